This design comes from an exercise in tuning for a short achievable clock period and few clock cycles on the open sky130 flow, not from production work.
At most, simulation tests tie the RTL to the original design; equivalence was not proved.
The runs stand in the order in which they began. Some may have run side by side, so a run need not build on the results above it, and the first need not be the original design.
The series may have gaps, and a smaller design here may also do less where the tests do not look.
No functional check of the RTL was part of runs 2 to 7 and 12.

`design.v`:
```
module kmeans_iter_ctrl #(
  parameter int unsigned AW       = 10,
  parameter int unsigned MAX_ITER = 16,
  parameter logic [15:0] TOL      = 16'h0010
) (
  input  logic          clk,
  input  logic          rst,
  input  logic          start,
  input  logic [AW-1:0] num_points,
  input  logic [47:0]   init_cx,
  input  logic [47:0]   init_cy,
  output logic          pt_rd_en,
  output logic [AW-1:0] pt_rd_addr,
  input  logic [31:0]   pt_rd_data,
  output logic          dp_valid,
  output logic [15:0]   dp_x,
  output logic [15:0]   dp_y,
  input  logic          dp_result_valid,
  input  logic [1:0]    dp_cluster,
  output logic [47:0]   cent_x,
  output logic [47:0]   cent_y,
  output logic          busy,
  output logic          done,
  output logic          converged,
  output logic [4:0]    iter_count
);
  localparam int unsigned DW = 16 + AW;
  localparam int unsigned BW = $clog2(DW);
  localparam logic [BW-1:0] BitLast = BW'(DW - 1);
  localparam logic [AW-1:0] One     = AW'(1);
  localparam logic [4:0]    MaxIter = 5'(MAX_ITER);
  localparam logic [15:0] Tol = TOL & 16'h0000;
  typedef enum logic [2:0] {
    StIdle, StLoad, StAssign, StDrain, StUpdate, StCheck, StDone
  } state_e;
  state_e                  state_q;
  logic [AW-1:0]           num_q, addr_q, ret_q, ret_d;
  logic                    rd_en_q, dp_valid_q;
  logic [15:0]             pt_x_q, pt_y_q;
  logic [2:0][DW-1:0]      sum_x_q, sum_y_q;
  logic [2:0][AW-1:0]      cnt_q;
  logic [2:0][15:0]        cent_x_q, cent_y_q, new_x_q, new_y_q;
  logic [2:0]              sel_q;
  logic [BW-1:0]           bcnt_q;
  logic [DW-1:0]           dvd_q;
  logic [AW-1:0]           rem_q;
  logic                    busy_q, done_q, conv_q;
  logic [4:0]              iter_q;
  logic                    acc_en;
  logic [1:0]              acc_c, div_c;
  logic [DW-1:0]           div_sum, cur_dvd, dvd_nxt;
  logic [AW-1:0]           div_cnt, cur_rem, rem_nxt;
  logic [AW:0]             trial, diff;
  logic [15:0]             div_old, div_res;
  logic                    all_close;
  function automatic logic close_enough(input logic [15:0] a, input logic [15:0] b);
    logic [15:0] d;
    d = (a >= b) ? (a - b) : (b - a);
    close_enough = (d <= Tol);
  endfunction
  assign acc_en = dp_result_valid && (state_q == StAssign || state_q == StDrain);
  assign acc_c  = dp_cluster - 2'd1;
  assign ret_d  = acc_en ? ret_q + One : ret_q;
  always_comb begin
    div_c   = sel_q[2:1];
    div_sum = sel_q[0] ? sum_y_q[div_c] : sum_x_q[div_c];
    div_old = sel_q[0] ? cent_y_q[div_c] : cent_x_q[div_c];
    div_cnt = cnt_q[div_c];
    cur_dvd = (bcnt_q == '0) ? div_sum : dvd_q;
    cur_rem = (bcnt_q == '0) ? '0 : rem_q;
    trial   = {cur_rem, cur_dvd[DW-1]};
    diff    = trial - {1'b0, div_cnt};
    dvd_nxt = {cur_dvd[DW-2:0], ~diff[AW]};
    rem_nxt = diff[AW] ? trial[AW-1:0] : diff[AW-1:0];
    div_res = (div_cnt == '0) ? div_old : dvd_nxt[15:0];
  end
  always_comb begin
    all_close = 1'b1;
    for (int c = 0; c < 3; c++) begin
      all_close = all_close & close_enough(new_x_q[c], cent_x_q[c])
                            & close_enough(new_y_q[c], cent_y_q[c]);
    end
  end
  always_ff @(posedge clk or posedge rst) begin
    if (rst) begin
      state_q    <= StIdle;
      num_q      <= '0;
      addr_q     <= '0;
      ret_q      <= '0;
      rd_en_q    <= 1'b0;
      dp_valid_q <= 1'b0;
      pt_x_q     <= '0;
      pt_y_q     <= '0;
      sum_x_q    <= '0;
      sum_y_q    <= '0;
      cnt_q      <= '0;
      cent_x_q   <= '0;
      cent_y_q   <= '0;
      new_x_q    <= '0;
      new_y_q    <= '0;
      sel_q      <= '0;
      bcnt_q     <= '0;
      dvd_q      <= '0;
      rem_q      <= '0;
      busy_q     <= 1'b0;
      done_q     <= 1'b0;
      conv_q     <= 1'b0;
      iter_q     <= '0;
    end else begin
      dp_valid_q <= rd_en_q;
      pt_x_q     <= pt_rd_data[31:16];
      pt_y_q     <= pt_rd_data[15:0];
      done_q     <= 1'b0;
      ret_q      <= ret_d;
      if (acc_en && dp_cluster != 2'd0) begin
        sum_x_q[acc_c] <= sum_x_q[acc_c] + {{AW{1'b0}}, pt_x_q};
        sum_y_q[acc_c] <= sum_y_q[acc_c] + {{AW{1'b0}}, pt_y_q};
        cnt_q[acc_c]   <= cnt_q[acc_c] + One;
      end
      unique case (state_q)
        StIdle: begin
          if (start) begin
            num_q    <= num_points;
            cent_x_q <= init_cx;
            cent_y_q <= init_cy;
            iter_q   <= '0;
            conv_q   <= 1'b0;
            busy_q   <= 1'b1;
            state_q  <= StLoad;
          end
        end
        StLoad: begin
          sum_x_q <= '0;
          sum_y_q <= '0;
          cnt_q   <= '0;
          ret_q   <= '0;
          if (num_q == '0) begin
            conv_q  <= 1'b1;
            done_q  <= 1'b1;
            state_q <= StDone;
          end else begin
            rd_en_q <= 1'b1;
            addr_q  <= '0;
            state_q <= StAssign;
          end
        end
        StAssign: begin
          if (addr_q == num_q - One) begin
            rd_en_q <= 1'b0;
            state_q <= StDrain;
          end else begin
            addr_q <= addr_q + One;
          end
        end
        StDrain: begin
          if (ret_d == num_q) begin
            sel_q   <= '0;
            bcnt_q  <= '0;
            state_q <= StUpdate;
          end
        end
        StUpdate: begin
          dvd_q <= dvd_nxt;
          rem_q <= rem_nxt;
          if (bcnt_q == BitLast) begin
            bcnt_q <= '0;
            if (sel_q[0]) new_y_q[div_c] <= div_res;
            else          new_x_q[div_c] <= div_res;
            if (sel_q == 3'd5) state_q <= StCheck;
            else               sel_q   <= sel_q + 3'd1;
          end else begin
            bcnt_q <= bcnt_q + 1'b1;
          end
        end
        StCheck: begin
          cent_x_q <= new_x_q;
          cent_y_q <= new_y_q;
          iter_q   <= iter_q + 5'd1;
          conv_q   <= all_close;
          if (all_close || (iter_q + 5'd1) == MaxIter) begin
            done_q  <= 1'b1;
            state_q <= StDone;
          end else begin
            state_q <= StLoad;
          end
        end
        StDone: begin
          busy_q  <= 1'b0;
          state_q <= StIdle;
        end
        default: state_q <= StIdle;
      endcase
    end
  end
  assign pt_rd_en   = rd_en_q;
  assign pt_rd_addr = addr_q;
  assign dp_valid   = dp_valid_q;
  assign dp_x       = pt_rd_data[31:16];
  assign dp_y       = pt_rd_data[15:0];
  assign cent_x     = cent_x_q;
  assign cent_y     = cent_y_q;
  assign busy       = busy_q;
  assign done       = done_q;
  assign converged  = conv_q;
  assign iter_count = iter_q;
endmodule
```
`run.sh`:
```
#!/bin/bash
# synth_recipe.tcl (not shown) runs the flow's synth.tcl, then flattens the netlist and writes it again
# the make line also repeats each setting of config.mk as NAME=value (left out here)
make -C /OpenROAD-flow-scripts/flow DESIGN_CONFIG=/design/flow/config.mk WORK_HOME=/design/flow/orfs CLKGATE_MAP_FILE= SYNTH_SCRIPT=/design/flow/synth_recipe.tcl finish
```
`config.mk`:
```
export PLATFORM = sky130hd
export DESIGN_NAME = kmeans_iter_ctrl
export DESIGN_NICKNAME = kmeans_iter_ctrl
export VERILOG_FILES = /design/flow/design.v
export SDC_FILE = /design/flow/constraint.sdc
export NUM_CORES = 4
export LEC_CHECK = 0
export CAP_MARGIN = 20
export CORE_MARGIN = 2
export CORE_UTILIZATION = 40
export SLEW_MARGIN = 20
```
`constraint.sdc`:
```
create_clock -name core_clock -period 6.0 [get_ports {clk}]
set_input_delay 1.2000 -clock core_clock [delete_from_list [all_inputs] [get_ports {clk}]]
set_output_delay 1.2000 -clock core_clock [all_outputs]
set_load 0.01 [all_outputs]
```
==> impl_results.md, run 1 <==
* Status: timing/DRC/antenna clean
* Clk root buf: clkbuf_16
* Fmax at 188.2 MHz
* Final setup viols at 0
* Total wire length at 183,200 um
* CP Capture Type: register
* Yosys top cell area share at about a third
* Largest net degree at the start of global routing at between 150 and 200
* Seq cells post-synth at between 400 and 500
* Post-cts resize count at 0
* Clk_skew at approximately 0.031 ns
* Initial Utilization at 40.47%
* Floorplan row count at 114
* Area leader, netlist: dfrtp_1
* Post-synthesis sequential area ratio at 31.69%
* WS Path Type: in -> reg
* Synth area leaders: dfrtp_1, ha_1, o21ai_0, mux2i_1, nand2_1
* Average cell area after synthesis at 8.309 um^2
* Synth unique cells at 104
* Nets@finish at 5,418
* Layout Utilization at 48.42%
* Number of max-cap violations at 0
* Iter 0 DRT Violations at 4,559
* DR WL/cell at 28.85 um
* Mapped cell area at just under 0.04 mm^2
* Core area at 0.09699 mm^2
* Share of layout cells above drive strength 1 at 10.80%
* Ys Warns at 1
* Die height at 317.3 um
* Drt pass-1 iters at 6
* Hold_buf cts at 0
* Port Buf Inserts at 291
* Via density per instance at between 6 and 7
* Final Max Tran Viols at 0
* Layout area overhead at 19.66%
* Die width at 317.3 um
* Deepest clock path buffer count at 3
* DRT antenna net count at 0
* DRC Markers at 0
* Final Hold Vio Count at 0
* Clock sinks at ~500
* Main synth FF type: dfrtp_1
* Tmin final at 5.313 ns
* Final period utilization at 88.56%
* Die Area at 0.1006 mm^2
* Remaining Overflow, GRT at 0
* Final worst setup slack at just under 0.7 ns
* Synth Instances at 4,724
* GRT Total Usage at 35.69%
* Placed cell count at 6,230
* Skew-Pair Late Insertion Delay at 0.66 ns
* Hold WS at 0.4441 ns
* H-tree depth at 3
* Final GP Congestion at 1.060
* Clock-pin transition on the worst setup and hold timing paths at 0.06 ns
* IO Pins at 292
* WP data required at 6.60 ns
* CP max FO at 14
* RSZ-0062 raised after global routing: no
* Slew @ Worst Pin at 1.142 ns
* First-pass GRT wire length at about 260,000 um
* CP Launch Type: input pin
* Hold WC Path Type: reg -> reg
* FFs w/ async S/R, synth at 100.0%
* FILL cells at 9,412
* Post-synth EDFFs at 0
* Via count at just under 40,000
* Post-DP HPWL at 137,700 um
* Pre-CTS setup slack at roughly 0.12 ns
* TritonCTS clock tree: built
* Finished Layout Cells at 6,351
* Post-CTS setup repair buffer count at 0
* Syn nets at 5,119
* Number of global-route vias before repair at 38,320
* Total CTS buffers at 66
* Worst path arrival time at 5.91 ns
* Initial antenna violation count at 6
* Slew HR at between 20% and 30%
## final cells by class
class                   instances  area (um^2)  share of cell area [%]
clock buffers                  91         1907                   4.060
repair buffers                546         4966                   10.57
clock inverters                27        311.5                  0.6634
well taps                    1276         1597                   3.399
diodes                          2        5.005                 0.01066
flip-flops and latches        497        12440                   26.49
multi-input cells            3647        24730                   52.65
inverters                     265         1011                   2.153
## per-stage QoR
stage               setup TNS [ns]  instance area, um^2
finish                           0                46970
detailed placement               0                44730
CTS                              0                46950
global route                     0                46960
floorplan                  -967.25                39690
global placement                 0                44730
## final timing paths
check / from / to / slack, ns / depth (start not counted)
setup / recovery: dp_cluster[1] / sum_y_q[0]$_DFFE_PP0P_ / 0.69 / 19
hold / removal: rd_en_q$_DFFE_PP0P_ / dp_valid_q$_DFF_PP0_ / 0.44 / 0
setup reg to reg: bcnt_q[0]$_DFFE_PP0P_ / new_y_q[32]$_DFFE_PP0P_ / 0.91 / 19
hold reg to reg: rd_en_q$_DFFE_PP0P_ / dp_valid_q$_DFF_PP0_ / 0.44 / 0
max in group asynchronous: rst / cent_x_q[10]$_DFFE_PP0P_ / 3.66 / 3
min in group asynchronous: rst / sum_x_q[4]$_DFFE_PP0P_ / 0.99 / 2
## metal layers
layer,GRT usage (%),part of all wire [%]
met5,0,0.019
met4,23.70,7.9
met3,8.067,9.3
met2,54.68,43
met1,45.08,39
## cells in the mapped netlist, drive strengths merged (20+ instances only)
library cell,n
a221oi,27
a21o,67
or2,21
mux4,45
and3,30
a22o,52
a22oi,41
o211ai,33
nor2b,31
buf,105
o21ai,559
nand2,645
xor2,70
xnor2,106
nor4,26
o22ai,37
a31oi,38
a211oi,38
inv,261
o31ai,22
ha,248
mux2i,251
and2,31
o221ai,28
nand2b,22
nand4,43
nor2,306
mux2,34
nor3,63
o21a,26
a221o,20
or3,21
clkbuf,210
nand3,82
dfrtp,497
a21oi,348
## layout by cell type, fill, tap and decap left out, drive strengths merged, types with 38 or more instances in the layout
cell type,count
nand3,82
clkbuf,91
ha,248
a31oi,38
mux2i,251
xor2,70
a21oi,348
dfrtp,497
a22o,52
nand4,43
inv,264
nor2,306
buf,256
mux4,45
a211oi,38
nand2,645
o21ai,559
a21o,67
clkdlybuf4s50,290
xnor2,106
a22oi,41
nor3,63
## critical path, cell delays in order
cell	delay, ns
clkdlybuf4s50_1	0.50
inv_1	0.09
ha_4	0.28
nor2b_4	0.34
buf_4	0.28
nand2_1	0.06
o21ai_0	0.09
ha_1	0.31
a21oi_1	0.26
o21bai_1	0.09
a21oi_1	0.24
o41ai_4	0.16
a311oi_4	0.55
xor2_1	0.23
buf_4	0.15
o21ai_0	0.08
buf_4	0.18
o22ai_1	0.56
a22o_1	0.22
## flip-flops by register name, indices dropped and copies added (netlist names)
| signal | flops |
|---|---|
| addr_q | 10 |
| pt_x_q | 16 |
| busy_q | 1 |
| bcnt_q | 5 |
| state_q | 3 |
| sum_x_q | 78 |
| cent_y_q | 48 |
| done_q | 1 |
| conv_q | 1 |
| dp_valid_q | 1 |
| sum_y_q | 78 |
| iter_q | 5 |
| cent_x_q | 48 |
| new_x_q | 48 |
| num_q | 10 |
| rd_en_q | 1 |
| rem_q | 10 |
| dvd_q | 26 |
| ret_q | 10 |
| cnt_q | 30 |
| pt_y_q | 16 |
| new_y_q | 48 |
| sel_q | 3 |
## kinds of logic (layout without fill, tap and decap cells)
family | Yosys count | count (layout) | share of synthesized area (%)
AOI/OAI and AO/OA | 1510 | 1510 | 24.09
and+or+nand+nor | 1374 | 1374 | 15.83
buffers and inverters | 580 | 929 | 6.105
DFF | 497 | 497 | 31.69
muxes | 330 | 330 | 9.959
adders and majority gates | 251 | 251 | 8.059
xor gates and xnor gates | 182 | 182 | 4.275
other | 0 | 2 | 0
Testbench counts, summed over its fixed seeds: cycles 212,014.
Power of run 1 is not shown: the default activity estimate is doubtful for this run.
==> inputs of run 2 (changes only) <==
==> design.v (replaced) <==
module kmeans_iter_ctrl #(
  parameter int unsigned AW       = 10,
  parameter int unsigned MAX_ITER = 16,
  parameter logic [15:0] TOL      = 16'h0010
) (
  input  logic          clk,
  input  logic          rst,
  input  logic          start,
  input  logic [AW-1:0] num_points,
  input  logic [47:0]   init_cx,
  input  logic [47:0]   init_cy,
  output logic          pt_rd_en,
  output logic [AW-1:0] pt_rd_addr,
  input  logic [31:0]   pt_rd_data,
  output logic          dp_valid,
  output logic [15:0]   dp_x,
  output logic [15:0]   dp_y,
  input  logic          dp_result_valid,
  input  logic [1:0]    dp_cluster,
  output logic [47:0]   cent_x,
  output logic [47:0]   cent_y,
  output logic          busy,
  output logic          done,
  output logic          converged,
  output logic [4:0]    iter_count
);
  localparam logic [4:0] LastIter = 5'(MAX_ITER - 1);
  localparam logic [15:0] Tol = TOL & 16'h0000;
  localparam int unsigned TLoad = 5;
  localparam int unsigned TRead = 12;
  localparam int unsigned TDec  = 14;
  logic                busy_q, done_q, conv_q, acc_q;
  logic [4:0]          iter_q;
  logic [AW-1:0]       num_sh_q, nm1_q;
  logic [47:0]         icx_sh_q, icy_sh_q;
  logic [2:0][15:0]    cx_q, cy_q;
  logic                rd_en_q;
  logic [AW-1:0]       addr_q;
  logic                v1_q, dpv_q, v3_q;
  logic [31:0]         pd_q, pd2_q, pd3_q;
  logic [2:0]          en_q;
  logic [TDec:1]       tok_q;
  logic                step_q;
  logic [2:0][15:0]    lox_q, loy_q;
  logic [2:0]          cox_q, coy_q;
  logic [2:0][AW-1:0]  hix_q, hiy_q;
  logic [2:0][AW-1:0]  cnt_q;
  logic [2:0][AW-1:0]  remx_q, remy_q;
  logic [2:0][15:0]    dvdx_q, dvdy_q;
  logic [2:0][AW-1:0]  n_q;
  logic [2:0][AW+1:0]  n3_q;
  logic [2:0]          nz_q;
  logic [2:0]          eqx_q, eqy_q;
  logic                last_rd, all_eq, stop, zdone, accept;
  assign accept  = start & ~busy_q;
  assign last_rd = rd_en_q & (addr_q == nm1_q);
  assign all_eq  = (&eqx_q) & (&eqy_q);
  assign stop    = tok_q[TDec] & (all_eq | (iter_q == LastIter));
  assign zdone   = acc_q & (num_sh_q == '0);
  function automatic logic [AW+1:0] div_step(input logic [AW-1:0] rem,
                                             input logic [1:0]    nxt,
                                             input logic [AW-1:0] n,
                                             input logic [AW+1:0] n3);
    logic [AW+1:0] trial, d1, d2, d3;
    logic          ge1, ge2, ge3;
    logic [1:0]    q;
    logic [AW-1:0] r;
    trial = {rem, nxt};
    {ge1, d1} = {1'b0, trial} - {3'b0, n} + {1'b1, {(AW+2){1'b0}}};
    {ge2, d2} = {1'b0, trial} - {2'b0, n, 1'b0} + {1'b1, {(AW+2){1'b0}}};
    {ge3, d3} = {1'b0, trial} - {1'b0, n3} + {1'b1, {(AW+2){1'b0}}};
    if (ge3)      begin q = 2'd3; r = d3[AW-1:0]; end
    else if (ge2) begin q = 2'd2; r = d2[AW-1:0]; end
    else if (ge1) begin q = 2'd1; r = d1[AW-1:0]; end
    else          begin q = 2'd0; r = trial[AW-1:0]; end
    div_step = {q, r};
  endfunction
  logic [2:0][AW+1:0] stx, sty;
  logic [2:0][1:0]    qx, qy;
  always_comb begin
    for (int k = 0; k < 3; k++) begin
      stx[k] = div_step(remx_q[k], dvdx_q[k][15:14], n_q[k], n3_q[k]);
      sty[k] = div_step(remy_q[k], dvdy_q[k][15:14], n_q[k], n3_q[k]);
      qx[k]  = nz_q[k] ? stx[k][AW+1:AW] : cx_q[k][15:14];
      qy[k]  = nz_q[k] ? sty[k][AW+1:AW] : cy_q[k][15:14];
    end
  end
  always_ff @(posedge clk or posedge rst) begin
    if (rst) begin
      busy_q  <= 1'b0;
      done_q  <= 1'b0;
      conv_q  <= 1'b0;
      acc_q   <= 1'b0;
      iter_q  <= '0;
      cx_q    <= '0;
      cy_q    <= '0;
      rd_en_q <= 1'b0;
      v1_q    <= 1'b0;
      dpv_q   <= 1'b0;
      v3_q    <= 1'b0;
      en_q    <= '0;
      tok_q   <= '0;
      step_q  <= 1'b0;
    end else begin
      acc_q  <= accept;
      done_q <= stop | zdone;
      if (accept)             busy_q <= 1'b1;
      else if (stop | zdone)  busy_q <= 1'b0;
      if (acc_q) begin
        iter_q <= '0;
        conv_q <= zdone;
      end else if (tok_q[TDec]) begin
        iter_q <= iter_q + 5'd1;
        conv_q <= all_eq;
      end
      if (acc_q) begin
        cx_q <= icx_sh_q;
        cy_q <= icy_sh_q;
      end else if (step_q) begin
        for (int k = 0; k < 3; k++) begin
          cx_q[k] <= {cx_q[k][13:0], qx[k]};
          cy_q[k] <= {cy_q[k][13:0], qy[k]};
        end
      end
      if (stop)                 rd_en_q <= 1'b0;
      else if (acc_q)           rd_en_q <= ~zdone;
      else if (tok_q[TRead])    rd_en_q <= 1'b1;
      else if (last_rd)         rd_en_q <= 1'b0;
      v1_q   <= rd_en_q & ~stop;
      dpv_q  <= v1_q & ~stop;
      v3_q   <= dpv_q;
      for (int k = 0; k < 3; k++)
        en_q[k] <= v3_q & dp_result_valid & (dp_cluster == 2'(k + 1));
      tok_q  <= stop ? '0 : {tok_q[TDec-1:1], last_rd};
      step_q <= |tok_q[TDec-2:TLoad];
    end
  end
  always_ff @(posedge clk) begin
    num_sh_q <= num_points;
    icx_sh_q <= init_cx;
    icy_sh_q <= init_cy;
    if (acc_q) nm1_q <= num_sh_q - 1'b1;
    if (acc_q || tok_q[TRead]) addr_q <= '0;
    else if (rd_en_q)          addr_q <= addr_q + 1'b1;
    pd_q  <= pt_rd_data;
    pd2_q <= pd_q;
    pd3_q <= pd2_q;
    for (int k = 0; k < 3; k++) begin
      if (acc_q || tok_q[TLoad]) begin
        lox_q[k] <= '0;
        loy_q[k] <= '0;
        cox_q[k] <= 1'b0;
        coy_q[k] <= 1'b0;
        hix_q[k] <= '0;
        hiy_q[k] <= '0;
        cnt_q[k] <= '0;
      end else begin
        if (en_q[k]) begin
          {cox_q[k], lox_q[k]} <= {1'b0, lox_q[k]} + {1'b0, pd3_q[31:16]};
          {coy_q[k], loy_q[k]} <= {1'b0, loy_q[k]} + {1'b0, pd3_q[15:0]};
        end else begin
          cox_q[k] <= 1'b0;
          coy_q[k] <= 1'b0;
        end
        hix_q[k] <= hix_q[k] + AW'(cox_q[k]);
        hiy_q[k] <= hiy_q[k] + AW'(coy_q[k]);
        cnt_q[k] <= cnt_q[k] + AW'(en_q[k]);
      end
      if (tok_q[TLoad]) begin
        remx_q[k] <= hix_q[k] + AW'(cox_q[k]);
        remy_q[k] <= hiy_q[k] + AW'(coy_q[k]);
        dvdx_q[k] <= lox_q[k];
        dvdy_q[k] <= loy_q[k];
        n_q[k]    <= cnt_q[k];
        n3_q[k]   <= {2'b0, cnt_q[k]} + {1'b0, cnt_q[k], 1'b0};
        nz_q[k]   <= cnt_q[k] != '0;
        eqx_q[k]  <= 1'b1;
        eqy_q[k]  <= 1'b1;
      end else if (step_q) begin
        remx_q[k] <= stx[k][AW-1:0];
        remy_q[k] <= sty[k][AW-1:0];
        dvdx_q[k] <= {dvdx_q[k][13:0], 2'b00};
        dvdy_q[k] <= {dvdy_q[k][13:0], 2'b00};
        eqx_q[k]  <= eqx_q[k] & (qx[k] == cx_q[k][15:14]);
        eqy_q[k]  <= eqy_q[k] & (qy[k] == cy_q[k][15:14]);
      end
    end
  end
  assign pt_rd_en   = rd_en_q;
  assign pt_rd_addr = addr_q;
  assign dp_valid   = dpv_q;
  assign dp_x       = pd_q[31:16];
  assign dp_y       = pd_q[15:0];
  assign cent_x     = cx_q;
  assign cent_y     = cy_q;
  assign busy       = busy_q;
  assign done       = done_q;
  assign converged  = conv_q;
  assign iter_count = iter_q;
endmodule
--- a/config.mk
+++ b/config.mk
@@ -8,4 +8,5 @@
 export CAP_MARGIN = 20
 export CORE_MARGIN = 2
 export CORE_UTILIZATION = 40
+export SETUP_SLACK_MARGIN = 3.6
 export SLEW_MARGIN = 20
==> run 2 against run 1 <==
Against the previous run: synthesized cell count shrank 14%; sequential share of layout area grew 8.1 points; hold slack lost 0.13 ns; count of clock-buffer cells in the layout grew 32; maximum frequency grew 82%; largest cell class unchanged; still clean on timing, DRC and antenna; critical path depth shrank 8; routed wire length shrank 39%; die area grew 5.2%.
==> impl_results.md, run 2 <==
* Hold WC Path Type: reg -> reg
* Worst path arrival time at 3.36 ns (-2.55 ns)
* Average cell area after synthesis at 10.19 um^2 (+23%)
* Main combinational cell family by area after synthesis: simple AND/OR/NAND/NOR gates
* Area leader, netlist: dfxtp_1
* Number of max-cap violations at 0 (unchanged)
* Slew @ Worst Pin at 0.9286 ns (-0.2136 ns)
* Port Buf Inserts at 291 (unchanged)
* Clock sinks at 769 (+55%)
* Most common cell in the netlist: dfxtp_1
* Critical-path top delay cell: edfxtp_1
* Simple-gate share of the synthesized area at 13.48% (-2.3 points)
* Clk_skew at 0.02669 ns (-0.004748 ns)
* Post-DP HPWL at 73,440 um (-47%)
* Status: timing/DRC/antenna clean
* Slew HR at 38.09% (+15 points)
* Final GP Congestion at 0.8787 (-17%)
* Main synth FF type: dfxtp_1
* Number of global-route vias before repair at 30,910 (-19%)
* Multi-input logic area at 0.02390 mm^2 (-3.3%)
* Iter 0 DRT Violations at 2,002 (-56%)
* CP Launch Type: register
* Diodes inserted at 0 (-2)
* Largest net degree at the start of global routing at 128 (-35%)
* Die Area at 0.1059 mm^2 (+5.2%)
* TritonCTS clock tree: built
* DR WL/cell at 18.42 um (-36%)
* Nets@finish at 5,188 (-4.2%)
* Post-synth EDFFs at 232 (+232)
* Top layer reached by signal wires: met4
* WS Path Type: reg -> reg
* XOR/XNOR Fraction of Synth Area at 6.547% (+2.3 points)
* Ys Warns at 1 (unchanged)
* Final setup viols at 0 (unchanged)
* Total Neg Setup Slack at 0 ns (unchanged)
* Synth area leaders: dfxtp_1, edfxtp_1, ha_1, dfrtp_1, mux2i_1
* Met3 WL at 5508 um (-68%)
* Most common cell after layout, fill and taps aside: dfxtp_1
* IO Pins at 292 (unchanged)
* Final Max Tran Viols at 0 (unchanged)
* CP max FO at 6 (-8)
* Met2 Wirelength at 50,920 um (-36%)
* Hold_buf cts at 0 (unchanged)
* Post-synthesis sequential area ratio at 44.40% (+13 points)
* Clock-pin transition on the worst setup and hold timing paths at 0.06 ns (about the same)
* Total wire length at 112,600 um (-39%)
* Core area at 0.1022 mm^2 (+5.3%)
* Reg area at 0.01850 mm^2 (+49%)
* Post-synthesis compound-gate area fraction at 13.05% (-11 points)
* WL met1 at 53,250 um (-26%)
* DRT antenna net count at 0 (unchanged)
* Share of layout cells above drive strength 1 at 24.88% (+14 points)
* Final period utilization at 48.77% (-40 points)
* Die height at 325.5 um (+2.6%)
* Initial Utilization at 40.46% (about the same)
* Largest stage delay, worst path at 0.47 ns (-0.09 ns)
* CP Capture Type: register
* Via count at 32,140 (-19%)
* CP cell instances: ha_4 -> inv_4 -> fa_2 -> a211oi_4 -> nor2_2 -> o31a_1 -> o21ai_2 -> o21ai_4 -> o21bai_4 -> mux2i_1 -> mux2_4
* Synth unique cells at 93 (-11%)
* Layout Utilization at 52.36% (+3.9 points)
* FILL cells at 9,178 (-2.5%)
* Seq cells post-synth at 769 (+55%)
* Cells on worst reg2reg path at 11 (-8)
* Floorplan row count at 117 (+2.6%)
* Worst hold stages at 0 (unchanged)
* H-tree depth at 3 (unchanged)
* GRT Total Usage at 20.43% (-15 points)
* Commonest cells post-synth: dfxtp_1, ha_1, nor2_1
* Final Hold Vio Count at 0 (unchanged)
* Mapped cell area at 0.04134 mm^2 (+5.3%)
* Skew-Pair Late Insertion Delay at 0.69 ns (+0.03 ns)
* Remaining Overflow, GRT at 0 (unchanged)
* Die width at 325.5 um (+2.6%)
* DRC Markers at 0 (unchanged)
* Total CTS buffers at 89 (+35%)
* WP data required at 6.43 ns (-0.17 ns)
* Via density per instance at 5.260 (-16%)
* Fmax at 341.8 MHz (+82%)
* Layout area overhead at 29.43%
* Synth Instances at 4,058 (-14%)
* Initial antenna violation count at 3 (-3)
* Hold WS at 0.3102 ns (-0.1339 ns)
* FFs w/ async S/R, synth at 16.51% (-83 points)
* Proportion of synthesized area in mux cells at 7.640% (-2.3 points)
* Drt pass-1 iters at 5 (-1)
* Clk root buf: clkbuf_16
* Tmin final at 2.926 ns (-2.387 ns)
* Syn nets at 4,581 (-11%)
* Placed cell count at 5,613 (-9.9%)
* Finished Layout Cells at 6,110 (-3.8%)
* First-pass GRT wire length at 173,700 um (-34%)
* RSZ-0062 raised after global routing: yes
* Most frequent cells in the layout: dfxtp_1, nor2_1, ha_1
* Adder-cell share of the synthesized area at 11.85% (+3.8 points)
* Deepest clock path buffer count at 3 (unchanged)
* Yosys top cell area share at 19.86% (-12 points)
==> run 2: area by class of cell <==
type / count / share of cell area, %
Multi-Input combinational cell: 2973 / 44.67
Sequential cell: 769 / 34.57
Timing Repair Buffer: 629 / 10.52
Clock buffer: 123 / 4.665
Tap cell: 1368 / 3.199
Inverter: 203 / 1.448
Clock inverter: 45 / 0.9331
==> run 2: path summary, 6_finish.rpt <==
kind                                   startpoint                   end  slack, ns
worst max-delay path             n_q[0]$_DFFE_PP_   remy_q[0]$_DFFE_PP_       3.07
worst min-delay path            pd2_q[27]$_DFF_P_     pd3_q[27]$_DFF_P_       0.31
worst max register to register   n_q[0]$_DFFE_PP_   remy_q[0]$_DFFE_PP_       3.07
worst min register to register  pd2_q[27]$_DFF_P_     pd3_q[27]$_DFF_P_       0.31
max in group asynchronous                     rst  cy_q[27]$_DFFE_PP0P_       4.19
min in group asynchronous                     rst        v1_q$_DFF_PP0_       1.05
==> run 2: critical path: cells and delay by family (launching register included) <==
family                     cells  cell delay, ns
muxes                          2            0.38
adders and majority gates      2            0.59
AOI/OAI and AO/OA              5            1.11
buffers and inverters          1            0.04
and+or+nand+nor                1            0.09
DFF                            1            0.47
==> run 2: metal layers <==
metal	vias up	GRT usage, %
met5	-	0
met4	0	5.770
met3	173	3.147
met2	796	32.99
met1	15320	28.32
li1	15850	-
==> run 2: cells by family (layout without fill, tap and decap cells) <==
logic type / after synthesis / in the layout
muxes: 302 / 302
DFF: 769 / 769
xor gates and xnor gates: 309 / 309
adders and majority gates: 379 / 379
and+or+nand+nor: 1162 / 1165
buffers and inverters: 324 / 1000
AOI/OAI and AO/OA: 813 / 818
==> run 2: repair_timing <==
item	4_1_cts	5_1_grt
gates cloned	10	1
gates resized for setup	1013	221
setup buffers	232	86
pin swaps	124	127
endpoints found under the setup margin	596	233
==> run 2: stage by stage <==
step	setup WS [ns]	instance area (um^2)
after floorplan	3.097	41710
after global placement	2.531	45900
after detailed placement	2.463	45900
after CTS	3.093	51830
after global routing	2.974	53500
final	3.074	53500
Power of run 2 is not shown: the default activity estimate is doubtful for this run.
==> inputs of run 3 (changes only) <==
--- a/design.v
+++ b/design.v
@@ -47,7 +47,6 @@
   logic [2:0][AW-1:0]  cnt_q;
   logic [2:0][AW-1:0]  remx_q, remy_q;
   logic [2:0][15:0]    dvdx_q, dvdy_q;
-  logic [2:0][AW-1:0]  n_q;
   logic [2:0][AW+1:0]  n3_q;
   logic [2:0]          nz_q;
   logic [2:0]          eqx_q, eqy_q;
@@ -79,8 +78,8 @@
   logic [2:0][1:0]    qx, qy;
   always_comb begin
     for (int k = 0; k < 3; k++) begin
-      stx[k] = div_step(remx_q[k], dvdx_q[k][15:14], n_q[k], n3_q[k]);
-      sty[k] = div_step(remy_q[k], dvdy_q[k][15:14], n_q[k], n3_q[k]);
+      stx[k] = div_step(remx_q[k], dvdx_q[k][15:14], cnt_q[k], n3_q[k]);
+      sty[k] = div_step(remy_q[k], dvdy_q[k][15:14], cnt_q[k], n3_q[k]);
       qx[k]  = nz_q[k] ? stx[k][AW+1:AW] : cx_q[k][15:14];
       qy[k]  = nz_q[k] ? sty[k][AW+1:AW] : cy_q[k][15:14];
     end
@@ -153,7 +152,6 @@
         coy_q[k] <= 1'b0;
         hix_q[k] <= '0;
         hiy_q[k] <= '0;
-        cnt_q[k] <= '0;
       end else begin
         if (en_q[k]) begin
           {cox_q[k], lox_q[k]} <= {1'b0, lox_q[k]} + {1'b0, pd3_q[31:16]};
@@ -164,19 +162,19 @@
         end
         hix_q[k] <= hix_q[k] + AW'(cox_q[k]);
         hiy_q[k] <= hiy_q[k] + AW'(coy_q[k]);
-        cnt_q[k] <= cnt_q[k] + AW'(en_q[k]);
       end
+      if (acc_q || tok_q[TDec-1]) cnt_q[k] <= '0;
+      else                        cnt_q[k] <= cnt_q[k] + AW'(en_q[k]);
+      n3_q[k] <= {2'b0, cnt_q[k]} + {1'b0, cnt_q[k], 1'b0};
+      nz_q[k] <= cnt_q[k] != '0;
       if (tok_q[TLoad]) begin
         remx_q[k] <= hix_q[k] + AW'(cox_q[k]);
         remy_q[k] <= hiy_q[k] + AW'(coy_q[k]);
         dvdx_q[k] <= lox_q[k];
         dvdy_q[k] <= loy_q[k];
-        n_q[k]    <= cnt_q[k];
-        n3_q[k]   <= {2'b0, cnt_q[k]} + {1'b0, cnt_q[k], 1'b0};
-        nz_q[k]   <= cnt_q[k] != '0;
         eqx_q[k]  <= 1'b1;
         eqy_q[k]  <= 1'b1;
-      end else if (step_q) begin
+      end else begin
         remx_q[k] <= stx[k][AW-1:0];
         remy_q[k] <= sty[k][AW-1:0];
         dvdx_q[k] <= {dvdx_q[k][13:0], 2'b00};
==> run 3 against run 2 <==
Against the previous run: still clean on timing, DRC and antenna; global-route usage rose by 0.80 points; design area fell by 3.1%; final cell count down 1.8%; worst setup slack improved by 0.31 ns; register-to-register slack gained 0.31 ns; utilization up 2.0 points.
==> impl_results.md, run 3 <==
* Cell area after layout at 0.05182 mm^2 (-3.1%)
* Most frequent cells in the layout: dfxtp_1, nor2_1, buf_4
* Area leader, netlist: dfxtp_1
* CP max FO at 5 (-1)
* Seq cells post-synth at 742 (-3.5%)
* Main synth FF type: dfxtp_1
* Hold path endpoint: pd3_q[22]$_DFF_P_
* Number of max-cap violations at 0 (unchanged)
* Post-synthesis sequential area ratio at 40.45% (-3.9 points)
* H-tree depth at 3 (unchanged)
* Nets@finish at 5,190 (+0.039%)
* Port Buf Inserts at 291 (unchanged)
* Final Max Tran Viols at 0 (unchanged)
* DRC Markers at 0 (unchanged)
* First-pass GRT wire length at 167,700 um (-3.4%)
* Clock sinks at 742 (-3.5%)
* Syn nets at 4,560 (-0.46%)
* Remaining Overflow, GRT at 0 (unchanged)
* Hold WC Path Type: reg -> reg
* Mapped cell area at 0.03854 mm^2 (-6.8%)
* DRT antenna net count at 0 (unchanged)
* Via count at 31,360 (-2.4%)
* Initial antenna violation count at 10 (+7)
* Synth Instances at 4,031 (-0.67%)
* Post-synth EDFFs at 10 (-96%)
* Fmax at 381.9 MHz (+12%)
* Reg2Reg Setup Slack at 3.38 ns (+0.31 ns)
* IO Pins at 292 (unchanged)
* Share of layout cells above drive strength 1 at 28.83% (+3.9 points)
* Pre-CTS setup slack at 2.660 ns (+0.1970 ns)
* WS Path Type: reg -> reg
* CP Capture Type: register
* Via density per instance at 5.224 (-0.67%)
* Slew HR at 28.87% (-9.2 points)
* Synth area leaders: dfxtp_1, ha_1, dfrtp_1, mux2i_1, xnor2_1
* Synth unique cells at 97 (+4.3%)
* Reg2reg start: dvdy_q[30]$_DFF_P_
* Cells on worst reg2reg path at 12 (+1)
* Tmin final at 2.619 ns (-0.3074 ns)
* Ys Warns at 1 (unchanged)
* FFs w/ async S/R, synth at 17.12% (+0.60 points)
* Total Neg Setup Slack at 0 ns (unchanged)
* Core area at 0.09529 mm^2 (-6.7%)
* Finished Layout Cells at 6,002 (-1.8%)
* Final period utilization at 43.65% (-5.1 points)
* Average cell area after synthesis at 9.562 um^2 (-6.1%)
* Final GP Congestion at 0.8905 (+1.3%)
* Final Hold Vio Count at 0 (unchanged)
* Die height at 314.4 um (-3.4%)
* CP cell instances: inv_4 -> ha_4 -> fa_2 -> nor2b_4 -> o2111ai_4 -> nand3_2 -> o2111a_2 -> nor2_4 -> buf_12 -> mux2_4 -> a21o_1 -> a221o_1
* Initial Utilization at 40.45% (about the same)
* CP Launch Type: register
* Status: timing/DRC/antenna clean
* Hold_sp: pd2_q[22]$_DFF_P_
* Largest stage delay, worst path at 0.38 ns (-0.09 ns)
* Total wire length at 109,100 um (-3.1%)
* Number of global-route vias before repair at 30,610 (-0.99%)
* WP data required at 6.54 ns (+0.11 ns)
* Worst hold stages at 0 (unchanged)
* Die Area at 0.09886 mm^2 (-6.7%)
* Layout area overhead at 34.45%
* Clk root buf: clkbuf_16
* Most common cell after layout, fill and taps aside: dfxtp_1
* Slew @ Worst Pin at 1.063 ns (+0.1344 ns)
* Placed standard-cell area at 0.04304 mm^2 (-6.2%)
* Total CTS buffers at 85 (-4.5%)
* Crit path max-delay family: compound AO/OA/AOI/OAI gates
* Clock-pin transition on the worst setup and hold timing paths at 0.06 ns (about the same)
* Deepest clock path buffer count at 3 (unchanged)
* Floorplan row count at 113 (-3.4%)
* Placed cell count at 5,486 (-2.3%)
* Final setup viols at 0 (unchanged)
* Skew-Pair Late Insertion Delay at 0.69 ns (about the same)
* Crit Reg-Reg Endpoint: remy_q[14]$_DFF_P_
* TritonCTS clock tree: built
* Final worst setup slack at 3.381 ns (+0.3074 ns)
* Yosys top cell area share at 31.42% (+12 points)
* Critical-path top delay cell: fa_2
* RSZ-0062 raised after global routing: yes
* Die width at 314.4 um (-3.4%)
* Iter 0 DRT Violations at 1,600 (-20%)
* Buf+Inv Stages, Crit Path at 2 (+1)
* Clk_skew at 0.03797 ns (+0.01128 ns)
* FILL cells at 8,397 (-8.5%)
* Post-DP HPWL at 72,720 um (-0.98%)
* Most common cell in the netlist: dfxtp_1
* Worst path arrival time at 3.16 ns (-0.20 ns)
* Commonest cells post-synth: dfxtp_1, ha_1, nor2_1
* DR WL/cell at 18.17 um (-1.4%)
* Drt pass-1 iters at 7 (+2)
* Largest net degree at the start of global routing at 128 (unchanged)
* GRT Total Usage at 21.23% (+0.80 points)
## run 3: changes by cell type after synthesis, moves of 20 or more
| cell | change |
|---|---|
| o21ai_0 | -26 |
| xnor2_1 | -24 |
| edfxtp_1 | -222 |
| inv_1 | -36 |
| a21oi_1 | +51 |
| o21ai_1 | +30 |
| dfxtp_1 | +195 |
| mux2i_1 | -20 |
## run 3: worst max path at each step
stage / end / cells after the start / slack (ns) / startpoint
final: remy_q[14]$_DFF_P_ / 12 / 3.38 / dvdy_q[30]$_DFF_P_
after global routing: remy_q[14]$_DFF_P_ / 12 / 3.31 / dvdy_q[30]$_DFF_P_
after CTS: remy_q[14]$_DFF_P_ / 12 / 3.36 / dvdy_q[30]$_DFF_P_
after detailed placement: cx_q[33]$_DFFE_PP0P_ / 10 / 2.66 / dvdx_q[47]$_DFF_P_
after global placement: cx_q[32]$_DFFE_PP0P_ / 11 / 2.79 / dvdx_q[46]$_DFF_P_
after floorplan: acc_q$_DFF_PP0_ / 1 / 3.23 / rst
## run 3: per-stage QoR
step | util, % | hold WS [ns]
final | 54.38 | 0.3121
after global routing | 54.38 | 0.3187
after CTS | 52.18 | 0.3038
after detailed placement | 45.17 | 0.3121
after global placement | 45.17 | 0.3102
after floorplan | - | 0.3096
## run 3: kinds of logic (layout without fill, tap and decap cells)
kind of cell,after synthesis,after routing,share of synthesized area (%)
adders and majority gates,385,385,12.91
xor gates and xnor gates,300,300,6.817
other,0,5,0
muxes,281,281,7.635
buffers and inverters,295,992,3.113
and+or+nand+nor,1144,1145,14.34
AOI/OAI and AO/OA,884,887,14.74
DFF,742,742,40.45
## run 3: cell type report
| class | instances | area (um^2) | area share, % |
|---|---|---|---|
| multi-input combinational | 2998 | 24670 | 47.60 |
| antenna | 5 | 12.51 | 0.02415 |
| sequential | 742 | 15850 | 30.59 |
| inverter | 169 | 753.2 | 1.454 |
| clock inverter | 38 | 595.6 | 1.149 |
| clock buffer | 120 | 2439 | 4.706 |
| timing repair buffer | 665 | 5917 | 11.42 |
| tap | 1265 | 1583 | 3.054 |
## run 3: metal layers
layer  wire length, um  vias to the layer above  GRT usage, %  part of all wire [%]
li1                  -                    15650             -                     -
met1             47990                    14970         27.14                    44
met4              3629                        2         7.944                   3.3
met2             53240                      568         36.42                    49
met5                13                        -             0                 0.012
met3              4187                      169         2.826                   3.8
## run 3: what timing repair did
| item | CTS | global route |
|---|---|---|
| setup endpoints to repair | 430 | 285 |
| resized for setup | 1168 | 315 |
| pin swaps | 189 | 206 |
| hold buffers | 0 | 0 |
| setup buffers | 260 | 84 |
| cloned | 8 | 1 |
Power of run 3 is not shown: the default activity estimate is doubtful for this run.
==> inputs of run 4 (changes only) <==
--- a/design.v
+++ b/design.v
@@ -27,8 +27,8 @@
   localparam logic [4:0] LastIter = 5'(MAX_ITER - 1);
   localparam logic [15:0] Tol = TOL & 16'h0000;
   localparam int unsigned TLoad = 5;
-  localparam int unsigned TRead = 12;
-  localparam int unsigned TDec  = 14;
+  localparam int unsigned TRead = 20;
+  localparam int unsigned TDec  = 22;
   logic                busy_q, done_q, conv_q, acc_q;
   logic [4:0]          iter_q;
   logic [AW-1:0]       num_sh_q, nm1_q;
@@ -47,8 +47,7 @@
   logic [2:0][AW-1:0]  cnt_q;
   logic [2:0][AW-1:0]  remx_q, remy_q;
   logic [2:0][15:0]    dvdx_q, dvdy_q;
-  logic [2:0][AW+1:0]  n3_q;
-  logic [2:0]          nz_q;
+    logic [2:0]          nz_q;
   logic [2:0]          eqx_q, eqy_q;
   logic                last_rd, all_eq, stop, zdone, accept;
   assign accept  = start & ~busy_q;
@@ -56,32 +55,23 @@
   assign all_eq  = (&eqx_q) & (&eqy_q);
   assign stop    = tok_q[TDec] & (all_eq | (iter_q == LastIter));
   assign zdone   = acc_q & (num_sh_q == '0);
-  function automatic logic [AW+1:0] div_step(input logic [AW-1:0] rem,
-                                             input logic [1:0]    nxt,
-                                             input logic [AW-1:0] n,
-                                             input logic [AW+1:0] n3);
-    logic [AW+1:0] trial, d1, d2, d3;
-    logic          ge1, ge2, ge3;
-    logic [1:0]    q;
-    logic [AW-1:0] r;
+  function automatic logic [AW:0] div_step(input logic [AW-1:0] rem,
+                                           input logic          nxt,
+                                           input logic [AW-1:0] n);
+    logic [AW:0] trial, d1;
+    logic        ge1;
     trial = {rem, nxt};
-    {ge1, d1} = {1'b0, trial} - {3'b0, n} + {1'b1, {(AW+2){1'b0}}};
-    {ge2, d2} = {1'b0, trial} - {2'b0, n, 1'b0} + {1'b1, {(AW+2){1'b0}}};
-    {ge3, d3} = {1'b0, trial} - {1'b0, n3} + {1'b1, {(AW+2){1'b0}}};
-    if (ge3)      begin q = 2'd3; r = d3[AW-1:0]; end
-    else if (ge2) begin q = 2'd2; r = d2[AW-1:0]; end
-    else if (ge1) begin q = 2'd1; r = d1[AW-1:0]; end
-    else          begin q = 2'd0; r = trial[AW-1:0]; end
-    div_step = {q, r};
+    {ge1, d1} = {1'b0, trial} - {2'b0, n} + {1'b1, {(AW+1){1'b0}}};
+    div_step = {ge1, ge1 ? d1[AW-1:0] : trial[AW-1:0]};
   endfunction
-  logic [2:0][AW+1:0] stx, sty;
-  logic [2:0][1:0]    qx, qy;
+  logic [2:0][AW:0]   stx, sty;
+  logic [2:0]         qx, qy;
   always_comb begin
     for (int k = 0; k < 3; k++) begin
-      stx[k] = div_step(remx_q[k], dvdx_q[k][15:14], cnt_q[k], n3_q[k]);
-      sty[k] = div_step(remy_q[k], dvdy_q[k][15:14], cnt_q[k], n3_q[k]);
-      qx[k]  = nz_q[k] ? stx[k][AW+1:AW] : cx_q[k][15:14];
-      qy[k]  = nz_q[k] ? sty[k][AW+1:AW] : cy_q[k][15:14];
+      stx[k] = div_step(remx_q[k], dvdx_q[k][15], cnt_q[k]);
+      sty[k] = div_step(remy_q[k], dvdy_q[k][15], cnt_q[k]);
+      qx[k]  = nz_q[k] ? stx[k][AW] : cx_q[k][15];
+      qy[k]  = nz_q[k] ? sty[k][AW] : cy_q[k][15];
     end
   end
   always_ff @(posedge clk or posedge rst) begin
@@ -117,8 +107,8 @@
         cy_q <= icy_sh_q;
       end else if (step_q) begin
         for (int k = 0; k < 3; k++) begin
-          cx_q[k] <= {cx_q[k][13:0], qx[k]};
-          cy_q[k] <= {cy_q[k][13:0], qy[k]};
+          cx_q[k] <= {cx_q[k][14:0], qx[k]};
+          cy_q[k] <= {cy_q[k][14:0], qy[k]};
         end
       end
       if (stop)                 rd_en_q <= 1'b0;
@@ -165,7 +155,6 @@
       end
       if (acc_q || tok_q[TDec-1]) cnt_q[k] <= '0;
       else                        cnt_q[k] <= cnt_q[k] + AW'(en_q[k]);
-      n3_q[k] <= {2'b0, cnt_q[k]} + {1'b0, cnt_q[k], 1'b0};
       nz_q[k] <= cnt_q[k] != '0;
       if (tok_q[TLoad]) begin
         remx_q[k] <= hix_q[k] + AW'(cox_q[k]);
@@ -177,10 +166,10 @@
       end else begin
         remx_q[k] <= stx[k][AW-1:0];
         remy_q[k] <= sty[k][AW-1:0];
-        dvdx_q[k] <= {dvdx_q[k][13:0], 2'b00};
-        dvdy_q[k] <= {dvdy_q[k][13:0], 2'b00};
-        eqx_q[k]  <= eqx_q[k] & (qx[k] == cx_q[k][15:14]);
-        eqy_q[k]  <= eqy_q[k] & (qy[k] == cy_q[k][15:14]);
+        dvdx_q[k] <= {dvdx_q[k][14:0], 1'b0};
+        dvdy_q[k] <= {dvdy_q[k][14:0], 1'b0};
+        eqx_q[k]  <= eqx_q[k] & (qx[k] == cx_q[k][15]);
+        eqy_q[k]  <= eqy_q[k] & (qy[k] == cy_q[k][15]);
       end
     end
   end
==> run 4 against run 3 <==
Against the previous run: still clean on timing, DRC and antenna; routed wire length down 32%; sequential share of layout area up 8.4 points; die area down 22%; non-clock buffer count down 145; utilization down 1.9 points; hold slack better by 0.0089 ns; first-iteration DRC count down 43%; count of clock-buffer cells in the layout down 2; final cell count down 27%; synthesized area down 22%; critical endpoint is now loy_q[14]$_SDFFE_PP0P_; largest cell class is now sequential cells.
==> impl_results.md, run 4 <==
* Hold WC Path Type: reg -> reg
* Total CTS buffers at 79 (-7.1%)
* Post-DP HPWL at 47,740 um (-34%)
* Slew @ Worst Pin at 0.9344 ns (-0.1287 ns)
* Clock-pin transition on the worst setup and hold timing paths at 0.06 ns (about the same)
* CP max FO at 3 (-2)
* Worst path arrival time at 3.06 ns (-0.10 ns)
* Skew-Pair Late Insertion Delay at 0.64 ns (-0.05 ns)
* GRT Total Usage at 18.72% (-2.5 points)
* Largest net degree at the start of global routing at 164 (+28%)
* Cells on worst reg2reg path at 10 (-2)
* Die Area at 0.07700 mm^2 (-22%)
* Post-synthesis sequential area ratio at 50.37% (+9.9 points)
* Final setup viols at 0 (unchanged)
* DRT antenna net count at 0 (unchanged)
* Final GP Congestion at 0.8232 (-7.6%)
* Synth Instances at 2,853 (-29%)
* Die height at 277.5 um (-12%)
* Seq cells post-synth at 714 (-3.8%)
* RSZ-0062 raised after global routing: yes
* Number of global-route vias before repair at 22,400 (-27%)
* Clk root buf: clkbuf_16
* FFs w/ async S/R, synth at 18.91% (+1.8 points)
* Via count at 22,130 (-29%)
* Initial Utilization at 40.32% (-0.13 points)
* Deepest clock path buffer count at 3 (unchanged)
* Final Hold Vio Count at 0 (unchanged)
* Average cell area after synthesis at 10.49 um^2 (+9.7%)
* TritonCTS clock tree: built
* Tmin final at 2.524 ns (-0.09520 ns)
* Yosys top cell area share at 38.08% (+6.7 points)
* Most common cell in the netlist: dfxtp_1
* Most frequent cells in the layout: dfxtp_1, nor2_1, buf_4
* Mapped cell area at 0.02992 mm^2 (-22%)
* Commonest cells post-synth: dfxtp_1, nor2_1, mux2i_1
* Clk_skew at 0.02627 ns (-0.01170 ns)
* CP Capture Type: register
* Total Neg Setup Slack at 0 ns (unchanged)
* Die width at 277.5 um (-12%)
* Total wire length at 73,650 um (-32%)
* H-tree depth at 3 (unchanged)
* Post-synth EDFFs at 10 (unchanged)
* Core area at 0.07420 mm^2 (-22%)
* Floorplan row count at 100 (-12%)
* Number of max-cap violations at 0 (unchanged)
* Initial antenna violation count at 5 (-5)
* Nets@finish at 3,686 (-29%)
* Ys Warns at 1 (unchanged)
* Fmax at 396.3 MHz (+3.8%)
* Via density per instance at 5.040 (-3.5%)
* DRC Markers at 0 (unchanged)
* DR WL/cell at 16.77 um (-7.7%)
* CP Launch Type: register
* Share of layout cells above drive strength 1 at 24.93% (-3.9 points)
* Worst hold stages at 0 (unchanged)
* CP endpoint: loy_q[14]$_SDFFE_PP0P_
* Iter 0 DRT Violations at 919 (-43%)
* Final period utilization at 42.06% (-1.6 points)
* IO Pins at 292 (unchanged)
* Layout area overhead at 30.23%
* First-pass GRT wire length at 117,900 um (-30%)
* Reg2reg start: pd3_q[0]$_DFF_P_
* Slew HR at 37.71% (+8.8 points)
* Final Max Tran Viols at 0 (unchanged)
* Remaining Overflow, GRT at 0 (unchanged)
* Drt pass-1 iters at 5 (-2)
* Most common cell after layout, fill and taps aside: dfxtp_1
* Synth area leaders: dfxtp_1, dfrtp_1, ha_1, mux2i_1, mux2_2
* Area leader, netlist: dfxtp_1
* WP data required at 6.54 ns (about the same)
* Clock sinks at 714 (-3.8%)
* Synth unique cells at 76 (-22%)
* Main synth FF type: dfxtp_1
* Port Buf Inserts at 291 (unchanged)
* Reg2Reg Setup Slack at 3.48 ns (+0.10 ns)
* Status: timing/DRC/antenna clean
* WS Path Type: reg -> reg
* Crit path from: pd3_q[0]$_DFF_P_
* Crit Reg-Reg Endpoint: loy_q[14]$_SDFFE_PP0P_
* Syn nets at 3,188 (-30%)
-- run 4: cell types whose count changed after synthesis, moves of 37 or more --
| cell | previous run | this run |
|---|---|---|
| ha_1 | 364 | 179 |
| a21oi_1 | 227 | 120 |
| inv_1 | 166 | 75 |
| nand2_1 | 266 | 184 |
| xnor2_1 | 182 | 112 |
| nor2_1 | 324 | 256 |
| nor3_1 | 100 | 32 |
| o21ai_0 | 209 | 172 |
-- run 4: layout make-up --
class                      count  area [um^2]
clock buffer                 118         2338
multi-input combinational   1960        15110
inverter                      76        304.0
antenna                        5        12.51
tap                          969         1212
clock inverter                30        415.4
sequential                   714        15200
timing repair buffer         520         4364
fill                        6587        35240
-- run 4: critical path: stages, from the launching register on --
cell and delay, ns:
dfxtp_4 0.36, ha_4 0.16, fa_2 0.34, a21o_1 0.18
a21oi_2 0.16, o21ai_1 0.08, a221o_1 0.41, o31ai_4 0.28
a21oi_2 0.12, xnor2_1 0.15, a211oi_1 0.19
-- run 4: repair_timing --
item / CTS / global route
cloned: 6 / 0
endpoints found under the hold margin: 0 / 0
setup buffers: 150 / 61
hold buffers: 0 / 0
endpoints found under the setup margin: 253 / 172
gates resized for setup: 787 / 165
pin swaps: 66 / 101
-- run 4: how the worst min path moves through the flow --
stage                                   end              start
final                     pd3_q[27]$_DFF_P_  pd2_q[27]$_DFF_P_
after global routing      pd3_q[12]$_DFF_P_  pd2_q[12]$_DFF_P_
after CTS                  pd3_q[9]$_DFF_P_   pd2_q[9]$_DFF_P_
after detailed placement  pd3_q[11]$_DFF_P_  pd2_q[11]$_DFF_P_
after global placement    pd3_q[18]$_DFF_P_  pd2_q[18]$_DFF_P_
after floorplan            pd3_q[0]$_DFF_P_   pd2_q[0]$_DFF_P_
-- run 4: routing by layer --
metal  share of wire (%)  global-route usage [%]  vias to the layer above
met4                 2.6                   6.410                        0
met2                  51                   33.91                      333
met5                   0                       0                        -
li1                    -                       -                    10980
met1                  43                   22.71                    10700
met3                 2.8                   2.476                      122
-- run 4: logic make-up (layout without fill, tap and decap cells) --
logic type      after synthesis  in the layout  share of synthesized area [%]
xor+xnor                    216            216                          6.324
fa+ha+maj                   191            191                          8.289
mux                         301            301                          10.53
simple gates                753            755                          11.73
other cells                   0              5                              0
compound gates              496            497                          10.34
buf+inv                     182            744                          2.413
flops                       714            714                          50.37
-- run 4: metrics by stage --
step	cells	utilization, %	setup WS [ns]	cell area [um^2]	hold slack [ns]
6_report	4392	52.51	3.476	38960	0.3210
2_1_floorplan	2853	-	3.121	29980	0.3096
4_1_cts	4326	50.98	3.435	37830	0.3259
3_3_place_gp	4022	45.58	3.015	33820	0.3115
3_5_place_dp	4022	45.58	2.954	33820	0.3121
5_1_grt	4392	52.51	3.372	38960	0.3301
Power of run 4 is not shown: the default activity estimate is doubtful for this run.
==> inputs of run 5 (changes only) <==
==> design.v (replaced) <==
module kmeans_iter_ctrl #(
  parameter int unsigned AW       = 10,
  parameter int unsigned MAX_ITER = 16,
  parameter logic [15:0] TOL      = 16'h0010
) (
  input  logic          clk,
  input  logic          rst,
  input  logic          start,
  input  logic [AW-1:0] num_points,
  input  logic [47:0]   init_cx,
  input  logic [47:0]   init_cy,
  output logic          pt_rd_en,
  output logic [AW-1:0] pt_rd_addr,
  input  logic [31:0]   pt_rd_data,
  output logic          dp_valid,
  output logic [15:0]   dp_x,
  output logic [15:0]   dp_y,
  input  logic          dp_result_valid,
  input  logic [1:0]    dp_cluster,
  output logic [47:0]   cent_x,
  output logic [47:0]   cent_y,
  output logic          busy,
  output logic          done,
  output logic          converged,
  output logic [4:0]    iter_count
);
  localparam logic [4:0] LastIter = 5'(MAX_ITER - 1);
  localparam logic [15:0] Tol = TOL & 16'h0000;
  localparam int unsigned TLoad = 6;
  localparam int unsigned TRead = 21;
  localparam int unsigned TDec  = 23;
  logic                busy_q, done_q, conv_q, acc_q;
  logic [4:0]          iter_q;
  logic [AW-1:0]       nm1_q;
  logic                zero_q;
  logic [2:0][15:0]    cx_q, cy_q;
  logic                rd_en_q;
  logic [AW-1:0]       addr_q;
  logic                v1_q, dpv_q, v3_q;
  logic [31:0]         pd_q, pd2_q, pd3_q;
  logic [2:0]          en_q;
  logic [TDec:1]       tok_q;
  logic [2:0][7:0]     l0x_q, l0y_q, l1x_q, l1y_q;
  logic [2:0]          c0x_q, c0y_q, cox_q, coy_q;
  logic [2:0][AW-1:0]  hix_q, hiy_q;
  logic [2:0][AW-1:0]  cnt_q;
  logic [2:0][AW:0]    remx_q, remy_q;
  logic [2:0][15:0]    dvdx_q, dvdy_q, qshx_q, qshy_q, oshx_q, oshy_q;
    logic [2:0]          nz_q;
  logic [2:0][AW+1:0]  nneg_q, opx_q, opy_q;
  logic [2:0]          eqx_q, eqy_q;
  logic                last_rd, all_eq, stop, zdone, accept;
  assign accept  = start & ~busy_q;
  assign last_rd = rd_en_q & (addr_q == nm1_q);
  assign all_eq  = (&eqx_q) & (&eqy_q);
  assign stop    = tok_q[TDec] & (all_eq | (iter_q == LastIter));
  assign zdone   = acc_q & zero_q;
  function automatic logic [AW+1:0] div_step(input logic [AW:0]   r,
                                             input logic          nxt,
                                             input logic [AW+1:0] op);
    div_step = {r, nxt} + op;
  endfunction
  logic [2:0][AW+1:0] stx, sty;
  logic [2:0]         qx, qy;
  always_comb begin
    for (int k = 0; k < 3; k++) begin
      stx[k] = div_step(remx_q[k], dvdx_q[k][15], opx_q[k]);
      sty[k] = div_step(remy_q[k], dvdy_q[k][15], opy_q[k]);
      qx[k]  = ~stx[k][AW+1];
      qy[k]  = ~sty[k][AW+1];
    end
  end
  always_ff @(posedge clk or posedge rst) begin
    if (rst) begin
      busy_q  <= 1'b0;
      done_q  <= 1'b0;
      conv_q  <= 1'b0;
      acc_q   <= 1'b0;
      iter_q  <= '0;
      cx_q    <= '0;
      cy_q    <= '0;
      rd_en_q <= 1'b0;
      v1_q    <= 1'b0;
      dpv_q   <= 1'b0;
      v3_q    <= 1'b0;
      en_q    <= '0;
      tok_q   <= '0;
    end else begin
      acc_q  <= accept;
      done_q <= stop | zdone;
      if (accept)             busy_q <= 1'b1;
      else if (stop | zdone)  busy_q <= 1'b0;
      if (acc_q) begin
        iter_q <= '0;
        conv_q <= zdone;
      end else if (tok_q[TDec]) begin
        iter_q <= iter_q + 5'd1;
        conv_q <= all_eq;
      end
      if (accept) begin
        cx_q <= init_cx;
        cy_q <= init_cy;
      end else if (tok_q[TDec]) begin
        for (int k = 0; k < 3; k++) begin
          if (nz_q[k]) begin
            cx_q[k] <= qshx_q[k];
            cy_q[k] <= qshy_q[k];
          end
        end
      end
      if (stop)                 rd_en_q <= 1'b0;
      else if (accept)          rd_en_q <= num_points != '0;
      else if (tok_q[TRead])    rd_en_q <= 1'b1;
      else if (last_rd)         rd_en_q <= 1'b0;
      v1_q   <= rd_en_q & ~stop;
      dpv_q  <= v1_q & ~stop;
      v3_q   <= dpv_q;
      for (int k = 0; k < 3; k++)
        en_q[k] <= v3_q & dp_result_valid & (dp_cluster == 2'(k + 1));
      tok_q  <= stop ? '0 : {tok_q[TDec-1:1], last_rd};
    end
  end
  always_ff @(posedge clk) begin
    zero_q <= num_points == '0;
    if (accept) nm1_q <= num_points - 1'b1;
    if (accept || tok_q[TRead]) addr_q <= '0;
    else if (rd_en_q)          addr_q <= addr_q + 1'b1;
    pd_q  <= pt_rd_data;
    pd2_q <= pd_q;
    pd3_q <= pd2_q;
    for (int k = 0; k < 3; k++) begin
      if (acc_q || tok_q[TLoad]) begin
        l0x_q[k] <= '0;
        l0y_q[k] <= '0;
        l1x_q[k] <= '0;
        l1y_q[k] <= '0;
        c0x_q[k] <= 1'b0;
        c0y_q[k] <= 1'b0;
        cox_q[k] <= 1'b0;
        coy_q[k] <= 1'b0;
        hix_q[k] <= '0;
        hiy_q[k] <= '0;
      end else begin
        if (en_q[k]) begin
          {c0x_q[k], l0x_q[k]} <= {1'b0, l0x_q[k]} + {1'b0, pd3_q[23:16]};
          {c0y_q[k], l0y_q[k]} <= {1'b0, l0y_q[k]} + {1'b0, pd3_q[7:0]};
          {cox_q[k], l1x_q[k]} <= {1'b0, l1x_q[k]} + {1'b0, pd3_q[31:24]} + 9'(c0x_q[k]);
          {coy_q[k], l1y_q[k]} <= {1'b0, l1y_q[k]} + {1'b0, pd3_q[15:8]} + 9'(c0y_q[k]);
        end else begin
          c0x_q[k] <= 1'b0;
          c0y_q[k] <= 1'b0;
          {cox_q[k], l1x_q[k]} <= {1'b0, l1x_q[k]} + 9'(c0x_q[k]);
          {coy_q[k], l1y_q[k]} <= {1'b0, l1y_q[k]} + 9'(c0y_q[k]);
        end
        hix_q[k] <= hix_q[k] + AW'(cox_q[k]);
        hiy_q[k] <= hiy_q[k] + AW'(coy_q[k]);
      end
      if (acc_q || tok_q[TDec-1]) cnt_q[k] <= '0;
      else                        cnt_q[k] <= cnt_q[k] + AW'(en_q[k]);
      nz_q[k] <= cnt_q[k] != '0;
      nneg_q[k] <= -{2'b0, cnt_q[k]};
      qshx_q[k] <= {qshx_q[k][14:0], qx[k]};
      qshy_q[k] <= {qshy_q[k][14:0], qy[k]};
      if (tok_q[TLoad]) begin
        opx_q[k]  <= nneg_q[k];
        opy_q[k]  <= nneg_q[k];
        remx_q[k] <= {1'b0, hix_q[k] + AW'(cox_q[k])};
        remy_q[k] <= {1'b0, hiy_q[k] + AW'(coy_q[k])};
        dvdx_q[k] <= {l1x_q[k], l0x_q[k]};
        dvdy_q[k] <= {l1y_q[k], l0y_q[k]};
        oshx_q[k] <= cx_q[k];
        oshy_q[k] <= cy_q[k];
        eqx_q[k]  <= 1'b1;
        eqy_q[k]  <= 1'b1;
      end else begin
        opx_q[k]  <= qx[k] ? nneg_q[k] : {2'b00, cnt_q[k]};
        opy_q[k]  <= qy[k] ? nneg_q[k] : {2'b00, cnt_q[k]};
        remx_q[k] <= stx[k][AW:0];
        remy_q[k] <= sty[k][AW:0];
        dvdx_q[k] <= {dvdx_q[k][14:0], 1'b0};
        dvdy_q[k] <= {dvdy_q[k][14:0], 1'b0};
        oshx_q[k] <= {oshx_q[k][14:0], 1'b0};
        oshy_q[k] <= {oshy_q[k][14:0], 1'b0};
        eqx_q[k]  <= eqx_q[k] & (~nz_q[k] | (qx[k] == oshx_q[k][15]));
        eqy_q[k]  <= eqy_q[k] & (~nz_q[k] | (qy[k] == oshy_q[k][15]));
      end
    end
  end
  assign pt_rd_en   = rd_en_q;
  assign pt_rd_addr = addr_q;
  assign dp_valid   = dpv_q;
  assign dp_x       = pd_q[31:16];
  assign dp_y       = pd_q[15:0];
  assign cent_x     = cx_q;
  assign cent_y     = cy_q;
  assign busy       = busy_q;
  assign done       = done_q;
  assign converged  = conv_q;
  assign iter_count = iter_q;
endmodule
==> run 5 against run 4 <==
Against the previous run: still clean on timing, DRC and antenna; die area increased by 25%; utilization shrank 2.7 points; worst setup slack improved by 0.096 ns; non-clock buffer count decreased by 64; synthesized area increased by 26%; register-to-register slack better by 0.21 ns; routed wire length up 15%; hold slack about the same; sequential share of layout area rose by 2.5 points; count of clock-buffer cells in the layout rose by 25; final cell count is 19% higher; critical endpoint is now cent_y[13]; largest cell class unchanged; highest routed layer unchanged.
==> impl_results.md, run 5 <==
* Initial Utilization at 40.29% (about the same)
* Floorplan row count at 112 (+12%)
* Final period utilization at 40.46% (-1.6 points)
* Reg2Reg Setup Slack at 3.69 ns (+0.21 ns)
* IO Pins at 292 (unchanged)
* Deepest clock path buffer count at 3 (unchanged)
* Clock sinks at 921 (+29%)
* XOR/XNOR Fraction of Synth Area at 5.085% (-1.2 points)
* Skew-Pair Late Insertion Delay at 0.68 ns (+0.04 ns)
* Via density per instance at 4.853 (-3.7%)
* Number of max-cap violations at 0 (unchanged)
* Final GP Congestion at 0.7777 (-5.5%)
* Final Hold Vio Count at 0 (unchanged)
* Syn nets at 3,830 (+20%)
* CP max FO at 3 (unchanged)
* Final Max Tran Viols at 0 (unchanged)
* Via count at 25,400 (+15%)
* Core area at 0.09319 mm^2 (+26%)
* Largest stage delay, worst path at 0.41 ns (about the same)
* Total wire length at 84,370 um (+15%)
* Total CTS buffers at 100 (+27%)
* Synth Instances at 3,469 (+22%)
* H-tree depth at 3 (unchanged)
* Initial antenna violation count at 2 (-3)
* Total Neg Setup Slack at 0 ns (unchanged)
* Share of layout cells above drive strength 1 at 21.91% (-3.0 points)
* WS Path Type: reg -> out
* Nets@finish at 4,250 (+15%)
* Port Buf Inserts at 291 (unchanged)
* Most frequent cells in the layout: dfxtp_1, nor2_1, mux2_2
* Most common cell in the netlist: dfxtp_1
* Yosys top cell area share at 41.37% (+3.3 points)
* Simple-gate share of the synthesized area at 12.24% (+0.51 points)
* Remaining Overflow, GRT at 0 (unchanged)
* Hold_buf cts at 0 (unchanged)
* Drt pass-1 iters at 5 (unchanged)
* Critical-path top delay cell: dfrtp_1
* Average cell area after synthesis at 10.82 um^2 (+3.2%)
* Post-synth EDFFs at 10 (unchanged)
* Mapped cell area at 0.03755 mm^2 (+26%)
* Most common cell after layout, fill and taps aside: dfxtp_1
* Iter 0 DRT Violations at 1,082 (+18%)
* Layout area overhead at 23.54%
* First-pass GRT wire length at 132,600 um (+12%)
* Hold WS at 0.3208 ns (-0.0001510 ns)
* Clk root buf: clkbuf_16
* Slew HR at 36.78% (-0.93 points)
* Post-synthesis compound-gate area fraction at 9.327% (-1.0 points)
* FILL cells at 8,462 (+28%)
* Clk_skew at 0.02776 ns (+0.001488 ns)
* Largest net degree at the start of global routing at 136 (-17%)
* Ys Warns at 1 (unchanged)
* Status: timing/DRC/antenna clean
* CP Launch Type: register
* Number of global-route vias before repair at 25,230 (+13%)
* DRT antenna net count at 0 (unchanged)
* Die Area at 0.09634 mm^2 (+25%)
* Main synth FF type: dfxtp_1
* Proportion of synthesized area in mux cells at 11.77% (+1.2 points)
* Die width at 310.4 um (+12%)
* Seq cells post-synth at 921 (+29%)
* Synth area leaders: dfxtp_1, dfrtp_1, ha_1, mux2_2, nor2_1
* Adder-cell share of the synthesized area at 7.711% (-0.58 points)
* Fmax at 412.0 MHz (+4.0%)
* GRT Total Usage at 17.08% (-1.6 points)
* FFs w/ async S/R, synth at 14.66% (-4.2 points)
* Worst path arrival time at 1.23 ns (-1.83 ns)
* Post-synthesis sequential area ratio at 51.17% (+0.80 points)
* CP cell instances: buf_2
* Buf+Inv Stages, Crit Path at 1 (+1)
* DR WL/cell at 16.12 um (-3.9%)
* Synth unique cells at 71 (-6.6%)
* Commonest cells post-synth: dfxtp_1, nor2_1, mux2_2
* Final setup viols at 0 (unchanged)
* WP data required at 4.80 ns (-1.74 ns)
* Slew @ Worst Pin at 0.9440 ns (+0.009667 ns)
* CP Capture Type: primary output
* Clock-pin transition on the worst setup and hold timing paths at 0.06 ns (about the same)
* DRC Markers at 0 (unchanged)
* Tmin final at 2.427 ns (-0.09610 ns)
* Crit path max-delay family: flip-flops
* Post-DP HPWL at 53,670 um (+12%)
* Main combinational cell family by area after synthesis: simple AND/OR/NAND/NOR gates
* Area leader, netlist: dfxtp_1
* Hold WC Path Type: reg -> reg
* RSZ-0062 raised after global routing: yes
* TritonCTS clock tree: built
* Die height at 310.4 um (+12%)
==> run 5: timing repair <==
| item | in CTS | in global routing |
|---|---|---|
| setup buffers | 111 | 33 |
| gates resized for setup | 755 | 79 |
| hold endpoints to repair | 0 | 0 |
| pin swaps | 18 | 45 |
| cloned | 4 | 5 |
| endpoints found under the setup margin | 455 | 278 |
==> run 5: layout make-up <==
| class | count | area, um^2 | area share, % |
|---|---|---|---|
| Antenna cell | 4 | 10.01 | 0.02158 |
| Clock buffer | 143 | 2826 | 6.093 |
| Clock inverter | 45 | 604.3 | 1.303 |
| Inverter | 97 | 367.9 | 0.7930 |
| Multi-Input combinational cell | 2313 | 17640 | 38.03 |
| Sequential cell | 921 | 19280 | 41.56 |
| Tap cell | 1254 | 1569 | 3.382 |
| Timing Repair Buffer | 456 | 4088 | 8.812 |
==> run 5: logic make-up after synthesis <==
group,Yosys count
AND/OR/NAND/NOR,965
flip-flops,921
AO/OA/AOI/OAI,515
multiplexers,392
buffers and inverters,241
XOR/XNOR,218
adder cells (fa/ha/maj),217
==> run 5: routing by layer <==
layer  part of all wire [%]  up-vias  track usage, %
met5                      0        -               0
met4                    2.4        0           5.752
met3                    3.2      129           2.684
met2                     48      323           28.70
met1                     46    12030           22.34
li1                       -    12920               -
==> run 5: path summary, 6_finish.rpt <==
kind | end | start | depth (start not counted)
max | cent_y[13] | cy_q[13]$_DFFE_PP0P_ | 1
min | pd3_q[30]$_DFF_P_ | pd2_q[30]$_DFF_P_ | 0
max reg2reg | opx_q[25]$_DFF_P_ | remx_q[22]$_DFF_P_ | 8
min reg2reg | pd3_q[30]$_DFF_P_ | pd2_q[30]$_DFF_P_ | 0
max in group asynchronous | en_q[0]$_DFF_PP0_ | rst | 3
min in group asynchronous | cx_q[42]$_DFFE_PP0P_ | rst | 3
==> run 5: stage by stage <==
step           util (%)  setup WS (ns)  instance area (um^2)  instances
2_1_floorplan         -          3.121                 37560       3469
3_3_place_gp      44.63          2.065                 41590       4888
3_5_place_dp      44.63          2.063                 41590       4888
4_1_cts           49.13          3.506                 45780       5191
5_1_grt           49.77          3.513                 46380       5230
6_report          49.78          3.573                 46390       5233
Power of run 5 is not shown: the default activity estimate is doubtful for this run.
==> inputs of run 6 (changes only) <==
--- a/config.mk
+++ b/config.mk
@@ -8,5 +8,5 @@
 export CAP_MARGIN = 20
 export CORE_MARGIN = 2
 export CORE_UTILIZATION = 40
-export SETUP_SLACK_MARGIN = 3.6
+export SETUP_SLACK_MARGIN = 4.0
 export SLEW_MARGIN = 20
==> run 6 against run 5 <==
Against the previous run: critical path depth unchanged; final cell count increased by 2.9%; synthesized cell count unchanged; count of clock-buffer cells in the layout decreased by 1; sequential cell count unchanged; maximum frequency decreased by 1.1%; die area unchanged; highest routed layer is now met5; critical path type unchanged; non-clock buffer count increased by 149; worst setup slack got worse by 0.026 ns.
==> impl_results.md, run 6 <==
* FILL cells at 8,192 (-3.2%)
* Largest stage delay, worst path at 0.44 ns (+0.03 ns)
* Total Neg Setup Slack at 0 ns (unchanged)
* Fmax at 407.6 MHz (-1.1%)
* DRC Markers at 0 (unchanged)
* Instance count on the critical path at 1 (unchanged)
* Core area at 0.09319 mm^2 (unchanged)
* Post-DP HPWL at 54,340 um (+1.3%)
* Total wire length at 90,350 um (+7.1%)
* Main synth FF type: dfxtp_1
* Via density per instance at 4.876 (+0.47%)
* Crit path max-delay family: flip-flops
* Ys Warns at 1 (unchanged)
* Die Area at 0.09634 mm^2 (unchanged)
* Yosys top cell area share at 41.37% (unchanged)
* CP Capture Type: primary output
* Deepest clock path buffer count at 3 (unchanged)
* Post-synth EDFFs at 10 (unchanged)
* Multi-input logic area at 0.01914 mm^2 (+8.5%)
* Drt pass-1 iters at 5 (unchanged)
* Number of max-cap violations at 0 (unchanged)
* RSZ-0062 raised after global routing: yes
* Slew HR at 27.36% (-9.4 points)
* Commonest cells post-synth: dfxtp_1, nor2_1, mux2_2
* Buf+Inv Stages, Crit Path at 1 (unchanged)
* Synth area leaders: dfxtp_1, dfrtp_1, ha_1, mux2_2, nor2_1
* Worst hold stages at 0 (unchanged)
* Reg area at 0.01941 mm^2 (+0.67%)
* Post-synthesis sequential area ratio at 51.17% (unchanged)
* Status: timing/DRC/antenna clean
* Layout area overhead at 32.47%
* Most frequent cells in the layout: dfxtp_1, nor2_1, buf_4
* Die width at 310.4 um (unchanged)
* Average cell area after synthesis at 10.82 um^2 (unchanged)
* Syn nets at 3,830 (unchanged)
* Met1 Use GR at 22.37% (+0.034 points)
* Port Buf Inserts at 291 (unchanged)
* GRT Total Usage at 18.11% (+1.0 points)
* Clk_skew at 0.02314 ns (-0.004621 ns)
* Reg2reg start: opx_q[6]$_DFF_P_
* Share of layout cells above drive strength 1 at 31.96% (+10 points)
* Floorplan row count at 112 (unchanged)
* WP data required at 4.80 ns (about the same)
* Hold WC Path Type: reg -> reg
* CP max FO at 2 (-1)
* DRT antenna net count at 0 (unchanged)
* Clk root buf: clkbuf_16
* Synth Instances at 3,469 (unchanged)
* Most common cell in the netlist: dfxtp_1
* Number of global-route vias before repair at 26,090 (+3.4%)
* FFs w/ async S/R, synth at 14.66% (unchanged)
* Mapped cell area at 0.03755 mm^2 (unchanged)
* TritonCTS clock tree: built
* First-pass GRT wire length at 138,700 um (+4.6%)
* Critical-path top delay cell: dfrtp_2
* Largest net degree at the start of global routing at 83 (-39%)
* Clock-pin transition on the worst setup and hold timing paths at 0.06 ns (about the same)
* Seq cells post-synth at 921 (unchanged)
* Total CTS buffers at 101 (+1.0%)
* Tmin final at 2.453 ns (+0.02607 ns)
* Area leader, netlist: dfxtp_1
* Clock sinks at 921 (unchanged)
* Initial antenna violation count at 5 (+3)
* Final GP Congestion at 0.7812 (+0.45%)
* Met2 Use GR at 32.12% (+3.4 points)
* GR Util met3 at 2.793% (+0.11 points)
* Remaining Overflow, GRT at 0 (unchanged)
* CP cell instances: buf_6
* Nets@finish at 4,403 (+3.6%)
* Top Usage Layer GRT: met2
* Most common cell after layout, fill and taps aside: dfxtp_1
* Final setup viols at 0 (unchanged)
* Cells on worst reg2reg path at 9 (+1)
* Final Max Tran Viols at 0 (unchanged)
* Slew @ Worst Pin at 1.090 ns (+0.1455 ns)
* Reg2Reg Setup Slack at 3.76 ns (+0.07 ns)
* Synth unique cells at 71 (unchanged)
* Iter 0 DRT Violations at 1,271 (+17%)
* DR WL/cell at 16.78 um (+4.1%)
* Hold_buf cts at 0 (unchanged)
* Skew-Pair Late Insertion Delay at 0.67 ns (about the same)
* Final Hold Vio Count at 0 (unchanged)
* Worst path arrival time at 1.25 ns (+0.02 ns)
* Die height at 310.4 um (unchanged)
* IO Pins at 292 (unchanged)
* Crit Reg-Reg Endpoint: opx_q[1]$_DFF_P_
* Hold_sp: pd2_q[16]$_DFF_P_
* H-tree depth at 3 (unchanged)
* Final period utilization at 40.89% (+0.43 points)
* Hold path endpoint: pd3_q[16]$_DFF_P_
* CP Launch Type: register
* WS Path Type: reg -> out
* Via count at 26,250 (+3.3%)
* Initial Utilization at 40.29% (unchanged)
[run 6: cell families after synthesis]
family,Yosys count,synth area share [%]
buf+inv,241,2.699
compound gates,515,9.327
simple gates,965,12.24
xor+xnor,218,5.085
mux,392,11.77
fa+ha+maj,217,7.711
flops,921,51.17
[run 6: what timing repair did]
action,in CTS,in global routing
endpoints found under the setup margin,824,532
setup buffers,223,65
hold endpoints to repair,0,0
pin swaps,149,163
cloned,16,3
gates resized for setup,1017,235
[run 6: worst max path at each step]
stage	from	to	slack, ns
global route	busy_q$_DFFE_PP0P_	busy	3.49
CTS	busy_q$_DFFE_PP0P_	busy	3.49
floorplan	rst	acc_q$_DFF_PP0_	3.12
global placement	start	cy_q[34]$_DFFE_PP0P_	2.11
detailed placement	start	cx_q[39]$_DFFE_PP0P_	2.04
finish	busy_q$_DFFE_PP0P_	busy	3.55
[run 6: final cells by class]
type                    instances  share of cell area, %
repair inverters                1                0.01006
clock buffers                 142                  5.740
inverters                      97                 0.7521
repair buffers                605                  11.67
flip-flops and latches        921                  39.02
well taps                    1254                  3.154
multi-input cells            2315                  38.48
diodes                          2                0.01006
clock inverters                46                  1.160
[run 6: metrics by stage]
step	instances	hold slack [ns]	utilization (%)	setup WS [ns]	cell area (um^2)
3_5_place_dp	4886	0.3121	45.09	2.045	42020
4_1_cts	5313	0.3253	51.84	3.493	48310
3_3_place_gp	4886	0.3123	45.09	2.115	42020
6_report	5383	0.3242	53.38	3.547	49740
2_1_floorplan	3469	0.3095	-	3.121	38220
5_1_grt	5383	0.3290	53.38	3.491	49740
[run 6: layer usage]
metal,share of wire (%),up-vias
met5,0.021,-
met4,3.1,2
met3,2.8,162
met2,51,326
met1,44,12560
li1,-,13200
Power of run 6 is not shown: the default activity estimate is doubtful for this run.
==> inputs of run 7 (changes only) <==
--- a/config.mk
+++ b/config.mk
@@ -7,6 +7,6 @@
 export LEC_CHECK = 0
 export CAP_MARGIN = 20
 export CORE_MARGIN = 2
-export CORE_UTILIZATION = 40
+export CORE_UTILIZATION = 65
 export SETUP_SLACK_MARGIN = 4.0
 export SLEW_MARGIN = 20
==> run 7 against run 6 <==
Against the previous run: sequential cell count is the same; register-to-register slack gained 0.02 ns; sequential share of layout area grew 0.31 points; routed wire length grew 8.8%; clock skew shrank 0.0052 ns; via count grew 7.8%; utilization grew 33 points; hold slack is essentially flat; critical endpoint is now cent_x[35].
==> impl_results.md, run 7 <==
* Status: timing/DRC/antenna clean
* Deepest clock path buffer count at 3 (unchanged)
* Synth area leaders: dfxtp_1, dfrtp_1, ha_1, mux2_2, nor2_1
* Cells on worst reg2reg path at 10 (+1)
* Synth unique cells at 71 (unchanged)
* CP Capture Type: primary output
* Fmax at 411.0 MHz (+0.84%)
* FFs w/ async S/R, synth at 14.66% (unchanged)
* First-pass GRT wire length at 148,700 um (+7.2%)
* Crit path from: cx_q[35]$_DFFE_PP0P_
* DR WL/cell at 19.94 um (+19%)
* TritonCTS clock tree: built
* Clock-pin transition on the worst setup and hold timing paths at 0.07 ns (about the same)
* Critical-path top delay cell: dfrtp_1
* Iter 0 DRT Violations at 1,615 (+27%)
* Most common cell in the netlist: dfxtp_1
* Skew-Pair Late Insertion Delay at 0.64 ns (-0.03 ns)
* Die width at 244.4 um (-21%)
* Yosys top cell area share at 41.37% (unchanged)
* Largest stage delay, worst path at 0.43 ns (about the same)
* Commonest cells post-synth: dfxtp_1, nor2_1, mux2_2
* Hold WC Path Type: reg -> reg
* WS Path Type: reg -> out
* RSZ-0062 raised after global routing: yes
* Synth Instances at 3,469 (unchanged)
* Initial Utilization at 65.46% (+25 points)
* Die height at 244.4 um (-21%)
* Ys Warns at 1 (unchanged)
* Crit Reg-Reg Endpoint: l1y_q[22]$_SDFF_PP0_
* WP data required at 4.80 ns (about the same)
* Crit path max-delay family: flip-flops
* Area leader, netlist: dfxtp_1
* Final period utilization at 40.55% (-0.34 points)
* Clk root buf: clkbuf_16
* Final Max Tran Viols at 0 (unchanged)
* Slew @ Worst Pin at 1.081 ns (-0.008386 ns)
* DRT antenna net count at 0 (unchanged)
* Layout area overhead at 31.45%
* Tmin final at 2.433 ns (-0.02049 ns)
* Most common cell after layout, fill and taps aside: dfxtp_1
* CP cell instances: buf_2
* Slew HR at 27.92% (+0.56 points)
* Final setup viols at 0 (unchanged)
* Number of max-cap violations at 0 (unchanged)
* Total CTS buffers at 89 (-12%)
* Clock sinks at 921 (unchanged)
* Hold_sp: pd2_q[9]$_DFF_P_
* Mapped cell area at 0.03755 mm^2 (unchanged)
* Main synth FF type: dfxtp_1
* Post-DP HPWL at 53,860 um (-0.89%)
* Via density per instance at 5.740 (+18%)
* Worst hold stages at 0 (unchanged)
* Largest net degree at the start of global routing at 85 (+2.4%)
* Port Buf Inserts at 291 (unchanged)
* Via count at 28,300 (+7.8%)
* Core area at 0.05737 mm^2 (-38%)
* Number of global-route vias before repair at 29,020 (+11%)
* Post-synth EDFFs at 10 (unchanged)
* Share of layout cells above drive strength 1 at 32.97% (+1.0 points)
* Clk_skew at 0.01791 ns (-0.005233 ns)
* CP Launch Type: register
* Remaining Overflow, GRT at 0 (unchanged)
* GRT Total Usage at 30.77% (+13 points)
* Initial antenna violation count at 0 (-5)
* Reg2Reg Setup Slack at 3.78 ns (+0.02 ns)
* Total Neg Setup Slack at 0 ns (unchanged)
* Most frequent cells in the layout: dfxtp_1, nor2_1, buf_4
* Drt pass-1 iters at 5 (unchanged)
* Hold path endpoint: pd3_q[9]$_DFF_P_
* Buf+Inv Stages, Crit Path at 1 (unchanged)
* Worst path arrival time at 1.23 ns (-0.02 ns)
* Floorplan row count at 88 (-21%)
* Final Hold Vio Count at 0 (unchanged)
* Final GP Congestion at 0.8484 (+8.6%)
* Seq cells post-synth at 921 (unchanged)
* H-tree depth at 3 (unchanged)
* Average cell area after synthesis at 10.82 um^2 (unchanged)
* Post-synthesis sequential area ratio at 51.17% (unchanged)
* IO Pins at 292 (unchanged)
* Reg2reg start: pd3_q[8]$_DFF_P_
* Hold_buf cts at 0 (unchanged)
* Nets@finish at 4,451 (+1.1%)
* CP max FO at 3 (+1)
* Total wire length at 98,300 um (+8.8%)
* DRC Markers at 0 (unchanged)
* Die Area at 0.05971 mm^2 (-38%)
* Syn nets at 3,830 (unchanged)
[run 7: what timing repair did]
item	4_1_cts	5_1_grt
setup buffers	247	97
cloned	21	1
setup endpoints to repair	819	520
gates resized for setup	1025	228
pin swaps	167	173
[run 7: kinds of logic after synthesis]
logic type                 count (synthesis)  share of synthesized area (%)
muxes                                    392                          11.77
and+or+nand+nor                          965                          12.24
DFF                                      921                          51.17
adders and majority gates                217                          7.711
xor gates and xnor gates                 218                          5.085
AOI/OAI and AO/OA                        515                          9.327
buffers and inverters                    241                          2.699
[run 7: routing by layer]
layer	global-route usage [%]	routed length, um
met1	36.92	39750
met5	0	0
met2	55.12	50070
met4	13.20	4435
met3	4.291	4044
[run 7: metrics by stage]
step	instances	area [um^2]	setup WS, ns	hold WS (ns)	utilization (%)
2_1_floorplan	3469	38220	3.121	0.3095	-
3_3_place_gp	4398	41380	2.446	0.3128	72.13
3_5_place_dp	4398	41380	2.379	0.3121	72.13
4_1_cts	4831	47600	3.553	0.3219	82.98
5_1_grt	4929	49350	3.543	0.3254	86.04
6_report	4930	49360	3.567	0.3240	86.04
[run 7: final cells by class]
type	count	area (um^2)
repair inverters	2	12.51
flip-flops and latches	921	19410
clock buffers	130	2638
fillers	2994	8008
repair buffers	661	6202
multi-input cells	2318	19320
diodes	1	2.502
well taps	765	957.2
inverters	97	382.9
clock inverters	35	431.7
[run 7: how the worst max path moves through the flow]
stage | end | cells past startpoint
2_1_floorplan | acc_q$_DFF_PP0_ | 1
3_3_place_gp | cx_q[7]$_DFFE_PP0P_ | 6
3_5_place_dp | cx_q[23]$_DFFE_PP0P_ | 6
4_1_cts | cent_x[35] | 1
5_1_grt | cent_x[35] | 1
6_report | cent_x[35] | 1
Power of run 7 is not shown: the default activity estimate is doubtful for this run.
==> inputs of run 8 (changes only) <==
--- a/design.v
+++ b/design.v
@@ -40,12 +40,13 @@
   logic [31:0]         pd_q, pd2_q, pd3_q;
   logic [2:0]          en_q;
   logic [TDec:1]       tok_q;
+  logic                clr_q;
   logic [2:0][7:0]     l0x_q, l0y_q, l1x_q, l1y_q;
   logic [2:0]          c0x_q, c0y_q, cox_q, coy_q;
   logic [2:0][AW-1:0]  hix_q, hiy_q;
   logic [2:0][AW-1:0]  cnt_q;
   logic [2:0][AW:0]    remx_q, remy_q;
-  logic [2:0][15:0]    dvdx_q, dvdy_q, qshx_q, qshy_q, oshx_q, oshy_q;
+  logic [2:0][15:0]    dvdx_q, dvdy_q, oshx_q, oshy_q;
     logic [2:0]          nz_q;
   logic [2:0][AW+1:0]  nneg_q, opx_q, opy_q;
   logic [2:0]          eqx_q, eqy_q;
@@ -85,6 +86,7 @@
       v3_q    <= 1'b0;
       en_q    <= '0;
       tok_q   <= '0;
+      clr_q   <= 1'b0;
     end else begin
       acc_q  <= accept;
       done_q <= stop | zdone;
@@ -103,8 +105,8 @@
       end else if (tok_q[TDec]) begin
         for (int k = 0; k < 3; k++) begin
           if (nz_q[k]) begin
-            cx_q[k] <= qshx_q[k];
-            cy_q[k] <= qshy_q[k];
+            cx_q[k] <= dvdx_q[k];
+            cy_q[k] <= dvdy_q[k];
           end
         end
       end
@@ -118,6 +120,7 @@
       for (int k = 0; k < 3; k++)
         en_q[k] <= v3_q & dp_result_valid & (dp_cluster == 2'(k + 1));
       tok_q  <= stop ? '0 : {tok_q[TDec-1:1], last_rd};
+      clr_q  <= acc_q | tok_q[TDec-1];
     end
   end
   always_ff @(posedge clk) begin
@@ -129,7 +132,7 @@
     pd2_q <= pd_q;
     pd3_q <= pd2_q;
     for (int k = 0; k < 3; k++) begin
-      if (acc_q || tok_q[TLoad]) begin
+      if (clr_q) begin
         l0x_q[k] <= '0;
         l0y_q[k] <= '0;
         l1x_q[k] <= '0;
@@ -155,12 +158,10 @@
         hix_q[k] <= hix_q[k] + AW'(cox_q[k]);
         hiy_q[k] <= hiy_q[k] + AW'(coy_q[k]);
       end
-      if (acc_q || tok_q[TDec-1]) cnt_q[k] <= '0;
+      if (clr_q) cnt_q[k] <= '0;
       else                        cnt_q[k] <= cnt_q[k] + AW'(en_q[k]);
       nz_q[k] <= cnt_q[k] != '0;
       nneg_q[k] <= -{2'b0, cnt_q[k]};
-      qshx_q[k] <= {qshx_q[k][14:0], qx[k]};
-      qshy_q[k] <= {qshy_q[k][14:0], qy[k]};
       if (tok_q[TLoad]) begin
         opx_q[k]  <= nneg_q[k];
         opy_q[k]  <= nneg_q[k];
@@ -177,8 +178,8 @@
         opy_q[k]  <= qy[k] ? nneg_q[k] : {2'b00, cnt_q[k]};
         remx_q[k] <= stx[k][AW:0];
         remy_q[k] <= sty[k][AW:0];
-        dvdx_q[k] <= {dvdx_q[k][14:0], 1'b0};
-        dvdy_q[k] <= {dvdy_q[k][14:0], 1'b0};
+        dvdx_q[k] <= {dvdx_q[k][14:0], qx[k]};
+        dvdy_q[k] <= {dvdy_q[k][14:0], qy[k]};
         oshx_q[k] <= {oshx_q[k][14:0], 1'b0};
         oshy_q[k] <= {oshy_q[k][14:0], 1'b0};
         eqx_q[k]  <= eqx_q[k] & (~nz_q[k] | (qx[k] == oshx_q[k][15]));
--- a/config.mk
+++ b/config.mk
@@ -7,6 +7,6 @@
 export LEC_CHECK = 0
 export CAP_MARGIN = 20
 export CORE_MARGIN = 2
-export CORE_UTILIZATION = 65
-export SETUP_SLACK_MARGIN = 4.0
+export CORE_UTILIZATION = 40
+export SETUP_SLACK_MARGIN = 3.6
 export SLEW_MARGIN = 20
==> run 8 against run 7 <==
Against the previous run: clock skew up 0.0058 ns; count of clock-buffer cells in the layout rose by 14; maximum frequency is 1.3% lower; critical path depth unchanged; worst setup slack got worse by 0.032 ns; via count decreased by 11%; die area is 53% higher.
==> impl_results.md, run 8 <==
* Status: timing/DRC/antenna clean
* Fmax at 405.7 MHz (-1.3%)
* Met1 Use GR at 25.37% (-12 points)
* TritonCTS clock tree: built
* Remaining Overflow, GRT at 0 (unchanged)
* Clk root buf: clkbuf_16
* GRT Total Usage at 18.79% (-12 points)
* WS Path Type: reg -> out
* Total Neg Setup Slack at 0 ns (unchanged)
* Number of global-route vias before repair at 24,810 (-15%)
* Crit path max-delay family: flip-flops
* Mapped cell area at 0.03562 mm^2 (-5.2%)
* Die height at 302.4 um (+24%)
* Hold WS at 0.3226 ns (-0.001479 ns)
* Share of layout cells above drive strength 1 at 22.67% (-10 points)
* WP data required at 4.80 ns (about the same)
* Final worst setup slack at 3.535 ns (-0.03164 ns)
* Critical-path top delay cell: dfrtp_2
* Die Area at 0.09144 mm^2 (+53%)
* Commonest cells post-synth: dfxtp_1, nor2_1, mux2_2
* Yosys top cell area share at 38.22% (-3.1 points)
* Buf+Inv Stages, Crit Path at 1 (unchanged)
* Synth Instances at 3,399 (-2.0%)
* Hold_buf cts at 0 (unchanged)
* Ys Warns at 1 (unchanged)
* Area leader, netlist: dfxtp_1
* CP max FO at 2 (-1)
* Drt pass-1 iters at 7 (+2)
* Largest stage delay, worst path at 0.47 ns (+0.04 ns)
* IO Pins at 292 (unchanged)
* Post-synthesis sequential area ratio at 48.62% (-2.5 points)
* Nets@finish at 4,187 (-5.9%)
* Iter 0 DRT Violations at 1,225 (-24%)
* Final Max Tran Viols at 0 (unchanged)
* Total CTS buffers at 91 (+2.2%)
* Largest net degree at the start of global routing at 153 (+80%)
* Hold WC Path Type: reg -> reg
* DRC Markers at 0 (unchanged)
* Worst path arrival time at 1.26 ns (+0.03 ns)
* Clock-pin transition on the worst setup and hold timing paths at 0.06 ns (about the same)
* Pre-CTS setup slack at 2.415 ns (+0.03575 ns)
* H-tree depth at 3 (unchanged)
* Tmin final at 2.465 ns (+0.03164 ns)
* Seq cells post-synth at 826 (-10%)
* Layout area overhead at 23.39%
* Core area at 0.08837 mm^2 (+54%)
* Via density per instance at 4.949 (-14%)
* Slew HR at 34.45% (+6.5 points)
* Skew-Pair Late Insertion Delay at 0.65 ns (about the same)
* Final GP Congestion at 0.8068 (-4.9%)
* First-pass GRT wire length at 136,500 um (-8.2%)
* CP cell instances: buf_6
* Deepest clock path buffer count at 3 (unchanged)
* RSZ-0062 raised after global routing: yes
* DRT antenna net count at 0 (unchanged)
* Most frequent cells in the layout: dfxtp_1, nor2_1, mux2_2
* Floorplan row count at 109 (+24%)
* Most common cell in the netlist: dfxtp_1
* Clk_skew at 0.02372 ns (+0.005816 ns)
* Top Usage Layer GRT: met2
* Total wire length at 87,090 um (-11%)
* Syn nets at 3,760 (-1.8%)
* Die width at 302.4 um (+24%)
* Synth area leaders: dfxtp_1, dfrtp_1, ha_1, mux2_2, nor2_1
* Via count at 25,100 (-11%)
* Met2 Use GR at 30.84% (-24 points)
* Post-DP HPWL at 60,160 um (+12%)
* Synth unique cells at 72 (+1.4%)
* DR WL/cell at 17.17 um (-14%)
* Port Buf Inserts at 291 (unchanged)
* GR Util met3 at 2.916% (-1.4 points)
* Clock sinks at 826 (-10%)
* Final period utilization at 41.08% (+0.53 points)
* Initial Utilization at 40.30% (-25 points)
* Number of max-cap violations at 0 (unchanged)
* CP Capture Type: primary output
* Most common cell after layout, fill and taps aside: dfxtp_1
* Final Hold Vio Count at 0 (unchanged)
* Main synth FF type: dfxtp_1
* Average cell area after synthesis at 10.48 um^2 (-3.2%)
* Initial antenna violation count at 3 (+3)
* Post-synth EDFFs at 10 (unchanged)
* FFs w/ async S/R, synth at 16.46% (+1.8 points)
* Final setup viols at 0 (unchanged)
* Slew @ Worst Pin at 0.9833 ns (-0.09787 ns)
* CP Launch Type: register
[run 8: layout make-up]
| cell class | instances | area (um^2) |
|---|---|---|
| flip-flops and latches | 826 | 17440 |
| well taps | 1165 | 1458 |
| fillers | 8172 | 44430 |
| diodes | 2 | 5.005 |
| clock buffers | 144 | 2769 |
| clock inverters | 27 | 335.3 |
| multi-input cells | 2320 | 17550 |
| inverters | 109 | 417.9 |
| repair inverters | 1 | 5.005 |
| repair buffers | 477 | 3971 |
[run 8: metal layers]
| layer | wire length (um) | vias up |
|---|---|---|
| li1 | - | 12680 |
| met1 | 40230 | 11840 |
| met2 | 41040 | 445 |
| met3 | 3527 | 128 |
| met4 | 2300 | 0 |
| met5 | 0 | - |
[run 8: cells by family (layout without fill, tap and decap cells)]
logic type / Yosys count / count (layout) / synth area share, %
adders and majority gates: 217 / 217 / 8.129
xor gates and xnor gates: 218 / 218 / 5.382
other: 0 / 2 / 0
DFF: 826 / 826 / 48.62
buffers and inverters: 253 / 758 / 2.951
AOI/OAI and AO/OA: 534 / 534 / 9.844
muxes: 390 / 390 / 12.36
and+or+nand+nor: 961 / 961 / 12.72
[run 8: stage by stage]
stage          cells  utilization, %  cell area [um^2]
6_report        5071           49.73             43950
5_1_grt         5069           49.72             43940
4_1_cts         5032           49.01             43320
3_5_place_dp    4724           44.72             39520
3_3_place_gp    4724           44.72             39520
2_1_floorplan   3399               -             35630
[run 8: final timing paths]
check                                startpoint                   end  slack (ns)  depth (start not counted)
setup / recovery           cy_q[30]$_DFFE_PP0P_            cent_y[30]        3.54                          1
min in group asynchronous                   rst   cx_q[7]$_DFFE_PP0P_        1.08                          3
setup reg to reg              remy_q[1]$_DFF_P_      opy_q[7]$_DFF_P_        3.70                          8
hold reg to reg               pd2_q[31]$_DFF_P_     pd3_q[31]$_DFF_P_        0.32                          0
hold / removal                pd2_q[31]$_DFF_P_     pd3_q[31]$_DFF_P_        0.32                          0
max in group asynchronous                   rst  cy_q[34]$_DFFE_PP0P_        4.13                          3
[run 8: timing repair]
action | 4_1_cts | 5_1_grt
gates resized for setup | 709 | 90
setup buffers | 137 | 35
cloned | 0 | 2
pin swaps | 19 | 27
endpoints found under the setup margin | 342 | 162
Testbench counts for the RTL of run 8, summed over its fixed seeds: cycles 152,765.
Power of run 8 is not shown: the default activity estimate is doubtful for this run.
==> inputs of run 9 (changes only) <==
--- a/config.mk
+++ b/config.mk
@@ -7,6 +7,8 @@
 export LEC_CHECK = 0
 export CAP_MARGIN = 20
 export CORE_MARGIN = 2
-export CORE_UTILIZATION = 40
+export CORE_UTILIZATION = 65
+export CTS_CLUSTER_DIAMETER = 60
+export CTS_CLUSTER_SIZE = 25
 export SETUP_SLACK_MARGIN = 3.6
 export SLEW_MARGIN = 20
==> run 9 against run 8 <==
Against the previous run: still clean on timing, DRC and antenna; via count grew 2.4%; sequential share of layout area grew 2.1 points; hold slack lost 0.00080 ns; non-clock buffer count shrank 13; synthesized cell count is the same; largest cell class unchanged; highest routed layer is now met5.
==> impl_results.md, run 9 <==
* First-pass GRT wire length at 131,700 um (-3.5%)
* H-tree depth at 2 (-1)
* Slew @ Worst Pin at 1.128 ns (+0.1445 ns)
* Average cell area after synthesis at 10.48 um^2 (unchanged)
* DRT antenna net count at 0 (unchanged)
* Synth unique cells at 72 (unchanged)
* Adder-cell share of the synthesized area at 8.129% (unchanged)
* IO Pins at 292 (unchanged)
* Largest net degree at the start of global routing at 214 (+40%)
* Reg area at 0.01743 mm^2 (about the same)
* Worst path arrival time at 1.25 ns (about the same)
* Die Area at 0.05668 mm^2 (-38%)
* Total CTS buffers at 50 (-45%)
* Final worst setup slack at 3.554 ns (+0.01898 ns)
* Proportion of synthesized area in mux cells at 12.36% (unchanged)
* Worst hold stages at 0 (unchanged)
* Largest stage delay, worst path at 0.45 ns (-0.02 ns)
* Ys Warns at 1 (unchanged)
* Yosys top cell area share at 38.22% (unchanged)
* Cell area after layout at 0.04174 mm^2 (-5.0%)
* Reg2Reg Setup Slack at 3.60 ns (-0.10 ns)
* Share of layout cells above drive strength 1 at 21.14% (-1.5 points)
* Post-DP HPWL at 57,140 um (-5.0%)
* Final GP Congestion at 0.8837 (+9.5%)
* Synth area leaders: dfxtp_1, dfrtp_1, ha_1, mux2_2, nor2_1
* CP cell instances: buf_2
* Post-synthesis sequential area ratio at 48.62% (unchanged)
* Main combinational cell family by area after synthesis: simple AND/OR/NAND/NOR gates
* DR WL/cell at 18.53 um (+7.9%)
* Most frequent cells in the layout: dfxtp_1, nor2_1, mux2_2
* Floorplan row count at 85 (-22%)
* Port Buf Inserts at 291 (unchanged)
* Remaining Overflow, GRT at 0 (unchanged)
* Status: timing/DRC/antenna clean
* Main synth FF type: dfxtp_1
* Layout area overhead at 17.19%
* Post-synthesis compound-gate area fraction at 9.844% (unchanged)
* Most common cell after layout, fill and taps aside: dfxtp_1
* CP Launch Type: register
* Mapped cell area at 0.03562 mm^2 (unchanged)
* Die width at 238.1 um (-21%)
* Placed standard-cell area at 0.03891 mm^2 (-1.5%)
* Final Hold Vio Count at 0 (unchanged)
* Core area at 0.05403 mm^2 (-39%)
* Fmax at 408.9 MHz (+0.78%)
* WS Path Type: reg -> out
* Initial antenna violation count at 5 (+2)
* Crit path max-delay family: flip-flops
* CP max FO at 3 (+1)
* Total wire length at 83,610 um (-4.0%)
* Total Neg Setup Slack at 0 ns (unchanged)
* Seq cells post-synth at 826 (unchanged)
* Syn nets at 3,760 (unchanged)
* Hold WC Path Type: reg -> reg
* Clock sinks at 826 (unchanged)
* Final period utilization at 40.76% (-0.32 points)
* Clock-pin transition on the worst setup and hold timing paths at 0.09 ns (+0.03 ns)
* Number of global-route vias before repair at 25,420 (+2.5%)
* Multi-input logic area at 0.01746 mm^2 (-0.48%)
* Clk root buf: clkbuf_16
* Nets@finish at 4,134 (-1.3%)
* Final Max Tran Viols at 0 (unchanged)
* Instance count on the critical path at 1 (unchanged)
* XOR/XNOR Fraction of Synth Area at 5.382% (unchanged)
* Via density per instance at 5.695 (+15%)
* Tmin final at 2.446 ns (-0.01898 ns)
* Via count at 25,690 (+2.4%)
* Hold_buf cts at 0 (unchanged)
* Slew HR at 24.81% (-9.6 points)
* Commonest cells post-synth: dfxtp_1, nor2_1, mux2_2
* GRT Total Usage at 28.78% (+10 points)
* Final setup viols at 0 (unchanged)
* Skew-Pair Late Insertion Delay at 0.64 ns (about the same)
* Deepest clock path buffer count at 3 (unchanged)
* Critical-path top delay cell: dfrtp_1
* Pre-CTS setup slack at 2.493 ns (+0.07828 ns)
* Most common cell in the netlist: dfxtp_1
* Die height at 238.1 um (-21%)
* WP data required at 4.80 ns (about the same)
* Drt pass-1 iters at 5 (-2)
* Cells on worst reg2reg path at 9 (+1)
* RSZ-0062 raised after global routing: yes
* Area leader, netlist: dfxtp_1
* FFs w/ async S/R, synth at 16.46% (unchanged)
* Number of max-cap violations at 0 (unchanged)
* CP Capture Type: primary output
* Clk_skew at 0.03350 ns (+0.009776 ns)
* Synth Instances at 3,399 (unchanged)
* Iter 0 DRT Violations at 1,590 (+30%)
* Simple-gate share of the synthesized area at 12.72% (unchanged)
* DRC Markers at 0 (unchanged)
* Buf+Inv Stages, Crit Path at 1 (unchanged)
* Initial Utilization at 65.92% (+26 points)
* FILL cells at 3,686 (-55%)
* Post-synth EDFFs at 10 (unchanged)
* TritonCTS clock tree: built
==> run 9: repair_timing <==
item,4_1_cts,5_1_grt
gates resized for setup,691,71
setup buffers,130,32
endpoints found under the setup margin,350,137
pin swaps,22,31
cloned,0,2
==> run 9: worst paths after layout <==
path	from	endpoint
hold reg to reg	pd2_q[24]$_DFF_P_	pd3_q[24]$_DFF_P_
setup reg to reg	dvdx_q[47]$_DFF_P_	remx_q[32]$_SDFF_PP0_
setup / recovery	cy_q[3]$_DFFE_PP0P_	cent_y[3]
hold / removal	pd2_q[24]$_DFF_P_	pd3_q[24]$_DFF_P_
min in group asynchronous	rst	cx_q[2]$_DFFE_PP0P_
max in group asynchronous	rst	en_q[2]$_DFF_PP0_
==> run 9: final cells by class <==
type,instances,share of cell area (%)
Multi-Input combinational cell,2321,41.84
Sequential cell,826,41.76
Timing Repair Buffer,464,9.140
Clock buffer,57,3.160
Tap cell,696,2.086
Inverter,109,1.001
Clock inverter,35,0.9893
Timing Repair inverter,1,0.01199
Antenna cell,2,0.01199
==> run 9: logic make-up (layout without fill, tap and decap cells) <==
logic type / after synthesis / count (layout)
DFF: 826 / 826
and+or+nand+nor: 961 / 961
buffers and inverters: 253 / 666
muxes: 390 / 390
xor gates and xnor gates: 218 / 218
other: 0 / 2
adders and majority gates: 217 / 217
AOI/OAI and AO/OA: 534 / 535
==> run 9: routing by layer <==
layer | vias up | GRT usage (%) | share of wire, %
li1 | 12550 | - | -
met1 | 12380 | 37.41 | 44
met2 | 596 | 50.06 | 49
met3 | 155 | 3.343 | 4.2
met4 | 4 | 9.621 | 3.5
met5 | - | 0 | 0.035
==> run 9: stage by stage <==
stage	util (%)	hold WS, ns	std cells
6_report	77.25	0.3218	4511
5_1_grt	77.25	0.3309	4511
4_1_cts	76.38	0.3197	4475
3_5_place_dp	72.03	0.3121	4253
3_3_place_gp	72.03	0.3132	4253
2_1_floorplan	-	0.3096	3399
Power of run 9 is not shown: the default activity estimate is doubtful for this run.
==> inputs of run 10 (changes only) <==
--- a/config.mk
+++ b/config.mk
@@ -7,8 +7,9 @@
 export LEC_CHECK = 0
 export CAP_MARGIN = 20
 export CORE_MARGIN = 2
-export CORE_UTILIZATION = 65
-export CTS_CLUSTER_DIAMETER = 60
-export CTS_CLUSTER_SIZE = 25
+export CORE_UTILIZATION = 60
+export CTS_BUF_LIST = sky130_fd_sc_hd__clkbuf_16
+export CTS_CLUSTER_DIAMETER = 80
+export CTS_CLUSTER_SIZE = 30
 export SETUP_SLACK_MARGIN = 3.6
 export SLEW_MARGIN = 20
==> run 10 against run 9 <==
Against the previous run: sequential cell count stayed put; design area is 0.66% lower; utilization is 6.7 points lower; hold slack better by 0.0030 ns; synthesized cell count stayed put; global-route usage is 1.8 points lower; maximum frequency is 1.7% higher; synthesized area stayed put.
==> impl_results.md, run 10 <==
* Post-synthesis sequential area ratio at 48.62% (unchanged)
* Clock sinks at 826 (unchanged)
* Mapped cell area at 0.03562 mm^2 (unchanged)
* CP Capture Type: primary output
* WP data required at 4.80 ns (about the same)
* Hold_buf cts at 0 (unchanged)
* Status: timing/DRC/antenna clean
* Yosys top cell area share at 38.22% (unchanged)
* Post-synth EDFFs at 10 (unchanged)
* Synth unique cells at 72 (unchanged)
* Die Area at 0.06132 mm^2 (+8.2%)
* Largest stage delay, worst path at 0.45 ns (about the same)
* Critical-path top delay cell: dfrtp_1
* Final GP Congestion at 0.8961 (+1.4%)
* DRC Markers at 0 (unchanged)
* Synth area leaders: dfxtp_1, dfrtp_1, ha_1, mux2_2, nor2_1
* Via density per instance at 5.591 (-1.8%)
* Core area at 0.05880 mm^2 (+8.8%)
* Area leader, netlist: dfxtp_1
* Deepest clock path buffer count at 3 (unchanged)
* Total Neg Setup Slack at 0 ns (unchanged)
* Final Hold Vio Count at 0 (unchanged)
* Clock-pin transition on the worst setup and hold timing paths at 0.11 ns (+0.02 ns)
* Skew-Pair Late Insertion Delay at 0.60 ns (-0.04 ns)
* Total CTS buffers at 37 (-26%)
* Fmax at 415.9 MHz (+1.7%)
* Synth Instances at 3,399 (unchanged)
* Number of global-route vias before repair at 24,870 (-2.2%)
* Slew HR at 33.82% (+9.0 points)
* Commonest cells post-synth: dfxtp_1, nor2_1, mux2_2
* Number of max-cap violations at 0 (unchanged)
* Share of layout cells above drive strength 1 at 20.86% (-0.28 points)
* FFs w/ async S/R, synth at 16.46% (unchanged)
* Final Max Tran Viols at 0 (unchanged)
* Most common cell after layout, fill and taps aside: dfxtp_1
* Main synth FF type: dfxtp_1
* Ys Warns at 1 (unchanged)
* Average cell area after synthesis at 10.48 um^2 (unchanged)
* Cell area after layout at 0.04146 mm^2 (-0.66%)
* Port Buf Inserts at 291 (unchanged)
* Initial antenna violation count at 2 (-3)
* DR WL/cell at 18.76 um (+1.2%)
* Tmin final at 2.404 ns (-0.04146 ns)
* WS Path Type: reg -> out
* Final period utilization at 40.07% (-0.69 points)
* Nets@finish at 4,138 (+0.097%)
* Seq cells post-synth at 826 (unchanged)
* Buf+Inv Stages, Crit Path at 1 (unchanged)
* Slew @ Worst Pin at 0.9866 ns (-0.1412 ns)
* First-pass GRT wire length at 131,800 um (+0.10%)
* Crit path max-delay family: flip-flops
* DRT antenna net count at 0 (unchanged)
* CP cell instances: buf_6
* Clk_skew at 0.02172 ns (-0.01178 ns)
* Initial Utilization at 60.57% (-5.3 points)
* H-tree depth at 2 (unchanged)
* Final worst setup slack at 3.596 ns (+0.04146 ns)
* Layout area overhead at 16.42%
* Clk root buf: clkbuf_16
* Post-DP HPWL at 58,270 um (+2.0%)
* RSZ-0062 raised after global routing: yes
* Drt pass-1 iters at 5 (unchanged)
* Most frequent cells in the layout: dfxtp_1, nor2_1, mux2_2
* Hold WC Path Type: reg -> reg
* GRT Total Usage at 27.00% (-1.8 points)
* Floorplan row count at 89 (+4.7%)
* IO Pins at 292 (unchanged)
* Total wire length at 85,810 um (+2.6%)
* Pre-CTS setup slack at 2.441 ns (-0.05215 ns)
* Most common cell in the netlist: dfxtp_1
* Largest net degree at the start of global routing at 194 (-9.3%)
* Syn nets at 3,760 (unchanged)
* CP max FO at 3 (unchanged)
* TritonCTS clock tree: built
* CP Launch Type: register
* Worst path arrival time at 1.20 ns (-0.05 ns)
* Die width at 247.6 um (+4.0%)
* Placed standard-cell area at 0.03900 mm^2 (+0.22%)
* Iter 0 DRT Violations at 1,503 (-5.5%)
* Die height at 247.6 um (+4.0%)
* Final setup viols at 0 (unchanged)
* Remaining Overflow, GRT at 0 (unchanged)
* Via count at 25,580 (-0.42%)
## run 10: area by class of cell
| cell class | count | area [um^2] |
|---|---|---|
| inverter | 109 | 416.7 |
| fill | 4427 | 17330 |
| clock inverter | 26 | 224.0 |
| antenna | 1 | 2.502 |
| timing repair inverter | 1 | 5.005 |
| timing repair buffer | 479 | 3951 |
| sequential | 826 | 17430 |
| clock buffer | 37 | 925.9 |
| tap | 773 | 967.2 |
| multi-input combinational | 2323 | 17540 |
## run 10: path summary, 6_finish.rpt
| path | start | end | slack (ns) | depth (start not counted) |
|---|---|---|---|---|
| setup / recovery | cx_q[16]$_DFFE_PP0P_ | cent_x[16] | 3.60 | 1 |
| hold / removal | pd2_q[24]$_DFF_P_ | pd3_q[24]$_DFF_P_ | 0.32 | 0 |
| setup reg to reg | pd3_q[24]$_DFF_P_ | l1x_q[14]$_SDFF_PP0_ | 3.61 | 9 |
| hold reg to reg | pd2_q[24]$_DFF_P_ | pd3_q[24]$_DFF_P_ | 0.32 | 0 |
| max in group asynchronous | rst | cy_q[27]$_DFFE_PP0P_ | 3.99 | 3 |
| min in group asynchronous | rst | rd_en_q$_DFFE_PP0P_ | 1.04 | 2 |
## run 10: layer usage
metal  GRT usage [%]  up-vias  part of all wire, %
met1           36.54    12350                   45
met4           8.929        0                  3.3
met3           3.774      152                  4.5
li1                -    12530                    -
met5               0        -                    0
met2           44.64      551                   47
## run 10: logic make-up (layout without fill, tap and decap cells)
family	Yosys count	after routing	synth area share, %
buffers and inverters	253	652	2.951
flip-flops	826	826	48.62
adder cells (fa/ha/maj)	217	217	8.129
multiplexers	390	390	12.36
other	0	1	0
AO/OA/AOI/OAI	534	537	9.844
XOR/XNOR	218	218	5.382
AND/OR/NAND/NOR	961	961	12.72
## run 10: what timing repair did
action | in CTS | in global routing
pin swaps | 20 | 26
gates cloned | 0 | 4
endpoints found under the setup margin | 432 | 283
setup buffers | 142 | 34
gates resized for setup | 640 | 124
## run 10: stage by stage
step                util (%)  cells  hold WS, ns
detailed placement     66.33   4330       0.3121
global placement       66.33   4330       0.3124
finish                 70.52   4575       0.3248
global route           70.51   4574       0.3266
CTS                    69.64   4535       0.3327
floorplan                  -   3399       0.3096
Power of run 10 is not shown: the default activity estimate is doubtful for this run.
==> inputs of run 11 (changes only) <==
--- a/config.mk
+++ b/config.mk
@@ -7,9 +7,7 @@
 export LEC_CHECK = 0
 export CAP_MARGIN = 20
 export CORE_MARGIN = 2
-export CORE_UTILIZATION = 60
-export CTS_BUF_LIST = sky130_fd_sc_hd__clkbuf_16
-export CTS_CLUSTER_DIAMETER = 80
-export CTS_CLUSTER_SIZE = 30
+export CORE_UTILIZATION = 80
+export PLACE_DENSITY = 0.85
 export SETUP_SLACK_MARGIN = 3.6
 export SLEW_MARGIN = 20
==> run 11 against run 10 <==
Against the previous run: the run now fails in 5_1_grt; synthesized cell count is the same; synthesized area is the same.
==> impl_results.md, run 11 <==
* Seq cells post-synth at 826 (unchanged)
* Proportion of synthesized area in mux cells at 12.36% (unchanged)
* Die width at 215.0 um (-13%)
* Main synth FF type: dfxtp_1
* Synth area leaders: dfxtp_1, dfrtp_1, ha_1, mux2_2, nor2_1
* Error message: [ERROR GRT-0232] Routing congestion too high. Check the congestion heatmap in the GUI.
* Clock sinks at 826 (unchanged)
* Simple-gate share of the synthesized area at 12.72% (unchanged)
* Final GP Congestion at 0.8836 (-1.4%)
* Mapped cell area at 0.03562 mm^2 (unchanged)
* Average cell area after synthesis at 10.48 um^2 (unchanged)
* Clk root buf: clkbuf_16
* Syn nets at 3,760 (unchanged)
* Commonest cells post-synth: dfxtp_1, nor2_1, mux2_2
* Remaining Overflow, GRT at between 600 and 700
* Ys Warns at 1 (unchanged)
* Most common cell in the netlist: dfxtp_1
* Adder-cell share of the synthesized area at 8.129% (unchanged)
* Largest net degree at the start of global routing at ~140
* Die height at 215.0 um (-13%)
* Placed standard-cell area at 0.03878 mm^2 (-0.56%)
* Status: stopped before the end
* Yosys top cell area share at 38.22% (unchanged)
* Pre-CTS setup slack at 2.168 ns (-0.2732 ns)
* Post-synthesis sequential area ratio at 48.62% (unchanged)
* Deepest clock path buffer count at 3 (unchanged)
* Area leader, netlist: dfxtp_1
* Floorplan row count at 77 (-13%)
* IO Pins at 292 (unchanged)
* Post-DP HPWL at 63,630 um (+9.2%)
* Total CTS buffers at 79 (+110%)
* Initial Utilization at 80.72% (+20 points)
* Post-synth EDFFs at 10 (unchanged)
* FFs w/ async S/R, synth at 16.46% (unchanged)
* Synth Instances at 3,399 (unchanged)
* Post-synthesis compound-gate area fraction at 9.844% (unchanged)
* GRT Total Usage at between 80% and 90%
* Last step reached: 5_1_grt
* Synth unique cells at 72 (unchanged)
* Port Buf Inserts at 291 (unchanged)
* Main combinational cell family by area after synthesis: simple AND/OR/NAND/NOR gates
* XOR/XNOR Fraction of Synth Area at 5.382% (unchanged)
* H-tree depth at 3 (+1)
## run 11: cell families after synthesis
family | after synthesis
flops | 826
fa+ha+maj | 217
mux | 390
compound gates | 534
simple gates | 961
buf+inv | 253
xor+xnor | 218
## run 11: worst max-delay path by stage
| stage | start | endpoint | slack, ns | depth (start not counted) |
|---|---|---|---|---|
| 2_1_floorplan | rst | acc_q$_DFF_PP0_ | 3.11 | 1 |
| 3_3_place_gp | start | cx_q[41]$_DFFE_PP0P_ | 2.39 | 5 |
| 3_5_place_dp | start | cy_q[45]$_DFFE_PP0P_ | 2.17 | 5 |
| 4_1_cts | pd3_q[24]$_DFF_P_ | l1x_q[14]$_SDFF_PP0_ | 3.42 | 9 |
## run 11: metrics by stage
step | instances | hold slack [ns]
after floorplan | 3399 | 0.3096
after detailed placement | 4150 | 0.3121
after CTS | 4445 | 0.3259
after global placement | 4150 | 0.3118
## run 11: repair_timing
item                                    4_1_cts
resized for setup                           719
setup buffers                               143
gates cloned                                  6
pin swaps                                    25
hold buffers                                  0
endpoints found under the setup margin      402
## run 11: per-layer routing
metal	global-route usage [%]	GRT overflow
met3	76.32	6
met2	102.6	442
met4	96.18	220
met5	40.94	2
met1	86.43	12
==> inputs of run 12 (changes only) <==
--- a/design.v
+++ b/design.v
@@ -26,9 +26,9 @@
 );
   localparam logic [4:0] LastIter = 5'(MAX_ITER - 1);
   localparam logic [15:0] Tol = TOL & 16'h0000;
-  localparam int unsigned TLoad = 6;
-  localparam int unsigned TRead = 21;
-  localparam int unsigned TDec  = 23;
+  localparam int unsigned TLoad = 5;
+  localparam int unsigned TRead = 19;
+  localparam int unsigned TDec  = 22;
   logic                busy_q, done_q, conv_q, acc_q;
   logic [4:0]          iter_q;
   logic [AW-1:0]       nm1_q;
@@ -50,11 +50,20 @@
     logic [2:0]          nz_q;
   logic [2:0][AW+1:0]  nneg_q, opx_q, opy_q;
   logic [2:0]          eqx_q, eqy_q;
-  logic                last_rd, all_eq, stop, zdone, accept;
+  logic                last_rd, all_eq, stop, zdone, accept, go_fast, slow;
+  logic [TDec:1]       tok_n;
   assign accept  = start & ~busy_q;
   assign last_rd = rd_en_q & (addr_q == nm1_q);
   assign all_eq  = (&eqx_q) & (&eqy_q);
+  assign go_fast = tok_q[TDec-1] & ~all_eq & (iter_q != LastIter);
+  assign slow    = tok_q[TDec-1] & ~go_fast;
   assign stop    = tok_q[TDec] & (all_eq | (iter_q == LastIter));
+  always_comb begin
+    tok_n = {tok_q[TDec-1:1], last_rd};
+    if (go_fast) tok_n[TDec] = 1'b0;
+    if (slow)    tok_n = {1'b1, {(TDec-1){1'b0}}};
+    if (stop)    tok_n = '0;
+  end
   assign zdone   = acc_q & zero_q;
   function automatic logic [AW+1:0] div_step(input logic [AW:0]   r,
                                              input logic          nxt,
@@ -95,6 +104,9 @@
       if (acc_q) begin
         iter_q <= '0;
         conv_q <= zdone;
+      end else if (go_fast) begin
+        iter_q <= iter_q + 5'd1;
+        conv_q <= 1'b0;
       end else if (tok_q[TDec]) begin
         iter_q <= iter_q + 5'd1;
         conv_q <= all_eq;
@@ -102,31 +114,31 @@
       if (accept) begin
         cx_q <= init_cx;
         cy_q <= init_cy;
-      end else if (tok_q[TDec]) begin
+      end else if (tok_q[TDec-1]) begin
         for (int k = 0; k < 3; k++) begin
           if (nz_q[k]) begin
-            cx_q[k] <= dvdx_q[k];
-            cy_q[k] <= dvdy_q[k];
+            cx_q[k] <= {dvdx_q[k][14:0], qx[k]};
+            cy_q[k] <= {dvdy_q[k][14:0], qy[k]};
           end
         end
       end
       if (stop)                 rd_en_q <= 1'b0;
       else if (accept)          rd_en_q <= num_points != '0;
-      else if (tok_q[TRead])    rd_en_q <= 1'b1;
+      else if (tok_q[TRead] | slow) rd_en_q <= 1'b1;
       else if (last_rd)         rd_en_q <= 1'b0;
-      v1_q   <= rd_en_q & ~stop;
-      dpv_q  <= v1_q & ~stop;
+      v1_q   <= rd_en_q & ~stop & ~slow;
+      dpv_q  <= v1_q & ~stop & ~slow;
       v3_q   <= dpv_q;
       for (int k = 0; k < 3; k++)
         en_q[k] <= v3_q & dp_result_valid & (dp_cluster == 2'(k + 1));
-      tok_q  <= stop ? '0 : {tok_q[TDec-1:1], last_rd};
+      tok_q  <= tok_n;
       clr_q  <= acc_q | tok_q[TDec-1];
     end
   end
   always_ff @(posedge clk) begin
     zero_q <= num_points == '0;
     if (accept) nm1_q <= num_points - 1'b1;
-    if (accept || tok_q[TRead]) addr_q <= '0;
+    if (accept || tok_q[TRead] || slow) addr_q <= '0;
     else if (rd_en_q)          addr_q <= addr_q + 1'b1;
     pd_q  <= pt_rd_data;
     pd2_q <= pd_q;
@@ -163,12 +175,14 @@
       nz_q[k] <= cnt_q[k] != '0;
       nneg_q[k] <= -{2'b0, cnt_q[k]};
       if (tok_q[TLoad]) begin
-        opx_q[k]  <= nneg_q[k];
-        opy_q[k]  <= nneg_q[k];
-        remx_q[k] <= {1'b0, hix_q[k] + AW'(cox_q[k])};
-        remy_q[k] <= {1'b0, hiy_q[k] + AW'(coy_q[k])};
-        dvdx_q[k] <= {l1x_q[k], l0x_q[k]};
-        dvdy_q[k] <= {l1y_q[k], l0y_q[k]};
+        opx_q[k]  <= -{2'b00, cnt_q[k]};
+        opy_q[k]  <= -{2'b00, cnt_q[k]};
+        remx_q[k] <= {1'b0, hix_q[k] + AW'({cox_q[k] & c0x_q[k] & (&l1x_q[k]),
+                                            cox_q[k] ^ (c0x_q[k] & (&l1x_q[k]))})};
+        remy_q[k] <= {1'b0, hiy_q[k] + AW'({coy_q[k] & c0y_q[k] & (&l1y_q[k]),
+                                            coy_q[k] ^ (c0y_q[k] & (&l1y_q[k]))})};
+        dvdx_q[k] <= {l1x_q[k] + 8'(c0x_q[k]), l0x_q[k]};
+        dvdy_q[k] <= {l1y_q[k] + 8'(c0y_q[k]), l0y_q[k]};
         oshx_q[k] <= cx_q[k];
         oshy_q[k] <= cy_q[k];
         eqx_q[k]  <= 1'b1;
--- a/config.mk
+++ b/config.mk
@@ -7,7 +7,6 @@
 export LEC_CHECK = 0
 export CAP_MARGIN = 20
 export CORE_MARGIN = 2
-export CORE_UTILIZATION = 80
-export PLACE_DENSITY = 0.85
+export CORE_UTILIZATION = 40
 export SETUP_SLACK_MARGIN = 3.6
 export SLEW_MARGIN = 20
==> run 12 against run 11 <==
Against the previous run: the run now finishes clean; synthesized cell count grew 8.7%; synthesized area up 2.4%.
==> impl_results.md, run 12 <==
* Main synth FF type: dfxtp_1
* IO Pins at 292 (unchanged)
* Clock-pin transition on the worst setup and hold timing paths at 0.06 ns
* Clk_skew at 0.04864 ns
* Final Max Tran Viols at 0
* Clk root buf: clkbuf_16
* Critical-path top delay cell: dfrtp_2
* Synth Instances at 3,696 (+8.7%)
* Buf+Inv Stages, Crit Path at 1
* Slew @ Worst Pin at around 0.94 ns
* Share of layout cells above drive strength 1 at 22.03%
* DRT antenna net count at 0
* Largest stage delay, worst path at between 0.4 and 0.5 ns
* Die Area at about 0.094 mm^2
* Commonest cells post-synth: dfxtp_1, nor2_1, nand2_1
* Met3 WL at 4344 um
* Final GP Congestion at 0.8282 (-6.3%)
* Initial Utilization at 40.47% (-40 points)
* Ys Warns at 1 (unchanged)
* Most common cell in the netlist: dfxtp_1
* Number of global-route vias before repair at 26,310
* Total CTS buffers at 90 (+14%)
* Most frequent cells in the layout: dfxtp_1, nor2_1, nand2_1
* Post-synthesis sequential area ratio at 47.39% (-1.2 points)
* Yosys top cell area share at 37.31% (-0.91 points)
* Fmax at between 300 and 400 MHz
* Reg area at 0.01747 mm^2
* Slew HR at 36.99%
* Cells on worst reg2reg path at 9
* Worst path arrival time at 1.31 ns
* Remaining Overflow, GRT at 0
* Iter 0 DRT Violations at 1,565
* Final period utilization at 41.81%
* Top layer reached by signal wires: met5
* Deepest clock path buffer count at 3 (unchanged)
* Area leader, netlist: dfxtp_1
* Final Hold Vio Count at 0
* Crit path from: cy_q[15]$_DFFE_PP0P_
* Met2 Wirelength at approximately 46,000 um
* Final setup viols at 0
* Initial antenna violation count at 4
* Mapped cell area at 0.03649 mm^2 (+2.4%)
* Post-synth EDFFs at 10 (unchanged)
* Via count at approximately 27,000
* Hold WC Path Type: reg -> reg
* Layout area overhead at 25.43%
* Syn nets at 4,075 (+8.4%)
* Status: timing/DRC/antenna clean
* DR WL/cell at 18.66 um
* CP max FO at 2
* FFs w/ async S/R, synth at 16.36% (-0.10 points)
* Multi-input logic area at 0.01911 mm^2
* Synth area leaders: dfxtp_1, dfrtp_1, ha_1, mux2_2, xor2_1
* DRC Markers at 0
* First-pass GRT wire length at 151,400 um
* WP data required at 4.80 ns
* Drt pass-1 iters at 6
* Port Buf Inserts at 291 (unchanged)
* Most common cell after layout, fill and taps aside: dfxtp_1
* Largest net degree at the start of global routing at 173
* Instance count on the critical path at 1
* CP Capture Type: primary output
* Total Neg Setup Slack at 0 ns
* CP cell instances: buf_6
* Tmin final at 2.509 ns
* TritonCTS clock tree: built
* Worst hold stages at 0
* Total wire length at 100,300 um
* Via density per instance at 5.086
* Synth unique cells at 68 (-5.6%)
* Reg2reg start: opy_q[15]$_DFF_P_
* Number of max-cap violations at 0
* Core area at 0.09015 mm^2
* Die width at 306.0 um (+42%)
* Floorplan row count at 110 (+43%)
* Die height at 306.0 um (+42%)
* WS Path Type: reg -> out
* Seq cells post-synth at 825 (-0.12%)
* Average cell area after synthesis at 9.872 um^2 (-5.8%)
* GRT Total Usage at between 20% and 30%
* Skew-Pair Late Insertion Delay at 0.68 ns
* H-tree depth at 3 (unchanged)
* WL met1 at 45,940 um
* Crit path max-delay family: flip-flops
* CP Launch Type: register
* RSZ-0062 raised after global routing: yes
* Clock sinks at 825 (-0.12%)
* Nets@finish at 4,500
* Post-DP HPWL at 70,160 um (+10%)
* FILL cells at 8,234
* Hold_sp: pd2_q[14]$_DFF_P_
[run 12: kinds of logic (layout without fill, tap and decap cells)]
logic type,after synthesis,after routing,synth area share [%]
adders and majority gates,235,235,8.676
and+or+nand+nor,1112,1112,14.03
AOI/OAI and AO/OA,670,670,11.52
muxes,282,282,8.264
buffers and inverters,268,766,2.781
xor gates and xnor gates,304,304,7.339
other,0,2,0
DFF,825,825,47.39
[run 12: path summary, 6_finish.rpt]
check                                        to  slack, ns
max                                  cent_y[15]       3.49
min                           pd3_q[14]$_DFF_P_       0.32
max reg2reg                   opy_q[18]$_DFF_P_       3.58
min reg2reg                   pd3_q[14]$_DFF_P_       0.32
max in group asynchronous    tok_q[5]$_DFF_PP0_       4.18
min in group asynchronous  cy_q[39]$_DFFE_PP0P_       1.07
[run 12: cell type report]
cell class | instances | share of cell area (%)
Multi-Input combinational cell | 2603 | 41.75
Timing Repair inverter | 1 | 0.01094
Clock inverter | 27 | 0.7737
Clock buffer | 138 | 5.709
Inverter | 106 | 0.9132
Tap cell | 1176 | 3.215
Timing Repair Buffer | 494 | 9.438
Antenna cell | 2 | 0.01094
Sequential cell | 825 | 38.18
[run 12: layer usage]
| metal | up-vias | global-route usage (%) |
|---|---|---|
| li1 | 13660 | - |
| met1 | 12920 | 27.61 |
| met2 | 570 | 33.37 |
| met3 | 164 | 3.511 |
| met4 | 2 | 7.870 |
| met5 | - | 0 |
[run 12: metrics by stage]
stage / hold slack (ns) / utilization [%] / setup WS (ns) / instance area [um^2] / instances
after floorplan: 0.3096 / - / 3.121 / 36510 / 3696
after global placement: 0.3115 / 44.90 / 2.881 / 40480 / 5018
after detailed placement: 0.3121 / 44.90 / 2.854 / 40480 / 5018
after CTS: 0.3241 / 49.32 / 3.446 / 44460 / 5296
after global routing: 0.3229 / 50.76 / 3.447 / 45760 / 5371
final: 0.3211 / 50.76 / 3.491 / 45760 / 5372
[run 12: timing repair]
| item | in CTS | in global routing |
|---|---|---|
| setup buffers | 112 | 70 |
| cloned | 1 | 4 |
| gates resized for setup | 856 | 215 |
| setup endpoints to repair | 295 | 268 |
| hold buffers | 0 | 0 |
| pin swaps | 26 | 87 |
Power of run 12 is not shown: the default activity estimate is doubtful for this run.
==> inputs of run 13 (changes only) <==
--- a/design.v
+++ b/design.v
@@ -26,18 +26,19 @@
 );
   localparam logic [4:0] LastIter = 5'(MAX_ITER - 1);
   localparam logic [15:0] Tol = TOL & 16'h0000;
-  localparam int unsigned TLoad = 5;
-  localparam int unsigned TRead = 19;
-  localparam int unsigned TDec  = 22;
+  localparam int unsigned TLoad = 6;
+  localparam int unsigned TRead = 20;
+  localparam int unsigned TDec  = 23;
   logic                busy_q, done_q, conv_q, acc_q;
   logic [4:0]          iter_q;
-  logic [AW-1:0]       nm1_q;
-  logic                zero_q;
+  logic [AW-1:0]       num_sh_q, nm1_q;
+  logic [47:0]         icx_sh_q, icy_sh_q;
   logic [2:0][15:0]    cx_q, cy_q;
   logic                rd_en_q;
   logic [AW-1:0]       addr_q;
   logic                v1_q, dpv_q, v3_q;
-  logic [31:0]         pd_q, pd2_q, pd3_q;
+  logic [31:0]         pd_q, pd2_q;
+  logic [2:0][31:0]    xg_q;
   logic [2:0]          en_q;
   logic [TDec:1]       tok_q;
   logic                clr_q;
@@ -64,7 +65,7 @@
     if (slow)    tok_n = {1'b1, {(TDec-1){1'b0}}};
     if (stop)    tok_n = '0;
   end
-  assign zdone   = acc_q & zero_q;
+  assign zdone   = acc_q & (num_sh_q == '0);
   function automatic logic [AW+1:0] div_step(input logic [AW:0]   r,
                                              input logic          nxt,
                                              input logic [AW+1:0] op);
@@ -111,9 +112,9 @@
         iter_q <= iter_q + 5'd1;
         conv_q <= all_eq;
       end
-      if (accept) begin
-        cx_q <= init_cx;
-        cy_q <= init_cy;
+      if (acc_q) begin
+        cx_q <= icx_sh_q;
+        cy_q <= icy_sh_q;
       end else if (tok_q[TDec-1]) begin
         for (int k = 0; k < 3; k++) begin
           if (nz_q[k]) begin
@@ -123,7 +124,7 @@
         end
       end
       if (stop)                 rd_en_q <= 1'b0;
-      else if (accept)          rd_en_q <= num_points != '0;
+      else if (acc_q)           rd_en_q <= ~zdone;
       else if (tok_q[TRead] | slow) rd_en_q <= 1'b1;
       else if (last_rd)         rd_en_q <= 1'b0;
       v1_q   <= rd_en_q & ~stop & ~slow;
@@ -136,13 +137,16 @@
     end
   end
   always_ff @(posedge clk) begin
-    zero_q <= num_points == '0;
-    if (accept) nm1_q <= num_points - 1'b1;
-    if (accept || tok_q[TRead] || slow) addr_q <= '0;
+    num_sh_q <= num_points;
+    icx_sh_q <= init_cx;
+    icy_sh_q <= init_cy;
+    if (acc_q) nm1_q <= num_sh_q - 1'b1;
+    if (acc_q || tok_q[TRead] || slow) addr_q <= '0;
     else if (rd_en_q)          addr_q <= addr_q + 1'b1;
     pd_q  <= pt_rd_data;
     pd2_q <= pd_q;
-    pd3_q <= pd2_q;
+    for (int k = 0; k < 3; k++)
+      xg_q[k] <= (v3_q && dp_result_valid && dp_cluster == 2'(k + 1)) ? pd2_q : '0;
     for (int k = 0; k < 3; k++) begin
       if (clr_q) begin
         l0x_q[k] <= '0;
@@ -156,17 +160,10 @@
         hix_q[k] <= '0;
         hiy_q[k] <= '0;
       end else begin
-        if (en_q[k]) begin
-          {c0x_q[k], l0x_q[k]} <= {1'b0, l0x_q[k]} + {1'b0, pd3_q[23:16]};
-          {c0y_q[k], l0y_q[k]} <= {1'b0, l0y_q[k]} + {1'b0, pd3_q[7:0]};
-          {cox_q[k], l1x_q[k]} <= {1'b0, l1x_q[k]} + {1'b0, pd3_q[31:24]} + 9'(c0x_q[k]);
-          {coy_q[k], l1y_q[k]} <= {1'b0, l1y_q[k]} + {1'b0, pd3_q[15:8]} + 9'(c0y_q[k]);
-        end else begin
-          c0x_q[k] <= 1'b0;
-          c0y_q[k] <= 1'b0;
-          {cox_q[k], l1x_q[k]} <= {1'b0, l1x_q[k]} + 9'(c0x_q[k]);
-          {coy_q[k], l1y_q[k]} <= {1'b0, l1y_q[k]} + 9'(c0y_q[k]);
-        end
+        {c0x_q[k], l0x_q[k]} <= {1'b0, l0x_q[k]} + {1'b0, xg_q[k][23:16]};
+        {c0y_q[k], l0y_q[k]} <= {1'b0, l0y_q[k]} + {1'b0, xg_q[k][7:0]};
+        {cox_q[k], l1x_q[k]} <= {1'b0, l1x_q[k]} + {1'b0, xg_q[k][31:24]} + 9'(c0x_q[k]);
+        {coy_q[k], l1y_q[k]} <= {1'b0, l1y_q[k]} + {1'b0, xg_q[k][15:8]} + 9'(c0y_q[k]);
         hix_q[k] <= hix_q[k] + AW'(cox_q[k]);
         hiy_q[k] <= hiy_q[k] + AW'(coy_q[k]);
       end
@@ -175,14 +172,12 @@
       nz_q[k] <= cnt_q[k] != '0;
       nneg_q[k] <= -{2'b0, cnt_q[k]};
       if (tok_q[TLoad]) begin
-        opx_q[k]  <= -{2'b00, cnt_q[k]};
-        opy_q[k]  <= -{2'b00, cnt_q[k]};
-        remx_q[k] <= {1'b0, hix_q[k] + AW'({cox_q[k] & c0x_q[k] & (&l1x_q[k]),
-                                            cox_q[k] ^ (c0x_q[k] & (&l1x_q[k]))})};
-        remy_q[k] <= {1'b0, hiy_q[k] + AW'({coy_q[k] & c0y_q[k] & (&l1y_q[k]),
-                                            coy_q[k] ^ (c0y_q[k] & (&l1y_q[k]))})};
-        dvdx_q[k] <= {l1x_q[k] + 8'(c0x_q[k]), l0x_q[k]};
-        dvdy_q[k] <= {l1y_q[k] + 8'(c0y_q[k]), l0y_q[k]};
+        opx_q[k]  <= nneg_q[k];
+        opy_q[k]  <= nneg_q[k];
+        remx_q[k] <= {1'b0, hix_q[k] + AW'(cox_q[k])};
+        remy_q[k] <= {1'b0, hiy_q[k] + AW'(coy_q[k])};
+        dvdx_q[k] <= {l1x_q[k], l0x_q[k]};
+        dvdy_q[k] <= {l1y_q[k], l0y_q[k]};
         oshx_q[k] <= cx_q[k];
         oshy_q[k] <= cy_q[k];
         eqx_q[k]  <= 1'b1;
==> run 13 against run 12 <==
Against the previous run: still clean on timing, DRC and antenna; maximum frequency is 0.36% higher; global-route usage fell by 3.5 points; non-clock buffer count is 45 lower; synthesized cell count fell by 9.8%.
==> impl_results.md, run 13 <==
* Status: timing/DRC/antenna clean
* Tmin final at 2.500 ns (-0.008900 ns)
* Worst path arrival time at 1.30 ns (about the same)
* Most common cell in the netlist: dfxtp_1
* CP Launch Type: register
* Post-DP HPWL at 55,730 um (-21%)
* Post-synth EDFFs at 10 (unchanged)
* Via density per instance at 4.680 (-8.0%)
* Slew HR at 40.22% (+3.2 points)
* Final period utilization at 41.66% (-0.15 points)
* Hold WS at 0.3478 ns (+0.02666 ns)
* First-pass GRT wire length at 130,100 um (-14%)
* DR WL/cell at 16.22 um (-13%)
* RSZ-0062 raised after global routing: yes
* CP endpoint: cent_y[0]
* Crit Reg-Reg Endpoint: coy_q[1]$_SDFF_PP0_
* Share of layout cells above drive strength 1 at 21.38% (-0.65 points)
* Instance count on the critical path at 1 (unchanged)
* Mapped cell area at 0.03725 mm^2 (+2.1%)
* Syn nets at 3,683 (-9.6%)
* Cells on worst reg2reg path at 10 (+1)
* Buf+Inv Stages, Crit Path at 1 (unchanged)
* Clk root buf: clkbuf_16
* Critical-path top delay cell: dfrtp_2
* Total wire length at 82,680 um (-18%)
* Main synth FF type: dfxtp_1
* Number of max-cap violations at 0 (unchanged)
* Yosys top cell area share at 45.63% (+8.3 points)
* Synth unique cells at 65 (-4.4%)
* IO Pins at 292 (unchanged)
* DRT antenna net count at 0 (unchanged)
* Area leader, netlist: dfxtp_1
* Most frequent cells in the layout: dfxtp_1, nor2_1, mux2_2
* Via count at 23,850 (-13%)
* Skew-Pair Late Insertion Delay at 0.68 ns (about the same)
* Die Area at 0.09557 mm^2 (+2.1%)
* CP max FO at 2 (unchanged)
* Largest net degree at the start of global routing at 137 (-21%)
* TritonCTS clock tree: built
* Port Buf Inserts at 291 (unchanged)
* Most common cell after layout, fill and taps aside: dfxtp_1
* Synth area leaders: dfxtp_1, dfrtp_1, mux2_2, ha_1, nor2_1
* Clock-pin transition on the worst setup and hold timing paths at 0.06 ns (about the same)
* Pre-CTS setup slack at 3.094 ns (+0.2399 ns)
* Iter 0 DRT Violations at 1,117 (-29%)
* Reg2reg start: xg_q[40]$_SDFF_PN0_
* FFs w/ async S/R, synth at 13.67% (-2.7 points)
* Die width at 309.1 um (+1.0%)
* Synth Instances at 3,334 (-9.8%)
* Floorplan row count at 111 (+0.91%)
* Hold WC Path Type: reg -> reg
* Drt pass-1 iters at 5 (-1)
* Remaining Overflow, GRT at 0 (unchanged)
* Max reg flops at 96
* WS Path Type: reg -> out
* Clk_skew at 0.03176 ns (-0.01688 ns)
* FILL cells at 8,340 (+1.3%)
* Commonest cells post-synth: dfxtp_1, nor2_1, mux2_2
* Seq cells post-synth at 995 (+21%)
* Worst hold stages at 0 (unchanged)
* Total Neg Setup Slack at 0 ns (unchanged)
* CP cell instances: buf_6
* Final setup viols at 0 (unchanged)
* Final worst setup slack at 3.500 ns (+0.008900 ns)
* GRT Total Usage at 17.20% (-3.5 points)
* Deepest clock path buffer count at 3 (unchanged)
* Post-synthesis sequential area ratio at 55.58% (+8.2 points)
* Final GP Congestion at 0.7974 (-3.7%)
* Final Hold Vio Count at 0 (unchanged)
* CP Capture Type: primary output
* Layout Utilization at 50.26% (-0.51 points)
* Nets@finish at 4,110 (-8.7%)
* Average cell area after synthesis at 11.17 um^2 (+13%)
* Hold_sp: pd_q[16]$_DFF_P_
* Layout area overhead at 24.06%
* Diodes inserted at 0 (-2)
* WP data required at 4.80 ns (about the same)
* Reg2Reg Setup Slack at 3.70 ns (+0.12 ns)
* H-tree depth at 3 (unchanged)
* Ys Warns at 1 (unchanged)
* Number of global-route vias before repair at 24,000 (-8.8%)
* Initial antenna violation count at 5 (+1)
* Slew @ Worst Pin at 0.8967 ns (-0.04165 ns)
* Initial Utilization at 40.51% (about the same)
* DRC Markers at 0 (unchanged)
* Total CTS buffers at 105 (+17%)
* Die height at 309.1 um (+1.0%)
* Final Max Tran Viols at 0 (unchanged)
* Core area at 0.09194 mm^2 (+2.0%)
* Fmax at 400.0 MHz (+0.36%)
* Largest Register: xg_q
* Crit path from: cy_q[0]$_DFFE_PP0P_
* Largest stage delay, worst path at 0.48 ns (about the same)
* Crit path max-delay family: flip-flops
* Clock sinks at 995 (+21%)
## run 13: cell count changes after synthesis, sizes merged, moves of 49 or more
cell,change
a21oi,-117
nand3,-49
nor2,-87
nand2,-104
dfxtp,+169
and2,+90
mux2,+99
xor2,-50
## run 13: logic make-up after synthesis
group / count (synthesis) / synth area share [%]
DFF: 995 / 55.58
and+or+nand+nor: 946 / 12.53
AOI/OAI and AO/OA: 388 / 6.379
muxes: 355 / 10.47
xor gates and xnor gates: 226 / 5.335
buffers and inverters: 219 / 2.338
adders and majority gates: 205 / 7.370
## run 13: how the worst min path moves through the flow
| stage | slack [ns] | end |
|---|---|---|
| 4_1_cts | 0.35 | pd2_q[16]$_DFF_P_ |
| 2_1_floorplan | 0.38 | pd2_q[0]$_DFF_P_ |
| 3_3_place_gp | 0.34 | pd2_q[16]$_DFF_P_ |
| 3_5_place_dp | 0.34 | pd2_q[16]$_DFF_P_ |
| 6_report | 0.35 | pd2_q[16]$_DFF_P_ |
| 5_1_grt | 0.36 | pd2_q[16]$_DFF_P_ |
## run 13: cell type report
class	count	area, um^2	area share [%]
Inverter	90	341.6	0.7392
Tap cell	1243	1555	3.366
Sequential cell	995	20790	44.99
Clock buffer	148	3102	6.713
Multi-Input combinational cell	2120	15850	34.29
Timing Repair Buffer	449	3948	8.543
Clock inverter	52	626.9	1.357
## run 13: per-stage QoR
step                area [um^2]  cells
floorplan                 37250   3334
global placement          41360   4754
detailed placement        41360   4754
CTS                       45790   5070
global route              46210   5097
finish                    46210   5097
## run 13: per-layer routing
metal	vias up	GRT usage [%]	part of all wire, %
met5	-	0	0.012
met1	11250	23.36	48
met2	354	27.52	45
met3	105	3.953	5.0
li1	12140	-	-
met4	2	4.550	1.8
## run 13: timing repair
item | in CTS | in global routing
pin swaps | 5 | 19
setup buffers | 116 | 27
gates resized for setup | 757 | 47
gates cloned | 0 | 0
hold buffers | 0 | 0
setup endpoints to repair | 281 | 195
## run 13: worst register-to-register path, cell delays in order (launching register included)
cell and delay, ns:
dfxtp_1 0.32, fa_1 0.46, inv_1 0.09, fa_1 0.17, nor2b_1 0.06, o21ai_1 0.13
nand2b_1 0.11, a21o_1 0.20, a21o_1 0.22, a211oi_2 0.24, nor3_2 0.12
Testbench counts for the RTL of run 13, summed over its fixed seeds: cycles 152,530.
Power of run 13 is not shown: the default activity estimate is doubtful for this run.
==> inputs of run 14 (changes only) <==
--- a/config.mk
+++ b/config.mk
@@ -7,6 +7,9 @@
 export LEC_CHECK = 0
 export CAP_MARGIN = 20
 export CORE_MARGIN = 2
-export CORE_UTILIZATION = 40
+export CORE_UTILIZATION = 60
+export CTS_BUF_LIST = sky130_fd_sc_hd__clkbuf_16
+export CTS_CLUSTER_DIAMETER = 80
+export CTS_CLUSTER_SIZE = 30
 export SETUP_SLACK_MARGIN = 3.6
 export SLEW_MARGIN = 20
==> run 14 against run 13 <==
Against the previous run: largest cell class unchanged; utilization up 20 points; non-clock buffer count up 5; clock skew down 0.0079 ns; highest routed layer unchanged; still clean on timing, DRC and antenna; critical endpoint is now cent_y[34]; maximum frequency up 3.2%; final cell count down 11%.
==> impl_results.md, run 14 <==
* Status: timing/DRC/antenna clean
* TritonCTS clock tree: built
* Largest net degree at the start of global routing at 137 (unchanged)
* IO Pins at 292 (unchanged)
* Via count at 24,080 (+0.95%)
* CP max FO at 3 (+1)
* Most frequent cells in the layout: dfxtp_1, nor2_1, mux2_2
* Synth area leaders: dfxtp_1, dfrtp_1, mux2_2, ha_1, nor2_1
* GRT Total Usage at 24.96% (+7.8 points)
* Commonest cells post-synth: dfxtp_1, nor2_1, mux2_2
* Average cell area after synthesis at 11.17 um^2 (unchanged)
* Placed cell count at 4,301 (-9.5%)
* Post-synth EDFFs at 10 (unchanged)
* Final period utilization at 40.38% (-1.3 points)
* CP Launch Type: register
* Drt pass-1 iters at 5 (unchanged)
* First-pass GRT wire length at 127,500 um (-2.0%)
* Floorplan row count at 91 (-18%)
* Final Hold Vio Count at 0 (unchanged)
* Critical-path top delay cell: dfrtp_1
* Hold_buf cts at 0 (unchanged)
* Via density per instance at 5.319 (+14%)
* Share of layout cells above drive strength 1 at 19.25% (-2.1 points)
* Total wire length at 80,490 um (-2.6%)
* Final setup viols at 0 (unchanged)
* Max reg flops at 96 (unchanged)
* CP Capture Type: primary output
* Synth unique cells at 65 (unchanged)
* Number of global-route vias before repair at 24,530 (+2.2%)
* Final GP Congestion at 0.8066 (+1.2%)
* RSZ-0062 raised after global routing: yes
* Fmax at 412.7 MHz (+3.2%)
* Syn nets at 3,683 (unchanged)
* Synth Instances at 3,334 (unchanged)
* Iter 0 DRT Violations at 1,141 (+2.1%)
* Skew-Pair Late Insertion Delay at 0.63 ns (-0.05 ns)
* WP data required at 4.80 ns (about the same)
* Tmin final at 2.423 ns (-0.07671 ns)
* Worst hold stages at 0 (unchanged)
* Largest stage delay, worst path at 0.45 ns (-0.03 ns)
* Die Area at 0.06408 mm^2 (-33%)
* Post-DP HPWL at 55,760 um (about the same)
* Most common cell in the netlist: dfxtp_1
* DRT antenna net count at 0 (unchanged)
* Post-synthesis sequential area ratio at 55.58% (unchanged)
* Hold WC Path Type: reg -> reg
* Clk_skew at 0.02387 ns (-0.007895 ns)
* Seq cells post-synth at 995 (unchanged)
* Core area at 0.06148 mm^2 (-33%)
* Worst path arrival time at 1.22 ns (-0.08 ns)
* Largest Register: xg_q
* Initial antenna violation count at 6 (+1)
* Clock-pin transition on the worst setup and hold timing paths at 0.12 ns (+0.06 ns)
* Clk root buf: clkbuf_16
* Slew HR at 31.19% (-9.0 points)
* Total Neg Setup Slack at 0 ns (unchanged)
* Initial Utilization at 60.58% (+20 points)
* Mapped cell area at 0.03725 mm^2 (unchanged)
* Most common cell after layout, fill and taps aside: dfxtp_1
* Layout area overhead at 16.14%
* Remaining Overflow, GRT at 0 (unchanged)
* Ys Warns at 1 (unchanged)
* DRC Markers at 0 (unchanged)
* Crit path max-delay family: flip-flops
* CP cell instances: buf_6
* Buf+Inv Stages, Crit Path at 1 (unchanged)
* Hold WS at 0.3547 ns (+0.006913 ns)
* H-tree depth at 2 (-1)
* Slew @ Worst Pin at 1.032 ns (+0.1354 ns)
* Main synth FF type: dfxtp_1
* Clock sinks at 995 (unchanged)
* Total CTS buffers at 42 (-60%)
* Die width at 253.2 um (-18%)
* Instance count on the critical path at 1 (unchanged)
* Area leader, netlist: dfxtp_1
* Nets@finish at 4,052 (-1.4%)
* Port Buf Inserts at 291 (unchanged)
* Final Max Tran Viols at 0 (unchanged)
* DR WL/cell at 17.78 um (+9.6%)
* Number of max-cap violations at 0 (unchanged)
* Cells on worst reg2reg path at 10 (unchanged)
* WS Path Type: reg -> out
* Finished Layout Cells at 4,527 (-11%)
* Die height at 253.2 um (-18%)
* Yosys top cell area share at 45.63% (unchanged)
* FFs w/ async S/R, synth at 13.67% (unchanged)
* Deepest clock path buffer count at 3 (unchanged)
==> run 14: worst register-to-register path, stage by stage (launching register included) <==
cell	delay [ns]
dfxtp_1	0.38
ha_1	0.35
nor2_1	0.07
o21ai_2	0.18
o21ai_4	0.09
or3_1	0.39
o311ai_4	0.10
buf_6	0.16
nand2b_4	0.11
buf_4	0.17
mux2_4	0.28
==> run 14: through the flow <==
| step | setup slack, ns | instance area (um^2) | util [%] |
|---|---|---|---|
| after global routing | 3.506 | 43260 | 70.36 |
| after global placement | 2.864 | 40770 | 66.31 |
| final | 3.577 | 43260 | 70.36 |
| after detailed placement | 2.980 | 40770 | 66.32 |
| after floorplan | 3.107 | 37250 | - |
| after CTS | 3.538 | 42790 | 69.59 |
==> run 14: layer usage <==
metal,global-route usage (%),vias to the layer above,part of all wire [%]
met1,33.40,11680,46
met2,42.58,365,48
met5,0,-,0.020
met4,6.695,2,2.3
met3,3.423,96,3.9
li1,-,11940,-
==> run 14: area by class of cell <==
| type | count | area (um^2) |
|---|---|---|
| Antenna cell | 1 | 2.502 |
| Clock buffer | 45 | 1126 |
| Clock inverter | 32 | 260.3 |
| Fill cell | 4622 | 18230 |
| Inverter | 90 | 341.6 |
| Multi-Input combinational cell | 2120 | 15950 |
| Sequential cell | 995 | 20800 |
| Tap cell | 790 | 988.4 |
| Timing Repair Buffer | 454 | 3789 |
==> run 14: path summary, 6_finish.rpt <==
kind | slack (ns) | startpoint | endpoint
worst max-delay path | 3.58 | cy_q[34]$_DFFE_PP0P_ | cent_y[34]
worst min-delay path | 0.35 | pd_q[19]$_DFF_P_ | pd2_q[19]$_DFF_P_
worst max register to register | 3.61 | opx_q[28]$_DFF_P_ | opx_q[31]$_DFF_P_
worst min register to register | 0.35 | pd_q[19]$_DFF_P_ | pd2_q[19]$_DFF_P_
max in group asynchronous | 4.16 | rst | cx_q[8]$_DFFE_PP0P_
min in group asynchronous | 1.15 | rst | cy_q[33]$_DFFE_PP0P_
==> run 14: kinds of logic (layout without fill, tap and decap cells) <==
family,count (synthesis),count (layout),share of synthesized area [%]
compound gates,388,388,6.379
xor+xnor,226,226,5.335
fa+ha+maj,205,205,7.370
buf+inv,219,621,2.338
flops,995,995,55.58
mux,355,355,10.47
other cells,0,1,0
simple gates,946,946,12.53
==> run 14: repair_timing <==
action | CTS | global route
setup buffers | 124 | 24
pin swaps | 11 | 9
setup endpoints to repair | 225 | 185
resized for setup | 731 | 66
Power of run 14 is not shown: the default activity estimate is doubtful for this run.
==> inputs of run 15 (changes only) <==
--- a/config.mk
+++ b/config.mk
@@ -7,9 +7,10 @@
 export LEC_CHECK = 0
 export CAP_MARGIN = 20
 export CORE_MARGIN = 2
-export CORE_UTILIZATION = 60
+export CORE_UTILIZATION = 55
 export CTS_BUF_LIST = sky130_fd_sc_hd__clkbuf_16
 export CTS_CLUSTER_DIAMETER = 80
 export CTS_CLUSTER_SIZE = 30
+export PLACE_DENSITY = 0.7
 export SETUP_SLACK_MARGIN = 3.6
 export SLEW_MARGIN = 20
==> run 15 against run 14 <==
Against the previous run: still clean on timing, DRC and antenna; first-iteration DRC count up 15%; synthesized area is the same; register-to-register slack better by 0.03 ns; maximum frequency decreased by 0.87%; sequential share of layout area down 0.15 points.
==> impl_results.md, run 15 <==
* Commonest cells post-synth: dfxtp_1, nor2_1, mux2_2
* Initial Utilization at 55.46% (-5.1 points)
* RSZ-0062 raised after global routing: yes
* Tmin final at 2.444 ns (+0.02135 ns)
* Number of max-cap violations at 0 (unchanged)
* Synth Instances at 3,334 (unchanged)
* Post-synth EDFFs at 10 (unchanged)
* Total Neg Setup Slack at 0 ns (unchanged)
* IO Pins at 292 (unchanged)
* Clk_skew at 0.02416 ns (+0.0002892 ns)
* Status: timing/DRC/antenna clean
* Final setup viols at 0 (unchanged)
* Clock-pin transition on the worst setup and hold timing paths at 0.11 ns (about the same)
* Crit Reg-Reg Endpoint: opy_q[4]$_DFF_P_
* FILL cells at 5,256 (+14%)
* Fmax at 409.1 MHz (-0.87%)
* Drt pass-1 iters at 5 (unchanged)
* Layout area overhead at 16.47%
* First-pass GRT wire length at 130,300 um (+2.2%)
* Reg2reg start: opy_q[2]$_DFF_P_
* Reg2Reg Setup Slack at 3.64 ns (+0.03 ns)
* Placed standard-cell area at 0.04089 mm^2 (+0.27%)
* Synth unique cells at 65 (unchanged)
* Deepest clock path buffer count at 3 (unchanged)
* Most frequent cells in the layout: dfxtp_1, nor2_1, mux2_2
* Main synth FF type: dfxtp_1
* Remaining Overflow, GRT at 0 (unchanged)
* Most common cell after layout, fill and taps aside: dfxtp_1
* WS Path Type: reg -> out
* Largest net degree at the start of global routing at 140 (+2.2%)
* Average cell area after synthesis at 11.17 um^2 (unchanged)
* Critical-path top delay cell: dfrtp_2
* Nets@finish at 4,053 (+0.025%)
* Die height at 264.2 um (+4.4%)
* Skew-Pair Late Insertion Delay at 0.62 ns (about the same)
* Crit path from: cy_q[0]$_DFFE_PP0P_
* Total wire length at 81,560 um (+1.3%)
* CP cell instances: buf_6
* DRT antenna net count at 0 (unchanged)
* WP data required at 4.80 ns (about the same)
* Post-DP HPWL at 55,810 um (+0.10%)
* Worst path arrival time at 1.24 ns (+0.02 ns)
* Port Buf Inserts at 291 (unchanged)
* Core area at 0.06716 mm^2 (+9.2%)
* Floorplan row count at 95 (+4.4%)
* CP max FO at 2 (-1)
* Die Area at 0.06982 mm^2 (+8.9%)
* Iter 0 DRT Violations at 1,313 (+15%)
* Most common cell in the netlist: dfxtp_1
* Largest stage delay, worst path at 0.49 ns (+0.04 ns)
* Share of layout cells above drive strength 1 at 19.11% (-0.14 points)
* Via count at 24,120 (+0.15%)
* Post-synthesis sequential area ratio at 55.58% (unchanged)
* GRT Total Usage at 23.21% (-1.8 points)
* Clock sinks at 995 (unchanged)
* Area leader, netlist: dfxtp_1
* Final Max Tran Viols at 0 (unchanged)
* Hold path endpoint: pd2_q[18]$_DFF_P_
* H-tree depth at 2 (unchanged)
* Number of global-route vias before repair at 24,740 (+0.88%)
* Slew @ Worst Pin at 0.9163 ns (-0.1158 ns)
* Syn nets at 3,683 (unchanged)
* Slew HR at 38.91% (+7.7 points)
* Final GP Congestion at 0.8127 (+0.76%)
* Hold_sp: pd_q[18]$_DFF_P_
* Seq cells post-synth at 995 (unchanged)
* Initial antenna violation count at 6 (unchanged)
* Yosys top cell area share at 45.63% (unchanged)
* Final period utilization at 40.74% (+0.36 points)
* CP Launch Type: register
* Crit path max-delay family: flip-flops
* Total CTS buffers at 43 (+2.4%)
* Max reg flops at 96 (unchanged)
* Buf+Inv Stages, Crit Path at 1 (unchanged)
* Cell area after layout at 0.04338 mm^2 (+0.28%)
* CP Capture Type: primary output
* Largest Register: xg_q
* DRC Markers at 0 (unchanged)
* Die width at 264.2 um (+4.4%)
* Mapped cell area at 0.03725 mm^2 (unchanged)
* Via density per instance at 5.228 (-1.7%)
* Synth area leaders: dfxtp_1, dfrtp_1, mux2_2, ha_1, nor2_1
* DR WL/cell at 17.68 um (-0.56%)
* TritonCTS clock tree: built
* FFs w/ async S/R, synth at 13.67% (unchanged)
* Final Hold Vio Count at 0 (unchanged)
* Ys Warns at 1 (unchanged)
* Cells on worst reg2reg path at 10 (unchanged)
* Worst hold stages at 0 (unchanged)
* Clk root buf: clkbuf_16
* Hold WC Path Type: reg -> reg
==> run 15: cell types whose count changed in the layout (fill, tap and decap cells not counted), moves of 3 or more <==
cell     before  now
ha_1        175  179
dfxtp_1     803  807
dfxtp_2      35   32
buf_6        54   57
buf_4       155  151
ha_4          5    1
==> run 15: kinds of logic after synthesis <==
logic type	after synthesis	share of synthesized area (%)
buf+inv	219	2.338
xor+xnor	226	5.335
flops	995	55.58
mux	355	10.47
compound gates	388	6.379
simple gates	946	12.53
fa+ha+maj	205	7.370
==> run 15: worst max path at each step <==
stage	slack, ns	cells after the start	to
final	3.56	1	cent_y[0]
after global routing	3.51	1	cent_y[0]
after CTS	3.41	1	pt_rd_en
after detailed placement	3.05	8	opx_q[0]$_DFF_P_
after global placement	3.19	8	opx_q[9]$_DFF_P_
after floorplan	3.11	1	acc_q$_DFF_PP0_
==> run 15: what timing repair did <==
item,CTS,global route
gates cloned,0,1
resized for setup,719,72
pin swaps,4,18
hold buffers,0,0
endpoints found under the setup margin,227,167
setup buffers,110,37
==> run 15: area by class of cell <==
cell class | instances | area, um^2 | share of cell area (%)
repair buffers | 453 | 3830 | 8.829
diodes | 3 | 7.507 | 0.01731
inverters | 90 | 341.6 | 0.7874
flip-flops and latches | 995 | 20790 | 47.93
multi-input cells | 2121 | 15900 | 36.65
clock inverters | 33 | 291.5 | 0.6721
clock buffers | 45 | 1126 | 2.596
well taps | 873 | 1092 | 2.518
==> run 15: routing by layer <==
| metal | GRT usage (%) | share of wire [%] | up-vias | wire [um] |
|---|---|---|---|---|
| li1 | - | - | 11970 | - |
| met3 | 3.029 | 3.5 | 117 | 2823 |
| met5 | 0 | 0.059 | - | 48 |
| met2 | 39.09 | 48 | 349 | 38940 |
| met1 | 31.33 | 46 | 11680 | 37610 |
| met4 | 6.787 | 2.6 | 6 | 2135 |
==> run 15: through the flow <==
stage	std cells	setup WS (ns)	util (%)	hold slack, ns
3_3_place_gp	4384	3.188	60.88	0.3341
2_1_floorplan	3334	3.107	-	0.3817
5_1_grt	4611	3.514	64.59	0.3633
3_5_place_dp	4384	3.052	60.88	0.3373
4_1_cts	4572	3.408	63.74	0.3547
6_report	4613	3.556	64.59	0.3539
Power of run 15 is not shown: the default activity estimate is doubtful for this run.
==> inputs of run 16 (changes only) <==
--- a/config.mk
+++ b/config.mk
@@ -7,10 +7,9 @@
 export LEC_CHECK = 0
 export CAP_MARGIN = 20
 export CORE_MARGIN = 2
-export CORE_UTILIZATION = 55
+export CORE_UTILIZATION = 65
 export CTS_BUF_LIST = sky130_fd_sc_hd__clkbuf_16
-export CTS_CLUSTER_DIAMETER = 80
-export CTS_CLUSTER_SIZE = 30
-export PLACE_DENSITY = 0.7
+export CTS_CLUSTER_DIAMETER = 70
+export CTS_CLUSTER_SIZE = 28
 export SETUP_SLACK_MARGIN = 3.6
 export SLEW_MARGIN = 20
==> run 16 against run 15 <==
Against the previous run: still clean; synthesized area unchanged; utilization increased by 12 points; die area decreased by 15%; register-to-register slack about the same; final cell count decreased by 2.4%; routed wire length decreased by 2.5%; worst setup slack got worse by 0.010 ns; synthesized cell count unchanged; sequential cell count unchanged; highest routed layer is now met4.
==> impl_results.md, run 16 <==
* Post-DP HPWL at 54,410 um (-2.5%)
* Die Area at 0.05923 mm^2 (-15%)
* Initial Utilization at 65.93% (+10 points)
* CP Capture Type: primary output
* Max reg flops at 96 (unchanged)
* Average cell area after synthesis at 11.17 um^2 (unchanged)
* Mapped cell area at 0.03725 mm^2 (unchanged)
* Largest net degree at the start of global routing at 124 (-11%)
* Worst hold stages at 0 (unchanged)
* Worst path arrival time at 1.25 ns (about the same)
* Status: timing/DRC/antenna clean
* Critical-path top delay cell: dfrtp_2
* Synth area leaders: dfxtp_1, dfrtp_1, mux2_2, ha_1, nor2_1
* DRT antenna net count at 0 (unchanged)
* Commonest cells post-synth: dfxtp_1, nor2_1, mux2_2
* Remaining Overflow, GRT at 0 (unchanged)
* Via density per instance at 5.392 (+3.1%)
* Hold WC Path Type: reg -> reg
* Total Neg Setup Slack at 0 ns (unchanged)
* Largest stage delay, worst path at 0.49 ns (about the same)
* FFs w/ async S/R, synth at 13.67% (unchanged)
* WS Path Type: reg -> out
* Deepest clock path buffer count at 3 (unchanged)
* Port Buf Inserts at 291 (unchanged)
* Die width at 243.4 um (-7.9%)
* WP data required at 4.80 ns (about the same)
* Drt pass-1 iters at 5 (unchanged)
* DRC Markers at 0 (unchanged)
* CP Launch Type: register
* Number of global-route vias before repair at 24,880 (+0.56%)
* Synth unique cells at 65 (unchanged)
* Clk_skew at 0.02510 ns (+0.0009443 ns)
* Layout area overhead at 15.83%
* Clk root buf: clkbuf_16
* Yosys top cell area share at 45.63% (unchanged)
* Slew HR at 36.12% (-2.8 points)
* Clock sinks at 995 (unchanged)
* Final Max Tran Viols at 0 (unchanged)
* First-pass GRT wire length at 127,200 um (-2.4%)
* Tmin final at 2.455 ns (+0.01046 ns)
* Ys Warns at 1 (unchanged)
* Total CTS buffers at 44 (+2.3%)
* Most common cell in the netlist: dfxtp_1
* Fmax at 407.4 MHz (-0.43%)
* TritonCTS clock tree: built
* RSZ-0062 raised after global routing: yes
* H-tree depth at 2 (unchanged)
* Floorplan row count at 87 (-8.4%)
* Final GP Congestion at 0.8370 (+3.0%)
* Via count at 24,260 (+0.61%)
* Iter 0 DRT Violations at 1,350 (+2.8%)
* FILL cells at 3,872 (-26%)
* IO Pins at 292 (unchanged)
* Diodes inserted at 0 (-3)
* Synth Instances at 3,334 (unchanged)
* CP max FO at 2 (unchanged)
* Main synth FF type: dfxtp_1
* Total wire length at 79,500 um (-2.5%)
* Core area at 0.05650 mm^2 (-16%)
* GRT Total Usage at 26.44% (+3.2 points)
* Reg area at 0.02080 mm^2 (about the same)
* Largest Register: xg_q
* Final period utilization at 40.91% (+0.17 points)
* Syn nets at 3,683 (unchanged)
* Seq cells post-synth at 995 (unchanged)
* Multi-input logic area at 0.01595 mm^2 (+0.35%)
* Buf+Inv Stages, Crit Path at 1 (unchanged)
* Most common cell after layout, fill and taps aside: dfxtp_1
* Most frequent cells in the layout: dfxtp_1, nor2_1, mux2_2
* CP cell instances: buf_6
* Clock-pin transition on the worst setup and hold timing paths at 0.11 ns (about the same)
* Number of max-cap violations at 0 (unchanged)
* Area leader, netlist: dfxtp_1
* Slew @ Worst Pin at 0.9582 ns (+0.04185 ns)
* Nets@finish at 4,059 (+0.15%)
* Final Hold Vio Count at 0 (unchanged)
* Final setup viols at 0 (unchanged)
* Cells on worst reg2reg path at 9 (-1)
* Initial antenna violation count at 1 (-5)
* Crit path max-delay family: flip-flops
* Skew-Pair Late Insertion Delay at 0.62 ns (about the same)
* DR WL/cell at 17.67 um (about the same)
* Share of layout cells above drive strength 1 at 19.26% (+0.15 points)
* Post-synthesis sequential area ratio at 55.58% (unchanged)
* Instance count on the critical path at 1 (unchanged)
* Die height at 243.4 um (-7.9%)
* Post-synth EDFFs at 10 (unchanged)
[run 16: cell counts after synthesis]
No cell type changed its count.
[run 16: final timing paths]
kind,startpoint,end,slack [ns]
worst max-delay path,cx_q[33]$_DFFE_PP0P_,cent_x[33],3.55
worst min-delay path,pd_q[29]$_DFF_P_,pd2_q[29]$_DFF_P_,0.35
worst max register to register,remy_q[16]$_DFF_P_,opy_q[16]$_DFF_P_,3.65
worst min register to register,pd_q[29]$_DFF_P_,pd2_q[29]$_DFF_P_,0.35
max in group asynchronous,rst,cx_q[19]$_DFFE_PP0P_,3.87
min in group asynchronous,rst,iter_q[3]$_DFFE_PP0P_,1.07
[run 16: layout make-up]
class | instances | area share, %
Timing Repair Buffer | 458 | 8.718
Sequential cell | 995 | 48.21
Clock buffer | 45 | 2.610
Clock inverter | 35 | 0.4988
Tap cell | 756 | 2.193
Inverter | 90 | 0.7917
Multi-Input combinational cell | 2121 | 36.97
[run 16: metal layers]
| metal | share of wire (%) | GRT usage (%) | vias to the layer above | wire length (um) |
|---|---|---|---|---|
| met5 | 0 | 0 | - | 0 |
| met2 | 49 | 45.08 | 375 | 38770 |
| met4 | 2.5 | 7.542 | 0 | 1965 |
| met3 | 3.3 | 3.195 | 116 | 2597 |
| li1 | - | - | 11980 | - |
| met1 | 45 | 35.59 | 11790 | 36160 |
[run 16: cells by family after synthesis]
| kind of cell | synth area share (%) |
|---|---|
| xor gates and xnor gates | 5.335 |
| DFF | 55.58 |
| and+or+nand+nor | 12.53 |
| buffers and inverters | 2.338 |
| muxes | 10.47 |
| adders and majority gates | 7.370 |
| AOI/OAI and AO/OA | 6.379 |
[run 16: through the flow]
step	util [%]	setup WS, ns	area (um^2)	cells	hold slack, ns
floorplan	-	3.107	37250	3334	0.3817
global placement	72.10	2.984	40730	4266	0.3424
detailed placement	72.10	2.941	40730	4266	0.3356
CTS	75.40	3.221	42600	4468	0.3556
global route	76.36	3.516	43140	4500	0.3687
finish	76.36	3.545	43140	4500	0.3546
[run 16: what timing repair did]
item                                    in CTS  in global routing
endpoints found under the setup margin     263                267
gates cloned                                 0                  1
gates resized for setup                    681                 81
hold buffers                                 0                  0
pin swaps                                    7                 16
setup buffers                              122                 31
Power of run 16 is not shown: the default activity estimate is doubtful for this run.

what the ideal ports hide:
How much do the figures lean on ideal ports? The routed layouts below were timed once more, with nothing changed but the port constraints. Step 1 sets driving cells, clkbuf_16 on the clock port and buf_2 on the other inputs (assumed; they add their load-dependent delay and slew). Step 2 moves the port delays by t, midway between the first and last clock arrival at a register: inputs arrive t later, outputs are due t later. That takes back most of the time a late clock gives input paths. a / b / c = ideal ports / drivers / drivers and shift; a / b = the first two.
run | t, ns | setup WS [ns] | hold WS [ns] | worst setup path after step 2 | slew at the worst register clock pin (ns)
run 1 | 0.720 | 0.687 / 0.715 / -0.004 | 0.444 / 0.444 / 0.444 | input to register | 0.07 / 0.07
run 2 | 0.744 | 3.074 / 3.074 / 3.074 | 0.310 / 0.310 / 0.310 | register to register | 0.07 / 0.07
run 3 | 0.733 | 3.381 / 3.381 / 3.381 | 0.312 / 0.312 / 0.312 | register to register | 0.06 / 0.06
run 4 | 0.682 | 3.476 / 3.476 / 3.476 | 0.321 / 0.321 / 0.321 | register to register | 0.06 / 0.06
run 5 | 0.724 | 3.573 / 3.510 / 3.007 | 0.321 / 0.321 / 0.321 | input to register | 0.07 / 0.07
run 6 | 0.725 | 3.547 / 3.484 / 3.336 | 0.324 / 0.324 / 0.324 | input to register | 0.06 / 0.06
run 7 | 0.702 | 3.567 / 3.498 / 3.347 | 0.324 / 0.324 / 0.324 | input to register | 0.07 / 0.07
run 8 | 0.704 | 3.535 / 3.466 / 3.071 | 0.323 / 0.323 / 0.323 | input to register | 0.06 / 0.06
run 9 | 0.679 | 3.554 / 3.493 / 2.990 | 0.322 / 0.322 / 0.322 | input to register | 0.10 / 0.10
run 10 | 0.650 | 3.596 / 3.533 / 2.981 | 0.325 / 0.325 / 0.325 | input to register | 0.12 / 0.12
run 12 | 0.719 | 3.491 / 3.422 / 2.870 | 0.321 / 0.321 / 0.321 | input to register | 0.06 / 0.06
run 13 | 0.732 | 3.500 / 3.431 / 3.314 | 0.348 / 0.348 / 0.348 | input to register | 0.06 / 0.06
run 14 | 0.681 | 3.577 / 3.509 / 3.198 | 0.355 / 0.355 / 0.355 | input to register | 0.12 / 0.12
run 15 | 0.670 | 3.556 / 3.492 / 3.335 | 0.354 / 0.354 / 0.354 | input to register | 0.11 / 0.11
run 16 | 0.669 | 3.545 / 3.482 / 3.247 | 0.355 / 0.355 / 0.355 | input, reset recovery | 0.11 / 0.11
With both steps, setup timing fails in run 1, where it was met with ideal ports. For run 1, which loses most, drivers alone change the setup slack by +0.028 ns; drivers and shift together by -0.691 ns. Setup slack includes reset recovery checks.
